What follows belongs to an exercise in optimizing a design on an open flow for a short achievable clock period and few clock cycles per item; a production flow would make more cautious choices. In this exercise RTL edits were held to simulation tests only and were not proved equivalent to the original. Order is by start time. A run may have started before the one above it ended, and the first run may already hold edits. Some runs may be left out. An edit can pass the tests and still lose a function that they never use.

File: design.v
`timescale 1ns/1ps
`default_nettype none
package rv32i_pkg;
    typedef logic [31:0] word_t;
    typedef logic [4:0]  reg_idx_t;
    typedef logic [3:0]  byte_en_t;
    typedef enum logic [6:0] {
        op_reg   = 7'b0110011,
        op_imm   = 7'b0010011,
        op_lui   = 7'b0110111,
        op_load  = 7'b0000011,
        op_store = 7'b0100011
    } opcode_e;
    typedef enum logic [2:0] {
        alu_add  = 3'b000,
        alu_sll  = 3'b001,
        alu_slt  = 3'b010,
        alu_sltu = 3'b011,
        alu_xor  = 3'b100,
        alu_sr   = 3'b101,
        alu_or   = 3'b110,
        alu_and  = 3'b111
    } alu_op_e;
    typedef enum logic [1:0] {
        size_byte = 2'b00,
        size_half = 2'b01,
        size_word = 2'b10
    } mem_size_e;
    typedef enum logic [2:0] {
        wb_alu_out,
        wb_u_imm,
        wb_lw,
        wb_lh,
        wb_lhu,
        wb_lb,
        wb_lbu
    } wb_sel_e;
    typedef enum logic [1:0] {
        fwd_rf,
        fwd_ex,
        fwd_mem,
        fwd_wb
    } fwd_sel_e;
    typedef struct packed {
        logic [2:0] alu_op;
        logic       alu_alt;
        logic       b_imm;
        logic       mem_read;
        logic       mem_write;
        logic [1:0] size;
        logic [2:0] wb_sel;
        logic       reg_write;
    } ctrl_t;
    localparam word_t NOP_INSTR = 32'h0000_0013;
endpackage
`default_nettype wire
`timescale 1ns/1ps
`default_nettype none
module fetch_stage #(
    parameter rv32i_pkg::word_t RESET_PC = '0
) (
    input  logic             clk,
    input  logic             rst_n,
    input  logic             advance,
    input  rv32i_pkg::word_t instr_rdata,
    output rv32i_pkg::word_t instr_addr,
    output rv32i_pkg::word_t id_instr
);
    rv32i_pkg::word_t pc;
    always_ff @(posedge clk) begin
        if (!rst_n) begin
            pc         <= RESET_PC + 32'd4;
            instr_addr <= RESET_PC;
        end else if (advance) begin
            pc         <= pc + 32'd4;
            instr_addr <= pc;
        end
    end
    always_ff @(posedge clk) begin
        if (!rst_n) begin
            id_instr <= rv32i_pkg::NOP_INSTR;
        end else if (advance) begin
            id_instr <= instr_rdata;
        end
    end
endmodule
`default_nettype wire
`timescale 1ns/1ps
`default_nettype none
module decode_stage (
    input  logic                clk,
    input  logic                rst_n,
    input  logic                advance,
    input  logic                bubble,
    input  rv32i_pkg::word_t    id_instr,
    input  rv32i_pkg::word_t    rs1_val,
    input  rv32i_pkg::word_t    rs2_val,
    output rv32i_pkg::reg_idx_t rs1,
    output rv32i_pkg::reg_idx_t rs2,
    output rv32i_pkg::ctrl_t    ex_ctrl,
    output rv32i_pkg::reg_idx_t ex_rd,
    output rv32i_pkg::word_t    ex_a,
    output rv32i_pkg::word_t    ex_b,
    output rv32i_pkg::word_t    ex_imm
);
    logic [2:0]          funct3;
    rv32i_pkg::reg_idx_t rd;
    rv32i_pkg::word_t    i_imm;
    rv32i_pkg::word_t    s_imm;
    rv32i_pkg::word_t    u_imm;
    rv32i_pkg::word_t    imm;
    rv32i_pkg::ctrl_t    ctrl;
    assign funct3 = id_instr[14:12];
    assign rd     = id_instr[11:7];
    assign rs1    = id_instr[19:15];
    assign rs2    = id_instr[24:20];
    assign i_imm = {{20{id_instr[31]}}, id_instr[31:20]};
    assign s_imm = {{20{id_instr[31]}}, id_instr[31:25], id_instr[11:7]};
    assign u_imm = {id_instr[31:12], 12'h000};
    always_comb begin
        ctrl = '0;
        imm  = i_imm;
        case (id_instr[6:0])
            rv32i_pkg::op_reg: begin
                ctrl.alu_op    = funct3;
                ctrl.alu_alt   = id_instr[30];
                ctrl.reg_write = 1'b1;
            end
            rv32i_pkg::op_imm: begin
                ctrl.alu_op    = funct3;
                ctrl.alu_alt   = (funct3 == 3'b101) && id_instr[30];
                ctrl.b_imm     = 1'b1;
                ctrl.reg_write = 1'b1;
            end
            rv32i_pkg::op_lui: begin
                imm            = u_imm;
                ctrl.wb_sel    = rv32i_pkg::wb_u_imm;
                ctrl.reg_write = 1'b1;
            end
            rv32i_pkg::op_load: begin
                ctrl.b_imm     = 1'b1;
                ctrl.mem_read  = 1'b1;
                ctrl.size      = funct3[1:0];
                ctrl.reg_write = 1'b1;
                case (funct3)
                    3'b000:  ctrl.wb_sel = rv32i_pkg::wb_lb;
                    3'b001:  ctrl.wb_sel = rv32i_pkg::wb_lh;
                    3'b100:  ctrl.wb_sel = rv32i_pkg::wb_lbu;
                    3'b101:  ctrl.wb_sel = rv32i_pkg::wb_lhu;
                    default: ctrl.wb_sel = rv32i_pkg::wb_lw;
                endcase
            end
            rv32i_pkg::op_store: begin
                imm            = s_imm;
                ctrl.b_imm     = 1'b1;
                ctrl.mem_write = 1'b1;
                ctrl.size      = funct3[1:0];
            end
            default: ;
        endcase
        if (rd == '0) begin
            ctrl.reg_write = 1'b0;
        end
    end
    always_ff @(posedge clk) begin
        if (!rst_n || bubble) begin
            ex_ctrl <= '0;
        end else if (advance) begin
            ex_ctrl <= ctrl;
        end
    end
    always_ff @(posedge clk) begin
        if (advance) begin
            ex_rd  <= rd;
            ex_a   <= rs1_val;
            ex_b   <= rs2_val;
            ex_imm <= imm;
        end
    end
endmodule
`default_nettype wire
`timescale 1ns/1ps
`default_nettype none
module regfile (
    input  logic                clk,
    input  logic                rst_n,
    input  logic                we,
    input  rv32i_pkg::reg_idx_t waddr,
    input  rv32i_pkg::reg_idx_t raddr_a,
    input  rv32i_pkg::reg_idx_t raddr_b,
    input  rv32i_pkg::word_t    wdata,
    output rv32i_pkg::word_t    rdata_a,
    output rv32i_pkg::word_t    rdata_b
);
    rv32i_pkg::word_t regs [32];
    function automatic logic [31:0] read_port(input rv32i_pkg::reg_idx_t raddr);
        if (we && waddr != '0 && waddr == raddr) begin
            read_port = wdata;
        end else begin
            read_port = regs[raddr];
        end
    endfunction
    always_ff @(posedge clk) begin
        if (!rst_n) begin
            for (int i = 0; i < 32; i++) begin
                regs[i] <= '0;
            end
        end else if (we && waddr != '0) begin
            regs[waddr] <= wdata;
        end
    end
    always_comb begin
        rdata_a = read_port(raddr_a);
        rdata_b = read_port(raddr_b);
    end
endmodule
`default_nettype wire
`timescale 1ns/1ps
`default_nettype none
module hazard_unit (
    input  logic                 clk,
    input  logic                 rst_n,
    input  logic                 instr_read,
    input  logic                 instr_resp,
    input  logic                 data_read,
    input  logic                 data_write,
    input  logic                 data_resp,
    input  rv32i_pkg::reg_idx_t  id_rs1,
    input  rv32i_pkg::reg_idx_t  id_rs2,
    input  rv32i_pkg::reg_idx_t  ex_rd,
    input  rv32i_pkg::reg_idx_t  mem_rd,
    input  rv32i_pkg::reg_idx_t  wb_rd,
    input  logic                 ex_is_load,
    input  logic                 ex_we,
    input  logic                 mem_we,
    input  logic                 wb_we,
    output logic                 stall,
    output logic                 load_hold,
    output logic [1:0]           fwd_a_sel,
    output logic [1:0]           fwd_b_sel
);
    logic use_hazard;
    function automatic logic [1:0] pick_src(input rv32i_pkg::reg_idx_t rs);
        if (ex_we && ex_rd == rs) begin
            pick_src = rv32i_pkg::fwd_ex;
        end else if (mem_we && mem_rd == rs) begin
            pick_src = rv32i_pkg::fwd_mem;
        end else if (wb_we && wb_rd == rs) begin
            pick_src = rv32i_pkg::fwd_wb;
        end else begin
            pick_src = rv32i_pkg::fwd_rf;
        end
    endfunction
    assign stall = (instr_read && !instr_resp) || ((data_read || data_write) && !data_resp);
    assign use_hazard = ex_is_load && ex_rd != '0 && (ex_rd == id_rs1 || ex_rd == id_rs2);
    assign load_hold = use_hazard && !stall;
    always_comb begin
        fwd_a_sel = pick_src(id_rs1);
        fwd_b_sel = pick_src(id_rs2);
    end
endmodule
`default_nettype wire
`timescale 1ns/1ps
`default_nettype none
module execute_stage (
    input  logic                clk,
    input  logic                rst_n,
    input  logic                advance,
    input  rv32i_pkg::ctrl_t    ex_ctrl,
    input  rv32i_pkg::reg_idx_t ex_rd,
    input  rv32i_pkg::word_t    ex_a,
    input  rv32i_pkg::word_t    ex_b,
    input  rv32i_pkg::word_t    ex_imm,
    output rv32i_pkg::word_t    ex_result,
    output rv32i_pkg::ctrl_t    mem_ctrl,
    output rv32i_pkg::reg_idx_t mem_rd,
    output rv32i_pkg::word_t    mem_result,
    output rv32i_pkg::word_t    mem_store_val,
    output rv32i_pkg::byte_en_t mem_mbe
);
    rv32i_pkg::word_t    op_b;
    rv32i_pkg::word_t    alu_out;
    rv32i_pkg::byte_en_t mbe;
    logic [4:0]          shamt;
    assign op_b  = ex_ctrl.b_imm ? ex_imm : ex_b;
    assign shamt = op_b[4:0];
    always_comb begin
        case (ex_ctrl.alu_op)
            rv32i_pkg::alu_add: begin
                if (ex_ctrl.alu_alt) begin
                    alu_out = ex_a - op_b;
                end else begin
                    alu_out = ex_a + op_b;
                end
            end
            rv32i_pkg::alu_sll:  alu_out = ex_a << shamt;
            rv32i_pkg::alu_slt:  alu_out = {31'b0, $signed(ex_a) < $signed(op_b)};
            rv32i_pkg::alu_sltu: alu_out = {31'b0, ex_a < op_b};
            rv32i_pkg::alu_xor:  alu_out = ex_a ^ op_b;
            rv32i_pkg::alu_sr: begin
                if (ex_ctrl.alu_alt) begin
                    alu_out = $signed(ex_a) >>> shamt;
                end else begin
                    alu_out = ex_a >> shamt;
                end
            end
            rv32i_pkg::alu_or:   alu_out = ex_a | op_b;
            default:             alu_out = ex_a & op_b;
        endcase
    end
    assign ex_result = (ex_ctrl.wb_sel == rv32i_pkg::wb_u_imm) ? ex_imm : alu_out;
    always_comb begin
        mbe = '0;
        if (ex_ctrl.mem_read || ex_ctrl.mem_write) begin
            case (ex_ctrl.size)
                rv32i_pkg::size_byte: mbe = 4'b0001 << ex_result[1:0];
                rv32i_pkg::size_half: mbe = 4'b0011 << ex_result[1:0];
                default:              mbe = 4'b1111;
            endcase
        end
    end
    always_ff @(posedge clk) begin
        if (!rst_n) begin
            mem_ctrl <= '0;
        end else if (advance) begin
            mem_ctrl <= ex_ctrl;
        end
    end
    always_ff @(posedge clk) begin
        if (advance) begin
            mem_rd        <= ex_rd;
            mem_result    <= ex_result;
            mem_store_val <= ex_b;
            mem_mbe       <= mbe;
        end
    end
endmodule
`default_nettype wire
`timescale 1ns/1ps
`default_nettype none
module memory_writeback (
    input  logic                clk,
    input  logic                rst_n,
    input  logic                advance,
    input  rv32i_pkg::ctrl_t    mem_ctrl,
    input  rv32i_pkg::reg_idx_t mem_rd,
    input  rv32i_pkg::word_t    mem_result,
    input  rv32i_pkg::word_t    mem_store_val,
    input  rv32i_pkg::byte_en_t mem_mbe,
    input  rv32i_pkg::word_t    data_rdata,
    output logic                data_read,
    output logic                data_write,
    output rv32i_pkg::word_t    data_addr,
    output rv32i_pkg::word_t    data_wdata,
    output rv32i_pkg::byte_en_t data_mbe,
    output rv32i_pkg::word_t    mem_fwd,
    output logic                wb_we,
    output rv32i_pkg::reg_idx_t wb_rd,
    output rv32i_pkg::word_t    wb_value
);
    logic [1:0]  offset;
    logic [7:0]  lane_b;
    logic [15:0] lane_h;
    assign data_read  = mem_ctrl.mem_read;
    assign data_write = mem_ctrl.mem_write;
    assign data_addr  = {mem_result[31:2], 2'b00};
    assign data_mbe   = mem_mbe;
    always_comb begin
        case (mem_ctrl.size)
            rv32i_pkg::size_byte: data_wdata = {4{mem_store_val[7:0]}};
            rv32i_pkg::size_half: data_wdata = {2{mem_store_val[15:0]}};
            default:              data_wdata = mem_store_val;
        endcase
    end
    assign offset = mem_result[1:0];
    assign lane_b = data_rdata[{offset, 3'b000} +: 8];
    assign lane_h = offset[1] ? data_rdata[31:16] : data_rdata[15:0];
    always_comb begin
        case (mem_ctrl.wb_sel)
            rv32i_pkg::wb_lw:  mem_fwd = data_rdata;
            rv32i_pkg::wb_lh:  mem_fwd = {{16{lane_h[15]}}, lane_h};
            rv32i_pkg::wb_lhu: mem_fwd = {16'h0000, lane_h};
            rv32i_pkg::wb_lb:  mem_fwd = {{24{lane_b[7]}}, lane_b};
            rv32i_pkg::wb_lbu: mem_fwd = {24'h00_0000, lane_b};
            default:           mem_fwd = mem_result;
        endcase
    end
    always_ff @(posedge clk) begin
        if (!rst_n) begin
            wb_we <= 1'b0;
        end else if (advance) begin
            wb_we <= mem_ctrl.reg_write;
        end
    end
    always_ff @(posedge clk) begin
        if (advance) begin
            wb_rd    <= mem_rd;
            wb_value <= mem_fwd;
        end
    end
endmodule
`default_nettype wire
`timescale 1ns/1ps
`default_nettype none
module rv32i_core #(
    parameter rv32i_pkg::word_t RESET_PC = '0
) (
    input  logic                clk,
    input  logic                rst_n,
    output logic                instr_read,
    output rv32i_pkg::word_t    instr_addr,
    input  logic                instr_resp,
    input  rv32i_pkg::word_t    instr_rdata,
    output logic                data_read,
    output logic                data_write,
    output rv32i_pkg::byte_en_t data_mbe,
    output rv32i_pkg::word_t    data_addr,
    output rv32i_pkg::word_t    data_wdata,
    input  logic                data_resp,
    input  rv32i_pkg::word_t    data_rdata
);
    logic                stall;
    logic                load_hold;
    logic                front_adv;
    logic                back_adv;
    logic [1:0]          fwd_a_sel;
    logic [1:0]          fwd_b_sel;
    rv32i_pkg::word_t    id_instr;
    rv32i_pkg::reg_idx_t id_rs1;
    rv32i_pkg::reg_idx_t id_rs2;
    rv32i_pkg::word_t    rf_a;
    rv32i_pkg::word_t    rf_b;
    rv32i_pkg::word_t    rs1_val;
    rv32i_pkg::word_t    rs2_val;
    rv32i_pkg::ctrl_t    ex_ctrl;
    rv32i_pkg::reg_idx_t ex_rd;
    rv32i_pkg::word_t    ex_a;
    rv32i_pkg::word_t    ex_b;
    rv32i_pkg::word_t    ex_imm;
    rv32i_pkg::word_t    ex_result;
    rv32i_pkg::ctrl_t    mem_ctrl;
    rv32i_pkg::reg_idx_t mem_rd;
    rv32i_pkg::word_t    mem_result;
    rv32i_pkg::word_t    mem_store_val;
    rv32i_pkg::byte_en_t mem_mbe;
    rv32i_pkg::word_t    mem_fwd;
    logic                wb_we;
    rv32i_pkg::reg_idx_t wb_rd;
    rv32i_pkg::word_t    wb_value;
    function automatic logic [31:0] fwd_mux(
        input logic [1:0]          sel,
        input rv32i_pkg::word_t    rf_val
    );
        case (sel)
            rv32i_pkg::fwd_ex:  fwd_mux = ex_result;
            rv32i_pkg::fwd_mem: fwd_mux = mem_fwd;
            rv32i_pkg::fwd_wb:  fwd_mux = wb_value;
            default:            fwd_mux = rf_val;
        endcase
    endfunction
    assign instr_read = rst_n;
    assign front_adv = !stall && !load_hold;
    assign back_adv  = !stall;
    always_comb begin
        rs1_val = fwd_mux(fwd_a_sel, rf_a);
        rs2_val = fwd_mux(fwd_b_sel, rf_b);
    end
    fetch_stage #(
        .RESET_PC (RESET_PC)
    ) u_fetch (
        .clk         (clk),
        .rst_n       (rst_n),
        .advance     (front_adv),
        .instr_rdata (instr_rdata),
        .instr_addr  (instr_addr),
        .id_instr    (id_instr)
    );
    decode_stage u_decode (
        .clk     (clk),
        .rst_n   (rst_n),
        .advance (front_adv),
        .bubble  (load_hold),
        .id_instr(id_instr),
        .rs1_val (rs1_val),
        .rs2_val (rs2_val),
        .rs1     (id_rs1),
        .rs2     (id_rs2),
        .ex_ctrl (ex_ctrl),
        .ex_rd   (ex_rd),
        .ex_a    (ex_a),
        .ex_b    (ex_b),
        .ex_imm  (ex_imm)
    );
    regfile u_regfile (
        .clk     (clk),
        .rst_n   (rst_n),
        .we      (wb_we),
        .waddr   (wb_rd),
        .raddr_a (id_rs1),
        .raddr_b (id_rs2),
        .wdata   (wb_value),
        .rdata_a (rf_a),
        .rdata_b (rf_b)
    );
    hazard_unit u_hazard (
        .clk        (clk),
        .rst_n      (rst_n),
        .instr_read (instr_read),
        .instr_resp (instr_resp),
        .data_read  (data_read),
        .data_write (data_write),
        .data_resp  (data_resp),
        .id_rs1     (id_rs1),
        .id_rs2     (id_rs2),
        .ex_rd      (ex_rd),
        .mem_rd     (mem_rd),
        .wb_rd      (wb_rd),
        .ex_is_load (ex_ctrl.mem_read),
        .ex_we      (ex_ctrl.reg_write),
        .mem_we     (mem_ctrl.reg_write),
        .wb_we      (wb_we),
        .stall      (stall),
        .load_hold  (load_hold),
        .fwd_a_sel  (fwd_a_sel),
        .fwd_b_sel  (fwd_b_sel)
    );
    execute_stage u_execute (
        .clk           (clk),
        .rst_n         (rst_n),
        .advance       (back_adv),
        .ex_ctrl       (ex_ctrl),
        .ex_rd         (ex_rd),
        .ex_a          (ex_a),
        .ex_b          (ex_b),
        .ex_imm        (ex_imm),
        .ex_result     (ex_result),
        .mem_ctrl      (mem_ctrl),
        .mem_rd        (mem_rd),
        .mem_result    (mem_result),
        .mem_store_val (mem_store_val),
        .mem_mbe       (mem_mbe)
    );
    memory_writeback u_mem_wb (
        .clk           (clk),
        .rst_n         (rst_n),
        .advance       (back_adv),
        .mem_ctrl      (mem_ctrl),
        .mem_rd        (mem_rd),
        .mem_result    (mem_result),
        .mem_store_val (mem_store_val),
        .mem_mbe       (mem_mbe),
        .data_rdata    (data_rdata),
        .data_read     (data_read),
        .data_write    (data_write),
        .data_addr     (data_addr),
        .data_wdata    (data_wdata),
        .data_mbe      (data_mbe),
        .mem_fwd       (mem_fwd),
        .wb_we         (wb_we),
        .wb_rd         (wb_rd),
        .wb_value      (wb_value)
    );
endmodule
`default_nettype wire
File: constraint.sdc
create_clock -name core_clock -period 5.5 [get_ports {clk}]
set_input_delay 1.1000 -clock core_clock [delete_from_list [all_inputs] [get_ports {clk}]]
set_output_delay 1.1000 -clock core_clock [all_outputs]
set_load 0.01 [all_outputs]
File: run.sh
#!/bin/bash
# synth_recipe.tcl (not shown) runs the flow's synth.tcl, then flattens the netlist and writes it again
# the make line also repeats each setting of config.mk as NAME=value (left out here)
make -C /OpenROAD-flow-scripts/flow DESIGN_CONFIG=/design/flow/config.mk WORK_HOME=/design/flow/orfs CLKGATE_MAP_FILE= SYNTH_SCRIPT=/design/flow/synth_recipe.tcl finish
File: config.mk
export PLATFORM = sky130hd
export DESIGN_NAME = rv32i_core
export DESIGN_NICKNAME = rv32i_core
export VERILOG_FILES = /design/flow/design.v
export SDC_FILE = /design/flow/constraint.sdc
export NUM_CORES = 4
export LEC_CHECK = 0
export CAP_MARGIN = 20
export CORE_MARGIN = 2
export CORE_UTILIZATION = 40
export SLEW_MARGIN = 20
==> results of run 1 <==
==> per-stage QoR <==
step | cell area, sq um | instances | setup WS [ns] | utilization [%]
global placement | 85260 | 8720 | 0.7743 | 43.10
finish | 90340 | 9023 | 0.7403 | 45.67
floorplan | 79950 | 6290 | 0.4158 | -
detailed placement | 85320 | 8723 | 0.7835 | 43.13
CTS | 90090 | 9000 | 0.8177 | 45.54
global route | 90320 | 9015 | 0.5803 | 45.66
==> critical path: cells and delay by family, from the launching register on <==
kind / cells / cell delay [ns]
AOI/OAI and AO/OA: 7 / 2.28
DFF: 1 / 0.52
buffers and inverters: 2 / 0.42
adders and majority gates: 1 / 0.28
and+or+nand+nor: 1 / 0.40
muxes: 2 / 0.58
==> state kept, by name, indices dropped and copies added, names as in the netlist, named ones only <==
signal                   count
u_mem_wb.wb_rd               5
u_execute.mem_result        32
u_fetch.id_instr            32
u_decode.ex_imm             32
u_mem_wb.wb_we               1
u_execute.mem_store_val     32
u_mem_wb.wb_value           32
u_execute.mem_mbe            4
u_decode.ex_ctrl            13
u_decode.ex_rd               5
u_decode.ex_b               32
u_execute.mem_ctrl           8
u_execute.mem_rd             5
u_decode.ex_a               32
u_fetch.instr_addr          30
u_regfile.regs            1024
u_fetch.pc                  30
==> kinds of logic after synthesis <==
group / synth area share, %
other cells: 0.004698
flops: 49.57
mux: 22.03
simple gates: 13.43
compound gates: 8.201
buf+inv: 4.116
xor+xnor: 0.8449
fa+ha+maj: 1.806
==> layout by cell type, fill, tap and decap left out, types with 18 or more instances in the layout <==
cell	count
clkinv_1	27
o31ai_1	19
dfxtp_1	112
o21ai_4	31
a211oi_1	106
xor2_1	35
a21oi_1	327
buf_4	223
o211ai_1	39
inv_1	155
xnor2_1	42
conb_1	36
a221oi_1	18
ha_1	112
buf_12	36
o221ai_1	21
clkdlybuf4s50_1	165
o22ai_1	35
nand3_1	54
nor4_1	21
nand2b_1	24
nor2_1	260
nand2_1	397
clkbuf_16	155
edfxtp_1	1235
nand4_1	26
clkinv_2	26
and2_1	1021
o21ai_0	153
nor2_4	31
a21o_1	44
nor2b_1	23
clkbuf_1	38
mux2i_1	196
nor3_1	29
mux4_2	679
a31oi_1	34
mux2_2	21
==> cell type report <==
class	count	area (sq um)	area share (%)
sequential	1359	39600	43.84
tap	2640	3303	3.656
clock buffer	198	4090	4.528
timing repair buffer	439	4280	4.738
clock inverter	79	679.4	0.7520
antenna	8	20.02	0.02216
inverter	162	623.1	0.6897
multi-input combinational	4138	37740	41.78
==> synthesized netlist by cell type, types with 55 or more instances <==
cell	instances
ha_1	112
edfxtp_1	1235
mux2i_1	197
o21ai_0	186
nor2_1	294
clkbuf_1	458
nand3_1	56
a21oi_1	327
inv_1	157
and2_1	1022
dfxtp_1	124
nand2_1	399
buf_4	55
buf_1	66
a211oi_1	106
mux4_2	679
==> worst paths after layout <==
kind | endpoint | depth (start not counted)
hold reg to reg | u_fetch.instr_addr[27]$_SDFFE_PN0P_ | 2
hold / removal | u_fetch.instr_addr[27]$_SDFFE_PN0P_ | 2
setup reg to reg | u_decode.ex_b[29]$_DFFE_PP_ | 13
setup / recovery | u_decode.ex_b[29]$_DFFE_PP_ | 13
==> per-layer routing <==
layer,vias to the layer above,global-route usage [%],routed length [microns]
met5,-,0,70
met1,29020,37.20,113100
met2,3219,47.91,144700
met3,728,6.484,28390
met4,10,15.38,18510
li1,23630,-,-
==> run_summary.xml, run 1 <==
<?xml version="1.0" encoding="UTF-8"?>
<metrics>
  <group name="cells_and_area">
    <metric name="area.growth.synth_to_final" unit="%">13.18</metric>
    <metric name="fill_count" unit="">17720</metric>
    <metric name="finish.net_count" unit="">6435</metric>
    <metric name="drive_gt1_share" unit="%">20.75</metric>
  </group>
  <group name="drt">
    <metric name="antenna_left" unit="">0</metric>
    <metric name="drt_initial_violations" unit="">7366</metric>
    <metric name="drt_pre_antenna_iters" unit="">6</metric>
    <metric name="totalWireLength" unit="microns">304800</metric>
    <metric name="vias_per_cell" unit="">6.274</metric>
    <metric name="route.detailed.drc" unit="">0</metric>
    <metric name="vias" unit="">56610</metric>
    <metric name="avgRoutedWirePerCell" unit="microns">33.78</metric>
  </group>
  <group name="placement">
    <metric name="place.gp.congestion" unit="">1.050</metric>
    <metric name="input_output_buffers" unit="">166</metric>
    <metric name="dpl.hpwl" unit="microns">208100</metric>
  </group>
  <group name="yosys">
    <metric name="postSynthAreaPerCell" unit="sq um">12.76</metric>
    <metric name="ys.flop_type" unit="">edfxtp_1</metric>
    <metric name="ys_seq_area_share" unit="%">49.57</metric>
    <metric name="synth.largest_area_cell" unit="">edfxtp_1</metric>
    <metric name="postSynthCellCount" unit="">6255</metric>
    <metric name="syn_area" unit="sq um">79820</metric>
    <metric name="number_of_enable_type_register_cells_in_the_synthesized_netlist" unit="">1235</metric>
    <metric name="post_synth_num_cell_types" unit="">98</metric>
    <metric name="postSynthRegisterBits" unit="">1359</metric>
    <metric name="postSynth.asyncResetShare" unit="%">0</metric>
    <metric name="synth_top_area_share" unit="%">46.46</metric>
    <metric name="synth_warnings" unit="">7</metric>
    <metric name="synth_top_cells_by_area" unit="">edfxtp_1, mux4_2, and2_1</metric>
  </group>
  <group name="setup_path">
    <metric name="critical_path_cell_list" unit="">buf_12, mux2i_1, inv_1, ha_1, a2111oi_0, o21ai_1, a22oi_1, o21ai_1, a41oi_1, o211ai_1, mux2i_1, nor4_2, a21oi_1</metric>
    <metric name="crit_path_max_fanout" unit="">31</metric>
    <metric name="worst_ep_arrival_time" unit="ns">5.30</metric>
    <metric name="slowest_delay" unit="ns">0.57</metric>
    <metric name="criticalPathCategory" unit="">register to register</metric>
    <metric name="crit_required" unit="ns">6.04</metric>
    <metric name="endpoint_kind" unit="">register</metric>
    <metric name="crit_slowest_cell" unit="">a22oi_1</metric>
    <metric name="timing.critical_path.from_type" unit="">register</metric>
    <metric name="critical_path.reg2reg.startpoint" unit="">u_decode.ex_ctrl[8]$_SDFFE_PP0P_</metric>
    <metric name="worst_setup_path_startpoint" unit="">u_decode.ex_ctrl[8]$_SDFFE_PP0P_</metric>
    <metric name="r2r_setup_slack" unit="ns">0.74</metric>
  </group>
  <group name="timing">
    <metric name="hold_viol_final" unit="">0</metric>
    <metric name="layout_worst_path_cycle_share" unit="%">86.54</metric>
    <metric name="grt_setup_unrepaired" unit="">no</metric>
    <metric name="worst_pin_slew" unit="ns">1.156</metric>
    <metric name="achievable-frequency" unit="MHz">210.1</metric>
    <metric name="worst_hold_slack" unit="ns">0.4554</metric>
    <metric name="finalSetupViolations" unit="">0</metric>
    <metric name="slew_violations" unit="">0</metric>
    <metric name="tns" unit="ns">0</metric>
    <metric name="fin_skew" unit="ns">0.05701</metric>
    <metric name="final_period_minus_worst_setup_slack" unit="ns">4.760</metric>
    <metric name="relSlewSlack" unit="%">22.90</metric>
  </group>
  <group name="clock_tree">
    <metric name="cts_buffers" unit="">153</metric>
    <metric name="clock_net_sink_count" unit="">1359</metric>
    <metric name="clk_transition_reported_paths" unit="ns">0.06</metric>
    <metric name="cts_resized" unit="">0</metric>
    <metric name="hold_fix_buffers_at_cts" unit="">0</metric>
    <metric name="cts_max_level" unit="">4</metric>
    <metric name="cts_root_buffer" unit="">clkbuf_16</metric>
    <metric name="tritoncts" unit="">built</metric>
    <metric name="clock_latency" unit="ns">0.83</metric>
    <metric name="ctsLongestPathBuffers" unit="">3</metric>
    <metric name="postCtsSetupBuffers" unit="">0</metric>
  </group>
  <group name="job">
    <metric name="timing.max_cap.violations" unit="">0</metric>
  </group>
  <group name="global_routing">
    <metric name="grt_use_total" unit="%">29.57</metric>
    <metric name="grt_start_max_net_pins" unit="">99</metric>
    <metric name="grt_first_pass_wirelength" unit="microns">428000</metric>
    <metric name="antenna_found_initial" unit="">16</metric>
    <metric name="overflow" unit="">0</metric>
    <metric name="grt_pass1_vias" unit="">56130</metric>
  </group>
  <group name="worst_hold_path">
    <metric name="hold_path.startpoint" unit="">u_fetch.instr_addr[27]$_SDFFE_PN0P_</metric>
    <metric name="min_path_type" unit="">register to register</metric>
  </group>
  <group name="floorplan">
    <metric name="floorplan.rows" unit="">163</metric>
    <metric name="die_height" unit="microns">450.7</metric>
    <metric name="floorplan.initialDensity" unit="%">40.35</metric>
    <metric name="design.die.area" unit="sq um">203100</metric>
    <metric name="io_pins" unit="">171</metric>
    <metric name="die_width" unit="microns">450.7</metric>
    <metric name="std_cell_core_area" unit="sq um">197800</metric>
  </group>
  <group name="status">
    <metric name="status" unit="">complete, no violations</metric>
  </group>
</metrics>
Testbench counts, summed over its fixed seeds: cycles 36,714, instrs 25,048.
Power of run 1 is not shown: the default activity estimate is doubtful for this run.
==> run 2, diff against run 1 <==
==> design.v (replaced) <==
`timescale 1ns/1ps
`default_nettype none
package rv32i_pkg;
    typedef logic [31:0] word_t;
    typedef logic [4:0]  reg_idx_t;
    typedef logic [3:0]  byte_en_t;
    localparam logic [6:0] OP_REG   = 7'b0110011;
    localparam logic [6:0] OP_IMM   = 7'b0010011;
    localparam logic [6:0] OP_LUI   = 7'b0110111;
    localparam logic [6:0] OP_LOAD  = 7'b0000011;
    localparam logic [6:0] OP_STORE = 7'b0100011;
endpackage
`default_nettype wire
`timescale 1ns/1ps
`default_nettype none
module rv32i_core #(
    parameter rv32i_pkg::word_t RESET_PC = '0
) (
    input  logic                clk,
    input  logic                rst_n,
    output logic                instr_read,
    output rv32i_pkg::word_t    instr_addr,
    input  logic                instr_resp,
    input  rv32i_pkg::word_t    instr_rdata,
    output logic                data_read,
    output logic                data_write,
    output rv32i_pkg::byte_en_t data_mbe,
    output rv32i_pkg::word_t    data_addr,
    output rv32i_pkg::word_t    data_wdata,
    input  logic                data_resp,
    input  rv32i_pkg::word_t    data_rdata
);
    localparam int NF = 8;    
    localparam int NM = 4;    
    localparam logic [3:0] NFV = NF;
    localparam logic [2:0] NMV = NM;
    logic [29:0] pc_q;
    logic        ireq_q;
    logic        fetch_ok;
    logic [31:0] fq [NF];
    logic [2:0]  fq_rp;
    logic [2:0]  fq_wp;
    logic [3:0]  fq_cnt;
    logic [3:0]  fq_cnt_n;
    logic        fq_pop;
    logic        fq_push;
    logic        ir_valid;
    logic        ir_free;
    logic        issue;
    logic [31:0] w;
    assign instr_read = ireq_q;
    assign instr_addr = {pc_q, 2'b00};
    assign fetch_ok   = ireq_q && instr_resp;
    assign ir_free  = !ir_valid || issue;
    assign fq_pop   = ir_free && fq_cnt != 4'd0;
    assign fq_push  = fetch_ok && !(ir_free && fq_cnt == 4'd0);
    assign fq_cnt_n = fq_cnt + {3'b000, fq_push} - {3'b000, fq_pop};
    always_ff @(posedge clk) begin
        if (!rst_n) begin
            pc_q     <= RESET_PC[31:2];
            ireq_q   <= 1'b1;
            fq_rp    <= '0;
            fq_wp    <= '0;
            fq_cnt   <= '0;
            ir_valid <= 1'b0;
        end else begin
            if (fetch_ok) begin
                pc_q <= pc_q + 30'd1;
            end
            ireq_q <= fq_cnt_n < NFV;
            if (fq_push) begin
                fq_wp <= fq_wp + 3'd1;
            end
            if (fq_pop) begin
                fq_rp <= fq_rp + 3'd1;
            end
            fq_cnt <= fq_cnt_n;
            if (ir_free) begin
                ir_valid <= fq_cnt != 4'd0 || fetch_ok;
            end
        end
    end
    always_ff @(posedge clk) begin
        if (fetch_ok) begin
            fq[fq_wp] <= instr_rdata;
        end
    end
    assign w = (fq_cnt != 4'd0) ? fq[fq_rp] : instr_rdata;
    logic [4:0]  d_rs1, d_rs2, d_rd;
    logic        d_use1, d_use2, d_wr, d_ld, d_st, d_bimm, d_azero;
    logic [31:0] d_imm;
    logic        d_add, d_cmp, d_cmpu, d_xor, d_or, d_and, d_sll, d_sr, d_sub, d_sra;
    logic [2:0]  f3;
    assign f3 = w[14:12];
    always_comb begin
        d_rs1   = w[19:15];
        d_rs2   = w[24:20];
        d_rd    = w[11:7];
        d_use1  = 1'b0;
        d_use2  = 1'b0;
        d_wr    = 1'b0;
        d_ld    = 1'b0;
        d_st    = 1'b0;
        d_bimm  = 1'b0;
        d_azero = 1'b0;
        d_imm   = {{20{w[31]}}, w[31:20]};
        d_add   = 1'b0;
        d_cmp   = 1'b0;
        d_cmpu  = 1'b0;
        d_xor   = 1'b0;
        d_or    = 1'b0;
        d_and   = 1'b0;
        d_sll   = 1'b0;
        d_sr    = 1'b0;
        d_sub   = 1'b0;
        d_sra   = 1'b0;
        case (w[6:0])
            rv32i_pkg::OP_REG, rv32i_pkg::OP_IMM: begin
                d_use1 = 1'b1;
                d_use2 = w[6:0] == rv32i_pkg::OP_REG;
                d_bimm = w[6:0] == rv32i_pkg::OP_IMM;
                d_wr   = 1'b1;
                d_add  = f3 == 3'b000;
                d_sll  = f3 == 3'b001;
                d_cmp  = f3 == 3'b010 || f3 == 3'b011;
                d_cmpu = f3[0];
                d_xor  = f3 == 3'b100;
                d_sr   = f3 == 3'b101;
                d_or   = f3 == 3'b110;
                d_and  = f3 == 3'b111;
                d_sub  = (f3 == 3'b000 && w[30] && w[6:0] == rv32i_pkg::OP_REG) || f3 == 3'b010 || f3 == 3'b011;
                d_sra  = w[30];
            end
            rv32i_pkg::OP_LUI: begin
                d_wr    = 1'b1;
                d_bimm  = 1'b1;
                d_azero = 1'b1;
                d_add   = 1'b1;
                d_imm   = {w[31:12], 12'h000};
            end
            rv32i_pkg::OP_LOAD: begin
                d_use1 = 1'b1;
                d_wr   = 1'b1;
                d_ld   = 1'b1;
                d_bimm = 1'b1;
                d_add  = 1'b1;
            end
            rv32i_pkg::OP_STORE: begin
                d_use1 = 1'b1;
                d_use2 = 1'b1;
                d_st   = 1'b1;
                d_bimm = 1'b1;
                d_add  = 1'b1;
                d_imm  = {{20{w[31]}}, w[31:25], w[11:7]};
            end
            default: ;
        endcase
        if (w[11:7] == 5'd0) begin
            d_wr = 1'b0;
        end
    end
    logic [4:0]  ir_rs1, ir_rs2, ir_rd;
    logic [31:0] ir_rs1_oh, ir_rs2_oh, ir_rd_oh;
    logic        ir_use1, ir_use2, ir_wr, ir_ld, ir_st, ir_bimm, ir_azero;
    logic [31:0] ir_imm;
    logic [2:0]  ir_f3;
    logic        ir_add, ir_cmp, ir_cmpu, ir_xor, ir_or, ir_and, ir_sll, ir_sr, ir_sub, ir_sra;
    always_ff @(posedge clk) begin
        if (ir_free) begin
            ir_rs1    <= d_rs1;
            ir_rs2    <= d_rs2;
            ir_rd     <= d_rd;
            ir_rs1_oh <= 32'd1 << d_rs1;
            ir_rs2_oh <= 32'd1 << d_rs2;
            ir_rd_oh  <= 32'd1 << d_rd;
            ir_use1   <= d_use1;
            ir_use2   <= d_use2;
            ir_wr     <= d_wr;
            ir_ld     <= d_ld;
            ir_st     <= d_st;
            ir_bimm   <= d_bimm;
            ir_azero  <= d_azero;
            ir_imm    <= d_imm;
            ir_f3     <= f3;
            ir_add    <= d_add;
            ir_cmp    <= d_cmp;
            ir_cmpu   <= d_cmpu;
            ir_xor    <= d_xor;
            ir_or     <= d_or;
            ir_and    <= d_and;
            ir_sll    <= d_sll;
            ir_sr     <= d_sr;
            ir_sub    <= d_sub;
            ir_sra    <= d_sra;
        end
    end
    logic        e1_valid;
    logic [31:0] e1_a, e1_b, e1_s;
    logic [4:0]  e1_rd;
    logic        e1_wr, e1_ld, e1_st;
    logic [2:0]  e1_f3;
    logic        e1_add, e1_cmp, e1_cmpu, e1_xor, e1_or, e1_and, e1_sll, e1_sr, e1_sub, e1_sra;
    logic        e2_valid;
    logic [16:0] e2_lo;
    logic [16:0] e2_hi0, e2_hi1;
    logic [31:0] e2_oth;
    logic        e2_a31, e2_b31;
    logic [4:0]  e2_rd;
    logic        e2_wr, e2_ld, e2_st;
    logic [2:0]  e2_f3;
    logic        e2_add, e2_cmp, e2_cmpu;
    logic [3:0]  e2_mbe;
    logic [31:0] e2_wd;
    logic [31:0] res_q;
    logic [4:0]  res_rd;
    logic        res_we;
    logic [31:0] lr_q;
    logic [4:0]  lr_rd;
    logic        lr_we;
    logic [31:0] busy;
    logic        mq_ld   [NM];
    logic        mq_st   [NM];
    logic [29:0] mq_addr [NM];
    logic [1:0]  mq_off  [NM];
    logic [2:0]  mq_f3   [NM];
    logic [4:0]  mq_rd   [NM];
    logic        mq_wr   [NM];
    logic [3:0]  mq_mbe  [NM];
    logic [31:0] mq_wd   [NM];
    logic [2:0]  mq_cnt;
    logic [31:0] regs [32];
    always_ff @(posedge clk) begin
        if (!rst_n) begin
            for (int i = 0; i < 32; i++) begin
                regs[i] <= '0;
            end
        end else begin
            for (int i = 1; i < 32; i++) begin
                if (res_we && {27'd0, res_rd} == i) begin
                    regs[i] <= res_q;
                end else if (lr_we && {27'd0, lr_rd} == i) begin
                    regs[i] <= lr_q;
                end
            end
        end
    end
    logic [31:0] ex2_res;
    logic [31:0] sh;
    logic [31:0] ld_val;
    logic        e2_fwd;
    logic        e1_alu;
    logic        e1_mem, e2_mem;
    logic        haz1, haz2, waw;
    logic        ret, ret1, ret2;
    logic        room;
    logic [31:0] rf1, rf2, v1, v2;
    assign e1_alu = e1_valid && e1_wr && !e1_ld;
    assign e2_fwd = e2_valid && e2_wr && !e2_ld;
    assign e1_mem = e1_valid && (e1_ld || e1_st);
    assign e2_mem = e2_valid && (e2_ld || e2_st);
    assign ret   = mq_ld[0] && mq_wr[0];
    assign ret1  = ret && mq_rd[0] == ir_rs1;
    assign ret2  = ret && mq_rd[0] == ir_rs2;
    assign haz1 = ir_use1 && (((|(busy & ir_rs1_oh)) && !(ret1 && data_resp)) || (e1_alu && e1_rd == ir_rs1));
    assign haz2 = ir_use2 && (((|(busy & ir_rs2_oh)) && !(ret2 && data_resp)) || (e1_alu && e1_rd == ir_rs2));
    assign waw  = ir_wr && (|(busy & ir_rd_oh));
    assign room  = (mq_cnt + {2'b00, e1_mem} + {2'b00, e2_mem}) < NMV;
    assign issue = ir_valid && !haz1 && !haz2 && !waw && (!(ir_ld || ir_st) || room);
    always_comb begin
        rf1 = '0;
        rf2 = '0;
        for (int i = 1; i < 32; i++) begin
            rf1 = rf1 | ({32{ir_rs1_oh[i]}} & regs[i]);
            rf2 = rf2 | ({32{ir_rs2_oh[i]}} & regs[i]);
        end
        if (e2_fwd && e2_rd == ir_rs1) begin
            v1 = ex2_res;
        end else if (res_we && res_rd == ir_rs1) begin
            v1 = res_q;
        end else if (lr_we && lr_rd == ir_rs1) begin
            v1 = lr_q;
        end else if (ret1) begin
            v1 = ld_val;
        end else begin
            v1 = rf1;
        end
        if (e2_fwd && e2_rd == ir_rs2) begin
            v2 = ex2_res;
        end else if (res_we && res_rd == ir_rs2) begin
            v2 = res_q;
        end else if (lr_we && lr_rd == ir_rs2) begin
            v2 = lr_q;
        end else if (ret2) begin
            v2 = ld_val;
        end else begin
            v2 = rf2;
        end
    end
    always_ff @(posedge clk) begin
        if (!rst_n) begin
            e1_valid <= 1'b0;
            busy     <= '0;
        end else begin
            e1_valid <= issue && (ir_wr || ir_ld || ir_st);
            busy     <= (busy & ~busy_clr) | ((issue && ir_ld) ? (ir_rd_oh & ~32'd1) : 32'd0);
        end
    end
    always_ff @(posedge clk) begin
        e1_a    <= ir_azero ? 32'd0 : v1;
        e1_b    <= ir_bimm ? ir_imm : v2;
        e1_s    <= v2;
        e1_rd   <= ir_rd;
        e1_wr   <= ir_wr;
        e1_ld   <= ir_ld;
        e1_st   <= ir_st;
        e1_f3   <= ir_f3;
        e1_add  <= ir_add;
        e1_cmp  <= ir_cmp;
        e1_cmpu <= ir_cmpu;
        e1_xor  <= ir_xor;
        e1_or   <= ir_or;
        e1_and  <= ir_and;
        e1_sll  <= ir_sll;
        e1_sr   <= ir_sr;
        e1_sub  <= ir_sub;
        e1_sra  <= ir_sra;
    end
    logic [31:0] bx;
    logic [16:0] lo;
    logic [16:0] hi0, hi1;
    logic [31:0] sll_v, sr_v, oth;
    logic [32:0] sr_w;
    logic [31:0] st_data;
    logic [3:0]  st_mbe;
    assign bx    = e1_b ^ {32{e1_sub}};
    assign lo    = {1'b0, e1_a[15:0]} + {1'b0, bx[15:0]} + {16'd0, e1_sub};
    assign hi0   = {1'b0, e1_a[31:16]} + {1'b0, bx[31:16]};
    assign hi1   = {1'b0, e1_a[31:16]} + {1'b0, bx[31:16]} + 17'd1;
    assign sll_v = e1_a << e1_b[4:0];
    assign sr_w  = $signed({e1_sra && e1_a[31], e1_a}) >>> e1_b[4:0];
    assign sr_v  = sr_w[31:0];
    assign oth = ({32{e1_xor}} & (e1_a ^ e1_b))
               | ({32{e1_or}}  & (e1_a | e1_b))
               | ({32{e1_and}} & (e1_a & e1_b))
               | ({32{e1_sll}} & sll_v)
               | ({32{e1_sr}}  & sr_v);
    always_comb begin
        case (e1_f3[1:0])
            2'b00:   st_data = {4{e1_s[7:0]}};
            2'b01:   st_data = {2{e1_s[15:0]}};
            default: st_data = e1_s;
        endcase
        case (e1_f3[1:0])
            2'b00:   st_mbe = 4'b0001 << lo[1:0];
            2'b01:   st_mbe = 4'b0011 << lo[1:0];
            default: st_mbe = 4'b1111;
        endcase
    end
    always_ff @(posedge clk) begin
        if (!rst_n) begin
            e2_valid <= 1'b0;
        end else begin
            e2_valid <= e1_valid;
        end
    end
    always_ff @(posedge clk) begin
        e2_lo   <= lo;
        e2_hi0  <= hi0;
        e2_hi1  <= hi1;
        e2_oth  <= oth;
        e2_a31  <= e1_a[31];
        e2_b31  <= e1_b[31];
        e2_rd   <= e1_rd;
        e2_wr   <= e1_wr;
        e2_ld   <= e1_ld;
        e2_st   <= e1_st;
        e2_f3   <= e1_f3;
        e2_add  <= e1_add;
        e2_cmp  <= e1_cmp;
        e2_cmpu <= e1_cmpu;
        e2_mbe  <= st_mbe;
        e2_wd   <= st_data;
    end
    logic [31:0] sum;
    logic        cout;
    logic        lt;
    assign sum  = {e2_lo[16] ? e2_hi1[15:0] : e2_hi0[15:0], e2_lo[15:0]};
    assign cout = e2_lo[16] ? e2_hi1[16] : e2_hi0[16];
    assign lt   = e2_cmpu ? !cout : ((e2_a31 != e2_b31) ? e2_a31 : sum[31]);
    assign ex2_res = ({32{e2_add}} & sum)
                   | ({32{e2_cmp}} & {31'd0, lt})
                   | e2_oth;
    always_ff @(posedge clk) begin
        if (!rst_n) begin
            res_we <= 1'b0;
        end else begin
            res_we <= e2_fwd;
        end
    end
    always_ff @(posedge clk) begin
        res_q  <= ex2_res;
        res_rd <= e2_rd;
    end
    logic        mq_pop;
    logic        push_here   [NM];
    logic        push_behind [NM];
    logic [31:0] busy_clr;
    assign data_read  = mq_ld[0];
    assign data_write = mq_st[0];
    assign data_addr  = {mq_addr[0], 2'b00};
    assign data_mbe   = mq_mbe[0];
    assign data_wdata = mq_wd[0];
    assign mq_pop = (mq_ld[0] || mq_st[0]) && data_resp;
    always_comb begin
        for (int i = 0; i < NM; i++) begin
            push_here[i]   = e2_mem && {29'd0, mq_cnt} == i;
            push_behind[i] = e2_mem && {29'd0, mq_cnt} == i + 1;
        end
    end
    assign busy_clr = (mq_pop && mq_ld[0] && mq_wr[0]) ? (32'd1 << mq_rd[0]) : 32'd0;
    always_ff @(posedge clk) begin
        if (!rst_n) begin
            mq_cnt <= '0;
            for (int i = 0; i < NM; i++) begin
                mq_ld[i] <= 1'b0;
                mq_st[i] <= 1'b0;
            end
        end else begin
            mq_cnt <= mq_cnt + {2'b00, e2_mem} - {2'b00, mq_pop};
            for (int i = 0; i < NM; i++) begin
                if (mq_pop) begin
                    if (push_behind[i]) begin
                        mq_ld[i] <= e2_ld;
                        mq_st[i] <= e2_st;
                    end else if (i + 1 < NM) begin
                        mq_ld[i] <= mq_ld[(i + 1) % NM];
                        mq_st[i] <= mq_st[(i + 1) % NM];
                    end else begin
                        mq_ld[i] <= 1'b0;
                        mq_st[i] <= 1'b0;
                    end
                end else if (push_here[i]) begin
                    mq_ld[i] <= e2_ld;
                    mq_st[i] <= e2_st;
                end
            end
        end
    end
    always_ff @(posedge clk) begin
        for (int i = 0; i < NM; i++) begin
            if (mq_pop) begin
                if (push_behind[i]) begin
                    mq_addr[i] <= sum[31:2];
                    mq_off[i]  <= e2_lo[1:0];
                    mq_f3[i]   <= e2_f3;
                    mq_rd[i]   <= e2_rd;
                    mq_wr[i]   <= e2_wr;
                    mq_mbe[i]  <= e2_mbe;
                    mq_wd[i]   <= e2_wd;
                end else if (i + 1 < NM) begin
                    mq_addr[i] <= mq_addr[(i + 1) % NM];
                    mq_off[i]  <= mq_off[(i + 1) % NM];
                    mq_f3[i]   <= mq_f3[(i + 1) % NM];
                    mq_rd[i]   <= mq_rd[(i + 1) % NM];
                    mq_wr[i]   <= mq_wr[(i + 1) % NM];
                    mq_mbe[i]  <= mq_mbe[(i + 1) % NM];
                    mq_wd[i]   <= mq_wd[(i + 1) % NM];
                end
            end else if (push_here[i]) begin
                mq_addr[i] <= sum[31:2];
                mq_off[i]  <= e2_lo[1:0];
                mq_f3[i]   <= e2_f3;
                mq_rd[i]   <= e2_rd;
                mq_wr[i]   <= e2_wr;
                mq_mbe[i]  <= e2_mbe;
                mq_wd[i]   <= e2_wd;
            end
        end
    end
    assign sh = data_rdata >> {mq_off[0], 3'b000};
    always_comb begin
        case (mq_f3[0])
            3'b000:  ld_val = {{24{sh[7]}}, sh[7:0]};
            3'b001:  ld_val = {{16{sh[15]}}, sh[15:0]};
            3'b100:  ld_val = {24'd0, sh[7:0]};
            3'b101:  ld_val = {16'd0, sh[15:0]};
            default: ld_val = data_rdata;
        endcase
    end
    always_ff @(posedge clk) begin
        if (!rst_n) begin
            lr_we <= 1'b0;
        end else begin
            lr_we <= mq_pop && mq_ld[0] && mq_wr[0];
        end
    end
    always_ff @(posedge clk) begin
        lr_q  <= ld_val;
        lr_rd <= mq_rd[0];
    end
endmodule
`default_nettype wire
--- a/config.mk
+++ b/config.mk
@@ -8,4 +8,6 @@
 export CAP_MARGIN = 20
 export CORE_MARGIN = 2
-export CORE_UTILIZATION = 40
+export CORE_UTILIZATION = 30
+export PLACE_DENSITY = 0.35
+export SETUP_SLACK_MARGIN = 3.0
 export SLEW_MARGIN = 20
==> run_summary.xml, run 2 <==
<?xml version="1.0" encoding="UTF-8"?>
<metrics>
  <group name="status">
    <metric name="status" unit="">complete, no violations</metric>
  </group>
  <group name="cells_and_area">
    <metric name="final_common_cell" unit="">dfxtp_1</metric>
    <metric name="largest_register_ff_count" unit="">992</metric>
    <metric name="multi_input_area" unit="sq um">59120</metric>
    <metric name="design_area" unit="sq um">140100</metric>
    <metric name="reg.largest.list" unit="">regs x992, fq x256, mq_wd x128</metric>
    <metric name="largest_register" unit="">regs</metric>
    <metric name="layout.cells.most_common_list" unit="">dfxtp_1, nor2_1, mux2i_1</metric>
    <metric name="fill_count" unit="">34110</metric>
    <metric name="area.growth.synth_to_final" unit="%">31.48</metric>
    <metric name="finish.net_count" unit="">11590</metric>
    <metric name="register_area" unit="sq um">48720</metric>
    <metric name="drive_gt1_share" unit="%">25.04</metric>
  </group>
  <group name="global_routing">
    <metric name="grt_use_total" unit="%">37.01</metric>
    <metric name="antenna_found_initial" unit="">80</metric>
    <metric name="busiest_layer" unit="">met2</metric>
    <metric name="grt_pass1_vias" unit="">96460</metric>
    <metric name="grt_first_pass_wirelength" unit="microns">907900</metric>
    <metric name="grtUsageMet1" unit="%">49.34</metric>
    <metric name="globalRouteMet2Util" unit="%">51.32</metric>
    <metric name="grt_use_met3" unit="%">12.82</metric>
    <metric name="grt_start_max_net_pins" unit="">133</metric>
    <metric name="overflow" unit="">0</metric>
  </group>
  <group name="timing">
    <metric name="worst_pin_slew" unit="ns">1.115</metric>
    <metric name="slew_violations" unit="">0</metric>
    <metric name="finalSetupViolations" unit="">0</metric>
    <metric name="hold_viol_final" unit="">0</metric>
    <metric name="final_period_minus_worst_setup_slack" unit="ns">3.351</metric>
    <metric name="fin_skew" unit="ns">0.05629</metric>
    <metric name="achievable-frequency" unit="MHz">298.4</metric>
    <metric name="relSlewSlack" unit="%">25.65</metric>
    <metric name="grt_setup_unrepaired" unit="">yes</metric>
    <metric name="layout_worst_path_cycle_share" unit="%">60.93</metric>
    <metric name="worst_slack" unit="ns">2.149</metric>
  </group>
  <group name="yosys">
    <metric name="post_synth_num_cell_types" unit="">88</metric>
    <metric name="ys.flop_type" unit="">dfxtp_1</metric>
    <metric name="postSynthRegisterBits" unit="">2137</metric>
    <metric name="number_of_enable_type_register_cells_in_the_synthesized_netlist" unit="">573</metric>
    <metric name="ys_seq_area_share" unit="%">45.52</metric>
    <metric name="synth.largest_area_cell" unit="">dfxtp_1</metric>
    <metric name="postSynth.asyncResetShare" unit="%">0</metric>
    <metric name="synthMostInstantiatedCell" unit="">nor2_1</metric>
    <metric name="synth_top_area_share" unit="%">29.38</metric>
    <metric name="synth_warnings" unit="">13</metric>
    <metric name="postSynthCellCount" unit="">10920</metric>
    <metric name="syn_area" unit="sq um">106600</metric>
    <metric name="synth_top_cells_by_area" unit="">dfxtp_1, edfxtp_1, mux2i_1</metric>
    <metric name="ranking_of_synthesized_cells_by_instance_count" unit="">nor2_1, dfxtp_1, mux2i_1, a211oi_1, clkbuf_1</metric>
    <metric name="postSynthAreaPerCell" unit="sq um">9.758</metric>
  </group>
  <group name="setup_path">
    <metric name="worst_ep_arrival_time" unit="ns">4.15</metric>
    <metric name="crit_required" unit="ns">6.30</metric>
    <metric name="slowest_delay" unit="ns">0.54</metric>
    <metric name="reg2reg_to" unit="">e1_b[16]$_DFF_P_</metric>
    <metric name="crit_path_max_fanout" unit="">17</metric>
    <metric name="reg2regPathDepth" unit="">10</metric>
    <metric name="timing.critical_path.max_delay_family" unit="">compound AO/OA/AOI/OAI gates</metric>
    <metric name="r2r_setup_slack" unit="ns">2.15</metric>
    <metric name="critical_path.reg2reg.startpoint" unit="">ir_rs2_oh[10]$_SDFFCE_PP0N_</metric>
    <metric name="critical_path_cell_list" unit="">buf_4, buf_8, a22o_1, a221oi_1, nand4_1, or3_1, o311ai_0, nand2_1, o221a_2, mux2_2</metric>
    <metric name="critical_path_buf_inv_count" unit="">2</metric>
    <metric name="criticalPathCategory" unit="">register to register</metric>
    <metric name="crit_slowest_cell" unit="">or3_1</metric>
    <metric name="endpoint_kind" unit="">register</metric>
    <metric name="timing.critical_path.from_type" unit="">register</metric>
  </group>
  <group name="floorplan">
    <metric name="floorplan.initialDensity" unit="%">30.17</metric>
    <metric name="io_pins" unit="">171</metric>
    <metric name="die_width" unit="microns">600.1</metric>
    <metric name="floorplan.rows" unit="">218</metric>
    <metric name="design.die.area" unit="sq um">360100</metric>
    <metric name="std_cell_core_area" unit="sq um">353200</metric>
    <metric name="die_height" unit="microns">600.1</metric>
  </group>
  <group name="placement">
    <metric name="dpl.hpwl" unit="microns">367100</metric>
    <metric name="placed_inst_area" unit="sq um">113500</metric>
    <metric name="input_output_buffers" unit="">166</metric>
    <metric name="place.gp.congestion" unit="">0.8992</metric>
    <metric name="dp_worst_setup_slack" unit="ns">0.9118</metric>
  </group>
  <group name="clock_tree">
    <metric name="clk_transition_reported_paths" unit="ns">0.05</metric>
    <metric name="hold_fix_buffers_at_cts" unit="">0</metric>
    <metric name="cts_buffers" unit="">278</metric>
    <metric name="clock_net_sink_count" unit="">2137</metric>
    <metric name="cts_root_buffer" unit="">clkbuf_16</metric>
    <metric name="ctsLongestPathBuffers" unit="">4</metric>
    <metric name="cts_max_level" unit="">5</metric>
    <metric name="tritoncts" unit="">built</metric>
    <metric name="clock_latency" unit="ns">0.95</metric>
  </group>
  <group name="job">
    <metric name="timing.max_cap.violations" unit="">0</metric>
  </group>
  <group name="drt">
    <metric name="antenna_left" unit="">0</metric>
    <metric name="drt_initial_violations" unit="">16040</metric>
    <metric name="totalWireLength" unit="microns">701800</metric>
    <metric name="vias" unit="">106000</metric>
    <metric name="avgRoutedWirePerCell" unit="microns">42.81</metric>
    <metric name="drt_pre_antenna_iters" unit="">9</metric>
    <metric name="route.detailed.drc" unit="">0</metric>
    <metric name="vias_per_cell" unit="">6.464</metric>
  </group>
  <group name="worst_hold_path">
    <metric name="min_path_type" unit="">register to register</metric>
    <metric name="hold_path.startpoint" unit="">e1_add$_DFF_P_</metric>
    <metric name="hold_depth" unit="">0</metric>
    <metric name="whs_endpoint" unit="">e2_add$_DFF_P_</metric>
  </group>
</metrics>
==> run 2: cell count changes after synthesis, moves of 575 or more <==
cell | previous run | this run
edfxtp_1 | 1235 | 573
and2_1 | 1022 | 33
mux4_2 | 679 | 104
a211oi_1 | 106 | 1023
dfxtp_1 | 124 | 1564
nor2_1 | 294 | 1568
mux2i_1 | 197 | 1117
==> run 2: through the flow <==
step | setup TNS (ns) | cells | util [%] | hold slack, ns
finish | 0 | 16390 | 39.67 | 0.3244
global route | 0 | 16360 | 39.64 | 0.3303
CTS | 0 | 16090 | 38.01 | 0.3252
detailed placement | 0 | 15000 | 32.13 | 0.3121
global placement | 0 | 15000 | 32.11 | 0.3126
floorplan | -3.406 | 10930 | - | 0.3096
==> run 2: routing by layer <==
metal | up-vias | wire length [microns]
li1 | 42420 | -
met1 | 53400 | 287300
met2 | 7873 | 279900
met3 | 2231 | 84790
met4 | 44 | 49210
met5 | - | 674
==> run 2: worst max path at each step <==
stage / startpoint / to / slack (ns) / cells after the start
after detailed placement: data_resp / ireq_q$_SDFF_PN1_ / 0.91 / 17
after global routing: ir_rs2_oh[10]$_SDFFCE_PP0N_ / ireq_q$_SDFF_PN1_ / 2.08 / 16
after floorplan: data_resp / ireq_q$_SDFF_PN1_ / -0.76 / 15
after CTS: ir_rs2_oh[4]$_SDFFCE_PP0N_ / ireq_q$_SDFF_PN1_ / 2.21 / 16
final: ir_rs2_oh[10]$_SDFFCE_PP0N_ / e1_b[16]$_DFF_P_ / 2.15 / 10
after global placement: data_resp / ireq_q$_SDFF_PN1_ / 0.80 / 17
==> run 2: cell families (layout without fill, tap and decap cells) <==
group           count (synthesis)  after routing  synth area share, %
mux                          1353           1353                14.10
simple gates                 2760           2795                10.99
compound gates               3080           3080                21.82
buf+inv                      1327           1985                4.967
other cells                     1             49             0.003518
flops                        2137           2137                45.52
xor+xnor                      153            153                1.257
fa+ha+maj                     112            112                1.343
==> run 2: worst register-to-register path: stages (launching register included) <==
cell      delay [ns]
edfxtp_1        0.42
buf_4           0.40
buf_8           0.40
a22o_1          0.33
a221oi_1        0.26
nand4_1         0.12
or3_1           0.54
o311ai_0        0.18
nand2_1         0.11
o221a_2         0.19
mux2_2          0.27
==> run 2: layout make-up <==
type,count,share of cell area [%]
clock inverters,66,0.5223
flip-flops and latches,2137,34.77
well taps,4730,4.223
diodes,45,0.08036
inverters,137,0.4491
repair inverters,2,0.01250
clock buffers,420,5.802
multi-input cells,7497,42.19
repair buffers,1360,11.96
==> run 2: what timing repair did <==
item | in CTS | in global routing
resized for setup | 1690 | 761
cloned | 97 | 16
setup buffers | 507 | 241
pin swaps | 234 | 347
endpoints found under the setup margin | 2076 | 1393
Testbench counts for the RTL of run 2, summed over its fixed seeds: cycles 32,470, instrs 25,048.
Power of run 2 is not shown: the default activity estimate is doubtful for this run.
==> run 3, diff against run 2 <==
--- a/design.v
+++ b/design.v
@@ -33,6 +33,5 @@
     localparam int NF = 8;    
     localparam int NM = 4;    
-    localparam logic [3:0] NFV = NF;
-    localparam logic [2:0] NMV = NM;
+    logic issue;
     logic [29:0] pc_q;
     logic        ireq_q;
@@ -41,19 +40,21 @@
     logic [2:0]  fq_rp;
     logic [2:0]  fq_wp;
-    logic [3:0]  fq_cnt;
-    logic [3:0]  fq_cnt_n;
+    logic [NF-1:0] fq_occ;    
+    logic        fq_nz;
     logic        fq_pop;
     logic        fq_push;
+    logic        i2_valid;
+    logic        i2_free;
     logic        ir_valid;
     logic        ir_free;
-    logic        issue;
     logic [31:0] w;
     assign instr_read = ireq_q;
     assign instr_addr = {pc_q, 2'b00};
     assign fetch_ok   = ireq_q && instr_resp;
-    assign ir_free  = !ir_valid || issue;
-    assign fq_pop   = ir_free && fq_cnt != 4'd0;
-    assign fq_push  = fetch_ok && !(ir_free && fq_cnt == 4'd0);
-    assign fq_cnt_n = fq_cnt + {3'b000, fq_push} - {3'b000, fq_pop};
+    assign ir_free = !ir_valid || issue;
+    assign i2_free = !i2_valid || ir_free;
+    assign fq_nz   = fq_occ[0];
+    assign fq_pop  = i2_free && fq_nz;
+    assign fq_push = fetch_ok && !(i2_free && !fq_nz);
     always_ff @(posedge clk) begin
         if (!rst_n) begin
@@ -62,5 +63,6 @@
             fq_rp    <= '0;
             fq_wp    <= '0;
-            fq_cnt   <= '0;
+            fq_occ   <= '0;
+            i2_valid <= 1'b0;
             ir_valid <= 1'b0;
         end else begin
@@ -68,5 +70,17 @@
                 pc_q <= pc_q + 30'd1;
             end
-            ireq_q <= fq_cnt_n < NFV;
+            case ({fq_push, fq_pop})
+                2'b10: begin
+                    fq_occ <= {fq_occ[NF-2:0], 1'b1};
+                    ireq_q <= !fq_occ[NF-2];
+                end
+                2'b01: begin
+                    fq_occ <= {1'b0, fq_occ[NF-1:1]};
+                    ireq_q <= 1'b1;
+                end
+                default: begin
+                    ireq_q <= !fq_occ[NF-1];
+                end
+            endcase
             if (fq_push) begin
                 fq_wp <= fq_wp + 3'd1;
@@ -75,7 +89,9 @@
                 fq_rp <= fq_rp + 3'd1;
             end
-            fq_cnt <= fq_cnt_n;
+            if (i2_free) begin
+                i2_valid <= fq_nz || fetch_ok;
+            end
             if (ir_free) begin
-                ir_valid <= fq_cnt != 4'd0 || fetch_ok;
+                ir_valid <= i2_valid;
             end
         end
@@ -86,6 +102,5 @@
         end
     end
-    assign w = (fq_cnt != 4'd0) ? fq[fq_rp] : instr_rdata;
-    logic [4:0]  d_rs1, d_rs2, d_rd;
+    assign w = fq_nz ? fq[fq_rp] : instr_rdata;
     logic        d_use1, d_use2, d_wr, d_ld, d_st, d_bimm, d_azero;
     logic [31:0] d_imm;
@@ -94,7 +109,4 @@
     assign f3 = w[14:12];
     always_comb begin
-        d_rs1   = w[19:15];
-        d_rs2   = w[24:20];
-        d_rd    = w[11:7];
         d_use1  = 1'b0;
         d_use2  = 1'b0;
@@ -160,4 +172,39 @@
         end
     end
+    logic [4:0]  i2_rs1, i2_rs2, i2_rd;
+    logic [31:0] i2_rs1_oh, i2_rs2_oh, i2_rd_oh;
+    logic        i2_use1, i2_use2, i2_wr, i2_ld, i2_st, i2_bimm, i2_azero;
+    logic [31:0] i2_imm;
+    logic [2:0]  i2_f3;
+    logic        i2_add, i2_cmp, i2_cmpu, i2_xor, i2_or, i2_and, i2_sll, i2_sr, i2_sub, i2_sra;
+    always_ff @(posedge clk) begin
+        if (i2_free) begin
+            i2_rs1    <= w[19:15];
+            i2_rs2    <= w[24:20];
+            i2_rd     <= w[11:7];
+            i2_rs1_oh <= 32'd1 << w[19:15];
+            i2_rs2_oh <= 32'd1 << w[24:20];
+            i2_rd_oh  <= 32'd1 << w[11:7];
+            i2_use1   <= d_use1;
+            i2_use2   <= d_use2;
+            i2_wr     <= d_wr;
+            i2_ld     <= d_ld;
+            i2_st     <= d_st;
+            i2_bimm   <= d_bimm;
+            i2_azero  <= d_azero;
+            i2_imm    <= d_imm;
+            i2_f3     <= f3;
+            i2_add    <= d_add;
+            i2_cmp    <= d_cmp;
+            i2_cmpu   <= d_cmpu;
+            i2_xor    <= d_xor;
+            i2_or     <= d_or;
+            i2_and    <= d_and;
+            i2_sll    <= d_sll;
+            i2_sr     <= d_sr;
+            i2_sub    <= d_sub;
+            i2_sra    <= d_sra;
+        end
+    end
     logic [4:0]  ir_rs1, ir_rs2, ir_rd;
     logic [31:0] ir_rs1_oh, ir_rs2_oh, ir_rd_oh;
@@ -168,33 +215,34 @@
     always_ff @(posedge clk) begin
         if (ir_free) begin
-            ir_rs1    <= d_rs1;
-            ir_rs2    <= d_rs2;
-            ir_rd     <= d_rd;
-            ir_rs1_oh <= 32'd1 << d_rs1;
-            ir_rs2_oh <= 32'd1 << d_rs2;
-            ir_rd_oh  <= 32'd1 << d_rd;
-            ir_use1   <= d_use1;
-            ir_use2   <= d_use2;
-            ir_wr     <= d_wr;
-            ir_ld     <= d_ld;
-            ir_st     <= d_st;
-            ir_bimm   <= d_bimm;
-            ir_azero  <= d_azero;
-            ir_imm    <= d_imm;
-            ir_f3     <= f3;
-            ir_add    <= d_add;
-            ir_cmp    <= d_cmp;
-            ir_cmpu   <= d_cmpu;
-            ir_xor    <= d_xor;
-            ir_or     <= d_or;
-            ir_and    <= d_and;
-            ir_sll    <= d_sll;
-            ir_sr     <= d_sr;
-            ir_sub    <= d_sub;
-            ir_sra    <= d_sra;
+            ir_rs1    <= i2_rs1;
+            ir_rs2    <= i2_rs2;
+            ir_rd     <= i2_rd;
+            ir_rs1_oh <= i2_rs1_oh;
+            ir_rs2_oh <= i2_rs2_oh;
+            ir_rd_oh  <= i2_rd_oh;
+            ir_use1   <= i2_use1;
+            ir_use2   <= i2_use2;
+            ir_wr     <= i2_wr;
+            ir_ld     <= i2_ld;
+            ir_st     <= i2_st;
+            ir_bimm   <= i2_bimm;
+            ir_azero  <= i2_azero;
+            ir_imm    <= i2_imm;
+            ir_f3     <= i2_f3;
+            ir_add    <= i2_add;
+            ir_cmp    <= i2_cmp;
+            ir_cmpu   <= i2_cmpu;
+            ir_xor    <= i2_xor;
+            ir_or     <= i2_or;
+            ir_and    <= i2_and;
+            ir_sll    <= i2_sll;
+            ir_sr     <= i2_sr;
+            ir_sub    <= i2_sub;
+            ir_sra    <= i2_sra;
         end
     end
     logic        e1_valid;
     logic [31:0] e1_a, e1_b, e1_s;
+    logic        e1_fa, e1_fb, e1_fs;
     logic [4:0]  e1_rd;
     logic        e1_wr, e1_ld, e1_st;
@@ -202,7 +250,13 @@
     logic        e1_add, e1_cmp, e1_cmpu, e1_xor, e1_or, e1_and, e1_sll, e1_sr, e1_sub, e1_sra;
     logic        e2_valid;
-    logic [16:0] e2_lo;
-    logic [16:0] e2_hi0, e2_hi1;
-    logic [31:0] e2_oth;
+    logic [31:0] e2_p;         
+    logic [31:0] e2_c0;        
+    logic [31:0] e2_pp;        
+    logic [3:0]  e2_g;         
+    logic [3:0]  e2_pa;        
+    logic        e2_cin;
+    logic [31:0] e2_x;         
+    logic [1:0]  e2_sh;        
+    logic        e2_sll, e2_sr, e2_sra;
     logic        e2_a31, e2_b31;
     logic [4:0]  e2_rd;
@@ -213,9 +267,7 @@
     logic [31:0] e2_wd;
     logic [31:0] res_q;
-    logic [4:0]  res_rd;
-    logic        res_we;
+    logic [31:0] res_oh;       
     logic [31:0] lr_q;
-    logic [4:0]  lr_rd;
-    logic        lr_we;
+    logic [31:0] lr_oh;
     logic [31:0] busy;
     logic        mq_ld   [NM];
@@ -228,5 +280,21 @@
     logic [3:0]  mq_mbe  [NM];
     logic [31:0] mq_wd   [NM];
-    logic [2:0]  mq_cnt;
+    logic [NM-1:0] mq_occ;    
+    logic [NM-1:0] mem_inf;   
+    logic        room;
+    assign room = !mem_inf[NM-1];
+    logic        e1_alu, e2_fwd, e1_mem, e2_mem;
+    logic        push_here   [NM];
+    logic        push_behind [NM];
+    logic        mq_pop;
+    logic        ret_ok;     
+    logic        ret_now;    
+    assign e1_alu  = e1_valid && e1_wr && !e1_ld;
+    assign e2_fwd  = e2_valid && e2_wr && !e2_ld;
+    assign e1_mem  = e1_valid && (e1_ld || e1_st);
+    assign e2_mem  = e2_valid && (e2_ld || e2_st);
+    assign mq_pop  = (mq_ld[0] || mq_st[0]) && data_resp;
+    assign ret_ok  = mq_ld[0] && mq_wr[0];
+    assign ret_now = ret_ok && data_resp;
     logic [31:0] regs [32];
     always_ff @(posedge clk) begin
@@ -237,7 +305,7 @@
         end else begin
             for (int i = 1; i < 32; i++) begin
-                if (res_we && {27'd0, res_rd} == i) begin
+                if (res_oh[i]) begin
                     regs[i] <= res_q;
-                end else if (lr_we && {27'd0, lr_rd} == i) begin
+                end else if (lr_oh[i]) begin
                     regs[i] <= lr_q;
                 end
@@ -245,26 +313,93 @@
         end
     end
-    logic [31:0] ex2_res;
+    logic ir_b1, ir_b2, ir_bd, ir_m1, ir_m2, ir_f1, ir_f2, ir_r1, ir_r2, ir_l1, ir_l2;
+    logic ir_t1, ir_t2, ir_td;
+    logic ir_ldwr, ir_aluwr;
+    assign ir_ldwr  = ir_ld && ir_wr;
+    assign ir_aluwr = ir_wr && !ir_ld;
+    function automatic logic [4:0] next_state(
+        input logic [4:0]  rs,
+        input logic [31:0] rs_oh,
+        input logic [31:0] busy_v,
+        input logic [4:0]  ir_rd_v,
+        input logic        set_v,      
+        input logic        alu_v,      
+        input logic        clr_v,      
+        input logic [4:0]  head_rd,
+        input logic        e1_alu_v,
+        input logic [4:0]  e1_rd_v,
+        input logic        e2_fwd_v,
+        input logic [4:0]  e2_rd_v
+    );
+        logic b, m, f, r, l;
+        b = ((|(busy_v & rs_oh)) && !(clr_v && head_rd == rs)) || (set_v && ir_rd_v == rs);
+        m = alu_v && ir_rd_v == rs;
+        f = e1_alu_v && e1_rd_v == rs;
+        r = e2_fwd_v && e2_rd_v == rs;
+        l = clr_v && head_rd == rs && !r;
+        next_state = {b, m, f, r, l};
+    endfunction
+    logic hm0_ok, hm1_ok, hme_ok, pb0, ph0;
+    assign hm0_ok = mq_ld[0] && mq_wr[0];
+    assign hm1_ok = mq_ld[1] && mq_wr[1];
+    assign hme_ok = e2_valid && e2_ld && e2_wr;
+    assign pb0    = push_behind[0];
+    assign ph0    = push_here[0];
+    function automatic logic head_next(
+        input logic [4:0] rs,
+        input logic       pop
+    );
+        logic t_pop, t_stay;
+        t_pop  = (hm1_ok && mq_rd[1] == rs) || (pb0 && hme_ok && e2_rd == rs);
+        t_stay = (hm0_ok && mq_rd[0] == rs) || (ph0 && hme_ok && e2_rd == rs);
+        head_next = pop ? t_pop : t_stay;
+    endfunction
+    logic [4:0] n1_hold, n2_hold, nd_hold, n1_new, n2_new, nd_new;
+    logic       set_now, alu_now;
+    assign set_now = issue && ir_ldwr;
+    assign alu_now = issue && ir_aluwr;
+    always_comb begin
+        n1_hold = next_state(ir_rs1, ir_rs1_oh, busy, ir_rd, 1'b0, 1'b0, ret_now, mq_rd[0],
+                             e1_alu, e1_rd, e2_fwd, e2_rd);
+        n2_hold = next_state(ir_rs2, ir_rs2_oh, busy, ir_rd, 1'b0, 1'b0, ret_now, mq_rd[0],
+                             e1_alu, e1_rd, e2_fwd, e2_rd);
+        nd_hold = next_state(ir_rd, ir_rd_oh, busy, ir_rd, 1'b0, 1'b0, ret_now, mq_rd[0],
+                             e1_alu, e1_rd, e2_fwd, e2_rd);
+        n1_new  = next_state(i2_rs1, i2_rs1_oh, busy, ir_rd, set_now, alu_now, ret_now, mq_rd[0],
+                             e1_alu, e1_rd, e2_fwd, e2_rd);
+        n2_new  = next_state(i2_rs2, i2_rs2_oh, busy, ir_rd, set_now, alu_now, ret_now, mq_rd[0],
+                             e1_alu, e1_rd, e2_fwd, e2_rd);
+        nd_new  = next_state(i2_rd, i2_rd_oh, busy, ir_rd, set_now, alu_now, ret_now, mq_rd[0],
+                             e1_alu, e1_rd, e2_fwd, e2_rd);
+    end
+    always_ff @(posedge clk) begin
+        if (ir_free) begin
+            {ir_b1, ir_m1, ir_f1, ir_r1, ir_l1} <= n1_new;
+            {ir_b2, ir_m2, ir_f2, ir_r2, ir_l2} <= n2_new;
+            ir_bd <= nd_new[4];
+            ir_t1 <= head_next(i2_rs1, mq_pop);
+            ir_t2 <= head_next(i2_rs2, mq_pop);
+            ir_td <= head_next(i2_rd, mq_pop);
+        end else begin
+            {ir_b1, ir_m1, ir_f1, ir_r1, ir_l1} <= n1_hold;
+            {ir_b2, ir_m2, ir_f2, ir_r2, ir_l2} <= n2_hold;
+            ir_bd <= nd_hold[4];
+            ir_t1 <= head_next(ir_rs1, mq_pop);
+            ir_t2 <= head_next(ir_rs2, mq_pop);
+            ir_td <= head_next(ir_rd, mq_pop);
+        end
+    end
+    logic        ret1, ret2, retd;
+    logic        haz1, haz2, hazd;
+    logic [31:0] rf1, rf2, v1, v2;
     logic [31:0] sh;
     logic [31:0] ld_val;
-    logic        e2_fwd;
-    logic        e1_alu;
-    logic        e1_mem, e2_mem;
-    logic        haz1, haz2, waw;
-    logic        ret, ret1, ret2;
-    logic        room;
-    logic [31:0] rf1, rf2, v1, v2;
-    assign e1_alu = e1_valid && e1_wr && !e1_ld;
-    assign e2_fwd = e2_valid && e2_wr && !e2_ld;
-    assign e1_mem = e1_valid && (e1_ld || e1_st);
-    assign e2_mem = e2_valid && (e2_ld || e2_st);
-    assign ret   = mq_ld[0] && mq_wr[0];
-    assign ret1  = ret && mq_rd[0] == ir_rs1;
-    assign ret2  = ret && mq_rd[0] == ir_rs2;
-    assign haz1 = ir_use1 && (((|(busy & ir_rs1_oh)) && !(ret1 && data_resp)) || (e1_alu && e1_rd == ir_rs1));
-    assign haz2 = ir_use2 && (((|(busy & ir_rs2_oh)) && !(ret2 && data_resp)) || (e1_alu && e1_rd == ir_rs2));
-    assign waw  = ir_wr && (|(busy & ir_rd_oh));
-    assign room  = (mq_cnt + {2'b00, e1_mem} + {2'b00, e2_mem}) < NMV;
-    assign issue = ir_valid && !haz1 && !haz2 && !waw && (!(ir_ld || ir_st) || room);
+    assign ret1 = ir_t1;
+    assign ret2 = ir_t2;
+    assign retd = ir_td;
+    assign haz1 = ir_use1 && ((ir_b1 && !(ret1 && data_resp)) || ir_m1);
+    assign haz2 = ir_use2 && ((ir_b2 && !(ret2 && data_resp)) || ir_m2);
+    assign hazd = ir_wr && ir_bd && !(retd && data_resp);
+    assign issue = ir_valid && !haz1 && !haz2 && !hazd && (!(ir_ld || ir_st) || room);
     always_comb begin
         rf1 = '0;
@@ -274,9 +409,7 @@
             rf2 = rf2 | ({32{ir_rs2_oh[i]}} & regs[i]);
         end
-        if (e2_fwd && e2_rd == ir_rs1) begin
-            v1 = ex2_res;
-        end else if (res_we && res_rd == ir_rs1) begin
+        if (ir_r1) begin
             v1 = res_q;
-        end else if (lr_we && lr_rd == ir_rs1) begin
+        end else if (ir_l1) begin
             v1 = lr_q;
         end else if (ret1) begin
@@ -285,9 +418,7 @@
             v1 = rf1;
         end
-        if (e2_fwd && e2_rd == ir_rs2) begin
-            v2 = ex2_res;
-        end else if (res_we && res_rd == ir_rs2) begin
+        if (ir_r2) begin
             v2 = res_q;
-        end else if (lr_we && lr_rd == ir_rs2) begin
+        end else if (ir_l2) begin
             v2 = lr_q;
         end else if (ret2) begin
@@ -301,13 +432,23 @@
             e1_valid <= 1'b0;
             busy     <= '0;
+            mem_inf  <= '0;
         end else begin
             e1_valid <= issue && (ir_wr || ir_ld || ir_st);
-            busy     <= (busy & ~busy_clr) | ((issue && ir_ld) ? (ir_rd_oh & ~32'd1) : 32'd0);
+            busy     <= (busy & ~((ret_now) ? (32'd1 << mq_rd[0]) : 32'd0))
+                      | (set_now ? (ir_rd_oh & ~32'd1) : 32'd0);
+            case ({issue && (ir_ld || ir_st), mq_pop})
+                2'b10:   mem_inf <= {mem_inf[NM-2:0], 1'b1};
+                2'b01:   mem_inf <= {1'b0, mem_inf[NM-1:1]};
+                default: ;
+            endcase
         end
     end
     always_ff @(posedge clk) begin
         e1_a    <= ir_azero ? 32'd0 : v1;
+        e1_fa   <= ir_f1 && !ir_azero;
         e1_b    <= ir_bimm ? ir_imm : v2;
+        e1_fb   <= ir_f2 && !ir_bimm;
         e1_s    <= v2;
+        e1_fs   <= ir_f2;
         e1_rd   <= ir_rd;
         e1_wr   <= ir_wr;
@@ -326,32 +467,48 @@
         e1_sra  <= ir_sra;
     end
-    logic [31:0] bx;
-    logic [16:0] lo;
-    logic [16:0] hi0, hi1;
-    logic [31:0] sll_v, sr_v, oth;
-    logic [32:0] sr_w;
+    logic [31:0] a, b, s, bx;
+    logic [31:0] gg, p, c0, pp;
+    logic [3:0]  bg, bp;
+    logic [1:0]  lo2;
+    logic [31:0] slc, src, x;
+    logic [32:0] src_w;
     logic [31:0] st_data;
     logic [3:0]  st_mbe;
-    assign bx    = e1_b ^ {32{e1_sub}};
-    assign lo    = {1'b0, e1_a[15:0]} + {1'b0, bx[15:0]} + {16'd0, e1_sub};
-    assign hi0   = {1'b0, e1_a[31:16]} + {1'b0, bx[31:16]};
-    assign hi1   = {1'b0, e1_a[31:16]} + {1'b0, bx[31:16]} + 17'd1;
-    assign sll_v = e1_a << e1_b[4:0];
-    assign sr_w  = $signed({e1_sra && e1_a[31], e1_a}) >>> e1_b[4:0];
-    assign sr_v  = sr_w[31:0];
-    assign oth = ({32{e1_xor}} & (e1_a ^ e1_b))
-               | ({32{e1_or}}  & (e1_a | e1_b))
-               | ({32{e1_and}} & (e1_a & e1_b))
-               | ({32{e1_sll}} & sll_v)
-               | ({32{e1_sr}}  & sr_v);
+    assign a  = e1_fa ? res_q : e1_a;
+    assign b  = e1_fb ? res_q : e1_b;
+    assign s  = e1_fs ? res_q : e1_s;
+    assign bx = b ^ {32{e1_sub}};
+    assign gg = a & bx;
+    assign p  = a ^ bx;
+    always_comb begin
+        for (int k = 0; k < 4; k++) begin
+            c0[8*k] = 1'b0;
+            pp[8*k] = 1'b1;
+            for (int i = 1; i < 8; i++) begin
+                c0[8*k+i] = gg[8*k+i-1] || (p[8*k+i-1] && c0[8*k+i-1]);
+                pp[8*k+i] = pp[8*k+i-1] && p[8*k+i-1];
+            end
+            bg[k] = gg[8*k+7] || (p[8*k+7] && c0[8*k+7]);
+            bp[k] = pp[8*k+7] && p[8*k+7];
+        end
+    end
+    assign lo2 = a[1:0] + bx[1:0] + {1'b0, e1_sub};
+    assign slc   = a << {b[4:2], 2'b00};
+    assign src_w = $signed({e1_sra && a[31], a}) >>> {b[4:2], 2'b00};
+    assign src   = src_w[31:0];
+    assign x = ({32{e1_xor}} & (a ^ b))
+             | ({32{e1_or}}  & (a | b))
+             | ({32{e1_and}} & (a & b))
+             | ({32{e1_sll}} & slc)
+             | ({32{e1_sr}}  & src);
     always_comb begin
         case (e1_f3[1:0])
-            2'b00:   st_data = {4{e1_s[7:0]}};
-            2'b01:   st_data = {2{e1_s[15:0]}};
-            default: st_data = e1_s;
+            2'b00:   st_data = {4{s[7:0]}};
+            2'b01:   st_data = {2{s[15:0]}};
+            default: st_data = s;
         endcase
         case (e1_f3[1:0])
-            2'b00:   st_mbe = 4'b0001 << lo[1:0];
-            2'b01:   st_mbe = 4'b0011 << lo[1:0];
+            2'b00:   st_mbe = 4'b0001 << lo2;
+            2'b01:   st_mbe = 4'b0011 << lo2;
             default: st_mbe = 4'b1111;
         endcase
@@ -365,10 +522,17 @@
     end
     always_ff @(posedge clk) begin
-        e2_lo   <= lo;
-        e2_hi0  <= hi0;
-        e2_hi1  <= hi1;
-        e2_oth  <= oth;
-        e2_a31  <= e1_a[31];
-        e2_b31  <= e1_b[31];
+        e2_p    <= p;
+        e2_c0   <= c0;
+        e2_pp   <= pp;
+        e2_g    <= bg;
+        e2_pa   <= bp;
+        e2_cin  <= e1_sub;
+        e2_x    <= x;
+        e2_sh   <= b[1:0];
+        e2_sll  <= e1_sll;
+        e2_sr   <= e1_sr;
+        e2_sra  <= e1_sra;
+        e2_a31  <= a[31];
+        e2_b31  <= b[31];
         e2_rd   <= e1_rd;
         e2_wr   <= e1_wr;
@@ -382,28 +546,40 @@
         e2_wd   <= st_data;
     end
+    logic [4:0]  c;       
+    logic [31:0] cb;      
     logic [31:0] sum;
-    logic        cout;
     logic        lt;
-    assign sum  = {e2_lo[16] ? e2_hi1[15:0] : e2_hi0[15:0], e2_lo[15:0]};
-    assign cout = e2_lo[16] ? e2_hi1[16] : e2_hi0[16];
-    assign lt   = e2_cmpu ? !cout : ((e2_a31 != e2_b31) ? e2_a31 : sum[31]);
+    logic [31:0] sl_v, sr_v;
+    logic [32:0] sr_w;
+    logic [31:0] ex2_res;
+    always_comb begin
+        c[0] = e2_cin;
+        for (int k = 0; k < 4; k++) begin
+            c[k + 1] = e2_g[k] || (e2_pa[k] && c[k]);
+        end
+        for (int k = 0; k < 4; k++) begin
+            cb[8*k +: 8] = e2_c0[8*k +: 8] | (e2_pp[8*k +: 8] & {8{c[k]}});
+        end
+    end
+    assign sum  = e2_p ^ cb;
+    assign lt   = e2_cmpu ? !c[4] : ((e2_a31 != e2_b31) ? e2_a31 : sum[31]);
+    assign sl_v = e2_x << e2_sh;
+    assign sr_w = $signed({e2_sra && e2_x[31], e2_x}) >>> e2_sh;
+    assign sr_v = sr_w[31:0];
     assign ex2_res = ({32{e2_add}} & sum)
                    | ({32{e2_cmp}} & {31'd0, lt})
-                   | e2_oth;
+                   | ({32{e2_sll}} & sl_v)
+                   | ({32{e2_sr}}  & sr_v)
+                   | ({32{!(e2_add || e2_cmp || e2_sll || e2_sr)}} & e2_x);
     always_ff @(posedge clk) begin
         if (!rst_n) begin
-            res_we <= 1'b0;
+            res_oh <= '0;
         end else begin
-            res_we <= e2_fwd;
+            res_oh <= e2_fwd ? ((32'd1 << e2_rd) & ~32'd1) : 32'd0;
         end
     end
     always_ff @(posedge clk) begin
-        res_q  <= ex2_res;
-        res_rd <= e2_rd;
+        res_q <= ex2_res;
     end
-    logic        mq_pop;
-    logic        push_here   [NM];
-    logic        push_behind [NM];
-    logic [31:0] busy_clr;
     assign data_read  = mq_ld[0];
     assign data_write = mq_st[0];
@@ -411,15 +587,13 @@
     assign data_mbe   = mq_mbe[0];
     assign data_wdata = mq_wd[0];
-    assign mq_pop = (mq_ld[0] || mq_st[0]) && data_resp;
     always_comb begin
         for (int i = 0; i < NM; i++) begin
-            push_here[i]   = e2_mem && {29'd0, mq_cnt} == i;
-            push_behind[i] = e2_mem && {29'd0, mq_cnt} == i + 1;
+            push_here[i]   = e2_mem && (i == 0 || mq_occ[(i + NM - 1) % NM]) && !mq_occ[i];
+            push_behind[i] = e2_mem && mq_occ[i] && (i + 1 == NM || !mq_occ[(i + 1) % NM]);
         end
     end
-    assign busy_clr = (mq_pop && mq_ld[0] && mq_wr[0]) ? (32'd1 << mq_rd[0]) : 32'd0;
     always_ff @(posedge clk) begin
         if (!rst_n) begin
-            mq_cnt <= '0;
+            mq_occ <= '0;
             for (int i = 0; i < NM; i++) begin
                 mq_ld[i] <= 1'b0;
@@ -427,5 +601,9 @@
             end
         end else begin
-            mq_cnt <= mq_cnt + {2'b00, e2_mem} - {2'b00, mq_pop};
+            case ({e2_mem, mq_pop})
+                2'b10:   mq_occ <= {mq_occ[NM-2:0], 1'b1};
+                2'b01:   mq_occ <= {1'b0, mq_occ[NM-1:1]};
+                default: ;
+            endcase
             for (int i = 0; i < NM; i++) begin
                 if (mq_pop) begin
@@ -452,5 +630,5 @@
                 if (push_behind[i]) begin
                     mq_addr[i] <= sum[31:2];
-                    mq_off[i]  <= e2_lo[1:0];
+                    mq_off[i]  <= sum[1:0];
                     mq_f3[i]   <= e2_f3;
                     mq_rd[i]   <= e2_rd;
@@ -469,5 +647,5 @@
             end else if (push_here[i]) begin
                 mq_addr[i] <= sum[31:2];
-                mq_off[i]  <= e2_lo[1:0];
+                mq_off[i]  <= sum[1:0];
                 mq_f3[i]   <= e2_f3;
                 mq_rd[i]   <= e2_rd;
@@ -490,12 +668,11 @@
     always_ff @(posedge clk) begin
         if (!rst_n) begin
-            lr_we <= 1'b0;
+            lr_oh <= '0;
         end else begin
-            lr_we <= mq_pop && mq_ld[0] && mq_wr[0];
+            lr_oh <= ret_now ? ((32'd1 << mq_rd[0]) & ~32'd1) : 32'd0;
         end
     end
     always_ff @(posedge clk) begin
-        lr_q  <= ld_val;
-        lr_rd <= mq_rd[0];
+        lr_q <= ld_val;
     end
 endmodule
==> run_summary.xml, run 3 <==
<?xml version="1.0" encoding="UTF-8"?>
<metrics>
  <group name="placement">
    <metric name="place.gp.congestion" unit="">0.8856</metric>
    <metric name="placed_inst_area" unit="sq um">126000</metric>
    <metric name="input_output_buffers" unit="">166</metric>
    <metric name="dpl.hpwl" unit="microns">406000</metric>
    <metric name="placed_cells_incl_taps" unit="">17190</metric>
  </group>
  <group name="timing">
    <metric name="finalSetupViolations" unit="">0</metric>
    <metric name="hold_viol_final" unit="">0</metric>
    <metric name="fin_skew" unit="ns">0.04550</metric>
    <metric name="achievable-frequency" unit="MHz">355.8</metric>
    <metric name="layout_worst_path_cycle_share" unit="%">51.10</metric>
    <metric name="worst_pin_slew" unit="ns">1.263</metric>
    <metric name="tns" unit="ns">0</metric>
    <metric name="final_period_minus_worst_setup_slack" unit="ns">2.811</metric>
    <metric name="grt_setup_unrepaired" unit="">yes</metric>
    <metric name="relSlewSlack" unit="%">15.80</metric>
    <metric name="slew_violations" unit="">0</metric>
  </group>
  <group name="job">
    <metric name="timing.max_cap.violations" unit="">0</metric>
  </group>
  <group name="cells_and_area">
    <metric name="finish.net_count" unit="">13070</metric>
    <metric name="fill_count" unit="">38910</metric>
    <metric name="post_layout_nonfiller_instances" unit="">18410</metric>
    <metric name="design_area" unit="sq um">148500</metric>
    <metric name="drive_gt1_share" unit="%">18.34</metric>
    <metric name="layout.cells.most_common_list" unit="">nand2_1, dfxtp_1, o21ai_0</metric>
    <metric name="reg.largest.list" unit="">regs x992, fq x256, mq_wd x128</metric>
    <metric name="fin_util" unit="%">37.80</metric>
    <metric name="largest_register_ff_count" unit="">992</metric>
    <metric name="largest_register" unit="">regs</metric>
    <metric name="area.growth.synth_to_final" unit="%">25.26</metric>
    <metric name="final_common_cell" unit="">nand2_1</metric>
  </group>
  <group name="floorplan">
    <metric name="floorplan.initialDensity" unit="%">30.18</metric>
    <metric name="die_width" unit="microns">632.6</metric>
    <metric name="floorplan.rows" unit="">230</metric>
    <metric name="std_cell_core_area" unit="sq um">392800</metric>
    <metric name="design.die.area" unit="sq um">400200</metric>
    <metric name="io_pins" unit="">171</metric>
    <metric name="die_height" unit="microns">632.6</metric>
  </group>
  <group name="yosys">
    <metric name="syn_area" unit="sq um">118600</metric>
    <metric name="number_of_enable_type_register_cells_in_the_synthesized_netlist" unit="">736</metric>
    <metric name="synth_warnings" unit="">13</metric>
    <metric name="synth_top_area_share" unit="%">28.50</metric>
    <metric name="synth_top_cells_by_area" unit="">dfxtp_1, edfxtp_1, mux2i_1</metric>
    <metric name="synth.largest_area_cell" unit="">dfxtp_1</metric>
    <metric name="post_synth_num_cell_types" unit="">79</metric>
    <metric name="ys.flop_type" unit="">dfxtp_1</metric>
    <metric name="ys_seq_area_share" unit="%">47.15</metric>
    <metric name="synthMostInstantiatedCell" unit="">dfxtp_1</metric>
    <metric name="ranking_of_synthesized_cells_by_instance_count" unit="">dfxtp_1, nand2_1, o21ai_0, mux2i_1, clkbuf_1</metric>
    <metric name="postSynth.asyncResetShare" unit="%">0</metric>
    <metric name="postSynthAreaPerCell" unit="sq um">9.318</metric>
    <metric name="postSynthRegisterBits" unit="">2424</metric>
    <metric name="postSynthCellCount" unit="">12720</metric>
  </group>
  <group name="setup_path">
    <metric name="slowest_delay" unit="ns">0.51</metric>
    <metric name="r2r_setup_slack" unit="ns">2.69</metric>
    <metric name="reg2reg_to" unit="">e1_b[15]$_DFF_P_</metric>
    <metric name="critical_path_cell_list" unit="">buf_4, buf_6, a22o_1, a221oi_2, nand4_1, nor3_4, nor3_4, a221o_1, mux2_4</metric>
    <metric name="timing.critical_path.max_delay_family" unit="">simple AND/OR/NAND/NOR gates</metric>
    <metric name="critical_path_depth" unit="">9</metric>
    <metric name="setup.worst_path.end" unit="">e1_b[15]$_DFF_P_</metric>
    <metric name="worst_setup_path_startpoint" unit="">ir_rs2_oh[7]$_DFFE_PN_</metric>
    <metric name="critical_path_buf_inv_count" unit="">2</metric>
    <metric name="crit_required" unit="ns">6.36</metric>
    <metric name="endpoint_kind" unit="">register</metric>
    <metric name="timing.critical_path.from_type" unit="">register</metric>
    <metric name="critical-path-top-cell-by-count" unit="">nor3_4</metric>
    <metric name="reg2regPathDepth" unit="">9</metric>
    <metric name="crit_path_max_fanout" unit="">3</metric>
    <metric name="worst_ep_arrival_time" unit="ns">3.67</metric>
    <metric name="critical_path.reg2reg.startpoint" unit="">ir_rs2_oh[7]$_DFFE_PN_</metric>
    <metric name="crit_slowest_cell" unit="">nor3_4</metric>
    <metric name="criticalPathCategory" unit="">register to register</metric>
  </group>
  <group name="drt">
    <metric name="avgRoutedWirePerCell" unit="microns">39.21</metric>
    <metric name="drt_initial_violations" unit="">15980</metric>
    <metric name="drt_pre_antenna_iters" unit="">9</metric>
    <metric name="totalWireLength" unit="microns">722000</metric>
    <metric name="vias_per_cell" unit="">6.009</metric>
    <metric name="antenna_left" unit="">0</metric>
    <metric name="vias" unit="">110600</metric>
    <metric name="route.detailed.drc" unit="">0</metric>
  </group>
  <group name="clock_tree">
    <metric name="clock_net_sink_count" unit="">2424</metric>
    <metric name="cts_root_buffer" unit="">clkbuf_16</metric>
    <metric name="cts_buffers" unit="">312</metric>
    <metric name="cts_max_level" unit="">5</metric>
    <metric name="clock_latency" unit="ns">0.99</metric>
    <metric name="clk_transition_reported_paths" unit="ns">0.06</metric>
    <metric name="ctsLongestPathBuffers" unit="">4</metric>
    <metric name="tritoncts" unit="">built</metric>
  </group>
  <group name="global_routing">
    <metric name="grt_start_max_net_pins" unit="">183</metric>
    <metric name="grt_use_total" unit="%">34.15</metric>
    <metric name="antenna_found_initial" unit="">80</metric>
    <metric name="grt_pass1_vias" unit="">100200</metric>
    <metric name="overflow" unit="">0</metric>
    <metric name="grt_first_pass_wirelength" unit="microns">936000</metric>
  </group>
  <group name="status">
    <metric name="status" unit="">complete, no violations</metric>
  </group>
  <group name="worst_hold_path">
    <metric name="min_path_type" unit="">register to register</metric>
  </group>
</metrics>
run 3: cell count changes in the layout (fill, tap and decap cells not counted), moves of 70 or more:
cell,delta
edfxtp_1,+163
dfxtp_1,+70
a221oi_1,-147
nand2_1,+1127
a211oi_1,-956
mux2_2,-95
nor2_1,-867
a21oi_1,+164
o21ai_0,+1021
buf_6,-79
a22oi_1,+375
nand3_1,+108
and2_1,+1015
a22o_1,-125
run 3: worst min path at each step:
stage	from	endpoint	slack (ns)	depth (start not counted)
finish	ir_add$_DFFE_PN_	e1_add$_DFF_P_	0.34	0
global route	e1_add$_DFF_P_	e2_add$_DFF_P_	0.34	0
CTS	e1_add$_DFF_P_	e2_add$_DFF_P_	0.34	0
detailed placement	e1_add$_DFF_P_	e2_add$_DFF_P_	0.33	0
global placement	e1_add$_DFF_P_	e2_add$_DFF_P_	0.32	0
floorplan	e1_add$_DFF_P_	e2_add$_DFF_P_	0.31	0
run 3: kinds of logic after synthesis:
family	after synthesis	synth area share, %
compound gates	3305	18.40
xor+xnor	203	1.500
fa+ha+maj	109	1.149
buf+inv	1471	4.754
flops	2424	47.15
mux	1265	11.34
other cells	1	0.003163
simple gates	3945	15.71
run 3: repair_timing:
action / 4_1_cts / 5_1_grt
pin swaps: 206 / 316
setup buffers: 322 / 227
endpoints found under the hold margin: 0 / 0
hold buffers: 0 / 0
setup endpoints to repair: 1309 / 738
cloned: 38 / 21
resized for setup: 1252 / 504
run 3: per-stage QoR:
stage | hold slack (ns) | setup WS, ns
floorplan | 0.3096 | 0.7158
global placement | 0.3175 | 0.8976
detailed placement | 0.3262 | 0.9005
CTS | 0.3382 | 2.726
global route | 0.3409 | 2.660
finish | 0.3424 | 2.689
run 3: area by class of cell:
class                      instances  area [sq um]  area share (%)
antenna                           42         105.1         0.07077
clock buffer                     471          9240           6.222
clock inverter                   103          1100          0.7406
inverter                         194         783.3          0.5274
multi-input combinational       8844         61480           41.40
sequential                      2424         56300           37.91
tap                             5220          6531           4.398
timing repair buffer            1114         12950           8.722
timing repair inverter             1         7.507        0.005055
run 3: metal layers:
| metal | up-vias | part of all wire (%) | global-route usage (%) |
|---|---|---|---|
| li1 | 46150 | - | - |
| met1 | 55210 | 42 | 45.41 |
| met2 | 7353 | 41 | 49.38 |
| met3 | 1902 | 11 | 10.27 |
| met4 | 34 | 6.2 | 18.30 |
| met5 | - | 0.040 | 0.03623 |
Testbench counts for the RTL of run 3, summed over its fixed seeds: cycles 32,247, instrs 25,048.
Power of run 3 is not shown: the default activity estimate is doubtful for this run.
==> run 4, diff against run 3 <==
--- a/design.v
+++ b/design.v
@@ -245,4 +245,7 @@
     logic [31:0] e1_a, e1_b, e1_s;
     logic        e1_fa, e1_fb, e1_fs;
+    logic        e1_sd;        
+    logic [4:0]  e1_sa;        
+    logic        e1_fsa;
     logic [4:0]  e1_rd;
     logic        e1_wr, e1_ld, e1_st;
@@ -266,4 +269,5 @@
     logic [3:0]  e2_mbe;
     logic [31:0] e2_wd;
+    logic        e2_sd;
     logic [31:0] res_q;
     logic [31:0] res_oh;       
@@ -314,9 +318,10 @@
     end
     logic ir_b1, ir_b2, ir_bd, ir_m1, ir_m2, ir_f1, ir_f2, ir_r1, ir_r2, ir_l1, ir_l2;
+    logic ir_u1, ir_u2;
     logic ir_t1, ir_t2, ir_td;
     logic ir_ldwr, ir_aluwr;
     assign ir_ldwr  = ir_ld && ir_wr;
     assign ir_aluwr = ir_wr && !ir_ld;
-    function automatic logic [4:0] next_state(
+    function automatic logic [5:0] next_state(
         input logic [4:0]  rs,
         input logic [31:0] rs_oh,
@@ -325,4 +330,5 @@
         input logic        set_v,      
         input logic        alu_v,      
+        input logic        lui_v,      
         input logic        clr_v,      
         input logic [4:0]  head_rd,
@@ -332,11 +338,12 @@
         input logic [4:0]  e2_rd_v
     );
-        logic b, m, f, r, l;
+        logic b, m, u, f, r, l;
         b = ((|(busy_v & rs_oh)) && !(clr_v && head_rd == rs)) || (set_v && ir_rd_v == rs);
         m = alu_v && ir_rd_v == rs;
+        u = lui_v && ir_rd_v == rs;
         f = e1_alu_v && e1_rd_v == rs;
         r = e2_fwd_v && e2_rd_v == rs;
         l = clr_v && head_rd == rs && !r;
-        next_state = {b, m, f, r, l};
+        next_state = {b, m, u, f, r, l};
     endfunction
     logic hm0_ok, hm1_ok, hme_ok, pb0, ph0;
@@ -355,34 +362,35 @@
         head_next = pop ? t_pop : t_stay;
     endfunction
-    logic [4:0] n1_hold, n2_hold, nd_hold, n1_new, n2_new, nd_new;
-    logic       set_now, alu_now;
+    logic [5:0] n1_hold, n2_hold, nd_hold, n1_new, n2_new, nd_new;
+    logic       set_now, alu_now, lui_now;
     assign set_now = issue && ir_ldwr;
-    assign alu_now = issue && ir_aluwr;
+    assign alu_now = issue && ir_aluwr && !ir_azero;
+    assign lui_now = issue && ir_wr && ir_azero;
     always_comb begin
-        n1_hold = next_state(ir_rs1, ir_rs1_oh, busy, ir_rd, 1'b0, 1'b0, ret_now, mq_rd[0],
+        n1_hold = next_state(ir_rs1, ir_rs1_oh, busy, ir_rd, 1'b0, 1'b0, 1'b0, ret_now, mq_rd[0],
                              e1_alu, e1_rd, e2_fwd, e2_rd);
-        n2_hold = next_state(ir_rs2, ir_rs2_oh, busy, ir_rd, 1'b0, 1'b0, ret_now, mq_rd[0],
+        n2_hold = next_state(ir_rs2, ir_rs2_oh, busy, ir_rd, 1'b0, 1'b0, 1'b0, ret_now, mq_rd[0],
                              e1_alu, e1_rd, e2_fwd, e2_rd);
-        nd_hold = next_state(ir_rd, ir_rd_oh, busy, ir_rd, 1'b0, 1'b0, ret_now, mq_rd[0],
+        nd_hold = next_state(ir_rd, ir_rd_oh, busy, ir_rd, 1'b0, 1'b0, 1'b0, ret_now, mq_rd[0],
                              e1_alu, e1_rd, e2_fwd, e2_rd);
-        n1_new  = next_state(i2_rs1, i2_rs1_oh, busy, ir_rd, set_now, alu_now, ret_now, mq_rd[0],
+        n1_new  = next_state(i2_rs1, i2_rs1_oh, busy, ir_rd, set_now, alu_now, lui_now, ret_now, mq_rd[0],
                              e1_alu, e1_rd, e2_fwd, e2_rd);
-        n2_new  = next_state(i2_rs2, i2_rs2_oh, busy, ir_rd, set_now, alu_now, ret_now, mq_rd[0],
+        n2_new  = next_state(i2_rs2, i2_rs2_oh, busy, ir_rd, set_now, alu_now, lui_now, ret_now, mq_rd[0],
                              e1_alu, e1_rd, e2_fwd, e2_rd);
-        nd_new  = next_state(i2_rd, i2_rd_oh, busy, ir_rd, set_now, alu_now, ret_now, mq_rd[0],
+        nd_new  = next_state(i2_rd, i2_rd_oh, busy, ir_rd, set_now, alu_now, lui_now, ret_now, mq_rd[0],
                              e1_alu, e1_rd, e2_fwd, e2_rd);
     end
     always_ff @(posedge clk) begin
         if (ir_free) begin
-            {ir_b1, ir_m1, ir_f1, ir_r1, ir_l1} <= n1_new;
-            {ir_b2, ir_m2, ir_f2, ir_r2, ir_l2} <= n2_new;
-            ir_bd <= nd_new[4];
+            {ir_b1, ir_m1, ir_u1, ir_f1, ir_r1, ir_l1} <= n1_new;
+            {ir_b2, ir_m2, ir_u2, ir_f2, ir_r2, ir_l2} <= n2_new;
+            ir_bd <= nd_new[5];
             ir_t1 <= head_next(i2_rs1, mq_pop);
             ir_t2 <= head_next(i2_rs2, mq_pop);
             ir_td <= head_next(i2_rd, mq_pop);
         end else begin
-            {ir_b1, ir_m1, ir_f1, ir_r1, ir_l1} <= n1_hold;
-            {ir_b2, ir_m2, ir_f2, ir_r2, ir_l2} <= n2_hold;
-            ir_bd <= nd_hold[4];
+            {ir_b1, ir_m1, ir_u1, ir_f1, ir_r1, ir_l1} <= n1_hold;
+            {ir_b2, ir_m2, ir_u2, ir_f2, ir_r2, ir_l2} <= n2_hold;
+            ir_bd <= nd_hold[5];
             ir_t1 <= head_next(ir_rs1, mq_pop);
             ir_t2 <= head_next(ir_rs2, mq_pop);
@@ -399,5 +407,5 @@
     assign retd = ir_td;
     assign haz1 = ir_use1 && ((ir_b1 && !(ret1 && data_resp)) || ir_m1);
-    assign haz2 = ir_use2 && ((ir_b2 && !(ret2 && data_resp)) || ir_m2);
+    assign haz2 = ir_use2 && ((ir_b2 && !(ret2 && data_resp)) || (ir_m2 && !ir_st));
     assign hazd = ir_wr && ir_bd && !(retd && data_resp);
     assign issue = ir_valid && !haz1 && !haz2 && !hazd && (!(ir_ld || ir_st) || room);
@@ -409,5 +417,7 @@
             rf2 = rf2 | ({32{ir_rs2_oh[i]}} & regs[i]);
         end
-        if (ir_r1) begin
+        if (ir_u1) begin
+            v1 = e1_b;
+        end else if (ir_r1) begin
             v1 = res_q;
         end else if (ir_l1) begin
@@ -418,5 +428,7 @@
             v1 = rf1;
         end
-        if (ir_r2) begin
+        if (ir_u2) begin
+            v2 = e1_b;
+        end else if (ir_r2) begin
             v2 = res_q;
         end else if (ir_l2) begin
@@ -446,9 +458,12 @@
     always_ff @(posedge clk) begin
         e1_a    <= ir_azero ? 32'd0 : v1;
-        e1_fa   <= ir_f1 && !ir_azero;
+        e1_fa   <= ir_f1 && !ir_u1 && !ir_azero;
         e1_b    <= ir_bimm ? ir_imm : v2;
-        e1_fb   <= ir_f2 && !ir_bimm;
+        e1_fb   <= ir_f2 && !ir_u2 && !ir_bimm;
         e1_s    <= v2;
-        e1_fs   <= ir_f2;
+        e1_fs   <= ir_f2 && !ir_u2 && !ir_m2;
+        e1_sd   <= ir_m2;
+        e1_sa   <= (ir_sll || ir_sr) ? (ir_bimm ? ir_imm[4:0] : v2[4:0]) : 5'd0;
+        e1_fsa  <= (ir_sll || ir_sr) && ir_f2 && !ir_u2 && !ir_bimm;
         e1_rd   <= ir_rd;
         e1_wr   <= ir_wr;
@@ -479,4 +494,6 @@
     assign s  = e1_fs ? res_q : e1_s;
     assign bx = b ^ {32{e1_sub}};
+    logic [4:0] sa;
+    assign sa = e1_fsa ? res_q[4:0] : e1_sa;
     assign gg = a & bx;
     assign p  = a ^ bx;
@@ -494,6 +511,6 @@
     end
     assign lo2 = a[1:0] + bx[1:0] + {1'b0, e1_sub};
-    assign slc   = a << {b[4:2], 2'b00};
-    assign src_w = $signed({e1_sra && a[31], a}) >>> {b[4:2], 2'b00};
+    assign slc   = a << {sa[4:2], 2'b00};
+    assign src_w = $signed({e1_sra && a[31], a}) >>> {sa[4:2], 2'b00};
     assign src   = src_w[31:0];
     assign x = ({32{e1_xor}} & (a ^ b))
@@ -529,5 +546,5 @@
         e2_cin  <= e1_sub;
         e2_x    <= x;
-        e2_sh   <= b[1:0];
+        e2_sh   <= sa[1:0];
         e2_sll  <= e1_sll;
         e2_sr   <= e1_sr;
@@ -545,4 +562,5 @@
         e2_mbe  <= st_mbe;
         e2_wd   <= st_data;
+        e2_sd   <= e1_sd;
     end
     logic [4:0]  c;       
@@ -563,4 +581,16 @@
     end
     assign sum  = e2_p ^ cb;
+    logic [31:0] wd;
+    always_comb begin
+        if (e2_sd) begin
+            case (e2_f3[1:0])
+                2'b00:   wd = {4{res_q[7:0]}};
+                2'b01:   wd = {2{res_q[15:0]}};
+                default: wd = res_q;
+            endcase
+        end else begin
+            wd = e2_wd;
+        end
+    end
     assign lt   = e2_cmpu ? !c[4] : ((e2_a31 != e2_b31) ? e2_a31 : sum[31]);
     assign sl_v = e2_x << e2_sh;
@@ -635,5 +665,5 @@
                     mq_wr[i]   <= e2_wr;
                     mq_mbe[i]  <= e2_mbe;
-                    mq_wd[i]   <= e2_wd;
+                    mq_wd[i]   <= wd;
                 end else if (i + 1 < NM) begin
                     mq_addr[i] <= mq_addr[(i + 1) % NM];
@@ -652,5 +682,5 @@
                 mq_wr[i]   <= e2_wr;
                 mq_mbe[i]  <= e2_mbe;
-                mq_wd[i]   <= e2_wd;
+                mq_wd[i]   <= wd;
             end
         end
==> run_summary.xml, run 4 <==
<?xml version="1.0" encoding="UTF-8"?>
<metrics>
  <group name="setup_path">
    <metric name="critical_path_buf_inv_count" unit="">1</metric>
    <metric name="worst_setup_path_startpoint" unit="">ir_rs2_oh[22]$_DFFE_PN_</metric>
    <metric name="critical_path.reg2reg.startpoint" unit="">ir_rs2_oh[22]$_DFFE_PN_</metric>
    <metric name="criticalPathCategory" unit="">register to register</metric>
    <metric name="setup.worst_path.end" unit="">e1_b[31]$_DFF_P_</metric>
    <metric name="endpoint_kind" unit="">register</metric>
    <metric name="critical_path_depth" unit="">7</metric>
    <metric name="timing.critical_path.max_delay_family" unit="">simple AND/OR/NAND/NOR gates</metric>
    <metric name="critical_path_cell_list" unit="">buf_12, a22o_1, a221oi_2, nand4_1, nor3_4, o41ai_2, mux2_4</metric>
    <metric name="reg2regPathDepth" unit="">7</metric>
    <metric name="crit_slowest_cell" unit="">nor3_4</metric>
    <metric name="slowest_delay" unit="ns">0.69</metric>
    <metric name="crit_path_max_fanout" unit="">33</metric>
    <metric name="crit_required" unit="ns">6.36</metric>
    <metric name="timing.critical_path.from_type" unit="">register</metric>
    <metric name="reg2reg_to" unit="">e1_b[31]$_DFF_P_</metric>
    <metric name="worst_ep_arrival_time" unit="ns">3.68</metric>
    <metric name="r2r_setup_slack" unit="ns">2.68</metric>
  </group>
  <group name="floorplan">
    <metric name="die_width" unit="microns">640.5</metric>
    <metric name="floorplan.initialDensity" unit="%">30.16</metric>
    <metric name="die_height" unit="microns">640.5</metric>
    <metric name="io_pins" unit="">171</metric>
    <metric name="std_cell_core_area" unit="sq um">402900</metric>
    <metric name="design.die.area" unit="sq um">410200</metric>
    <metric name="floorplan.rows" unit="">233</metric>
  </group>
  <group name="timing">
    <metric name="achievable-frequency" unit="MHz">354.7</metric>
    <metric name="fin_skew" unit="ns">0.05063</metric>
    <metric name="final_period_minus_worst_setup_slack" unit="ns">2.819</metric>
    <metric name="tns" unit="ns">0</metric>
    <metric name="finalSetupViolations" unit="">0</metric>
    <metric name="relSlewSlack" unit="%">16.34</metric>
    <metric name="hold_viol_final" unit="">0</metric>
    <metric name="slew_violations" unit="">0</metric>
    <metric name="worst_pin_slew" unit="ns">1.255</metric>
    <metric name="grt_setup_unrepaired" unit="">yes</metric>
    <metric name="layout_worst_path_cycle_share" unit="%">51.25</metric>
    <metric name="worst_slack" unit="ns">2.681</metric>
  </group>
  <group name="clock_tree">
    <metric name="cts_root_buffer" unit="">clkbuf_16</metric>
    <metric name="clock_latency" unit="ns">0.98</metric>
    <metric name="clock_net_sink_count" unit="">2434</metric>
    <metric name="cts_buffers" unit="">313</metric>
    <metric name="ctsLongestPathBuffers" unit="">4</metric>
    <metric name="clk_transition_reported_paths" unit="ns">0.06</metric>
    <metric name="hold_fix_buffers_at_cts" unit="">0</metric>
    <metric name="cts_max_level" unit="">5</metric>
    <metric name="tritoncts" unit="">built</metric>
  </group>
  <group name="placement">
    <metric name="placed_inst_area" unit="sq um">129300</metric>
    <metric name="dp_worst_setup_slack" unit="ns">1.168</metric>
    <metric name="place.gp.congestion" unit="">0.8915</metric>
    <metric name="dpl.hpwl" unit="microns">432700</metric>
    <metric name="input_output_buffers" unit="">166</metric>
  </group>
  <group name="cells_and_area">
    <metric name="largest_register" unit="">regs</metric>
    <metric name="drive_gt1_share" unit="%">17.92</metric>
    <metric name="design_area" unit="sq um">150800</metric>
    <metric name="layout.cells.most_common_list" unit="">nand2_1, dfxtp_1, o21ai_0</metric>
    <metric name="area.growth.synth_to_final" unit="%">24.11</metric>
    <metric name="largest_register_ff_count" unit="">992</metric>
    <metric name="finish.net_count" unit="">13380</metric>
    <metric name="final_common_cell" unit="">nand2_1</metric>
    <metric name="reg.largest.list" unit="">regs x992, fq x256, mq_wd x128</metric>
  </group>
  <group name="global_routing">
    <metric name="grt_first_pass_wirelength" unit="microns">975000</metric>
    <metric name="overflow" unit="">0</metric>
    <metric name="grt_pass1_vias" unit="">104400</metric>
    <metric name="grt_use_total" unit="%">34.80</metric>
    <metric name="grt_start_max_net_pins" unit="">234</metric>
    <metric name="antenna_found_initial" unit="">58</metric>
  </group>
  <group name="yosys">
    <metric name="synth_top_area_share" unit="%">27.97</metric>
    <metric name="ranking_of_synthesized_cells_by_instance_count" unit="">dfxtp_1, nand2_1, o21ai_0, mux2i_1, clkbuf_1</metric>
    <metric name="synth_comb_area_leader" unit="">compound AO/OA/AOI/OAI gates</metric>
    <metric name="postSynthAreaPerCell" unit="sq um">9.266</metric>
    <metric name="ys_seq_area_share" unit="%">46.16</metric>
    <metric name="synth_xor_area_share" unit="%">1.398</metric>
    <metric name="share_of_synthesized_cell_area_in_full_adder_half_adder_and_majority_cells" unit="%">1.102</metric>
    <metric name="postSynthCellCount" unit="">13120</metric>
    <metric name="synthMuxAreaShare" unit="%">11.64</metric>
    <metric name="syn_area" unit="sq um">121500</metric>
    <metric name="synth_warnings" unit="">13</metric>
    <metric name="synth_top_cells_by_area" unit="">dfxtp_1, edfxtp_1, mux2i_1</metric>
    <metric name="synthMostInstantiatedCell" unit="">dfxtp_1</metric>
    <metric name="post_synth_num_cell_types" unit="">94</metric>
    <metric name="number_of_enable_type_register_cells_in_the_synthesized_netlist" unit="">736</metric>
    <metric name="synth.largest_area_cell" unit="">dfxtp_1</metric>
    <metric name="ys.flop_type" unit="">dfxtp_1</metric>
    <metric name="yosys.area_share.simple" unit="%">15.68</metric>
    <metric name="postSynthRegisterBits" unit="">2434</metric>
    <metric name="postSynth.asyncResetShare" unit="%">0</metric>
    <metric name="fraction_of_the_mapped_netlist_area_in_compound_gates" unit="%">19.33</metric>
  </group>
  <group name="drt">
    <metric name="drt_pre_antenna_iters" unit="">10</metric>
    <metric name="antenna_left" unit="">0</metric>
    <metric name="route.detailed.drc" unit="">0</metric>
    <metric name="vias" unit="">112900</metric>
    <metric name="avgRoutedWirePerCell" unit="microns">39.49</metric>
    <metric name="vias_per_cell" unit="">5.977</metric>
    <metric name="totalWireLength" unit="microns">745900</metric>
    <metric name="drt_initial_violations" unit="">16270</metric>
  </group>
  <group name="status">
    <metric name="status" unit="">complete, no violations</metric>
  </group>
  <group name="worst_hold_path">
    <metric name="min_path_type" unit="">register to register</metric>
  </group>
  <group name="job">
    <metric name="timing.max_cap.violations" unit="">0</metric>
  </group>
</metrics>
-- run 4: stage by stage --
step	std cells	utilization [%]	hold WS [ns]
6_report	18890	37.44	0.3239
5_1_grt	18870	37.42	0.3324
4_1_cts	18720	36.63	0.3252
3_5_place_dp	17750	32.10	0.3134
3_3_place_gp	17740	32.06	0.3134
2_1_floorplan	13120	-	0.3096
-- run 4: worst min-delay path by stage --
stage / cells after the start / end / slack, ns / from
6_report: 0 / e2_sd$_DFF_P_ / 0.32 / e1_sd$_DFF_P_
5_1_grt: 0 / e2_sd$_DFF_P_ / 0.33 / e1_sd$_DFF_P_
4_1_cts: 0 / e2_sd$_DFF_P_ / 0.33 / e1_sd$_DFF_P_
3_5_place_dp: 0 / e2_sd$_DFF_P_ / 0.31 / e1_sd$_DFF_P_
3_3_place_gp: 0 / e2_sd$_DFF_P_ / 0.31 / e1_sd$_DFF_P_
2_1_floorplan: 0 / e2_add$_DFF_P_ / 0.31 / e1_add$_DFF_P_
-- run 4: logic make-up (layout without fill, tap and decap cells) --
group                      after synthesis  after routing
muxes                                 1313           1314
buffers and inverters                 1479           1806
other                                    1             31
xor gates and xnor gates               194            194
and+or+nand+nor                       3974           3981
adders and majority gates              107            107
DFF                                   2434           2434
AOI/OAI and AO/OA                     3614           3616
-- run 4: what timing repair did --
item / in CTS / in global routing
pin swaps: 202 / 208
setup buffers: 369 / 131
endpoints found under the setup margin: 1330 / 633
resized for setup: 1291 / 396
gates cloned: 33 / 13
-- run 4: per-layer routing --
| layer | routed length [microns] | global-route usage [%] | up-vias | part of all wire [%] |
|---|---|---|---|---|
| met4 | 46870 | 18.18 | 36 | 6.3 |
| li1 | - | - | 47480 | - |
| met5 | 357 | 0 | - | 0.048 |
| met3 | 76180 | 9.527 | 1713 | 10 |
| met1 | 313000 | 46.77 | 56770 | 42 |
| met2 | 309500 | 50.68 | 6893 | 41 |
-- run 4: area by class of cell --
class	instances	area [sq um]
fillers	40140	252100
multi-input cells	9216	64230
flip-flops and latches	2434	56560
repair buffers	1072	12130
clock buffers	458	9141
well taps	5405	6763
clock inverters	109	1216
inverters	166	719.4
diodes	27	67.56
repair inverters	1	6.256
Testbench counts for the RTL of run 4, summed over its fixed seeds: cycles 31,524, instrs 25,048.
Power of run 4 is not shown: the default activity estimate is doubtful for this run.
==> run 5, diff against run 4 <==
--- a/design.v
+++ b/design.v
@@ -277,5 +277,10 @@
     logic        mq_ld   [NM];
     logic        mq_st   [NM];
-    logic [29:0] mq_addr [NM];
+    logic [9:0]  mq_lo   [NM];    
+    logic [19:0] mq_hb   [NM];    
+    logic [19:0] mq_ha   [NM];    
+    logic        mq_hs   [NM];    
+    logic [19:0] hd_hi;           
+    logic        rq_ld, rq_st;    
     logic [1:0]  mq_off  [NM];
     logic [2:0]  mq_f3   [NM];
@@ -298,6 +303,6 @@
     assign e1_mem  = e1_valid && (e1_ld || e1_st);
     assign e2_mem  = e2_valid && (e2_ld || e2_st);
-    assign mq_pop  = (mq_ld[0] || mq_st[0]) && data_resp;
-    assign ret_ok  = mq_ld[0] && mq_wr[0];
+    assign mq_pop  = (rq_ld || rq_st) && data_resp;
+    assign ret_ok  = rq_ld && mq_wr[0];
     assign ret_now = ret_ok && data_resp;
     logic [31:0] regs [32];
@@ -350,5 +355,5 @@
     assign hm0_ok = mq_ld[0] && mq_wr[0];
     assign hm1_ok = mq_ld[1] && mq_wr[1];
-    assign hme_ok = e2_valid && e2_ld && e2_wr;
+    assign hme_ok = e1_valid && e1_ld && e1_wr && !ag_sel;
     assign pb0    = push_behind[0];
     assign ph0    = push_here[0];
@@ -358,6 +363,6 @@
     );
         logic t_pop, t_stay;
-        t_pop  = (hm1_ok && mq_rd[1] == rs) || (pb0 && hme_ok && e2_rd == rs);
-        t_stay = (hm0_ok && mq_rd[0] == rs) || (ph0 && hme_ok && e2_rd == rs);
+        t_pop  = (hm1_ok && mq_rd[1] == rs) || (pb0 && hme_ok && e1_rd == rs);
+        t_stay = (hm0_ok && mq_rd[0] == rs) || (ph0 && hme_ok && e1_rd == rs);
         head_next = pop ? t_pop : t_stay;
     endfunction
@@ -406,6 +411,6 @@
     assign ret2 = ir_t2;
     assign retd = ir_td;
-    assign haz1 = ir_use1 && ((ir_b1 && !(ret1 && data_resp)) || ir_m1);
-    assign haz2 = ir_use2 && ((ir_b2 && !(ret2 && data_resp)) || (ir_m2 && !ir_st));
+    assign haz1 = ir_use1 && ((ir_b1 && !(ret1 && data_resp)) || ir_m1 || (ir_f1 && (ir_ld || ir_st)));
+    assign haz2 = ir_use2 && ((ir_b2 && !(ret2 && data_resp)) || ir_m2);
     assign hazd = ir_wr && ir_bd && !(retd && data_resp);
     assign issue = ir_valid && !haz1 && !haz2 && !hazd && (!(ir_ld || ir_st) || room);
@@ -419,10 +424,10 @@
         if (ir_u1) begin
             v1 = e1_b;
+        end else if (ret1) begin
+            v1 = ld_val;
         end else if (ir_r1) begin
             v1 = res_q;
         end else if (ir_l1) begin
             v1 = lr_q;
-        end else if (ret1) begin
-            v1 = ld_val;
         end else begin
             v1 = rf1;
@@ -430,10 +435,10 @@
         if (ir_u2) begin
             v2 = e1_b;
+        end else if (ret2) begin
+            v2 = ld_val;
         end else if (ir_r2) begin
             v2 = res_q;
         end else if (ir_l2) begin
             v2 = lr_q;
-        end else if (ret2) begin
-            v2 = ld_val;
         end else begin
             v2 = rf2;
@@ -510,5 +515,33 @@
         end
     end
-    assign lo2 = a[1:0] + bx[1:0] + {1'b0, e1_sub};
+    logic [11:0] ag_lo, ag_g, ag_p, ag_c;
+    logic [19:0] ag_inc, ag_dec, ag_alt;
+    logic [19:0] ag_on, ag_zr;
+    logic        ag_sel;
+    always_comb begin
+        ag_g = e1_a[11:0] & e1_b[11:0];
+        ag_p = e1_a[11:0] ^ e1_b[11:0];
+        for (int d = 1; d < 12; d = d * 2) begin
+            for (int i = 11; i >= d; i--) begin
+                ag_g[i] = ag_g[i] || (ag_p[i] && ag_g[i - d]);
+                ag_p[i] = ag_p[i] && ag_p[i - d];
+            end
+        end
+        ag_c  = {ag_g[10:0], 1'b0};
+        ag_lo = e1_a[11:0] ^ e1_b[11:0] ^ ag_c;
+        ag_on = e1_a[31:12];
+        ag_zr = ~e1_a[31:12];
+        for (int d = 1; d < 20; d = d * 2) begin
+            for (int i = 19; i >= d; i--) begin
+                ag_on[i] = ag_on[i] && ag_on[i - d];
+                ag_zr[i] = ag_zr[i] && ag_zr[i - d];
+            end
+        end
+        ag_inc = e1_a[31:12] ^ {ag_on[18:0], 1'b1};
+        ag_dec = e1_a[31:12] ^ {ag_zr[18:0], 1'b1};
+        ag_alt = e1_b[31] ? ag_dec : ag_inc;
+        ag_sel = ag_g[11] ^ e1_b[31];
+    end
+    assign lo2 = ag_lo[1:0];
     assign slc   = a << {sa[4:2], 2'b00};
     assign src_w = $signed({e1_sra && a[31], a}) >>> {sa[4:2], 2'b00};
@@ -612,13 +645,13 @@
         res_q <= ex2_res;
     end
-    assign data_read  = mq_ld[0];
-    assign data_write = mq_st[0];
-    assign data_addr  = {mq_addr[0], 2'b00};
+    assign data_read  = rq_ld;
+    assign data_write = rq_st;
+    assign data_addr  = {hd_hi, mq_lo[0], 2'b00};
     assign data_mbe   = mq_mbe[0];
     assign data_wdata = mq_wd[0];
     always_comb begin
         for (int i = 0; i < NM; i++) begin
-            push_here[i]   = e2_mem && (i == 0 || mq_occ[(i + NM - 1) % NM]) && !mq_occ[i];
-            push_behind[i] = e2_mem && mq_occ[i] && (i + 1 == NM || !mq_occ[(i + 1) % NM]);
+            push_here[i]   = e1_mem && (i == 0 || mq_occ[(i + NM - 1) % NM]) && !mq_occ[i];
+            push_behind[i] = e1_mem && mq_occ[i] && (i + 1 == NM || !mq_occ[(i + 1) % NM]);
         end
     end
@@ -631,5 +664,5 @@
             end
         end else begin
-            case ({e2_mem, mq_pop})
+            case ({e1_mem, mq_pop})
                 2'b10:   mq_occ <= {mq_occ[NM-2:0], 1'b1};
                 2'b01:   mq_occ <= {1'b0, mq_occ[NM-1:1]};
@@ -639,6 +672,6 @@
                 if (mq_pop) begin
                     if (push_behind[i]) begin
-                        mq_ld[i] <= e2_ld;
-                        mq_st[i] <= e2_st;
+                        mq_ld[i] <= e1_ld;
+                        mq_st[i] <= e1_st;
                     end else if (i + 1 < NM) begin
                         mq_ld[i] <= mq_ld[(i + 1) % NM];
@@ -649,6 +682,6 @@
                     end
                 end else if (push_here[i]) begin
-                    mq_ld[i] <= e2_ld;
-                    mq_st[i] <= e2_st;
+                    mq_ld[i] <= e1_ld;
+                    mq_st[i] <= e1_st;
                 end
             end
@@ -657,33 +690,53 @@
     always_ff @(posedge clk) begin
         for (int i = 0; i < NM; i++) begin
-            if (mq_pop) begin
-                if (push_behind[i]) begin
-                    mq_addr[i] <= sum[31:2];
-                    mq_off[i]  <= sum[1:0];
-                    mq_f3[i]   <= e2_f3;
-                    mq_rd[i]   <= e2_rd;
-                    mq_wr[i]   <= e2_wr;
-                    mq_mbe[i]  <= e2_mbe;
-                    mq_wd[i]   <= wd;
-                end else if (i + 1 < NM) begin
-                    mq_addr[i] <= mq_addr[(i + 1) % NM];
-                    mq_off[i]  <= mq_off[(i + 1) % NM];
-                    mq_f3[i]   <= mq_f3[(i + 1) % NM];
-                    mq_rd[i]   <= mq_rd[(i + 1) % NM];
-                    mq_wr[i]   <= mq_wr[(i + 1) % NM];
-                    mq_mbe[i]  <= mq_mbe[(i + 1) % NM];
-                    mq_wd[i]   <= mq_wd[(i + 1) % NM];
-                end
-            end else if (push_here[i]) begin
-                mq_addr[i] <= sum[31:2];
-                mq_off[i]  <= sum[1:0];
-                mq_f3[i]   <= e2_f3;
-                mq_rd[i]   <= e2_rd;
-                mq_wr[i]   <= e2_wr;
-                mq_mbe[i]  <= e2_mbe;
-                mq_wd[i]   <= wd;
+            if (mq_pop ? push_behind[i] : push_here[i]) begin
+                mq_lo[i]  <= ag_lo[11:2];
+                mq_off[i] <= ag_lo[1:0];
+                mq_hb[i]  <= e1_a[31:12];
+                mq_ha[i]  <= ag_alt;
+                mq_hs[i]  <= ag_sel;
+                mq_f3[i]  <= e1_f3;
+                mq_rd[i]  <= e1_rd;
+                mq_wr[i]  <= e1_wr;
+                mq_mbe[i] <= st_mbe;
+                mq_wd[i]  <= st_data;
+            end else if (mq_pop && i + 1 < NM) begin
+                mq_lo[i]  <= mq_lo[(i + 1) % NM];
+                mq_off[i] <= mq_off[(i + 1) % NM];
+                mq_hb[i]  <= mq_hb[(i + 1) % NM];
+                mq_ha[i]  <= mq_ha[(i + 1) % NM];
+                mq_hs[i]  <= mq_hs[(i + 1) % NM];
+                mq_f3[i]  <= mq_f3[(i + 1) % NM];
+                mq_rd[i]  <= mq_rd[(i + 1) % NM];
+                mq_wr[i]  <= mq_wr[(i + 1) % NM];
+                mq_mbe[i] <= mq_mbe[(i + 1) % NM];
+                mq_wd[i]  <= mq_wd[(i + 1) % NM];
             end
         end
     end
+    always_ff @(posedge clk) begin
+        if (!rst_n) begin
+            rq_ld <= 1'b0;
+            rq_st <= 1'b0;
+        end else if (mq_pop ? push_behind[0] : push_here[0]) begin
+            rq_ld <= e1_ld && !ag_sel;
+            rq_st <= e1_st && !ag_sel;
+        end else if (mq_pop) begin
+            rq_ld <= mq_ld[1];
+            rq_st <= mq_st[1];
+        end else begin
+            rq_ld <= mq_ld[0];
+            rq_st <= mq_st[0];
+        end
+    end
+    always_ff @(posedge clk) begin
+        if (mq_pop ? push_behind[0] : push_here[0]) begin
+            hd_hi <= e1_a[31:12];
+        end else if (mq_pop) begin
+            hd_hi <= mq_hs[1] ? mq_ha[1] : mq_hb[1];
+        end else if (!(rq_ld || rq_st)) begin
+            hd_hi <= mq_ha[0];
+        end
+    end
     assign sh = data_rdata >> {mq_off[0], 3'b000};
     always_comb begin
==> run_summary.xml, run 5 <==
<?xml version="1.0" encoding="UTF-8"?>
<metrics>
  <group name="drt">
    <metric name="totalWireLength" unit="microns">753700</metric>
    <metric name="drt_initial_violations" unit="">16480</metric>
    <metric name="vias" unit="">113600</metric>
    <metric name="drt_pre_antenna_iters" unit="">9</metric>
    <metric name="vias_per_cell" unit="">6.168</metric>
    <metric name="avgRoutedWirePerCell" unit="microns">40.94</metric>
    <metric name="route.detailed.drc" unit="">0</metric>
    <metric name="antenna_left" unit="">0</metric>
  </group>
  <group name="cells_and_area">
    <metric name="finish.net_count" unit="">13040</metric>
    <metric name="largest_register" unit="">regs</metric>
    <metric name="drive_gt1_share" unit="%">22.59</metric>
    <metric name="fin_util" unit="%">38.60</metric>
    <metric name="area.growth.synth_to_final" unit="%">27.91</metric>
    <metric name="layout.cells.most_common_list" unit="">nor2_1, dfxtp_1, a21oi_1</metric>
    <metric name="final_common_cell" unit="">nor2_1</metric>
    <metric name="largest_register_ff_count" unit="">992</metric>
    <metric name="reg.largest.list" unit="">regs x992, fq x256, mq_wd x128</metric>
  </group>
  <group name="clock_tree">
    <metric name="tritoncts" unit="">built</metric>
    <metric name="ctsLongestPathBuffers" unit="">4</metric>
    <metric name="cts_max_level" unit="">5</metric>
    <metric name="clock_latency" unit="ns">0.99</metric>
    <metric name="hold_fix_buffers_at_cts" unit="">0</metric>
    <metric name="clock_net_sink_count" unit="">2477</metric>
    <metric name="cts_buffers" unit="">314</metric>
    <metric name="clk_transition_reported_paths" unit="ns">0.06</metric>
    <metric name="cts_root_buffer" unit="">clkbuf_16</metric>
  </group>
  <group name="setup_path">
    <metric name="critical_path.reg2reg.startpoint" unit="">ir_rs2_oh[4]$_DFFE_PN_</metric>
    <metric name="critical_path_buf_inv_count" unit="">3</metric>
    <metric name="crit_path_max_fanout" unit="">4</metric>
    <metric name="timing.critical_path.max_delay_family" unit="">compound AO/OA/AOI/OAI gates</metric>
    <metric name="crit_required" unit="ns">6.30</metric>
    <metric name="criticalPathCategory" unit="">register to register</metric>
    <metric name="endpoint_kind" unit="">register</metric>
    <metric name="reg2reg_to" unit="">e1_b[8]$_DFF_P_</metric>
    <metric name="crit_slowest_cell" unit="">o32ai_4</metric>
    <metric name="worst_ep_arrival_time" unit="ns">3.67</metric>
    <metric name="slowest_delay" unit="ns">0.73</metric>
    <metric name="critical_path_cell_list" unit="">buf_4, buf_6, buf_12, a22o_1, a221oi_2, nand4_1, o32ai_4, o211a_4, o41ai_2</metric>
    <metric name="r2r_setup_slack" unit="ns">2.62</metric>
    <metric name="timing.critical_path.from_type" unit="">register</metric>
    <metric name="reg2regPathDepth" unit="">9</metric>
  </group>
  <group name="floorplan">
    <metric name="die_height" unit="microns">638.1</metric>
    <metric name="floorplan.rows" unit="">232</metric>
    <metric name="floorplan.initialDensity" unit="%">30.18</metric>
    <metric name="die_width" unit="microns">638.1</metric>
    <metric name="io_pins" unit="">171</metric>
    <metric name="std_cell_core_area" unit="sq um">399700</metric>
    <metric name="design.die.area" unit="sq um">407200</metric>
  </group>
  <group name="worst_hold_path">
    <metric name="hold_depth" unit="">0</metric>
    <metric name="whs_endpoint" unit="">e2_add$_DFF_P_</metric>
    <metric name="hold_path.startpoint" unit="">e1_add$_DFF_P_</metric>
    <metric name="min_path_type" unit="">register to register</metric>
  </group>
  <group name="timing">
    <metric name="hold_viol_final" unit="">0</metric>
    <metric name="tns" unit="ns">0</metric>
    <metric name="fin_skew" unit="ns">0.09906</metric>
    <metric name="relSlewSlack" unit="%">18.25</metric>
    <metric name="worst_pin_slew" unit="ns">1.226</metric>
    <metric name="layout_worst_path_cycle_share" unit="%">52.30</metric>
    <metric name="slew_violations" unit="">0</metric>
    <metric name="final_period_minus_worst_setup_slack" unit="ns">2.877</metric>
    <metric name="achievable-frequency" unit="MHz">347.6</metric>
    <metric name="finalSetupViolations" unit="">0</metric>
    <metric name="grt_setup_unrepaired" unit="">yes</metric>
  </group>
  <group name="yosys">
    <metric name="ys.flop_type" unit="">dfxtp_1</metric>
    <metric name="synth_xor_area_share" unit="%">1.728</metric>
    <metric name="synthMuxAreaShare" unit="%">13.50</metric>
    <metric name="ys_seq_area_share" unit="%">49.18</metric>
    <metric name="postSynth.asyncResetShare" unit="%">0</metric>
    <metric name="postSynthAreaPerCell" unit="sq um">9.663</metric>
    <metric name="yosys.area_share.simple" unit="%">12.20</metric>
    <metric name="postSynthCellCount" unit="">12480</metric>
    <metric name="postSynthRegisterBits" unit="">2477</metric>
    <metric name="synth_comb_area_leader" unit="">compound AO/OA/AOI/OAI gates</metric>
    <metric name="synth_top_cells_by_area" unit="">dfxtp_1, edfxtp_1, mux2i_1</metric>
    <metric name="syn_area" unit="sq um">120600</metric>
    <metric name="synthMostInstantiatedCell" unit="">nor2_1</metric>
    <metric name="synth.largest_area_cell" unit="">dfxtp_1</metric>
    <metric name="number_of_enable_type_register_cells_in_the_synthesized_netlist" unit="">973</metric>
    <metric name="synth_warnings" unit="">16</metric>
    <metric name="ranking_of_synthesized_cells_by_instance_count" unit="">nor2_1, dfxtp_1, a21oi_1, mux2i_1, edfxtp_1</metric>
    <metric name="post_synth_num_cell_types" unit="">91</metric>
    <metric name="synth_top_area_share" unit="%">24.96</metric>
    <metric name="share_of_synthesized_cell_area_in_full_adder_half_adder_and_majority_cells" unit="%">1.251</metric>
    <metric name="fraction_of_the_mapped_netlist_area_in_compound_gates" unit="%">17.62</metric>
  </group>
  <group name="global_routing">
    <metric name="grt_pass1_vias" unit="">103300</metric>
    <metric name="grt_first_pass_wirelength" unit="microns">977200</metric>
    <metric name="antenna_found_initial" unit="">78</metric>
    <metric name="grt_start_max_net_pins" unit="">103</metric>
    <metric name="grt_use_total" unit="%">35.24</metric>
    <metric name="overflow" unit="">0</metric>
  </group>
  <group name="status">
    <metric name="status" unit="">complete, no violations</metric>
  </group>
  <group name="placement">
    <metric name="input_output_buffers" unit="">166</metric>
    <metric name="place.gp.congestion" unit="">0.8973</metric>
    <metric name="dpl.hpwl" unit="microns">425900</metric>
  </group>
  <group name="job">
    <metric name="timing.max_cap.violations" unit="">0</metric>
  </group>
</metrics>
run 5: area by class of cell:
cell class,instances,area (sq um)
clock inverters,121,1399
fillers,38880,245400
multi-input cells,8609,61490
repair buffers,1286,15150
well taps,5265,6588
clock buffers,442,9017
flip-flops and latches,2477,59810
diodes,48,120.1
inverters,161,698.2
repair inverters,3,25.02
run 5: logic make-up after synthesis:
logic type                 after synthesis
and+or+nand+nor                       3551
AOI/OAI and AO/OA                     3187
DFF                                   2477
muxes                                 1501
buffers and inverters                 1408
xor gates and xnor gates               238
adders and majority gates              120
other                                    1
run 5: through the flow:
stage	hold WS, ns	area, sq um	setup slack [ns]	cells
3_5_place_dp	0.3172	128900	1.075	17080
3_3_place_gp	0.3136	128800	0.9976	17080
2_1_floorplan	0.3096	120800	0.9224	12490
5_1_grt	0.3329	154200	2.697	18370
4_1_cts	0.3301	149900	2.658	18180
6_report	0.3294	154300	2.623	18410
run 5: per-layer routing:
metal | track usage [%] | share of wire [%] | vias to the layer above
met5 | 0 | 0.056 | -
li1 | - | - | 46250
met2 | 49.56 | 40 | 7854
met3 | 11.10 | 11 | 2165
met1 | 46.44 | 41 | 57250
met4 | 22.37 | 7.5 | 52
run 5: how the worst max path moves through the flow:
stage	from	endpoint	slack, ns	cells past startpoint
4_1_cts	mq_wd[0][0]$_DFFE_PP_	data_wdata[0]	2.66	1
3_3_place_gp	data_resp	ireq_q$_SDFF_PN1_	1.0	12
3_5_place_dp	data_resp	mq_ha[1][10]$_DFFE_PP_	1.07	7
5_1_grt	ir_rs2_oh[11]$_DFFE_PN_	e1_b[12]$_DFF_P_	2.70	8
2_1_floorplan	data_resp	i2_add$_SDFFCE_PN0N_	0.92	4
6_report	ir_rs2_oh[4]$_DFFE_PN_	e1_b[8]$_DFF_P_	2.62	9
run 5: timing repair:
action,CTS,global route
setup endpoints to repair,1458,976
setup buffers,479,171
resized for setup,1435,603
gates cloned,57,12
pin swaps,283,325
Testbench counts for the RTL of run 5, summed over its fixed seeds: cycles 31,042, instrs 25,048.
Power of run 5 is not shown: the default activity estimate is doubtful for this run.
==> run 6, diff against run 5 <==
--- a/design.v
+++ b/design.v
@@ -218,6 +218,4 @@
             ir_rs2    <= i2_rs2;
             ir_rd     <= i2_rd;
-            ir_rs1_oh <= i2_rs1_oh;
-            ir_rs2_oh <= i2_rs2_oh;
             ir_rd_oh  <= i2_rd_oh;
             ir_use1   <= i2_use1;
@@ -242,8 +240,11 @@
         end
     end
+    always_ff @(posedge clk) begin
+        ir_rs1_oh <= ir_free ? i2_rs1_oh : (32'd1 << ir_rs1);
+        ir_rs2_oh <= ir_free ? i2_rs2_oh : (32'd1 << ir_rs2);
+    end
     logic        e1_valid;
     logic [31:0] e1_a, e1_b, e1_s;
     logic        e1_fa, e1_fb, e1_fs;
-    logic        e1_sd;        
     logic [4:0]  e1_sa;        
     logic        e1_fsa;
@@ -264,10 +265,6 @@
     logic        e2_a31, e2_b31;
     logic [4:0]  e2_rd;
-    logic        e2_wr, e2_ld, e2_st;
-    logic [2:0]  e2_f3;
+    logic        e2_wr, e2_ld;
     logic        e2_add, e2_cmp, e2_cmpu;
-    logic [3:0]  e2_mbe;
-    logic [31:0] e2_wd;
-    logic        e2_sd;
     logic [31:0] res_q;
     logic [31:0] res_oh;       
@@ -293,5 +290,5 @@
     logic        room;
     assign room = !mem_inf[NM-1];
-    logic        e1_alu, e2_fwd, e1_mem, e2_mem;
+    logic        e1_alu, e2_fwd, e1_mem;
     logic        push_here   [NM];
     logic        push_behind [NM];
@@ -302,5 +299,4 @@
     assign e2_fwd  = e2_valid && e2_wr && !e2_ld;
     assign e1_mem  = e1_valid && (e1_ld || e1_st);
-    assign e2_mem  = e2_valid && (e2_ld || e2_st);
     assign mq_pop  = (rq_ld || rq_st) && data_resp;
     assign ret_ok  = rq_ld && mq_wr[0];
@@ -468,5 +464,4 @@
         e1_s    <= v2;
         e1_fs   <= ir_f2 && !ir_u2 && !ir_m2;
-        e1_sd   <= ir_m2;
         e1_sa   <= (ir_sll || ir_sr) ? (ir_bimm ? ir_imm[4:0] : v2[4:0]) : 5'd0;
         e1_fsa  <= (ir_sll || ir_sr) && ir_f2 && !ir_u2 && !ir_bimm;
@@ -588,12 +583,7 @@
         e2_wr   <= e1_wr;
         e2_ld   <= e1_ld;
-        e2_st   <= e1_st;
-        e2_f3   <= e1_f3;
         e2_add  <= e1_add;
         e2_cmp  <= e1_cmp;
         e2_cmpu <= e1_cmpu;
-        e2_mbe  <= st_mbe;
-        e2_wd   <= st_data;
-        e2_sd   <= e1_sd;
     end
     logic [4:0]  c;       
@@ -614,16 +604,4 @@
     end
     assign sum  = e2_p ^ cb;
-    logic [31:0] wd;
-    always_comb begin
-        if (e2_sd) begin
-            case (e2_f3[1:0])
-                2'b00:   wd = {4{res_q[7:0]}};
-                2'b01:   wd = {2{res_q[15:0]}};
-                default: wd = res_q;
-            endcase
-        end else begin
-            wd = e2_wd;
-        end
-    end
     assign lt   = e2_cmpu ? !c[4] : ((e2_a31 != e2_b31) ? e2_a31 : sum[31]);
     assign sl_v = e2_x << e2_sh;
==> run_summary.xml, run 6 <==
<?xml version="1.0" encoding="UTF-8"?>
<metrics>
  <group name="timing">
    <metric name="worst_hold_slack" unit="ns">0.3202</metric>
    <metric name="worst_slack" unit="ns">2.771</metric>
    <metric name="worst_pin_slew" unit="ns">1.171</metric>
    <metric name="relSlewSlack" unit="%">21.91</metric>
    <metric name="finalSetupViolations" unit="">0</metric>
    <metric name="layout_worst_path_cycle_share" unit="%">49.61</metric>
    <metric name="achievable-frequency" unit="MHz">366.5</metric>
    <metric name="final_period_minus_worst_setup_slack" unit="ns">2.729</metric>
    <metric name="hold_viol_final" unit="">0</metric>
    <metric name="fin_skew" unit="ns">0.05958</metric>
    <metric name="slew_violations" unit="">0</metric>
    <metric name="grt_setup_unrepaired" unit="">yes</metric>
  </group>
  <group name="floorplan">
    <metric name="floorplan.initialDensity" unit="%">30.09</metric>
    <metric name="design.die.area" unit="sq um">408300</metric>
    <metric name="die_height" unit="microns">639.0</metric>
    <metric name="floorplan.rows" unit="">233</metric>
    <metric name="die_width" unit="microns">639.0</metric>
    <metric name="std_cell_core_area" unit="sq um">402000</metric>
    <metric name="io_pins" unit="">171</metric>
  </group>
  <group name="yosys">
    <metric name="synth.largest_area_cell" unit="">dfxtp_1</metric>
    <metric name="postSynthCellCount" unit="">12670</metric>
    <metric name="post_synth_num_cell_types" unit="">90</metric>
    <metric name="postSynth.asyncResetShare" unit="%">0</metric>
    <metric name="synth_top_cells_by_area" unit="">dfxtp_1, edfxtp_1, mux2i_1</metric>
    <metric name="ys.flop_type" unit="">dfxtp_1</metric>
    <metric name="syn_area" unit="sq um">121000</metric>
    <metric name="postSynthAreaPerCell" unit="sq um">9.546</metric>
    <metric name="synthMostInstantiatedCell" unit="">nor2_1</metric>
    <metric name="ranking_of_synthesized_cells_by_instance_count" unit="">nor2_1, dfxtp_1, a21oi_1, mux2i_1, edfxtp_1</metric>
    <metric name="number_of_enable_type_register_cells_in_the_synthesized_netlist" unit="">909</metric>
    <metric name="ys_seq_area_share" unit="%">48.52</metric>
    <metric name="synth_top_area_share" unit="%">25.95</metric>
    <metric name="synth_warnings" unit="">16</metric>
    <metric name="postSynthRegisterBits" unit="">2477</metric>
  </group>
  <group name="clock_tree">
    <metric name="ctsLongestPathBuffers" unit="">4</metric>
    <metric name="clk_transition_reported_paths" unit="ns">0.06</metric>
    <metric name="tritoncts" unit="">built</metric>
    <metric name="clock_net_sink_count" unit="">2477</metric>
    <metric name="cts_root_buffer" unit="">clkbuf_16</metric>
    <metric name="hold_fix_buffers_at_cts" unit="">0</metric>
    <metric name="clock_latency" unit="ns">0.98</metric>
    <metric name="cts_buffers" unit="">312</metric>
    <metric name="cts_max_level" unit="">5</metric>
  </group>
  <group name="setup_path">
    <metric name="crit_required" unit="ns">4.40</metric>
    <metric name="timing.critical_path.max_delay_family" unit="">flip-flops</metric>
    <metric name="crit_slowest_cell" unit="">edfxtp_1</metric>
    <metric name="worst_ep_arrival_time" unit="ns">1.63</metric>
    <metric name="slowest_delay" unit="ns">0.48</metric>
    <metric name="r2r_setup_slack" unit="ns">2.79</metric>
    <metric name="endpoint_kind" unit="">output pin</metric>
    <metric name="crit_path_max_fanout" unit="">1</metric>
    <metric name="criticalPathCategory" unit="">register to output pin</metric>
    <metric name="critical_path_buf_inv_count" unit="">1</metric>
    <metric name="timing.critical_path.from_type" unit="">register</metric>
    <metric name="critical_path_cell_list" unit="">buf_6</metric>
  </group>
  <group name="cells_and_area">
    <metric name="area.growth.synth_to_final" unit="%">23.67</metric>
    <metric name="final_common_cell" unit="">nor2_1</metric>
    <metric name="largest_register_ff_count" unit="">992</metric>
    <metric name="layout.cells.most_common_list" unit="">nor2_1, a21oi_1, dfxtp_1</metric>
    <metric name="design_area" unit="sq um">149600</metric>
    <metric name="largest_register" unit="">regs</metric>
    <metric name="drive_gt1_share" unit="%">19.35</metric>
    <metric name="reg.largest.list" unit="">regs x992, fq x256, mq_wd x128</metric>
    <metric name="finish.net_count" unit="">12980</metric>
  </group>
  <group name="drt">
    <metric name="antenna_left" unit="">0</metric>
    <metric name="avgRoutedWirePerCell" unit="microns">40.44</metric>
    <metric name="vias_per_cell" unit="">6.131</metric>
    <metric name="vias" unit="">112600</metric>
    <metric name="drt_initial_violations" unit="">17360</metric>
    <metric name="drt_pre_antenna_iters" unit="">9</metric>
    <metric name="totalWireLength" unit="microns">742500</metric>
    <metric name="route.detailed.drc" unit="">0</metric>
  </group>
  <group name="placement">
    <metric name="input_output_buffers" unit="">166</metric>
    <metric name="placed_inst_area" unit="sq um">128900</metric>
    <metric name="dp_worst_setup_slack" unit="ns">0.9160</metric>
    <metric name="place.gp.congestion" unit="">0.9285</metric>
    <metric name="dpl.hpwl" unit="microns">436000</metric>
  </group>
  <group name="job">
    <metric name="timing.max_cap.violations" unit="">0</metric>
  </group>
  <group name="global_routing">
    <metric name="antenna_found_initial" unit="">67</metric>
    <metric name="grt_pass1_vias" unit="">103500</metric>
    <metric name="overflow" unit="">0</metric>
    <metric name="grt_first_pass_wirelength" unit="microns">972500</metric>
    <metric name="grt_start_max_net_pins" unit="">134</metric>
    <metric name="grt_use_total" unit="%">34.92</metric>
  </group>
  <group name="status">
    <metric name="status" unit="">complete, no violations</metric>
  </group>
  <group name="worst_hold_path">
    <metric name="min_path_type" unit="">register to register</metric>
  </group>
</metrics>
==> run 6: changes by cell type after synthesis, sizes merged, moves of 8 or more <==
cell    delta
mux2i     -11
nand2     +71
nand3     +20
o21ai     -10
clkbuf    -11
edfxtp    -64
a21o       +8
buf       +42
o31ai     +50
dfxtp     +64
nor2      +18
==> run 6: logic make-up after synthesis <==
group / share of synthesized area (%)
xor+xnor: 1.787
compound gates: 17.86
simple gates: 12.57
other cells: 0.003100
flops: 48.52
mux: 13.43
buf+inv: 4.579
fa+ha+maj: 1.248
==> run 6: worst paths after layout <==
kind	from	end	cells after the start
max	hd_hi[17]$_DFFE_PP_	data_addr[29]	1
min	ir_f3[1]$_DFFE_PN_	e1_f3[1]$_DFF_P_	0
max reg2reg	e1_a[14]$_SDFF_PP0_	mq_ha[0][18]$_DFFE_PP_	7
min reg2reg	ir_f3[1]$_DFFE_PN_	e1_f3[1]$_DFF_P_	0
==> run 6: layer usage <==
layer  up-vias  GRT usage [%]  routed length, microns
li1      46340              -                       -
met1     56500          46.68                  306400
met2      7664          49.88                  304000
met3      2040          10.24                   81050
met4        38          19.85                   50480
met5         -         0.2245                     540
==> run 6: metrics by stage <==
| step | utilization (%) | instances | setup TNS [ns] |
|---|---|---|---|
| after CTS | 36.57 | 18210 | 0 |
| final | 37.21 | 18360 | 0 |
| after detailed placement | 32.07 | 17240 | 0 |
| after global placement | 32.05 | 17240 | 0 |
| after floorplan | - | 12670 | -834.46 |
| after global routing | 37.19 | 18330 | 0 |
==> run 6: repair_timing <==
item	in CTS	in global routing
pin swaps	137	147
hold endpoints to repair	0	0
gates resized for setup	1233	294
cloned	32	9
endpoints found under the setup margin	1595	918
setup buffers	378	103
==> run 6: cell type report <==
| class | instances | area, sq um |
|---|---|---|
| clock buffer | 445 | 9159 |
| clock inverter | 117 | 1255 |
| inverter | 159 | 669.4 |
| antenna | 38 | 95.09 |
| multi-input combinational | 8773 | 60730 |
| fill | 39640 | 252400 |
| timing repair buffer | 1065 | 11690 |
| sequential | 2477 | 59380 |
| tap | 5287 | 6615 |
Testbench counts for the RTL of run 6, summed over its fixed seeds: cycles 31,042, instrs 25,048.
Power of run 6 is not shown: the default activity estimate is doubtful for this run.
==> run 7, diff against run 6 <==
--- a/design.v
+++ b/design.v
@@ -247,4 +247,5 @@
     logic [31:0] e1_a, e1_b, e1_s;
     logic        e1_fa, e1_fb, e1_fs;
+    logic        e1_sd;        
     logic [4:0]  e1_sa;        
     logic        e1_fsa;
@@ -265,6 +266,10 @@
     logic        e2_a31, e2_b31;
     logic [4:0]  e2_rd;
-    logic        e2_wr, e2_ld;
+    logic        e2_wr, e2_ld, e2_st;
+    logic [2:0]  e2_f3;
     logic        e2_add, e2_cmp, e2_cmpu;
+    logic [3:0]  e2_mbe;
+    logic [31:0] e2_wd;
+    logic        e2_sd;
     logic [31:0] res_q;
     logic [31:0] res_oh;       
@@ -274,10 +279,5 @@
     logic        mq_ld   [NM];
     logic        mq_st   [NM];
-    logic [9:0]  mq_lo   [NM];    
-    logic [19:0] mq_hb   [NM];    
-    logic [19:0] mq_ha   [NM];    
-    logic        mq_hs   [NM];    
-    logic [19:0] hd_hi;           
-    logic        rq_ld, rq_st;    
+    logic [29:0] mq_addr [NM];
     logic [1:0]  mq_off  [NM];
     logic [2:0]  mq_f3   [NM];
@@ -290,5 +290,5 @@
     logic        room;
     assign room = !mem_inf[NM-1];
-    logic        e1_alu, e2_fwd, e1_mem;
+    logic        e1_alu, e2_fwd, e1_mem, e2_mem;
     logic        push_here   [NM];
     logic        push_behind [NM];
@@ -299,6 +299,7 @@
     assign e2_fwd  = e2_valid && e2_wr && !e2_ld;
     assign e1_mem  = e1_valid && (e1_ld || e1_st);
-    assign mq_pop  = (rq_ld || rq_st) && data_resp;
-    assign ret_ok  = rq_ld && mq_wr[0];
+    assign e2_mem  = e2_valid && (e2_ld || e2_st);
+    assign mq_pop  = (mq_ld[0] || mq_st[0]) && data_resp;
+    assign ret_ok  = mq_ld[0] && mq_wr[0];
     assign ret_now = ret_ok && data_resp;
     logic [31:0] regs [32];
@@ -351,5 +352,5 @@
     assign hm0_ok = mq_ld[0] && mq_wr[0];
     assign hm1_ok = mq_ld[1] && mq_wr[1];
-    assign hme_ok = e1_valid && e1_ld && e1_wr && !ag_sel;
+    assign hme_ok = e2_valid && e2_ld && e2_wr;
     assign pb0    = push_behind[0];
     assign ph0    = push_here[0];
@@ -359,6 +360,6 @@
     );
         logic t_pop, t_stay;
-        t_pop  = (hm1_ok && mq_rd[1] == rs) || (pb0 && hme_ok && e1_rd == rs);
-        t_stay = (hm0_ok && mq_rd[0] == rs) || (ph0 && hme_ok && e1_rd == rs);
+        t_pop  = (hm1_ok && mq_rd[1] == rs) || (pb0 && hme_ok && e2_rd == rs);
+        t_stay = (hm0_ok && mq_rd[0] == rs) || (ph0 && hme_ok && e2_rd == rs);
         head_next = pop ? t_pop : t_stay;
     endfunction
@@ -407,6 +408,6 @@
     assign ret2 = ir_t2;
     assign retd = ir_td;
-    assign haz1 = ir_use1 && ((ir_b1 && !(ret1 && data_resp)) || ir_m1 || (ir_f1 && (ir_ld || ir_st)));
-    assign haz2 = ir_use2 && ((ir_b2 && !(ret2 && data_resp)) || ir_m2);
+    assign haz1 = ir_use1 && ((ir_b1 && !(ret1 && data_resp)) || ir_m1);
+    assign haz2 = ir_use2 && ((ir_b2 && !(ret2 && data_resp)) || (ir_m2 && !ir_st));
     assign hazd = ir_wr && ir_bd && !(retd && data_resp);
     assign issue = ir_valid && !haz1 && !haz2 && !hazd && (!(ir_ld || ir_st) || room);
@@ -420,10 +421,10 @@
         if (ir_u1) begin
             v1 = e1_b;
-        end else if (ret1) begin
-            v1 = ld_val;
         end else if (ir_r1) begin
             v1 = res_q;
         end else if (ir_l1) begin
             v1 = lr_q;
+        end else if (ret1) begin
+            v1 = ld_val;
         end else begin
             v1 = rf1;
@@ -431,10 +432,10 @@
         if (ir_u2) begin
             v2 = e1_b;
-        end else if (ret2) begin
-            v2 = ld_val;
         end else if (ir_r2) begin
             v2 = res_q;
         end else if (ir_l2) begin
             v2 = lr_q;
+        end else if (ret2) begin
+            v2 = ld_val;
         end else begin
             v2 = rf2;
@@ -464,4 +465,5 @@
         e1_s    <= v2;
         e1_fs   <= ir_f2 && !ir_u2 && !ir_m2;
+        e1_sd   <= ir_m2;
         e1_sa   <= (ir_sll || ir_sr) ? (ir_bimm ? ir_imm[4:0] : v2[4:0]) : 5'd0;
         e1_fsa  <= (ir_sll || ir_sr) && ir_f2 && !ir_u2 && !ir_bimm;
@@ -510,33 +512,5 @@
         end
     end
-    logic [11:0] ag_lo, ag_g, ag_p, ag_c;
-    logic [19:0] ag_inc, ag_dec, ag_alt;
-    logic [19:0] ag_on, ag_zr;
-    logic        ag_sel;
-    always_comb begin
-        ag_g = e1_a[11:0] & e1_b[11:0];
-        ag_p = e1_a[11:0] ^ e1_b[11:0];
-        for (int d = 1; d < 12; d = d * 2) begin
-            for (int i = 11; i >= d; i--) begin
-                ag_g[i] = ag_g[i] || (ag_p[i] && ag_g[i - d]);
-                ag_p[i] = ag_p[i] && ag_p[i - d];
-            end
-        end
-        ag_c  = {ag_g[10:0], 1'b0};
-        ag_lo = e1_a[11:0] ^ e1_b[11:0] ^ ag_c;
-        ag_on = e1_a[31:12];
-        ag_zr = ~e1_a[31:12];
-        for (int d = 1; d < 20; d = d * 2) begin
-            for (int i = 19; i >= d; i--) begin
-                ag_on[i] = ag_on[i] && ag_on[i - d];
-                ag_zr[i] = ag_zr[i] && ag_zr[i - d];
-            end
-        end
-        ag_inc = e1_a[31:12] ^ {ag_on[18:0], 1'b1};
-        ag_dec = e1_a[31:12] ^ {ag_zr[18:0], 1'b1};
-        ag_alt = e1_b[31] ? ag_dec : ag_inc;
-        ag_sel = ag_g[11] ^ e1_b[31];
-    end
-    assign lo2 = ag_lo[1:0];
+    assign lo2 = a[1:0] + bx[1:0] + {1'b0, e1_sub};
     assign slc   = a << {sa[4:2], 2'b00};
     assign src_w = $signed({e1_sra && a[31], a}) >>> {sa[4:2], 2'b00};
@@ -583,7 +557,12 @@
         e2_wr   <= e1_wr;
         e2_ld   <= e1_ld;
+        e2_st   <= e1_st;
+        e2_f3   <= e1_f3;
         e2_add  <= e1_add;
         e2_cmp  <= e1_cmp;
         e2_cmpu <= e1_cmpu;
+        e2_mbe  <= st_mbe;
+        e2_wd   <= st_data;
+        e2_sd   <= e1_sd;
     end
     logic [4:0]  c;       
@@ -604,4 +583,16 @@
     end
     assign sum  = e2_p ^ cb;
+    logic [31:0] wd;
+    always_comb begin
+        if (e2_sd) begin
+            case (e2_f3[1:0])
+                2'b00:   wd = {4{res_q[7:0]}};
+                2'b01:   wd = {2{res_q[15:0]}};
+                default: wd = res_q;
+            endcase
+        end else begin
+            wd = e2_wd;
+        end
+    end
     assign lt   = e2_cmpu ? !c[4] : ((e2_a31 != e2_b31) ? e2_a31 : sum[31]);
     assign sl_v = e2_x << e2_sh;
@@ -623,13 +614,13 @@
         res_q <= ex2_res;
     end
-    assign data_read  = rq_ld;
-    assign data_write = rq_st;
-    assign data_addr  = {hd_hi, mq_lo[0], 2'b00};
+    assign data_read  = mq_ld[0];
+    assign data_write = mq_st[0];
+    assign data_addr  = {mq_addr[0], 2'b00};
     assign data_mbe   = mq_mbe[0];
     assign data_wdata = mq_wd[0];
     always_comb begin
         for (int i = 0; i < NM; i++) begin
-            push_here[i]   = e1_mem && (i == 0 || mq_occ[(i + NM - 1) % NM]) && !mq_occ[i];
-            push_behind[i] = e1_mem && mq_occ[i] && (i + 1 == NM || !mq_occ[(i + 1) % NM]);
+            push_here[i]   = e2_mem && (i == 0 || mq_occ[(i + NM - 1) % NM]) && !mq_occ[i];
+            push_behind[i] = e2_mem && mq_occ[i] && (i + 1 == NM || !mq_occ[(i + 1) % NM]);
         end
     end
@@ -642,5 +633,5 @@
             end
         end else begin
-            case ({e1_mem, mq_pop})
+            case ({e2_mem, mq_pop})
                 2'b10:   mq_occ <= {mq_occ[NM-2:0], 1'b1};
                 2'b01:   mq_occ <= {1'b0, mq_occ[NM-1:1]};
@@ -650,6 +641,6 @@
                 if (mq_pop) begin
                     if (push_behind[i]) begin
-                        mq_ld[i] <= e1_ld;
-                        mq_st[i] <= e1_st;
+                        mq_ld[i] <= e2_ld;
+                        mq_st[i] <= e2_st;
                     end else if (i + 1 < NM) begin
                         mq_ld[i] <= mq_ld[(i + 1) % NM];
@@ -660,6 +651,6 @@
                     end
                 end else if (push_here[i]) begin
-                    mq_ld[i] <= e1_ld;
-                    mq_st[i] <= e1_st;
+                    mq_ld[i] <= e2_ld;
+                    mq_st[i] <= e2_st;
                 end
             end
@@ -668,53 +659,33 @@
     always_ff @(posedge clk) begin
         for (int i = 0; i < NM; i++) begin
-            if (mq_pop ? push_behind[i] : push_here[i]) begin
-                mq_lo[i]  <= ag_lo[11:2];
-                mq_off[i] <= ag_lo[1:0];
-                mq_hb[i]  <= e1_a[31:12];
-                mq_ha[i]  <= ag_alt;
-                mq_hs[i]  <= ag_sel;
-                mq_f3[i]  <= e1_f3;
-                mq_rd[i]  <= e1_rd;
-                mq_wr[i]  <= e1_wr;
-                mq_mbe[i] <= st_mbe;
-                mq_wd[i]  <= st_data;
-            end else if (mq_pop && i + 1 < NM) begin
-                mq_lo[i]  <= mq_lo[(i + 1) % NM];
-                mq_off[i] <= mq_off[(i + 1) % NM];
-                mq_hb[i]  <= mq_hb[(i + 1) % NM];
-                mq_ha[i]  <= mq_ha[(i + 1) % NM];
-                mq_hs[i]  <= mq_hs[(i + 1) % NM];
-                mq_f3[i]  <= mq_f3[(i + 1) % NM];
-                mq_rd[i]  <= mq_rd[(i + 1) % NM];
-                mq_wr[i]  <= mq_wr[(i + 1) % NM];
-                mq_mbe[i] <= mq_mbe[(i + 1) % NM];
-                mq_wd[i]  <= mq_wd[(i + 1) % NM];
+            if (mq_pop) begin
+                if (push_behind[i]) begin
+                    mq_addr[i] <= sum[31:2];
+                    mq_off[i]  <= sum[1:0];
+                    mq_f3[i]   <= e2_f3;
+                    mq_rd[i]   <= e2_rd;
+                    mq_wr[i]   <= e2_wr;
+                    mq_mbe[i]  <= e2_mbe;
+                    mq_wd[i]   <= wd;
+                end else if (i + 1 < NM) begin
+                    mq_addr[i] <= mq_addr[(i + 1) % NM];
+                    mq_off[i]  <= mq_off[(i + 1) % NM];
+                    mq_f3[i]   <= mq_f3[(i + 1) % NM];
+                    mq_rd[i]   <= mq_rd[(i + 1) % NM];
+                    mq_wr[i]   <= mq_wr[(i + 1) % NM];
+                    mq_mbe[i]  <= mq_mbe[(i + 1) % NM];
+                    mq_wd[i]   <= mq_wd[(i + 1) % NM];
+                end
+            end else if (push_here[i]) begin
+                mq_addr[i] <= sum[31:2];
+                mq_off[i]  <= sum[1:0];
+                mq_f3[i]   <= e2_f3;
+                mq_rd[i]   <= e2_rd;
+                mq_wr[i]   <= e2_wr;
+                mq_mbe[i]  <= e2_mbe;
+                mq_wd[i]   <= wd;
             end
         end
     end
-    always_ff @(posedge clk) begin
-        if (!rst_n) begin
-            rq_ld <= 1'b0;
-            rq_st <= 1'b0;
-        end else if (mq_pop ? push_behind[0] : push_here[0]) begin
-            rq_ld <= e1_ld && !ag_sel;
-            rq_st <= e1_st && !ag_sel;
-        end else if (mq_pop) begin
-            rq_ld <= mq_ld[1];
-            rq_st <= mq_st[1];
-        end else begin
-            rq_ld <= mq_ld[0];
-            rq_st <= mq_st[0];
-        end
-    end
-    always_ff @(posedge clk) begin
-        if (mq_pop ? push_behind[0] : push_here[0]) begin
-            hd_hi <= e1_a[31:12];
-        end else if (mq_pop) begin
-            hd_hi <= mq_hs[1] ? mq_ha[1] : mq_hb[1];
-        end else if (!(rq_ld || rq_st)) begin
-            hd_hi <= mq_ha[0];
-        end
-    end
     assign sh = data_rdata >> {mq_off[0], 3'b000};
     always_comb begin
==> run_summary.xml, run 7 <==
<?xml version="1.0" encoding="UTF-8"?>
<metrics>
  <group name="placement">
    <metric name="dp_worst_setup_slack" unit="ns">0.7448</metric>
    <metric name="input_output_buffers" unit="">166</metric>
    <metric name="dpl.hpwl" unit="microns">452600</metric>
    <metric name="placed_cells_incl_taps" unit="">17160</metric>
    <metric name="place.gp.congestion" unit="">0.9131</metric>
  </group>
  <group name="global_routing">
    <metric name="overflow" unit="">0</metric>
    <metric name="grt_first_pass_wirelength" unit="microns">993900</metric>
    <metric name="antenna_found_initial" unit="">63</metric>
    <metric name="grt_start_max_net_pins" unit="">146</metric>
    <metric name="grt_use_total" unit="%">36.48</metric>
    <metric name="grt_pass1_vias" unit="">105100</metric>
  </group>
  <group name="timing">
    <metric name="worst_pin_slew" unit="ns">1.259</metric>
    <metric name="grt_setup_unrepaired" unit="">yes</metric>
    <metric name="fin_skew" unit="ns">0.07633</metric>
    <metric name="final_period_minus_worst_setup_slack" unit="ns">3.039</metric>
    <metric name="achievable-frequency" unit="MHz">329.0</metric>
    <metric name="worst_slack" unit="ns">2.461</metric>
    <metric name="relSlewSlack" unit="%">16.06</metric>
    <metric name="finalSetupViolations" unit="">0</metric>
    <metric name="hold_viol_final" unit="">0</metric>
    <metric name="slew_violations" unit="">0</metric>
    <metric name="layout_worst_path_cycle_share" unit="%">55.26</metric>
  </group>
  <group name="cells_and_area">
    <metric name="drive_gt1_share" unit="%">20.53</metric>
    <metric name="largest_register" unit="">regs</metric>
    <metric name="final_common_cell" unit="">dfxtp_1</metric>
    <metric name="fill_count" unit="">38750</metric>
    <metric name="finish.net_count" unit="">13030</metric>
    <metric name="reg.largest.list" unit="">regs x992, fq x256, mq_wd x128</metric>
    <metric name="post_layout_nonfiller_instances" unit="">18380</metric>
    <metric name="register_area" unit="sq um">56060</metric>
    <metric name="area.growth.synth_to_final" unit="%">26.54</metric>
    <metric name="multi_input_area" unit="sq um">62190</metric>
    <metric name="largest_register_ff_count" unit="">992</metric>
    <metric name="layout.cells.most_common_list" unit="">dfxtp_1, nor2_1, a211oi_1</metric>
  </group>
  <group name="setup_path">
    <metric name="endpoint_kind" unit="">register</metric>
    <metric name="critical_path_cell_list" unit="">buf_12, a22oi_1, and4_1, nand4_1, o221ai_2, a22oi_2, a221o_1</metric>
    <metric name="reg2regPathDepth" unit="">7</metric>
    <metric name="timing.critical_path.from_type" unit="">register</metric>
    <metric name="critical_path_buf_inv_count" unit="">1</metric>
    <metric name="slowest_delay" unit="ns">0.77</metric>
    <metric name="timing.critical_path.max_delay_family" unit="">compound AO/OA/AOI/OAI gates</metric>
    <metric name="crit_slowest_cell" unit="">nand4_1</metric>
    <metric name="critical_path_depth" unit="">7</metric>
    <metric name="crit_required" unit="ns">6.36</metric>
    <metric name="criticalPathCategory" unit="">register to register</metric>
    <metric name="worst_ep_arrival_time" unit="ns">3.89</metric>
    <metric name="crit_path_max_fanout" unit="">15</metric>
  </group>
  <group name="floorplan">
    <metric name="design.die.area" unit="sq um">397900</metric>
    <metric name="die_height" unit="microns">630.8</metric>
    <metric name="std_cell_core_area" unit="sq um">391700</metric>
    <metric name="floorplan.initialDensity" unit="%">30.09</metric>
    <metric name="die_width" unit="microns">630.8</metric>
    <metric name="io_pins" unit="">171</metric>
    <metric name="floorplan.rows" unit="">230</metric>
  </group>
  <group name="status">
    <metric name="status" unit="">complete, no violations</metric>
  </group>
  <group name="yosys">
    <metric name="synth_top_area_share" unit="%">29.93</metric>
    <metric name="post_synth_num_cell_types" unit="">82</metric>
    <metric name="postSynthRegisterBits" unit="">2434</metric>
    <metric name="synth.largest_area_cell" unit="">dfxtp_1</metric>
    <metric name="postSynthCellCount" unit="">12690</metric>
    <metric name="postSynthAreaPerCell" unit="sq um">9.287</metric>
    <metric name="postSynth.asyncResetShare" unit="%">0</metric>
    <metric name="synthMostInstantiatedCell" unit="">dfxtp_1</metric>
    <metric name="syn_area" unit="sq um">117800</metric>
    <metric name="number_of_enable_type_register_cells_in_the_synthesized_netlist" unit="">672</metric>
    <metric name="ys.flop_type" unit="">dfxtp_1</metric>
    <metric name="ys_seq_area_share" unit="%">47.05</metric>
    <metric name="synth_top_cells_by_area" unit="">dfxtp_1, edfxtp_1, a211oi_1</metric>
    <metric name="ranking_of_synthesized_cells_by_instance_count" unit="">dfxtp_1, nor2_1, clkbuf_1, a211oi_1, a21oi_1</metric>
    <metric name="synth_warnings" unit="">13</metric>
  </group>
  <group name="worst_hold_path">
    <metric name="hold_depth" unit="">0</metric>
    <metric name="min_path_type" unit="">register to register</metric>
  </group>
  <group name="clock_tree">
    <metric name="tritoncts" unit="">built</metric>
    <metric name="cts_root_buffer" unit="">clkbuf_16</metric>
    <metric name="cts_max_level" unit="">5</metric>
    <metric name="cts_buffers" unit="">312</metric>
    <metric name="hold_fix_buffers_at_cts" unit="">0</metric>
    <metric name="ctsLongestPathBuffers" unit="">4</metric>
    <metric name="clk_transition_reported_paths" unit="ns">0.06</metric>
    <metric name="clock_latency" unit="ns">1.02</metric>
    <metric name="clock_net_sink_count" unit="">2434</metric>
  </group>
  <group name="drt">
    <metric name="route.detailed.drc" unit="">0</metric>
    <metric name="avgRoutedWirePerCell" unit="microns">41.34</metric>
    <metric name="drt_initial_violations" unit="">15880</metric>
    <metric name="vias" unit="">114800</metric>
    <metric name="antenna_left" unit="">0</metric>
    <metric name="drt_pre_antenna_iters" unit="">7</metric>
    <metric name="vias_per_cell" unit="">6.249</metric>
    <metric name="totalWireLength" unit="microns">759500</metric>
  </group>
  <group name="job">
    <metric name="timing.max_cap.violations" unit="">0</metric>
  </group>
</metrics>
==> run 7: cell count changes after synthesis, sizes merged, moves of 75 or more <==
| cell | delta |
|---|---|
| nor3 | +75 |
| nor2 | -837 |
| nand2 | +89 |
| a211oi | +1053 |
| a21oi | -338 |
| nor2b | +528 |
| dfxtp | +194 |
| o21ai | +159 |
| buf | -139 |
| edfxtp | -237 |
| mux2 | -159 |
| mux2i | -488 |
| clkbuf | +209 |
==> run 7: cells by family after synthesis <==
logic type	Yosys count	share of synthesized area (%)
xor gates and xnor gates	203	1.509
and+or+nand+nor	3518	13.60
muxes	830	7.776
DFF	2434	47.05
buffers and inverters	1488	4.801
AOI/OAI and AO/OA	4109	24.12
other	1	0.003182
adders and majority gates	107	1.136
==> run 7: repair_timing <==
item / CTS / global route
pin swaps: 198 / 261
setup buffers: 389 / 181
cloned: 28 / 11
endpoints found under the setup margin: 1409 / 710
gates resized for setup: 1382 / 553
==> run 7: cell type report <==
type                    instances  share of cell area [%]
multi-input cells            8783                   41.70
flip-flops and latches       2434                   37.59
repair buffers               1186                   8.869
clock buffers                 454                   6.084
well taps                    5220                   4.380
clock inverters               113                  0.8566
inverters                     140                  0.4338
diodes                         43                 0.07215
repair inverters                2                 0.01175
==> run 7: worst paths after layout <==
| kind | from | to | slack (ns) |
|---|---|---|---|
| worst min-delay path | e1_f3[2]$_DFF_P_ | e2_f3[2]$_DFF_P_ | 0.33 |
| worst max-delay path | ir_rs2_oh[17]$_DFF_P_ | e1_b[14]$_DFF_P_ | 2.46 |
| worst max register to register | ir_rs2_oh[17]$_DFF_P_ | e1_b[14]$_DFF_P_ | 2.46 |
| worst min register to register | e1_f3[2]$_DFF_P_ | e2_f3[2]$_DFF_P_ | 0.33 |
==> run 7: worst register-to-register path: stages, from the launching register on <==
cell	delay, ns
dfxtp_4	0.43
buf_12	0.23
a22oi_1	0.25
and4_1	0.21
nand4_1	0.77
o221ai_2	0.56
a22oi_2	0.12
a221o_1	0.33
==> run 7: per-layer routing <==
| layer | global-route usage, % | share of wire, % | wire length, microns |
|---|---|---|---|
| met2 | 54.58 | 43 | 323200 |
| met3 | 10.37 | 10 | 75950 |
| met1 | 45.36 | 39 | 297700 |
| met5 | 0 | 0.028 | 211 |
| met4 | 24.96 | 8.2 | 62550 |
==> run 7: through the flow <==
stage                     instance area [sq um]  hold WS, ns  utilization [%]  TNS [ns]
after CTS                                144500       0.3227            36.90         0
final                                    149100       0.3251            38.08         0
after global routing                     149000       0.3333            38.05         0
after detailed placement                 125800       0.3179            32.11         0
after floorplan                          118700       0.3096                -    -94.69
after global placement                   125700       0.3130            32.09         0
Testbench counts for the RTL of run 7, summed over its fixed seeds: cycles 31,524, instrs 25,048.
Power of run 7 is not shown: the default activity estimate is doubtful for this run.
==> run 8, diff against run 7 <==
--- a/design.v
+++ b/design.v
@@ -247,5 +247,4 @@
     logic [31:0] e1_a, e1_b, e1_s;
     logic        e1_fa, e1_fb, e1_fs;
-    logic        e1_sd;        
     logic [4:0]  e1_sa;        
     logic        e1_fsa;
@@ -266,10 +265,6 @@
     logic        e2_a31, e2_b31;
     logic [4:0]  e2_rd;
-    logic        e2_wr, e2_ld, e2_st;
-    logic [2:0]  e2_f3;
+    logic        e2_wr, e2_ld;
     logic        e2_add, e2_cmp, e2_cmpu;
-    logic [3:0]  e2_mbe;
-    logic [31:0] e2_wd;
-    logic        e2_sd;
     logic [31:0] res_q;
     logic [31:0] res_oh;       
@@ -279,5 +274,10 @@
     logic        mq_ld   [NM];
     logic        mq_st   [NM];
-    logic [29:0] mq_addr [NM];
+    logic [9:0]  mq_lo   [NM];    
+    logic [19:0] mq_hb   [NM];    
+    logic        mq_sg   [NM];    
+    logic        mq_hs   [NM];    
+    logic [19:0] hd_hi;           
+    logic        rq_ld, rq_st;    
     logic [1:0]  mq_off  [NM];
     logic [2:0]  mq_f3   [NM];
@@ -290,5 +290,5 @@
     logic        room;
     assign room = !mem_inf[NM-1];
-    logic        e1_alu, e2_fwd, e1_mem, e2_mem;
+    logic        e1_alu, e2_fwd, e1_mem;
     logic        push_here   [NM];
     logic        push_behind [NM];
@@ -299,7 +299,6 @@
     assign e2_fwd  = e2_valid && e2_wr && !e2_ld;
     assign e1_mem  = e1_valid && (e1_ld || e1_st);
-    assign e2_mem  = e2_valid && (e2_ld || e2_st);
-    assign mq_pop  = (mq_ld[0] || mq_st[0]) && data_resp;
-    assign ret_ok  = mq_ld[0] && mq_wr[0];
+    assign mq_pop  = (rq_ld || rq_st) && data_resp;
+    assign ret_ok  = rq_ld && mq_wr[0];
     assign ret_now = ret_ok && data_resp;
     logic [31:0] regs [32];
@@ -352,5 +351,5 @@
     assign hm0_ok = mq_ld[0] && mq_wr[0];
     assign hm1_ok = mq_ld[1] && mq_wr[1];
-    assign hme_ok = e2_valid && e2_ld && e2_wr;
+    assign hme_ok = e1_valid && e1_ld && e1_wr && !ag_sel;
     assign pb0    = push_behind[0];
     assign ph0    = push_here[0];
@@ -360,6 +359,6 @@
     );
         logic t_pop, t_stay;
-        t_pop  = (hm1_ok && mq_rd[1] == rs) || (pb0 && hme_ok && e2_rd == rs);
-        t_stay = (hm0_ok && mq_rd[0] == rs) || (ph0 && hme_ok && e2_rd == rs);
+        t_pop  = (hm1_ok && mq_rd[1] == rs) || (pb0 && hme_ok && e1_rd == rs);
+        t_stay = (hm0_ok && mq_rd[0] == rs) || (ph0 && hme_ok && e1_rd == rs);
         head_next = pop ? t_pop : t_stay;
     endfunction
@@ -408,6 +407,6 @@
     assign ret2 = ir_t2;
     assign retd = ir_td;
-    assign haz1 = ir_use1 && ((ir_b1 && !(ret1 && data_resp)) || ir_m1);
-    assign haz2 = ir_use2 && ((ir_b2 && !(ret2 && data_resp)) || (ir_m2 && !ir_st));
+    assign haz1 = ir_use1 && ((ir_b1 && !(ret1 && data_resp)) || ir_m1 || (ir_f1 && (ir_ld || ir_st)));
+    assign haz2 = ir_use2 && ((ir_b2 && !(ret2 && data_resp)) || ir_m2);
     assign hazd = ir_wr && ir_bd && !(retd && data_resp);
     assign issue = ir_valid && !haz1 && !haz2 && !hazd && (!(ir_ld || ir_st) || room);
@@ -421,10 +420,10 @@
         if (ir_u1) begin
             v1 = e1_b;
+        end else if (ret1) begin
+            v1 = ld_val;
         end else if (ir_r1) begin
             v1 = res_q;
         end else if (ir_l1) begin
             v1 = lr_q;
-        end else if (ret1) begin
-            v1 = ld_val;
         end else begin
             v1 = rf1;
@@ -432,10 +431,10 @@
         if (ir_u2) begin
             v2 = e1_b;
+        end else if (ret2) begin
+            v2 = ld_val;
         end else if (ir_r2) begin
             v2 = res_q;
         end else if (ir_l2) begin
             v2 = lr_q;
-        end else if (ret2) begin
-            v2 = ld_val;
         end else begin
             v2 = rf2;
@@ -465,5 +464,4 @@
         e1_s    <= v2;
         e1_fs   <= ir_f2 && !ir_u2 && !ir_m2;
-        e1_sd   <= ir_m2;
         e1_sa   <= (ir_sll || ir_sr) ? (ir_bimm ? ir_imm[4:0] : v2[4:0]) : 5'd0;
         e1_fsa  <= (ir_sll || ir_sr) && ir_f2 && !ir_u2 && !ir_bimm;
@@ -512,5 +510,20 @@
         end
     end
-    assign lo2 = a[1:0] + bx[1:0] + {1'b0, e1_sub};
+    logic [11:0] ag_lo, ag_g, ag_p, ag_c;
+    logic        ag_sel;
+    always_comb begin
+        ag_g = e1_a[11:0] & e1_b[11:0];
+        ag_p = e1_a[11:0] ^ e1_b[11:0];
+        for (int d = 1; d < 12; d = d * 2) begin
+            for (int i = 11; i >= d; i--) begin
+                ag_g[i] = ag_g[i] || (ag_p[i] && ag_g[i - d]);
+                ag_p[i] = ag_p[i] && ag_p[i - d];
+            end
+        end
+        ag_c  = {ag_g[10:0], 1'b0};
+        ag_lo = e1_a[11:0] ^ e1_b[11:0] ^ ag_c;
+        ag_sel = ag_g[11] ^ e1_b[31];
+    end
+    assign lo2 = ag_lo[1:0];
     assign slc   = a << {sa[4:2], 2'b00};
     assign src_w = $signed({e1_sra && a[31], a}) >>> {sa[4:2], 2'b00};
@@ -557,12 +570,7 @@
         e2_wr   <= e1_wr;
         e2_ld   <= e1_ld;
-        e2_st   <= e1_st;
-        e2_f3   <= e1_f3;
         e2_add  <= e1_add;
         e2_cmp  <= e1_cmp;
         e2_cmpu <= e1_cmpu;
-        e2_mbe  <= st_mbe;
-        e2_wd   <= st_data;
-        e2_sd   <= e1_sd;
     end
     logic [4:0]  c;       
@@ -583,16 +591,4 @@
     end
     assign sum  = e2_p ^ cb;
-    logic [31:0] wd;
-    always_comb begin
-        if (e2_sd) begin
-            case (e2_f3[1:0])
-                2'b00:   wd = {4{res_q[7:0]}};
-                2'b01:   wd = {2{res_q[15:0]}};
-                default: wd = res_q;
-            endcase
-        end else begin
-            wd = e2_wd;
-        end
-    end
     assign lt   = e2_cmpu ? !c[4] : ((e2_a31 != e2_b31) ? e2_a31 : sum[31]);
     assign sl_v = e2_x << e2_sh;
@@ -614,13 +610,13 @@
         res_q <= ex2_res;
     end
-    assign data_read  = mq_ld[0];
-    assign data_write = mq_st[0];
-    assign data_addr  = {mq_addr[0], 2'b00};
+    assign data_read  = rq_ld;
+    assign data_write = rq_st;
+    assign data_addr  = {hd_hi, mq_lo[0], 2'b00};
     assign data_mbe   = mq_mbe[0];
     assign data_wdata = mq_wd[0];
     always_comb begin
         for (int i = 0; i < NM; i++) begin
-            push_here[i]   = e2_mem && (i == 0 || mq_occ[(i + NM - 1) % NM]) && !mq_occ[i];
-            push_behind[i] = e2_mem && mq_occ[i] && (i + 1 == NM || !mq_occ[(i + 1) % NM]);
+            push_here[i]   = e1_mem && (i == 0 || mq_occ[(i + NM - 1) % NM]) && !mq_occ[i];
+            push_behind[i] = e1_mem && mq_occ[i] && (i + 1 == NM || !mq_occ[(i + 1) % NM]);
         end
     end
@@ -633,5 +629,5 @@
             end
         end else begin
-            case ({e2_mem, mq_pop})
+            case ({e1_mem, mq_pop})
                 2'b10:   mq_occ <= {mq_occ[NM-2:0], 1'b1};
                 2'b01:   mq_occ <= {1'b0, mq_occ[NM-1:1]};
@@ -641,6 +637,6 @@
                 if (mq_pop) begin
                     if (push_behind[i]) begin
-                        mq_ld[i] <= e2_ld;
-                        mq_st[i] <= e2_st;
+                        mq_ld[i] <= e1_ld;
+                        mq_st[i] <= e1_st;
                     end else if (i + 1 < NM) begin
                         mq_ld[i] <= mq_ld[(i + 1) % NM];
@@ -651,6 +647,6 @@
                     end
                 end else if (push_here[i]) begin
-                    mq_ld[i] <= e2_ld;
-                    mq_st[i] <= e2_st;
+                    mq_ld[i] <= e1_ld;
+                    mq_st[i] <= e1_st;
                 end
             end
@@ -659,33 +655,65 @@
     always_ff @(posedge clk) begin
         for (int i = 0; i < NM; i++) begin
-            if (mq_pop) begin
-                if (push_behind[i]) begin
-                    mq_addr[i] <= sum[31:2];
-                    mq_off[i]  <= sum[1:0];
-                    mq_f3[i]   <= e2_f3;
-                    mq_rd[i]   <= e2_rd;
-                    mq_wr[i]   <= e2_wr;
-                    mq_mbe[i]  <= e2_mbe;
-                    mq_wd[i]   <= wd;
-                end else if (i + 1 < NM) begin
-                    mq_addr[i] <= mq_addr[(i + 1) % NM];
-                    mq_off[i]  <= mq_off[(i + 1) % NM];
-                    mq_f3[i]   <= mq_f3[(i + 1) % NM];
-                    mq_rd[i]   <= mq_rd[(i + 1) % NM];
-                    mq_wr[i]   <= mq_wr[(i + 1) % NM];
-                    mq_mbe[i]  <= mq_mbe[(i + 1) % NM];
-                    mq_wd[i]   <= mq_wd[(i + 1) % NM];
-                end
-            end else if (push_here[i]) begin
-                mq_addr[i] <= sum[31:2];
-                mq_off[i]  <= sum[1:0];
-                mq_f3[i]   <= e2_f3;
-                mq_rd[i]   <= e2_rd;
-                mq_wr[i]   <= e2_wr;
-                mq_mbe[i]  <= e2_mbe;
-                mq_wd[i]   <= wd;
+            if (mq_pop ? push_behind[i] : push_here[i]) begin
+                mq_lo[i]  <= ag_lo[11:2];
+                mq_off[i] <= ag_lo[1:0];
+                mq_hb[i]  <= e1_a[31:12];
+                mq_sg[i]  <= e1_b[31];
+                mq_hs[i]  <= ag_sel;
+                mq_f3[i]  <= e1_f3;
+                mq_rd[i]  <= e1_rd;
+                mq_wr[i]  <= e1_wr;
+                mq_mbe[i] <= st_mbe;
+                mq_wd[i]  <= st_data;
+            end else if (mq_pop && i + 1 < NM) begin
+                mq_lo[i]  <= mq_lo[(i + 1) % NM];
+                mq_off[i] <= mq_off[(i + 1) % NM];
+                mq_hb[i]  <= mq_hb[(i + 1) % NM];
+                mq_sg[i]  <= mq_sg[(i + 1) % NM];
+                mq_hs[i]  <= mq_hs[(i + 1) % NM];
+                mq_f3[i]  <= mq_f3[(i + 1) % NM];
+                mq_rd[i]  <= mq_rd[(i + 1) % NM];
+                mq_wr[i]  <= mq_wr[(i + 1) % NM];
+                mq_mbe[i] <= mq_mbe[(i + 1) % NM];
+                mq_wd[i]  <= mq_wd[(i + 1) % NM];
             end
         end
     end
+    function automatic logic [19:0] hi_alt(input logic [19:0] hb, input logic neg);
+        logic [19:0] on, zr;
+        on = hb;
+        zr = ~hb;
+        for (int d = 1; d < 20; d = d * 2) begin
+            for (int i = 19; i >= d; i--) begin
+                on[i] = on[i] && on[i - d];
+                zr[i] = zr[i] && zr[i - d];
+            end
+        end
+        hi_alt = hb ^ (neg ? {zr[18:0], 1'b1} : {on[18:0], 1'b1});
+    endfunction
+    always_ff @(posedge clk) begin
+        if (!rst_n) begin
+            rq_ld <= 1'b0;
+            rq_st <= 1'b0;
+        end else if (mq_pop ? push_behind[0] : push_here[0]) begin
+            rq_ld <= e1_ld && !ag_sel;
+            rq_st <= e1_st && !ag_sel;
+        end else if (mq_pop) begin
+            rq_ld <= mq_ld[1];
+            rq_st <= mq_st[1];
+        end else begin
+            rq_ld <= mq_ld[0];
+            rq_st <= mq_st[0];
+        end
+    end
+    always_ff @(posedge clk) begin
+        if (mq_pop ? push_behind[0] : push_here[0]) begin
+            hd_hi <= e1_a[31:12];
+        end else if (mq_pop) begin
+            hd_hi <= mq_hs[1] ? hi_alt(mq_hb[1], mq_sg[1]) : mq_hb[1];
+        end else if (!(rq_ld || rq_st)) begin
+            hd_hi <= hi_alt(mq_hb[0], mq_sg[0]);
+        end
+    end
     assign sh = data_rdata >> {mq_off[0], 3'b000};
     always_comb begin
==> run_summary.xml, run 8 <==
<?xml version="1.0" encoding="UTF-8"?>
<metrics>
  <group name="setup_path">
    <metric name="crit_slowest_cell" unit="">or4_4</metric>
    <metric name="r2r_setup_slack" unit="ns">2.71</metric>
    <metric name="endpoint_kind" unit="">register</metric>
    <metric name="critical_path_buf_inv_count" unit="">1</metric>
    <metric name="critical_path.reg2reg.startpoint" unit="">e1_b[0]$_DFF_P_</metric>
    <metric name="crit_required" unit="ns">6.33</metric>
    <metric name="slowest_delay" unit="ns">0.44</metric>
    <metric name="timing.critical_path.max_delay_family" unit="">compound AO/OA/AOI/OAI gates</metric>
    <metric name="reg2regPathDepth" unit="">9</metric>
    <metric name="criticalPathCategory" unit="">register to register</metric>
    <metric name="timing.critical_path.from_type" unit="">register</metric>
    <metric name="reg2reg_to" unit="">rq_ld$_SDFF_PN0_</metric>
    <metric name="crit_path_max_fanout" unit="">5</metric>
    <metric name="critical_path_cell_list" unit="">ha_4, fa_2, a211o_1, a2111oi_4, o31ai_4, or4_4, nand3_4, buf_12, o32ai_2</metric>
    <metric name="critical_path_depth" unit="">9</metric>
    <metric name="worst_ep_arrival_time" unit="ns">3.62</metric>
  </group>
  <group name="drt">
    <metric name="drt_initial_violations" unit="">17490</metric>
    <metric name="totalWireLength" unit="microns">739600</metric>
    <metric name="vias_per_cell" unit="">6.139</metric>
    <metric name="drt_pre_antenna_iters" unit="">7</metric>
    <metric name="route.detailed.drc" unit="">0</metric>
    <metric name="avgRoutedWirePerCell" unit="microns">40.19</metric>
    <metric name="antenna_left" unit="">0</metric>
    <metric name="vias" unit="">113000</metric>
  </group>
  <group name="global_routing">
    <metric name="grt_first_pass_wirelength" unit="microns">967500</metric>
    <metric name="grt_pass1_vias" unit="">103500</metric>
    <metric name="antenna_found_initial" unit="">79</metric>
    <metric name="grt_use_total" unit="%">35.34</metric>
    <metric name="overflow" unit="">0</metric>
    <metric name="grt_start_max_net_pins" unit="">156</metric>
  </group>
  <group name="timing">
    <metric name="achievable-frequency" unit="MHz">358.9</metric>
    <metric name="finalSetupViolations" unit="">0</metric>
    <metric name="grt_setup_unrepaired" unit="">yes</metric>
    <metric name="slew_violations" unit="">0</metric>
    <metric name="layout_worst_path_cycle_share" unit="%">50.66</metric>
    <metric name="fin_skew" unit="ns">0.09565</metric>
    <metric name="final_period_minus_worst_setup_slack" unit="ns">2.786</metric>
    <metric name="relSlewSlack" unit="%">12.95</metric>
    <metric name="hold_viol_final" unit="">0</metric>
    <metric name="worst_pin_slew" unit="ns">1.306</metric>
    <metric name="tns" unit="ns">0</metric>
  </group>
  <group name="yosys">
    <metric name="synth.largest_area_cell" unit="">dfxtp_1</metric>
    <metric name="syn_area" unit="sq um">119200</metric>
    <metric name="ranking_of_synthesized_cells_by_instance_count" unit="">nor2_1, dfxtp_1, a21oi_1, mux2i_1, clkbuf_1</metric>
    <metric name="synth_top_cells_by_area" unit="">dfxtp_1, edfxtp_1, mux2i_1</metric>
    <metric name="synth_top_area_share" unit="%">26.33</metric>
    <metric name="postSynthCellCount" unit="">12750</metric>
    <metric name="number_of_enable_type_register_cells_in_the_synthesized_netlist" unit="">853</metric>
    <metric name="postSynthAreaPerCell" unit="sq um">9.349</metric>
    <metric name="synthMostInstantiatedCell" unit="">nor2_1</metric>
    <metric name="synth_warnings" unit="">16</metric>
    <metric name="postSynthRegisterBits" unit="">2421</metric>
    <metric name="ys.flop_type" unit="">dfxtp_1</metric>
    <metric name="post_synth_num_cell_types" unit="">96</metric>
    <metric name="postSynth.asyncResetShare" unit="%">0</metric>
    <metric name="ys_seq_area_share" unit="%">47.81</metric>
  </group>
  <group name="worst_hold_path">
    <metric name="hold_path.startpoint" unit="">ir_cmp$_DFFE_PN_</metric>
    <metric name="min_path_type" unit="">register to register</metric>
    <metric name="hold_depth" unit="">0</metric>
    <metric name="whs_endpoint" unit="">e1_cmp$_DFF_P_</metric>
  </group>
  <group name="clock_tree">
    <metric name="ctsLongestPathBuffers" unit="">4</metric>
    <metric name="tritoncts" unit="">built</metric>
    <metric name="cts_buffers" unit="">308</metric>
    <metric name="clock_net_sink_count" unit="">2421</metric>
    <metric name="cts_root_buffer" unit="">clkbuf_16</metric>
    <metric name="clk_transition_reported_paths" unit="ns">0.06</metric>
    <metric name="hold_fix_buffers_at_cts" unit="">0</metric>
    <metric name="clock_latency" unit="ns">1.00</metric>
    <metric name="cts_max_level" unit="">5</metric>
  </group>
  <group name="floorplan">
    <metric name="design.die.area" unit="sq um">402500</metric>
    <metric name="floorplan.initialDensity" unit="%">30.13</metric>
    <metric name="die_height" unit="microns">634.4</metric>
    <metric name="die_width" unit="microns">634.4</metric>
    <metric name="std_cell_core_area" unit="sq um">395700</metric>
    <metric name="floorplan.rows" unit="">231</metric>
    <metric name="io_pins" unit="">171</metric>
  </group>
  <group name="job">
    <metric name="timing.max_cap.violations" unit="">0</metric>
  </group>
  <group name="cells_and_area">
    <metric name="largest_register" unit="">regs</metric>
    <metric name="reg.largest.list" unit="">regs x992, fq x256, mq_wd x128</metric>
    <metric name="fill_count" unit="">39260</metric>
    <metric name="multi_input_area" unit="sq um">61360</metric>
    <metric name="largest_register_ff_count" unit="">992</metric>
    <metric name="finish.net_count" unit="">13070</metric>
    <metric name="area.growth.synth_to_final" unit="%">24.45</metric>
    <metric name="final_common_cell" unit="">nor2_1</metric>
    <metric name="drive_gt1_share" unit="%">19.55</metric>
    <metric name="layout.cells.most_common_list" unit="">nor2_1, dfxtp_1, a21oi_1</metric>
    <metric name="register_area" unit="sq um">57670</metric>
  </group>
  <group name="placement">
    <metric name="dpl.hpwl" unit="microns">429700</metric>
    <metric name="place.gp.congestion" unit="">0.9195</metric>
    <metric name="input_output_buffers" unit="">166</metric>
  </group>
  <group name="status">
    <metric name="status" unit="">complete, no violations</metric>
  </group>
</metrics>
[run 8: cell count changes after synthesis, moves of 111 or more]
| cell | before | now |
|---|---|---|
| a211oi_1 | 1079 | 24 |
| nor2_1 | 1601 | 2421 |
| nor2b_1 | 554 | 22 |
| mux2i_1 | 713 | 1185 |
| a21oi_1 | 1024 | 1340 |
| clkbuf_1 | 1123 | 900 |
| dfxtp_1 | 1762 | 1568 |
| edfxtp_1 | 672 | 853 |
| o21ai_0 | 384 | 230 |
| nand2_1 | 704 | 815 |
[run 8: area by class of cell]
| type | instances | share of cell area (%) |
|---|---|---|
| well taps | 5242 | 4.420 |
| clock inverters | 110 | 0.7142 |
| flip-flops and latches | 2421 | 38.86 |
| diodes | 38 | 0.06408 |
| repair inverters | 2 | 0.01180 |
| repair buffers | 1078 | 8.135 |
| multi-input cells | 8910 | 41.35 |
| clock buffers | 439 | 5.964 |
| inverters | 164 | 0.4806 |
[run 8: worst max-delay path by stage]
stage,startpoint,end,slack (ns)
3_3_place_gp,data_resp,ireq_q$_SDFF_PN1_,1.04
5_1_grt,e1_b[0]$_DFF_P_,rq_ld$_SDFF_PN0_,2.69
2_1_floorplan,data_resp,mq_f3[3][0]$_DFFE_PP_,2.31
6_report,e1_b[0]$_DFF_P_,rq_ld$_SDFF_PN0_,2.71
4_1_cts,e1_b[0]$_DFF_P_,rq_ld$_SDFF_PN0_,2.70
3_5_place_dp,data_resp,ireq_q$_SDFF_PN1_,1.10
[run 8: cells by family (layout without fill, tap and decap cells)]
kind of cell | after synthesis | in the layout | share of synthesized area [%]
and+or+nand+nor | 3903 | 3910 | 13.62
AOI/OAI and AO/OA | 3246 | 3248 | 18.26
DFF | 2421 | 2421 | 47.81
buffers and inverters | 1438 | 1793 | 4.667
muxes | 1377 | 1380 | 12.55
xor gates and xnor gates | 248 | 248 | 1.822
adders and majority gates | 120 | 120 | 1.266
other | 1 | 42 | 0.003145
[run 8: stage by stage]
stage          cells  area (sq um)  setup WS (ns)  util, %  hold slack (ns)
2_1_floorplan  12760        119500          2.314        -           0.3096
3_3_place_gp   17240        126500          1.044    31.98           0.3222
3_5_place_dp   17240        126500          1.100    31.98           0.3235
4_1_cts        18210        144600          2.697    36.54           0.3441
5_1_grt        18370        148300          2.690    37.48           0.3454
6_report       18400        148400          2.714    37.50           0.3415
[run 8: repair_timing]
item | 4_1_cts | 5_1_grt
hold endpoints to repair | 0 | 0
pin swaps | 173 | 234
setup buffers | 379 | 151
resized for setup | 1289 | 512
setup endpoints to repair | 1334 | 662
cloned | 40 | 8
[run 8: layer usage]
layer | vias to the layer above | global-route usage (%) | part of all wire, %
met4 | 42 | 21.21 | 7.2
met5 | - | 0.5314 | 0.093
met1 | 56800 | 46.92 | 41
met3 | 2095 | 10.33 | 11
li1 | 46540 | - | -
met2 | 7499 | 50.34 | 41
Testbench counts for the RTL of run 8, summed over its fixed seeds: cycles 31,042, instrs 25,048.
Power of run 8 is not shown: the default activity estimate is doubtful for this run.

==> afterwards: timing with drivers on the ports <==
The flow's constraints put no driver on any port. The routed layouts listed below were extracted and timed again, unchanged, in two steps. Step 1, drivers: a clkbuf_16 drives clk and a buf_2 each remaining input, both assumed. Step 2 moves the port delays by t, midway between the first and last clock arrival at a register: inputs arrive t later, outputs are due t later. That takes back most of the time a late clock gives input paths. a / b / c = no drivers / after step 1 / after step 2; a / b = the first two.
| run | t, ns | slack for setup (ns) | hold slack, ns | worst setup path after step 2 | pins driven straight from the clock port |
|---|---|---|---|---|---|
| run 1 | 0.888 | 0.740 / 0.740 / 0.740 | 0.455 / 0.455 / 0.455 | register to register | 1 |
| run 2 | 1.029 | 2.149 / 2.149 / 1.628 | 0.324 / 0.324 / 0.324 | input to register | 1 |
| run 3 | 1.066 | 2.689 / 2.689 / 1.823 | 0.342 / 0.342 / 0.342 | input to register | 1 |
| run 4 | 1.073 | 2.681 / 2.681 / 1.926 | 0.324 / 0.324 / 0.324 | input to register | 1 |
| run 5 | 1.049 | 2.623 / 2.623 / 1.805 | 0.329 / 0.329 / 0.329 | input to register | 1 |
| run 6 | 1.069 | 2.771 / 2.658 / 1.986 | 0.320 / 0.320 / 0.320 | input to register | 1 |
| run 7 | 1.095 | 2.461 / 2.461 / 1.900 | 0.325 / 0.325 / 0.325 | input to register | 1 |
| run 8 | 1.068 | 2.714 / 2.699 / 1.865 | 0.341 / 0.341 / 0.341 | input to register | 1 |
After both steps setup and hold are still met in every run listed. For run 3, which loses most, drivers alone change the setup slack by 0.000 ns; drivers and shift together by -0.866 ns.
